This is an optimization exercise on Yosys and OpenROAD, whose aim is small area, a short achievable clock period and few clock cycles per item, not a production implementation. Where RTL was checked, it was by simulation tests only, not by an equivalence proof against the original. Runs are listed by start time; runs that overlapped did not see each other's results, and the first one shown may already differ from the original design. Some runs may be left out. An edit can pass the tests and still lose a function that they never use. For runs 1 to 3, 6, 8, 10 and 11, only the layout was checked, not whether the RTL still works. Power is estimated from default activity; no workload was simulated.

===== design/flow/run.sh =====
#!/bin/bash
# synth_recipe.tcl (not shown) runs the flow's synth.tcl, then flattens the netlist and writes it again
# the make line also repeats each setting of config.mk as NAME=value (left out here)
make -C /OpenROAD-flow-scripts/flow DESIGN_CONFIG=/design/flow/config.mk WORK_HOME=/design/flow/orfs CLKGATE_MAP_FILE= SYNTH_SCRIPT=/design/flow/synth_recipe.tcl finish

===== design/flow/config.mk =====
export PLATFORM = sky130hd
export DESIGN_NAME = pvrtc_quad_decoder_unit
export DESIGN_NICKNAME = pvrtc_quad_decoder_unit
export VERILOG_FILES = /design/flow/design.v
export SDC_FILE = /design/flow/constraint.sdc
export NUM_CORES = 4
export LEC_CHECK = 0
export CAP_MARGIN = 20
export CORE_MARGIN = 2
export CORE_UTILIZATION = 40
export SLEW_MARGIN = 20

===== design/flow/constraint.sdc =====
create_clock -name core_clock -period 10.0 [get_ports {i_clk}]
set_input_delay 2.0000 -clock core_clock [delete_from_list [all_inputs] [get_ports {i_clk}]]
set_output_delay 2.0000 -clock core_clock [all_outputs]
set_load 0.01 [all_outputs]

===== design/flow/design.v =====
`default_nettype none
module pvq_issue #(
    parameter int unsigned MAX_WORDS_LOG2 = 10
) (
    input  wire logic         i_clk,
    input  wire logic         i_rst_n,
    input  wire logic         i_two_bpp,
    input  wire logic         i_flip,
    input  wire logic [3:0]   i_across_log2,
    input  wire logic [3:0]   i_down_log2,
    input  wire logic         i_valid,
    input  wire logic [275:0] i_in_word,
    output logic              o_stall,
    input  wire logic         i_adv,
    output logic              o_issue,
    output logic [127:0]      o_cols,
    output logic [2:0]        o_x,
    output logic [1:0]        o_y,
    output logic [3:0]        o_m,
    output logic              o_punch,
    output logic [12:0]       o_px,
    output logic [11:0]       o_py,
    output logic              o_last
);
    function automatic logic [3:0] f_rep(input logic [1:0] code);
        logic [3:0] res;
        case (code)
            2'd0:    res = 4'd0;
            2'd1:    res = 4'd3;
            2'd2:    res = 4'd5;
            default: res = 4'd8;
        endcase
        f_rep = res;
    endfunction
    function automatic logic [3:0] f_punch(input logic [1:0] code);
        logic [3:0] res;
        case (code)
            2'd0:    res = 4'd0;
            2'd1:    res = 4'd4;
            2'd2:    res = 4'd14;
            default: res = 4'd8;
        endcase
        f_punch = res;
    endfunction
    function automatic logic [1:0] f_code2(input logic [127:0] mods,
                                           input logic [127:0] cols,
                                           input logic [2:0] r,
                                           input logic [3:0] c);
        logic [1:0]  w;
        logic [31:0] b;
        logic [31:0] t;
        logic [3:0]  k;
        logic [4:0]  bi;
        logic [1:0]  res;
        w  = {r[2], c[3]};
        b  = mods[{w, 5'd0} +: 32];
        t  = b;
        k  = {r[1:0], c[2:1]};
        bi = {r[1:0], c[2:0]};
        if (cols[{w, 5'd0}]) begin
            t[20] = b[0] ? b[21] : b[20];
            t[0]  = b[1];
            if (r[0] == c[0]) begin
                res = t[{k, 1'b0} +: 2];
            end else begin
                res = 2'd0;
            end
        end else begin
            res = b[bi] ? 2'd3 : 2'd0;
        end
        f_code2 = res;
    endfunction
    logic            r_busy, n_busy;
    logic [4:0]      r_cnt, n_cnt;
    logic [275:0]    r_quad;
    logic            two, last_pix, issue, accept;
    logic [2:0]      x;
    logic [1:0]      y;
    logic [127:0]    mods, cols;
    logic [9:0]      quad_x, quad_y;
    logic [3:0]      la, ld;
    logic [4:0]      sh_x, sh_y;
    logic [12:0]     base_x, mask_x;
    logic [11:0]     base_y, mask_y, py;
    logic [2:0]      r2;
    logic [3:0]      c2;
    logic [1:0]      w2, mode2;
    logic [3:0]      m_c, m_u, m_d, m_l, m_r, m2;
    logic [5:0]      sum4;
    logic [4:0]      sum_h, sum_v;
    logic [2:0]      r4, c4;
    logic [1:0]      w4, code4;
    logic [3:0]      pv4;
    assign two      = i_two_bpp;
    assign last_pix = two ? (r_cnt == 5'd31) : (r_cnt == 5'd15);
    assign issue    = r_busy & i_adv;
    assign o_stall  = r_busy & ~(issue & last_pix);
    assign accept   = i_valid & ~o_stall;
    assign o_issue  = issue;
    always_comb begin
        n_busy = r_busy;
        n_cnt  = r_cnt;
        if (accept) begin
            n_busy = 1'b1;
            n_cnt  = 5'd0;
        end else if (issue) begin
            n_cnt = r_cnt + 5'd1;
            if (last_pix) begin
                n_busy = 1'b0;
            end
        end
    end
    assign x = two ? r_cnt[2:0] : {1'b0, r_cnt[1:0]};
    assign y = two ? r_cnt[4:3] : r_cnt[3:2];
    assign mods = {r_quad[83:52],  r_quad[147:116], r_quad[211:180], r_quad[275:244]};
    assign cols = {r_quad[51:20],  r_quad[115:84],  r_quad[179:148], r_quad[243:212]};
    assign quad_x = r_quad[19:10];
    assign quad_y = r_quad[9:0];
    always_comb begin
        r2    = {1'b0, y} + 3'd2;
        c2    = {1'b0, x} + 4'd4;
        w2    = {r2[2], c2[3]};
        mode2 = cols[{w2, 5'd0}] ? (mods[{w2, 5'd0}] ? (mods[{w2, 5'd20}] ? 2'd3 : 2'd2)
                                                     : 2'd1) : 2'd0;
        m_c   = f_rep(f_code2(mods, cols, r2, c2));
        m_u   = f_rep(f_code2(mods, cols, r2 - 3'd1, c2));
        m_d   = f_rep(f_code2(mods, cols, r2 + 3'd1, c2));
        m_l   = f_rep(f_code2(mods, cols, r2, c2 - 4'd1));
        m_r   = f_rep(f_code2(mods, cols, r2, c2 + 4'd1));
        sum4  = 6'(m_u) + 6'(m_d) + 6'(m_l) + 6'(m_r) + 6'd2;
        sum_h = 5'(m_l) + 5'(m_r) + 5'd1;
        sum_v = 5'(m_u) + 5'(m_d) + 5'd1;
        if (mode2 == 2'd0 || r2[0] == c2[0]) begin
            m2 = m_c;
        end else if (mode2 == 2'd1) begin
            m2 = sum4[5:2];
        end else if (mode2 == 2'd2) begin
            m2 = sum_h[4:1];
        end else begin
            m2 = sum_v[4:1];
        end
    end
    always_comb begin
        r4    = {1'b0, y} + 3'd2;
        c4    = {1'b0, x[1:0]} + 3'd2;
        w4    = {r4[2], c4[2]};
        code4 = mods[{w4, r4[1:0], c4[1:0], 1'b0} +: 2];
        pv4   = cols[{w4, 5'd0}] ? f_punch(code4) : f_rep(code4);
    end
    always_comb begin
        la     = (i_across_log2 > 4'(MAX_WORDS_LOG2)) ? 4'(MAX_WORDS_LOG2) : i_across_log2;
        ld     = (i_down_log2 > 4'(MAX_WORDS_LOG2)) ? 4'(MAX_WORDS_LOG2) : i_down_log2;
        sh_x   = {1'b0, la} + (two ? 5'd3 : 5'd2);
        sh_y   = {1'b0, ld} + 5'd2;
        mask_x = ~(13'h1fff << sh_x);
        mask_y = ~(12'hfff << sh_y);
        base_x = (two ? {quad_x, 3'b000} : {1'b0, quad_x, 2'b00})
               + (two ? 13'd4 : 13'd2) + 13'(x);
        base_y = {quad_y, 2'b00} + 12'd2 + 12'(y);
        py     = base_y & mask_y;
        if (i_flip) begin
            py = mask_y - py;
        end
    end
    always_comb begin
        o_cols = cols;
        o_x    = two ? x : {x[1:0], 1'b0};
        o_y    = y;
        if (two) begin
            o_m     = m2;
            o_punch = 1'b0;
        end else if (pv4 > 4'd10) begin
            o_m     = pv4 - 4'd10;
            o_punch = 1'b1;
        end else begin
            o_m     = pv4;
            o_punch = 1'b0;
        end
        o_px   = base_x & mask_x;
        o_py   = py;
        o_last = last_pix;
    end
    always_ff @(posedge i_clk) begin
        if (!i_rst_n) begin
            r_busy <= 1'b0;
            r_cnt  <= 5'd0;
        end else begin
            r_busy <= n_busy;
            r_cnt  <= n_cnt;
        end
    end
    always_ff @(posedge i_clk) begin
        if (accept) begin
            r_quad <= i_in_word;
        end
    end
endmodule
`default_nettype wire
`default_nettype none
module pvq_upscale (
    input  wire logic [127:0] i_cols,
    input  wire logic [2:0]   i_x,
    input  wire logic [1:0]   i_y,
    output logic [31:0]       o_a,
    output logic [31:0]       o_b
);
    function automatic logic [19:0] f_col_a(input logic [31:0] c);
        logic [19:0] res;
        if (c[15]) begin
            res[4:0]   = c[14:10];
            res[9:5]   = c[9:5];
            res[14:10] = {c[4:1], c[4]};
            res[19:15] = 5'd15;
        end else begin
            res[4:0]   = {c[11:8], c[11]};
            res[9:5]   = {c[7:4], c[7]};
            res[14:10] = {c[3:1], c[3:2]};
            res[19:15] = {1'b0, c[14:12], 1'b0};
        end
        f_col_a = res;
    endfunction
    function automatic logic [19:0] f_col_b(input logic [31:0] c);
        logic [19:0] res;
        if (c[31]) begin
            res[4:0]   = c[30:26];
            res[9:5]   = c[25:21];
            res[14:10] = c[20:16];
            res[19:15] = 5'd15;
        end else begin
            res[4:0]   = {c[27:24], c[27]};
            res[9:5]   = {c[23:20], c[23]};
            res[14:10] = {c[19:16], c[19]};
            res[19:15] = {1'b0, c[30:28], 1'b0};
        end
        f_col_b = res;
    endfunction
    function automatic logic [9:0] f_bil(input logic [4:0] c0, input logic [4:0] c1,
                                         input logic [4:0] c2, input logic [4:0] c3,
                                         input logic [2:0] x, input logic [1:0] y);
        logic [6:0] l, r;
        l = {1'b0, (y[1] ? c2 : c0), 1'b0} + {2'b0, (y[0] ? c2 : c0)} + {2'b0, c0};
        r = {1'b0, (y[1] ? c3 : c1), 1'b0} + {2'b0, (y[0] ? c3 : c1)} + {2'b0, c1};
        f_bil = {1'b0, (x[2] ? r : l), 2'b0} + {2'b0, (x[1] ? r : l), 1'b0}
              + {3'b0, (x[0] ? r : l)} + {3'b0, l};
    endfunction
    function automatic logic [7:0] f_scale(input logic [9:0] v, input logic alpha);
        logic [9:0] res;
        res = alpha ? ((v >> 5) + (v >> 1)) : ((v >> 7) + (v >> 2));
        f_scale = res[7:0];
    endfunction
    logic [79:0] dca, dcb;
    always_comb begin
        for (int w = 0; w < 4; w++) begin
            dca[20*w +: 20] = f_col_a(i_cols[32*w +: 32]);
            dcb[20*w +: 20] = f_col_b(i_cols[32*w +: 32]);
        end
        for (int ch = 0; ch < 4; ch++) begin
            o_a[8*ch +: 8] = f_scale(f_bil(dca[5*ch +: 5], dca[20 + 5*ch +: 5],
                                           dca[40 + 5*ch +: 5], dca[60 + 5*ch +: 5],
                                           i_x, i_y), ch == 3);
            o_b[8*ch +: 8] = f_scale(f_bil(dcb[5*ch +: 5], dcb[20 + 5*ch +: 5],
                                           dcb[40 + 5*ch +: 5], dcb[60 + 5*ch +: 5],
                                           i_x, i_y), ch == 3);
        end
    end
endmodule
`default_nettype wire
`default_nettype none
module pvq_blend (
    input  wire logic        i_clk,
    input  wire logic        i_rst_n,
    input  wire logic        i_adv,
    input  wire logic        i_issue,
    input  wire logic [31:0] i_a,
    input  wire logic [31:0] i_b,
    input  wire logic [3:0]  i_m,
    input  wire logic        i_punch,
    input  wire logic [12:0] i_px,
    input  wire logic [11:0] i_py,
    input  wire logic        i_last,
    output logic             o_valid,
    output logic [57:0]      o_out_word
);
    logic        r_valid;
    logic [57:0] n_out;
    logic [31:0] v;
    always_comb begin
        logic [10:0] s;
        logic [7:0]  a, b;
        for (int ch = 0; ch < 4; ch++) begin
            a = i_a[8*ch +: 8];
            b = i_b[8*ch +: 8];
            s = {3'b0, (i_m[3] ? b : a)}
              + {3'b0, ((i_m[3] | i_m[0]) ? b : a)}
              + {2'b0, ((i_m[3] | i_m[1]) ? b : a), 1'b0}
              + {1'b0, ((i_m[3] | i_m[2]) ? b : a), 2'b0};
            v[8*ch +: 8] = s[10:3];
        end
        n_out[57:50] = v[7:0];
        n_out[49:42] = v[15:8];
        n_out[41:34] = v[23:16];
        n_out[33:26] = i_punch ? 8'd0 : v[31:24];
        n_out[25:13] = i_px;
        n_out[12:1]  = i_py;
        n_out[0]     = i_last;
    end
    always_ff @(posedge i_clk) begin
        if (!i_rst_n) begin
            r_valid <= 1'b0;
        end else if (i_adv) begin
            r_valid <= i_issue;
        end
    end
    always_ff @(posedge i_clk) begin
        if (i_issue) begin
            o_out_word <= n_out;
        end
    end
    assign o_valid = r_valid;
endmodule
`default_nettype wire
`default_nettype none
module pvrtc_quad_decoder_unit #(
    parameter int unsigned MAX_WORDS_LOG2 = 10
) (
    input  wire logic         i_clk,
    input  wire logic         i_rst_n,
    input  wire logic         i_valid,
    input  wire logic [275:0] i_in_word,
    output logic              o_stall,
    output logic              o_valid,
    output logic [57:0]       o_out_word,
    input  wire logic         i_stall,
    input  wire logic         i_cfg_valid,
    output logic              o_cfg_ready,
    input  wire logic [1:0]   i_cfg_index,
    input  wire logic [3:0]   i_cfg_data
);
    logic         r_two_bpp, r_flip;
    logic [3:0]   r_across_log2, r_down_log2;
    logic         adv, issue;
    logic [127:0] cols;
    logic [2:0]   px_x;
    logic [1:0]   px_y;
    logic [3:0]   m;
    logic         punch, last;
    logic [12:0]  px;
    logic [11:0]  py;
    logic [31:0]  ca, cb;
    assign o_cfg_ready = 1'b1;
    always_ff @(posedge i_clk) begin
        if (!i_rst_n) begin
            r_two_bpp     <= 1'b0;
            r_flip        <= 1'b0;
            r_across_log2 <= 4'd0;
            r_down_log2   <= 4'd0;
        end else if (i_cfg_valid && o_cfg_ready) begin
            case (i_cfg_index)
                2'd0:    r_two_bpp     <= i_cfg_data[0];
                2'd1:    r_flip        <= i_cfg_data[0];
                2'd2:    r_across_log2 <= i_cfg_data;
                default: r_down_log2   <= i_cfg_data;
            endcase
        end
    end
    assign adv = ~o_valid | ~i_stall;
    pvq_issue #(
        .MAX_WORDS_LOG2(MAX_WORDS_LOG2)
    ) u_issue (
        .i_clk        (i_clk),
        .i_rst_n      (i_rst_n),
        .i_two_bpp    (r_two_bpp),
        .i_flip       (r_flip),
        .i_across_log2(r_across_log2),
        .i_down_log2  (r_down_log2),
        .i_valid      (i_valid),
        .i_in_word    (i_in_word),
        .o_stall      (o_stall),
        .i_adv        (adv),
        .o_issue      (issue),
        .o_cols       (cols),
        .o_x          (px_x),
        .o_y          (px_y),
        .o_m          (m),
        .o_punch      (punch),
        .o_px         (px),
        .o_py         (py),
        .o_last       (last)
    );
    pvq_upscale u_upscale (
        .i_cols (cols),
        .i_x    (px_x),
        .i_y    (px_y),
        .o_a    (ca),
        .o_b    (cb)
    );
    pvq_blend u_blend (
        .i_clk      (i_clk),
        .i_rst_n    (i_rst_n),
        .i_adv      (adv),
        .i_issue    (issue),
        .i_a        (ca),
        .i_b        (cb),
        .i_m        (m),
        .i_punch    (punch),
        .i_px       (px),
        .i_py       (py),
        .i_last     (last),
        .o_valid    (o_valid),
        .o_out_word (o_out_word)
    );
endmodule
`default_nettype wire

==> flow_metrics.tcl, run 1 <==
set metrics [dict create \
    outcome "finished clean" \
    cp_max_fo 18 \
    rrSetupSlack_ns 0.40 \
    die_y_um 314.7 \
    setup_viol 0 \
    maxSlewViolCount 0 \
    critPathArrivalTime_ns 9.97 \
    hold-worst-slack_ns 0.5217 \
    die_x_um 314.7 \
    async_flop_share 0 \
    routedWlPerCell_um 19.98 \
    seqCellArea_um2 10380 \
    cap_viol_max_count 0 \
    vias_per_cell 5.432 \
    crit_path_start "r_two_bpp" \
    nets 5104 \
    stdcell_count 5601 \
    hold_path.class "register to register" \
    cts_sinks 351 \
    avgSynthCellArea_um2 9.890 \
    finClkSkew_ns 0.05343 \
    area_delta_synth_final_pct 21.73 \
    grt_pass1_wl_mm 170.8 \
    crit_path_end "u_blend.o_out_word[40]" \
    ys.warnings.count 4 \
    synth.largest_area_cell "edfxtp_1" \
    dr_total_vias 30426 \
    grt_max_degree 157 \
    cpPeakStageDelay_ns 0.58 \
    yosysMostFrequentCell "nand2_1" \
    start_kind "register" \
    dp_hpwl_mm 88.83 \
    worst-setup-path-type "register to register" \
    cts_tree "done" \
    r2r-start "r_two_bpp" \
    antenna_found_initial 3 \
    cts_root_buffer "clkbuf_16" \
    clkLatencyLatePin_ns 0.62 \
    synth_common_cells "nand2_1, a21oi_1, mux2i_1" \
    h-tree-depth 2 \
    drive_gt1_frac 0.1417 \
    wl_mm 111.9 \
    hold_viol 0 \
    grt_pass1_vias 29473 \
    core_region_area_um2 95290 \
    clk_pin_slew_ns 0.08 \
    synth.area.top_cells "edfxtp_1, fa_1, ha_1" \
    synth-seq-cells 351 \
    syn_area_um2 38610 \
    ant_nets 0 \
    ys_seq_area_frac 0.2686 \
    drc 0 \
    max_freq_ghz 0.1042 \
    critPathCaptureType "register" \
    firstDrtPassIters 5 \
    ys_types 79 \
    min_period_over_period 0.9600 \
    io_buffers 346 \
    relSlewSlack 0.3495 \
    fin_area_um2 47000 \
    initial_core_util 0.4052 \
    dieArea_um2 99030 \
    dominantRegCellSynth "edfxtp_1" \
    n_fill_cell 8828 \
    overflow 0 \
    clockBufferDepth 3 \
    reg2regPathDepth 42 \
    routabilityCongestion 0.9222 \
    worstMarginPinSlew_ns 0.9675 \
    cts_buffers 40 \
    reg2reg_to "u_blend.o_out_word[40]" \
    io_pins 348 \
    rows 113 \
    period_minus_slack_ns 9.600 \
    syn_inst 3904 \
    multi_input_area_um2 27050 \
    synth_top_area_share 0.2598 \
    grtUsageTotal 0.2197 \
    dp.cells 5472 \
    drt-initial-drc-count 2347 \
    dpl-instance-area_um2 44470 \
    crit_path_top_delay_cell "fa_1" \
    crit_required_ns 10.37 \
    synth-edff-count 334 \
]
[per-stage QoR]
step | setup TNS (ns) | util | setup WS [ns]
floorplan | -0.1509 | - | -0.1509
global placement | 0 | 0.4666 | 0.1543
detailed placement | 0 | 0.4666 | 0.02853
CTS | 0 | 0.4807 | 0.1119
global route | -0.2462 | 0.4932 | -0.04510
finish | 0 | 0.4932 | 0.4002
[critical path: cells and delay by family, from the launching register on]
family	cells	cell delay [ns]
flops	1	0.40
xor+xnor	2	0.26
fa+ha+maj	8	2.67
compound gates	14	2.04
buf+inv	7	0.95
mux	5	2.15
simple gates	6	0.84
[cell type report]
| cell class | count | share of cell area |
|---|---|---|
| clock buffers | 48 | 0.02194 |
| multi-input cells | 3026 | 0.5754 |
| flip-flops and latches | 351 | 0.2208 |
| diodes | 2 | 0.0001065 |
| clock inverters | 24 | 0.006123 |
| inverters | 342 | 0.02785 |
| well taps | 1265 | 0.03368 |
| repair buffers | 543 | 0.1140 |
[cell usage in the layout, fill, tap and decap left out, types with 55 or more instances in the layout]
cell	n
edfxtp_1	334
inv_1	335
mux2_2	75
nand2_1	410
o21ai_0	101
mux4_2	120
a21o_1	65
nor2_1	272
fa_1	201
a21oi_1	321
clkdlybuf4s50_1	346
xor2_1	74
mux2i_1	352
ha_1	291
xnor2_1	135
buf_4	162
o21bai_1	55
[sequential cells by signal (all words and copies together) (netlist names)]
register            flops
u_issue.r_busy          1
u_blend.o_out_word     58
u_issue.r_quad        276
r_two_bpp               1
r_down_log2             4
u_issue.r_cnt           5
r_flip                  1
r_across_log2           4
u_blend.r_valid         1
[kinds of logic after synthesis]
group	Yosys count	share of synthesized area
XOR/XNOR	249	0.05716
buffers and inverters	529	0.05415
flip-flops	351	0.2686
AND/OR/NAND/NOR	909	0.1012
multiplexers	554	0.1857
AO/OA/AOI/OAI	792	0.1249
adder cells (fa/ha/maj)	519	0.2082
other	1	0.00009712
[worst min-delay path by stage]
stage	from	end	depth (start not counted)
floorplan	u_issue.r_busy	u_blend.r_valid	2
global placement	r_across_log2[0]	r_across_log2[0]	2
detailed placement	r_down_log2[0]	r_down_log2[0]	2
CTS	r_across_log2[0]	r_across_log2[0]	2
global route	r_down_log2[0]	r_down_log2[0]	2
finish	r_across_log2[0]	r_across_log2[0]	2
[per-layer routing]
metal  up-vias  track usage  wire length, µm
li1      14674            -                -
met1     14663       0.3178            51830
met2       946       0.3457            50500
met3       143      0.03434             7174
met4         0      0.05011             2430
met5         -            0                0
[timing repair]
item / CTS / global route
setup endpoints to repair: 1 / 22
setup buffers: 1 / 47
gates resized for setup: 0 / 134
pin swaps: 1 / 35
hold buffers: 0 / 0
cloned: 0 / 7
Power of run 1 is left out: the tool's default activity adds up to more than one toggle a clock period on the data nets, which glitch-free logic cannot reach.
==> run 2: changes to the inputs <==
--- a/design/flow/design.v
+++ b/design/flow/design.v
@@ -72,4 +72,7 @@
     endfunction
+    localparam logic [127:0] MOD_USED = 128'h001f1f3f00f0fcf91f3f0f01fcf8f001;
     logic            r_busy, n_busy;
-    logic [4:0]      r_cnt, n_cnt;
+    logic [2:0]      r_xe, n_xe;
+    logic [1:0]      r_y, n_y;
+    logic            carry;
     logic [275:0]    r_quad;
@@ -94,3 +97,3 @@
     assign two      = i_two_bpp;
-    assign last_pix = two ? (r_cnt == 5'd31) : (r_cnt == 5'd15);
+    assign last_pix = (r_y == 2'd3) & (r_xe[2:1] == 2'd3) & (r_xe[0] | ~two);
     assign issue    = r_busy & i_adv;
@@ -101,8 +104,12 @@
         n_busy = r_busy;
-        n_cnt  = r_cnt;
+        n_xe   = r_xe;
+        n_y    = r_y;
+        carry  = 1'b0;
         if (accept) begin
             n_busy = 1'b1;
-            n_cnt  = 5'd0;
+            n_xe   = 3'd0;
+            n_y    = 2'd0;
         end else if (issue) begin
-            n_cnt = r_cnt + 5'd1;
+            {carry, n_xe} = {1'b0, r_xe} + (two ? 4'd1 : 4'd2);
+            n_y = r_y + 2'(carry);
             if (last_pix) begin
@@ -112,5 +119,6 @@
     end
-    assign x = two ? r_cnt[2:0] : {1'b0, r_cnt[1:0]};
-    assign y = two ? r_cnt[4:3] : r_cnt[3:2];
-    assign mods = {r_quad[83:52],  r_quad[147:116], r_quad[211:180], r_quad[275:244]};
+    assign x = two ? r_xe : {1'b0, r_xe[2:1]};
+    assign y = r_y;
+    assign mods = {r_quad[83:52],  r_quad[147:116], r_quad[211:180], r_quad[275:244]}
+                & MOD_USED;
     assign cols = {r_quad[51:20],  r_quad[115:84],  r_quad[179:148], r_quad[243:212]};
@@ -166,3 +174,3 @@
         o_cols = cols;
-        o_x    = two ? x : {x[1:0], 1'b0};
+        o_x    = r_xe;
         o_y    = y;
@@ -185,6 +193,8 @@
             r_busy <= 1'b0;
-            r_cnt  <= 5'd0;
+            r_xe   <= 3'd0;
+            r_y    <= 2'd0;
         end else begin
             r_busy <= n_busy;
-            r_cnt  <= n_cnt;
+            r_xe   <= n_xe;
+            r_y    <= n_y;
         end
@@ -200,2 +210,6 @@
 module pvq_upscale (
+    input  wire logic         i_clk,
+    input  wire logic         i_rst_n,
+    input  wire logic         i_adv,
+    input  wire logic         i_issue,
     input  wire logic [127:0] i_cols,
@@ -203,4 +217,15 @@
     input  wire logic [1:0]   i_y,
-    output logic [31:0]       o_a,
-    output logic [31:0]       o_b
+    input  wire logic [3:0]   i_m,
+    input  wire logic         i_punch,
+    input  wire logic [12:0]  i_px,
+    input  wire logic [11:0]  i_py,
+    input  wire logic         i_last,
+    output logic              o_s1_valid,
+    output logic [31:0]       o_s1_a,
+    output logic [31:0]       o_s1_b,
+    output logic [3:0]        o_s1_m,
+    output logic              o_s1_punch,
+    output logic [12:0]       o_s1_px,
+    output logic [11:0]       o_s1_py,
+    output logic              o_s1_last
 );
@@ -251,2 +276,4 @@
     logic [79:0] dca, dcb;
+    logic [31:0] n_a, n_b;
+    logic        r_valid;
     always_comb begin
@@ -257,6 +284,6 @@
         for (int ch = 0; ch < 4; ch++) begin
-            o_a[8*ch +: 8] = f_scale(f_bil(dca[5*ch +: 5], dca[20 + 5*ch +: 5],
+            n_a[8*ch +: 8] = f_scale(f_bil(dca[5*ch +: 5], dca[20 + 5*ch +: 5],
                                            dca[40 + 5*ch +: 5], dca[60 + 5*ch +: 5],
                                            i_x, i_y), ch == 3);
-            o_b[8*ch +: 8] = f_scale(f_bil(dcb[5*ch +: 5], dcb[20 + 5*ch +: 5],
+            n_b[8*ch +: 8] = f_scale(f_bil(dcb[5*ch +: 5], dcb[20 + 5*ch +: 5],
                                            dcb[40 + 5*ch +: 5], dcb[60 + 5*ch +: 5],
@@ -265,2 +292,21 @@
     end
+    always_ff @(posedge i_clk) begin
+        if (!i_rst_n) begin
+            r_valid <= 1'b0;
+        end else if (i_adv) begin
+            r_valid <= i_issue;
+        end
+    end
+    always_ff @(posedge i_clk) begin
+        if (i_adv) begin
+            o_s1_a     <= n_a;
+            o_s1_b     <= n_b;
+            o_s1_m     <= i_m;
+            o_s1_punch <= i_punch;
+            o_s1_px    <= i_px;
+            o_s1_py    <= i_py;
+            o_s1_last  <= i_last;
+        end
+    end
+    assign o_s1_valid = r_valid;
 endmodule
@@ -272,3 +318,3 @@
     input  wire logic        i_adv,
-    input  wire logic        i_issue,
+    input  wire logic        i_s1_valid,
     input  wire logic [31:0] i_a,
@@ -310,3 +356,3 @@
         end else if (i_adv) begin
-            r_valid <= i_issue;
+            r_valid <= i_s1_valid;
         end
@@ -314,3 +360,3 @@
     always_ff @(posedge i_clk) begin
-        if (i_issue) begin
+        if (i_adv) begin
             o_out_word <= n_out;
@@ -348,3 +394,7 @@
     logic [11:0]  py;
-    logic [31:0]  ca, cb;
+    logic         s1_valid, s1_punch, s1_last;
+    logic [31:0]  s1_a, s1_b;
+    logic [3:0]   s1_m;
+    logic [12:0]  s1_px;
+    logic [11:0]  s1_py;
     assign o_cfg_ready = 1'b1;
@@ -390,9 +440,2 @@
     pvq_upscale u_upscale (
-        .i_cols (cols),
-        .i_x    (px_x),
-        .i_y    (px_y),
-        .o_a    (ca),
-        .o_b    (cb)
-    );
-    pvq_blend u_blend (
         .i_clk      (i_clk),
@@ -401,4 +444,5 @@
         .i_issue    (issue),
-        .i_a        (ca),
-        .i_b        (cb),
+        .i_cols     (cols),
+        .i_x        (px_x),
+        .i_y        (px_y),
         .i_m        (m),
@@ -408,2 +452,23 @@
         .i_last     (last),
+        .o_s1_valid (s1_valid),
+        .o_s1_a     (s1_a),
+        .o_s1_b     (s1_b),
+        .o_s1_m     (s1_m),
+        .o_s1_punch (s1_punch),
+        .o_s1_px    (s1_px),
+        .o_s1_py    (s1_py),
+        .o_s1_last  (s1_last)
+    );
+    pvq_blend u_blend (
+        .i_clk      (i_clk),
+        .i_rst_n    (i_rst_n),
+        .i_adv      (adv),
+        .i_s1_valid (s1_valid),
+        .i_a        (s1_a),
+        .i_b        (s1_b),
+        .i_m        (s1_m),
+        .i_punch    (s1_punch),
+        .i_px       (s1_px),
+        .i_py       (s1_py),
+        .i_last     (s1_last),
         .o_valid    (o_valid),
==> run 2 against run 1 <==
  * Routed wire length shrank 5.2%
  * Count of clock-buffer cells in the layout down 1
  * Die area grew 0.33%
  * Register-to-register slack improved by 1.9 ns
  * Maximum frequency up 24%
  * Setup slack better by 1.9 ns
  * Non-clock buffer count is 224 lower
  * Largest cell class unchanged
  * Highest routed layer unchanged
==> flow_metrics.tcl, run 2 <==
set metrics [dict create \
    dp_hpwl_mm 81.64 \
    initial_core_util 0.4024 \
    grt_pass1_vias 28698 \
    cts_resized 0 \
    rsz0062_at_grt "no" \
    cts_root_buffer "clkbuf_16" \
    dominantRegCellSynth "edfxtp_1" \
    synth_common_cells "edfxtp_1, a21oi_1, nor2_1" \
    hold_buffers 0 \
    dieArea_um2 99350 \
    avgSynthCellArea_um2 9.832 \
    clkLatencyLatePin_ns 0.62 \
    critPathArrivalTime_ns 8.02 \
    worstMarginPinSlew_ns 1.046 \
    rows 114 \
    reg2regPathDepth 26 \
    overflow 0 \
    cts_buffers 44 \
    hold_depth 0 \
    n_fill_cell 9101 \
    relSlewSlack 0.3029 \
    drc 0 \
    maxSlewViolCount 0 \
    largest_register "u_issue.r_quad" \
    ant_nets 0 \
    cp_max_fo 81 \
    outcome "finished clean" \
    ys.warnings.count 4 \
    post_cts_buffers 0 \
    drive_gt1_frac 0.09821 \
    synth.area.top_cells "edfxtp_1, fa_1, ha_1" \
    max_freq_ghz 0.1296 \
    vias_per_cell 5.492 \
    place_ws_ns 2.375 \
    crit_required_ns 10.31 \
    dr_total_vias 29767 \
    routedWlPerCell_um 19.57 \
    clockBufferDepth 3 \
    syn_inst 3940 \
    async_flop_share 0 \
    synth-seq-cells 383 \
    antenna_found_initial 0 \
    final_cell_mix "edfxtp_1, a21oi_1, inv_1" \
    cts_sinks 383 \
    synth-edff-count 365 \
    die_x_um 315.2 \
    top_regs "u_issue.r_quad x212, u_blend.o_out_word x58" \
    wl_mm 106.1 \
    yosysMostFrequentCell "edfxtp_1" \
    firstDrtPassIters 5 \
    worst_slack_ns 2.287 \
    syn_area_um2 38740 \
    nets 4916 \
    synth_top_area_share 0.2829 \
    finClkSkew_ns 0.04109 \
    cap_viol_max_count 0 \
    area_delta_synth_final_pct 13.71 \
    h-tree-depth 2 \
    hold_path.class "register to register" \
    drt-initial-drc-count 2145 \
    largest_reg_flops 212 \
    io_buffers 282 \
    min_period_over_period 0.7713 \
    diodes 0 \
    critPathCaptureType "register" \
    hold_viol 0 \
    start_kind "register" \
    setup_viol 0 \
    grtUsageTotal 0.2103 \
    cts_tree "done" \
    ys_seq_area_frac 0.2922 \
    period_minus_slack_ns 7.713 \
    worst-setup-path-type "register to register" \
    final_common_cell "edfxtp_1" \
    grt_pass1_wl_mm 164.4 \
    routabilityCongestion 0.9472 \
    setup_tns_ns 0 \
    grt_max_degree 138 \
    synth.largest_area_cell "edfxtp_1" \
    ys_types 93 \
    io_pins 348 \
    clk_pin_slew_ns 0.06 \
    die_y_um 315.2 \
    core_region_area_um2 96280 \
]
## run 2: cell count changes after synthesis, sizes merged, moves of 19 or more
cell,delta
mux2i,-176
nand2,-168
mux2,+130
mux4,-84
o21ai,+66
xnor2,-63
nor2,+44
edfxtp,+31
a211oi,+30
o21bai,-25
a21o,+20
inv,-19
nor3,+19
## run 2: logic make-up after synthesis
group | synth area share
buffers and inverters | 0.05442
AND/OR/NAND/NOR | 0.1064
multiplexers | 0.1279
XOR/XNOR | 0.04590
AO/OA/AOI/OAI | 0.1646
flip-flops | 0.2922
other | 0.00009680
adder cells (fa/ha/maj) | 0.2085
## run 2: through the flow
| step | utilization | cell area (µm²) | hold slack (ns) | std cells |
|---|---|---|---|---|
| after floorplan | - | 38750 | 0.4003 | 3941 |
| after global placement | 0.4427 | 42620 | 0.4010 | 5341 |
| after detailed placement | 0.4427 | 42620 | 0.4045 | 5341 |
| after CTS | 0.4574 | 44040 | 0.4182 | 5419 |
| after global routing | 0.4575 | 44050 | 0.4250 | 5420 |
| final | 0.4575 | 44050 | 0.4173 | 5420 |
## run 2: worst paths after layout
path | from | end | slack (ns)
worst max-delay path | u_issue.r_y[0] | u_upscale.o_s1_a[15] | 2.29
worst min-delay path | u_upscale.o_s1_last | u_blend.o_out_word[0] | 0.42
worst max register to register | u_issue.r_y[0] | u_upscale.o_s1_a[15] | 2.29
worst min register to register | u_upscale.o_s1_last | u_blend.o_out_word[0] | 0.42
## run 2: area by class of cell
class | instances | area [µm²] | share of cell area
clock buffer | 47 | 1134 | 0.02573
clock inverter | 31 | 284.0 | 0.006448
inverter | 325 | 1225 | 0.02781
multi-input combinational | 3039 | 25350 | 0.5756
sequential | 383 | 11340 | 0.2574
tap | 1276 | 1597 | 0.03624
timing repair buffer | 319 | 3118 | 0.07078
## run 2: worst max-delay path, stage by stage (launching register included)
cell and delay, ns:
dfxtp_4 0.90, buf_4 0.62, nor2_1 0.10, a21oi_1 0.18, fa_1 0.44, ha_1 0.23, inv_1 0.07, fa_1 0.20
inv_1 0.05, a21o_1 0.17, a21oi_1 0.19, xor2_1 0.37, o21ai_0 0.20, fa_1 0.59, inv_1 0.05, fa_1 0.50
inv_1 0.04, ha_1 0.34, o21ai_0 0.11, o21ai_0 0.15, a211oi_1 0.41, nor2_1 0.11, xor2_1 0.37, ha_1 0.32
a31oi_1 0.27, a21oi_1 0.12, xor2_1 0.18
## run 2: routing by layer
| layer | vias up | routed length (µm) | GRT usage |
|---|---|---|---|
| met5 | - | 0 | 0 |
| met4 | 0 | 3344 | 0.06526 |
| met3 | 162 | 7409 | 0.03848 |
| met2 | 928 | 44730 | 0.3139 |
| met1 | 14090 | 50570 | 0.3072 |
| li1 | 14587 | - | - |
Power of run 2 is left out for the same reason.
==> run 3: changes to the inputs <==
--- a/design/flow/design.v
+++ b/design/flow/design.v
@@ -7,5 +7,2 @@
     input  wire logic         i_two_bpp,
-    input  wire logic         i_flip,
-    input  wire logic [3:0]   i_across_log2,
-    input  wire logic [3:0]   i_down_log2,
     input  wire logic         i_valid,
@@ -20,5 +17,7 @@
     output logic              o_punch,
-    output logic [12:0]       o_px,
-    output logic [11:0]       o_py,
-    output logic              o_last
+    output logic              o_first,
+    output logic              o_row0,
+    output logic              o_last,
+    output logic [9:0]        o_quad_x,
+    output logic [9:0]        o_quad_y
 );
@@ -83,6 +82,2 @@
     logic [9:0]      quad_x, quad_y;
-    logic [3:0]      la, ld;
-    logic [4:0]      sh_x, sh_y;
-    logic [12:0]     base_x, mask_x;
-    logic [11:0]     base_y, mask_y, py;
     logic [2:0]      r2;
@@ -158,17 +153,2 @@
     always_comb begin
-        la     = (i_across_log2 > 4'(MAX_WORDS_LOG2)) ? 4'(MAX_WORDS_LOG2) : i_across_log2;
-        ld     = (i_down_log2 > 4'(MAX_WORDS_LOG2)) ? 4'(MAX_WORDS_LOG2) : i_down_log2;
-        sh_x   = {1'b0, la} + (two ? 5'd3 : 5'd2);
-        sh_y   = {1'b0, ld} + 5'd2;
-        mask_x = ~(13'h1fff << sh_x);
-        mask_y = ~(12'hfff << sh_y);
-        base_x = (two ? {quad_x, 3'b000} : {1'b0, quad_x, 2'b00})
-               + (two ? 13'd4 : 13'd2) + 13'(x);
-        base_y = {quad_y, 2'b00} + 12'd2 + 12'(y);
-        py     = base_y & mask_y;
-        if (i_flip) begin
-            py = mask_y - py;
-        end
-    end
-    always_comb begin
         o_cols = cols;
@@ -186,5 +166,7 @@
         end
-        o_px   = base_x & mask_x;
-        o_py   = py;
-        o_last = last_pix;
+        o_first  = (r_xe == 3'd0) & (r_y == 2'd0);
+        o_row0   = (r_xe == 3'd0);
+        o_last   = last_pix;
+        o_quad_x = quad_x;
+        o_quad_y = quad_y;
     end
@@ -219,12 +201,12 @@
     input  wire logic         i_punch,
-    input  wire logic [12:0]  i_px,
-    input  wire logic [11:0]  i_py,
+    input  wire logic         i_first,
+    input  wire logic         i_row0,
     input  wire logic         i_last,
     output logic              o_s1_valid,
-    output logic [31:0]       o_s1_a,
-    output logic [31:0]       o_s1_b,
+    output logic [38:0]       o_s1_va,
+    output logic [38:0]       o_s1_vb,
     output logic [3:0]        o_s1_m,
     output logic              o_s1_punch,
-    output logic [12:0]       o_s1_px,
-    output logic [11:0]       o_s1_py,
+    output logic              o_s1_first,
+    output logic              o_s1_row0,
     output logic              o_s1_last
@@ -270,9 +252,5 @@
     endfunction
-    function automatic logic [7:0] f_scale(input logic [9:0] v, input logic alpha);
-        logic [9:0] res;
-        res = alpha ? ((v >> 5) + (v >> 1)) : ((v >> 7) + (v >> 2));
-        f_scale = res[7:0];
-    endfunction
     logic [79:0] dca, dcb;
-    logic [31:0] n_a, n_b;
+    logic [38:0] n_va, n_vb;
+    logic [9:0]  t_a, t_b;
     logic        r_valid;
@@ -284,8 +262,13 @@
         for (int ch = 0; ch < 4; ch++) begin
-            n_a[8*ch +: 8] = f_scale(f_bil(dca[5*ch +: 5], dca[20 + 5*ch +: 5],
-                                           dca[40 + 5*ch +: 5], dca[60 + 5*ch +: 5],
-                                           i_x, i_y), ch == 3);
-            n_b[8*ch +: 8] = f_scale(f_bil(dcb[5*ch +: 5], dcb[20 + 5*ch +: 5],
-                                           dcb[40 + 5*ch +: 5], dcb[60 + 5*ch +: 5],
-                                           i_x, i_y), ch == 3);
+            t_a = f_bil(dca[5*ch +: 5], dca[20 + 5*ch +: 5],
+                        dca[40 + 5*ch +: 5], dca[60 + 5*ch +: 5], i_x, i_y);
+            t_b = f_bil(dcb[5*ch +: 5], dcb[20 + 5*ch +: 5],
+                        dcb[40 + 5*ch +: 5], dcb[60 + 5*ch +: 5], i_x, i_y);
+            if (ch < 3) begin
+                n_va[10*ch +: 10] = t_a;
+                n_vb[10*ch +: 10] = t_b;
+            end else begin
+                n_va[38:30] = t_a[8:0];
+                n_vb[38:30] = t_b[8:0];
+            end
         end
@@ -301,8 +284,8 @@
         if (i_adv) begin
-            o_s1_a     <= n_a;
-            o_s1_b     <= n_b;
+            o_s1_va    <= n_va;
+            o_s1_vb    <= n_vb;
             o_s1_m     <= i_m;
             o_s1_punch <= i_punch;
-            o_s1_px    <= i_px;
-            o_s1_py    <= i_py;
+            o_s1_first <= i_first;
+            o_s1_row0  <= i_row0;
             o_s1_last  <= i_last;
@@ -314,14 +297,22 @@
 `default_nettype none
-module pvq_blend (
+module pvq_blend #(
+    parameter int unsigned MAX_WORDS_LOG2 = 10
+) (
     input  wire logic        i_clk,
     input  wire logic        i_rst_n,
+    input  wire logic        i_two_bpp,
+    input  wire logic        i_flip,
+    input  wire logic [3:0]  i_across_log2,
+    input  wire logic [3:0]  i_down_log2,
     input  wire logic        i_adv,
     input  wire logic        i_s1_valid,
-    input  wire logic [31:0] i_a,
-    input  wire logic [31:0] i_b,
+    input  wire logic [38:0] i_va,
+    input  wire logic [38:0] i_vb,
     input  wire logic [3:0]  i_m,
     input  wire logic        i_punch,
-    input  wire logic [12:0] i_px,
-    input  wire logic [11:0] i_py,
+    input  wire logic        i_first,
+    input  wire logic        i_row0,
     input  wire logic        i_last,
+    input  wire logic [9:0]  i_quad_x,
+    input  wire logic [9:0]  i_quad_y,
     output logic             o_valid,
@@ -329,5 +320,14 @@
 );
-    logic        r_valid;
+    function automatic logic [7:0] f_scale(input logic [9:0] v, input logic alpha);
+        logic [9:0] res;
+        res = alpha ? ((v >> 5) + (v >> 1)) : ((v >> 7) + (v >> 2));
+        f_scale = res[7:0];
+    endfunction
+    logic        r_valid, load;
     logic [57:0] n_out;
     logic [31:0] v;
+    logic [3:0]  la, ld;
+    logic [4:0]  sh_x, sh_y;
+    logic [12:0] mask_x, px_prev, px;
+    logic [11:0] mask_y, py_prev, py, base_y;
     always_comb begin
@@ -336,4 +336,9 @@
         for (int ch = 0; ch < 4; ch++) begin
-            a = i_a[8*ch +: 8];
-            b = i_b[8*ch +: 8];
+            if (ch < 3) begin
+                a = f_scale(i_va[10*ch +: 10], 1'b0);
+                b = f_scale(i_vb[10*ch +: 10], 1'b0);
+            end else begin
+                a = f_scale({1'b0, i_va[38:30]}, 1'b1);
+                b = f_scale({1'b0, i_vb[38:30]}, 1'b1);
+            end
             s = {3'b0, (i_m[3] ? b : a)}
@@ -344,2 +349,23 @@
         end
+    end
+    always_comb begin
+        la      = (i_across_log2 > 4'(MAX_WORDS_LOG2)) ? 4'(MAX_WORDS_LOG2) : i_across_log2;
+        ld      = (i_down_log2 > 4'(MAX_WORDS_LOG2)) ? 4'(MAX_WORDS_LOG2) : i_down_log2;
+        sh_x    = {1'b0, la} + (i_two_bpp ? 5'd3 : 5'd2);
+        sh_y    = {1'b0, ld} + 5'd2;
+        mask_x  = ~(13'h1fff << sh_x);
+        mask_y  = ~(12'hfff << sh_y);
+        px_prev = o_out_word[25:13];
+        py_prev = o_out_word[12:1];
+        base_y  = {i_quad_y, 2'b10} & mask_y;
+        if (i_first) begin
+            px = (i_two_bpp ? {i_quad_x, 3'b100} : {1'b0, i_quad_x, 2'b10}) & mask_x;
+            py = i_flip ? (mask_y - base_y) : base_y;
+        end else if (i_row0) begin
+            px = (px_prev - (i_two_bpp ? 13'd7 : 13'd3)) & mask_x;
+            py = (i_flip ? (py_prev - 12'd1) : (py_prev + 12'd1)) & mask_y;
+        end else begin
+            px = (px_prev + 13'd1) & mask_x;
+            py = py_prev;
+        end
         n_out[57:50] = v[7:0];
@@ -348,6 +374,7 @@
         n_out[33:26] = i_punch ? 8'd0 : v[31:24];
-        n_out[25:13] = i_px;
-        n_out[12:1]  = i_py;
+        n_out[25:13] = px;
+        n_out[12:1]  = py;
         n_out[0]     = i_last;
     end
+    assign load = i_adv & i_s1_valid;
     always_ff @(posedge i_clk) begin
@@ -360,3 +387,3 @@
     always_ff @(posedge i_clk) begin
-        if (i_adv) begin
+        if (load) begin
             o_out_word <= n_out;
@@ -391,10 +418,7 @@
     logic [3:0]   m;
-    logic         punch, last;
-    logic [12:0]  px;
-    logic [11:0]  py;
-    logic         s1_valid, s1_punch, s1_last;
-    logic [31:0]  s1_a, s1_b;
+    logic         punch, first, row0, last;
+    logic [9:0]   quad_x, quad_y;
+    logic         s1_valid, s1_punch, s1_first, s1_row0, s1_last;
+    logic [38:0]  s1_va, s1_vb;
     logic [3:0]   s1_m;
-    logic [12:0]  s1_px;
-    logic [11:0]  s1_py;
     assign o_cfg_ready = 1'b1;
@@ -422,5 +446,2 @@
         .i_two_bpp    (r_two_bpp),
-        .i_flip       (r_flip),
-        .i_across_log2(r_across_log2),
-        .i_down_log2  (r_down_log2),
         .i_valid      (i_valid),
@@ -435,5 +456,7 @@
         .o_punch      (punch),
-        .o_px         (px),
-        .o_py         (py),
-        .o_last       (last)
+        .o_first      (first),
+        .o_row0       (row0),
+        .o_last       (last),
+        .o_quad_x     (quad_x),
+        .o_quad_y     (quad_y)
     );
@@ -449,28 +472,36 @@
         .i_punch    (punch),
-        .i_px       (px),
-        .i_py       (py),
+        .i_first    (first),
+        .i_row0     (row0),
         .i_last     (last),
         .o_s1_valid (s1_valid),
-        .o_s1_a     (s1_a),
-        .o_s1_b     (s1_b),
+        .o_s1_va    (s1_va),
+        .o_s1_vb    (s1_vb),
         .o_s1_m     (s1_m),
         .o_s1_punch (s1_punch),
-        .o_s1_px    (s1_px),
-        .o_s1_py    (s1_py),
+        .o_s1_first (s1_first),
+        .o_s1_row0  (s1_row0),
         .o_s1_last  (s1_last)
     );
-    pvq_blend u_blend (
-        .i_clk      (i_clk),
-        .i_rst_n    (i_rst_n),
-        .i_adv      (adv),
-        .i_s1_valid (s1_valid),
-        .i_a        (s1_a),
-        .i_b        (s1_b),
-        .i_m        (s1_m),
-        .i_punch    (s1_punch),
-        .i_px       (s1_px),
-        .i_py       (s1_py),
-        .i_last     (s1_last),
-        .o_valid    (o_valid),
-        .o_out_word (o_out_word)
+    pvq_blend #(
+        .MAX_WORDS_LOG2(MAX_WORDS_LOG2)
+    ) u_blend (
+        .i_clk         (i_clk),
+        .i_rst_n       (i_rst_n),
+        .i_two_bpp     (r_two_bpp),
+        .i_flip        (r_flip),
+        .i_across_log2 (r_across_log2),
+        .i_down_log2   (r_down_log2),
+        .i_adv         (adv),
+        .i_s1_valid    (s1_valid),
+        .i_va          (s1_va),
+        .i_vb          (s1_vb),
+        .i_m           (s1_m),
+        .i_punch       (s1_punch),
+        .i_first       (s1_first),
+        .i_row0        (s1_row0),
+        .i_last        (s1_last),
+        .i_quad_x      (quad_x),
+        .i_quad_y      (quad_y),
+        .o_valid       (o_valid),
+        .o_out_word    (o_out_word)
     );
==> run 3 against run 2 <==
  * Utilization increased by 0.82 points
  * Non-clock buffer count is 5 lower
  * Final area fell by 2.8%
  * Global-route usage shrank 0.35 points
  * Hold slack better by 0.0014 ns
  * Register-to-register slack improved by 0.56 ns
  * Setup slack better by 0.56 ns
==> flow_metrics.tcl, run 3 <==
set metrics [dict create \
    top_regs "u_issue.r_quad x212, u_blend.o_out_word x58" \
    rsz0062_at_grt "no" \
    clk_pin_slew_ns 0.06 \
    h-tree-depth 2 \
    io_pins 348 \
    antenna_found_initial 0 \
    post_cts_buffers 0 \
    hold_buffers 0 \
    dp_hpwl_mm 77.11 \
    worstMarginPinSlew_ns 1.011 \
    grtUsageTotal 0.2067 \
    ant_nets 0 \
    cts_sinks 360 \
    critPathCaptureType "register" \
    max_freq_ghz 0.1398 \
    syn_inst 3834 \
    r2r-start "r_two_bpp" \
    ys_seq_area_frac 0.2857 \
    crit_path_top_delay_cell "a2111oi_0" \
    vias_per_cell 5.426 \
    dp.cells 5197 \
    die_y_um 309.0 \
    hold_path.class "register to register" \
    clkLatencyLatePin_ns 0.62 \
    maxSlewViolCount 0 \
    worstPathCellList "buf_4, mux2i_4, buf_4, ha_2, buf_4, mux2_2, nand3_1, a21oi_1, a2111oi_0, a311oi_1, o211ai_1, o21ai_0, ha_1, inv_1, ha_1, a21o_1, ha_1, a21o_1, a21oi_1, o21bai_1, or2_2, a21oi_1, a211o_1, a31oi_1" \
    cts_tree "done" \
    async_flop_share 0 \
    largest_register "u_issue.r_quad" \
    routabilityCongestion 0.9412 \
    hold_viol 0 \
    avgSynthCellArea_um2 9.703 \
    worst-path-buf-inv 4 \
    setup_tns_ns 0 \
    final_cell_mix "a21oi_1, edfxtp_1, nor2_1" \
    relSlewSlack 0.3209 \
    reg2regPathDepth 24 \
    dieArea_um2 95460 \
    clockBufferDepth 3 \
    min_period_over_period 0.7152 \
    firstDrtPassIters 6 \
    largest_reg_flops 212 \
    wl_mm 100.0 \
    synth.area.top_cells "edfxtp_1, fa_1, ha_1" \
    synth_common_cells "a21oi_1, edfxtp_1, nor2_1" \
    synth-edff-count 342 \
    drive_gt1_frac 0.07873 \
    routedWlPerCell_um 18.93 \
    die_x_um 309.0 \
    grt_max_degree 157 \
    drt-initial-drc-count 2265 \
    final_common_cell "a21oi_1" \
    syn_area_um2 37200 \
    cpPeakStageDelay_ns 0.78 \
    cap_viol_max_count 0 \
    dr_total_vias 28659 \
    crit_required_ns 10.32 \
    initial_core_util 0.4046 \
    outcome "finished clean" \
    finClkSkew_ns 0.03091 \
    core_region_area_um2 91940 \
    dominantRegCellSynth "edfxtp_1" \
    critPathTopFamily "compound AO/OA/AOI/OAI gates" \
    cts_buffers 46 \
    stdcell_count 5282 \
    synth_top_area_share 0.2760 \
    synth.largest_area_cell "edfxtp_1" \
    cp_max_fo 60 \
    drc 0 \
    worst-setup-path-type "register to register" \
    rows 111 \
    ys.warnings.count 4 \
    hold_depth 0 \
    synth-seq-cells 360 \
    cts_resized 0 \
    grt_pass1_vias 27350 \
    start_kind "register" \
    grt_pass1_wl_mm 156.2 \
    ys_types 92 \
    rrSetupSlack_ns 2.85 \
    area_delta_synth_final_pct 15.10 \
    min_from "u_upscale.o_s1_last" \
    io_buffers 282 \
    period_minus_slack_ns 7.153 \
    cts_root_buffer "clkbuf_16" \
    worst-path-stages 24 \
    crit_path_end "u_upscale.o_s1_m[2]" \
    reg2reg_to "u_upscale.o_s1_m[2]" \
    yosysMostFrequentCell "a21oi_1" \
    diodes 0 \
    critPathArrivalTime_ns 7.47 \
    setup_viol 0 \
    crit_path_start "r_two_bpp" \
    overflow 0 \
    nets 4827 \
]
run 3: per-stage QoR:
| step | area (µm²) | util | setup WS (ns) | hold WS, ns |
|---|---|---|---|---|
| after floorplan | 37210 | - | 1.484 | 0.4003 |
| after global placement | 41110 | 0.4471 | 3.094 | 0.4043 |
| after detailed placement | 41110 | 0.4471 | 3.094 | 0.4075 |
| after CTS | 42820 | 0.4657 | 3.074 | 0.4223 |
| after global routing | 42820 | 0.4657 | 2.501 | 0.4428 |
| final | 42820 | 0.4657 | 2.848 | 0.4187 |
run 3: logic make-up after synthesis:
group / share of synthesized area
DFF: 0.2857
other: 0.0001008
AOI/OAI and AO/OA: 0.1631
buffers and inverters: 0.05489
muxes: 0.1136
and+or+nand+nor: 0.1064
adders and majority gates: 0.2251
xor gates and xnor gates: 0.05105
run 3: layer usage:
layer	wire length [µm]	share of wire	up-vias	track usage
met3	6663	0.067	132	0.03412
met1	48750	0.49	13513	0.3100
met4	1859	0.019	0	0.04267
met2	42730	0.43	928	0.3122
li1	-	-	14086	-
met5	0	0	-	0
run 3: final cells by class:
cell class | instances | area [µm²]
clock inverter | 31 | 446.7
fill | 8707 | 49120
timing repair buffer | 314 | 3100
multi-input combinational | 2953 | 24570
inverter | 327 | 1230
tap | 1243 | 1555
clock buffer | 54 | 1266
sequential | 360 | 10650
run 3: worst register-to-register path, cell delays in order (launching register included):
cell	delay, ns
dfxtp_2	0.38
buf_4	0.56
mux2i_4	0.33
buf_4	0.48
ha_2	0.31
buf_4	0.57
mux2_2	0.44
nand3_1	0.10
a21oi_1	0.08
a2111oi_0	0.78
a311oi_1	0.08
o211ai_1	0.23
o21ai_0	0.26
ha_1	0.37
inv_1	0.05
ha_1	0.27
a21o_1	0.19
ha_1	0.27
a21o_1	0.19
a21oi_1	0.24
o21bai_1	0.10
or2_2	0.27
a21oi_1	0.13
a211o_1	0.13
a31oi_1	0.07
run 3: how the worst min path moves through the flow:
stage	endpoint
global placement	u_blend.o_out_word[0]
detailed placement	u_blend.o_out_word[0]
finish	u_blend.o_out_word[0]
CTS	u_blend.o_out_word[0]
floorplan	u_blend.o_out_word[0]
global route	u_blend.o_out_word[0]
Power of run 3 is left out for the same reason.
==> run 4: changes to the inputs <==
--- a/design/flow/design.v
+++ b/design/flow/design.v
@@ -12,6 +12,6 @@
     output logic              o_issue,
-    output logic [127:0]      o_cols,
-    output logic [2:0]        o_x,
-    output logic [1:0]        o_y,
-    output logic [3:0]        o_m,
+    output logic [79:0]       o_dca,
+    output logic [79:0]       o_dcb,
+    output logic [19:0]       o_pos,
+    output logic [3:0]        o_sel,
     output logic              o_punch,
@@ -43,2 +43,32 @@
     endfunction
+    function automatic logic [19:0] f_col_a(input logic [31:0] c);
+        logic [19:0] res;
+        if (c[15]) begin
+            res[4:0]   = c[14:10];
+            res[9:5]   = c[9:5];
+            res[14:10] = {c[4:1], c[4]};
+            res[19:15] = 5'd15;
+        end else begin
+            res[4:0]   = {c[11:8], c[11]};
+            res[9:5]   = {c[7:4], c[7]};
+            res[14:10] = {c[3:1], c[3:2]};
+            res[19:15] = {1'b0, c[14:12], 1'b0};
+        end
+        f_col_a = res;
+    endfunction
+    function automatic logic [19:0] f_col_b(input logic [31:0] c);
+        logic [19:0] res;
+        if (c[31]) begin
+            res[4:0]   = c[30:26];
+            res[9:5]   = c[25:21];
+            res[14:10] = c[20:16];
+            res[19:15] = 5'd15;
+        end else begin
+            res[4:0]   = {c[27:24], c[27]};
+            res[9:5]   = {c[23:20], c[23]};
+            res[14:10] = {c[19:16], c[19]};
+            res[19:15] = {1'b0, c[30:28], 1'b0};
+        end
+        f_col_b = res;
+    endfunction
     function automatic logic [1:0] f_code2(input logic [127:0] mods,
@@ -71,21 +101,29 @@
     endfunction
+    localparam logic [1023:0] SEL2_TAB = 1024'hf776776576656554776576556554554376656554654454436554554354434332776576556554554376556554554354336554554354434332554354334332332176656554654454436554554354434332654454434432432254434332432232216554554354434332554354334332332154434332432232214332332132212110;
     localparam logic [127:0] MOD_USED = 128'h001f1f3f00f0fcf91f3f0f01fcf8f001;
+    localparam int NPOS = 7;
     logic            r_busy, n_busy;
-    logic [2:0]      r_xe, n_xe;
-    logic [1:0]      r_y, n_y;
-    logic            carry;
+    logic [4:0]      r_pos [NPOS];
+    logic [2:0]      r_xe, xa, xb;
+    logic [1:0]      r_y, ya, yb, x4, y4;
     logic [275:0]    r_quad;
+    logic [18:0]     r_ca [4];
+    logic [18:0]     r_cb [4];
+    logic [127:0]    in_cols;
+    logic [79:0]     in_ca, in_cb;
     logic            two, last_pix, issue, accept;
-    logic [2:0]      x;
-    logic [1:0]      y;
     logic [127:0]    mods, cols;
     logic [9:0]      quad_x, quad_y;
-    logic [2:0]      r2;
-    logic [3:0]      c2;
-    logic [1:0]      w2, mode2;
-    logic [3:0]      m_c, m_u, m_d, m_l, m_r, m2;
-    logic [5:0]      sum4;
-    logic [4:0]      sum_h, sum_v;
-    logic [2:0]      r4, c4;
-    logic [1:0]      w4, code4;
+    logic [1:0]      q_c [32];
+    logic [1:0]      q_u [16];
+    logic [1:0]      q_d [16];
+    logic [1:0]      q_l [16];
+    logic [1:0]      q_r [16];
+    logic [1:0]      c_c, c_u, c_d, c_l, c_r;
+    logic [7:0]      c4s;
+    logic [1:0]      md [4];
+    logic [1:0]      mode2;
+    logic [3:0]      sel2, m4;
+    logic [1:0]      q4 [16];
+    logic [1:0]      code4;
     logic [3:0]      pv4;
@@ -99,19 +137,15 @@
         n_busy = r_busy;
-        n_xe   = r_xe;
-        n_y    = r_y;
-        carry  = 1'b0;
         if (accept) begin
             n_busy = 1'b1;
-            n_xe   = 3'd0;
-            n_y    = 2'd0;
-        end else if (issue) begin
-            {carry, n_xe} = {1'b0, r_xe} + (two ? 4'd1 : 4'd2);
-            n_y = r_y + 2'(carry);
-            if (last_pix) begin
-                n_busy = 1'b0;
-            end
+        end else if (issue && last_pix) begin
+            n_busy = 1'b0;
         end
     end
-    assign x = two ? r_xe : {1'b0, r_xe[2:1]};
-    assign y = r_y;
+    assign {r_y, r_xe} = r_pos[0];
+    assign xa = r_pos[1][2:0];
+    assign ya = r_pos[1][4:3];
+    assign xb = r_pos[2][2:0];
+    assign yb = r_pos[2][4:3];
+    assign x4 = r_pos[2][2:1];
+    assign y4 = r_pos[2][4:3];
     assign mods = {r_quad[83:52],  r_quad[147:116], r_quad[211:180], r_quad[275:244]}
@@ -119,2 +153,10 @@
     assign cols = {r_quad[51:20],  r_quad[115:84],  r_quad[179:148], r_quad[243:212]};
+    assign in_cols = {i_in_word[51:20],  i_in_word[115:84],  i_in_word[179:148],
+                      i_in_word[243:212]};
+    always_comb begin
+        for (int w = 0; w < 4; w++) begin
+            in_ca[20*w +: 20] = f_col_a(in_cols[32*w +: 32]);
+            in_cb[20*w +: 20] = f_col_b(in_cols[32*w +: 32]);
+        end
+    end
     assign quad_x = r_quad[19:10];
@@ -122,46 +164,54 @@
     always_comb begin
-        r2    = {1'b0, y} + 3'd2;
-        c2    = {1'b0, x} + 4'd4;
-        w2    = {r2[2], c2[3]};
-        mode2 = cols[{w2, 5'd0}] ? (mods[{w2, 5'd0}] ? (mods[{w2, 5'd20}] ? 2'd3 : 2'd2)
-                                                     : 2'd1) : 2'd0;
-        m_c   = f_rep(f_code2(mods, cols, r2, c2));
-        m_u   = f_rep(f_code2(mods, cols, r2 - 3'd1, c2));
-        m_d   = f_rep(f_code2(mods, cols, r2 + 3'd1, c2));
-        m_l   = f_rep(f_code2(mods, cols, r2, c2 - 4'd1));
-        m_r   = f_rep(f_code2(mods, cols, r2, c2 + 4'd1));
-        sum4  = 6'(m_u) + 6'(m_d) + 6'(m_l) + 6'(m_r) + 6'd2;
-        sum_h = 5'(m_l) + 5'(m_r) + 5'd1;
-        sum_v = 5'(m_u) + 5'(m_d) + 5'd1;
-        if (mode2 == 2'd0 || r2[0] == c2[0]) begin
-            m2 = m_c;
+        for (int p = 0; p < 32; p++) begin
+            q_c[p] = f_code2(mods, cols, 3'(p / 8 + 2), 4'(p % 8 + 4));
+        end
+        for (int n = 0; n < 16; n++) begin
+            q_u[n] = f_code2(mods, cols, 3'(n / 4 + 1), 4'((n % 4) * 2 + 1 - (n / 4) % 2 + 4));
+            q_d[n] = f_code2(mods, cols, 3'(n / 4 + 3), 4'((n % 4) * 2 + 1 - (n / 4) % 2 + 4));
+            q_l[n] = f_code2(mods, cols, 3'(n / 4 + 2), 4'((n % 4) * 2 + 1 - (n / 4) % 2 + 3));
+            q_r[n] = f_code2(mods, cols, 3'(n / 4 + 2), 4'((n % 4) * 2 + 1 - (n / 4) % 2 + 5));
+        end
+        for (int w = 0; w < 4; w++) begin
+            md[w] = cols[32 * w] ? (mods[32 * w] ? (mods[32 * w + 20] ? 2'd3 : 2'd2) : 2'd1)
+                                 : 2'd0;
+        end
+        mode2 = md[{ya[1], xa[2]}];
+        c_c   = q_c[{ya, xa}];
+        c_u   = q_u[{ya, xa[2:1]}];
+        c_d   = q_d[{ya, xa[2:1]}];
+        c_l   = q_l[{yb, xb[2:1]}];
+        c_r   = q_r[{yb, xb[2:1]}];
+        if (mode2 == 2'd0 || xa[0] == ya[0]) begin
+            c4s = {c_c, c_c, c_c, c_c};
         end else if (mode2 == 2'd1) begin
-            m2 = sum4[5:2];
+            c4s = {c_u, c_d, c_l, c_r};
         end else if (mode2 == 2'd2) begin
-            m2 = sum_h[4:1];
+            c4s = {c_l, c_r, c_l, c_r};
         end else begin
-            m2 = sum_v[4:1];
+            c4s = {c_u, c_d, c_u, c_d};
         end
+        sel2 = SEL2_TAB[{c4s, 2'b00} +: 4];
     end
     always_comb begin
-        r4    = {1'b0, y} + 3'd2;
-        c4    = {1'b0, x[1:0]} + 3'd2;
-        w4    = {r4[2], c4[2]};
-        code4 = mods[{w4, r4[1:0], c4[1:0], 1'b0} +: 2];
-        pv4   = cols[{w4, 5'd0}] ? f_punch(code4) : f_rep(code4);
+        for (int p = 0; p < 16; p++) begin
+            q4[p] = mods[((p / 8) * 2 + (p % 4) / 2) * 32 + ((p / 4 + 2) % 4) * 8
+                         + ((p % 4 + 2) % 4) * 2 +: 2];
+        end
+        code4 = q4[{y4, x4}];
+        pv4   = cols[{y4[1], x4[1], 5'd0}] ? f_punch(code4) : f_rep(code4);
     end
     always_comb begin
-        o_cols = cols;
-        o_x    = r_xe;
-        o_y    = y;
-        if (two) begin
-            o_m     = m2;
-            o_punch = 1'b0;
-        end else if (pv4 > 4'd10) begin
-            o_m     = pv4 - 4'd10;
-            o_punch = 1'b1;
+        for (int w = 0; w < 4; w++) begin
+            o_dca[20*w +: 20] = {1'b0, r_ca[w]};
+            o_dcb[20*w +: 20] = {1'b0, r_cb[w]};
+        end
+        o_pos  = {r_pos[6], r_pos[5], r_pos[4], r_pos[3]};
+        if (pv4 > 4'd10) begin
+            m4      = pv4 - 4'd10;
+            o_punch = ~two;
         end else begin
-            o_m     = pv4;
+            m4      = pv4;
             o_punch = 1'b0;
         end
+        o_sel = two ? sel2 : {m4[3], m4[3] | m4[2], m4[3] | m4[1], m4[3] | m4[0]};
         o_first  = (r_xe == 3'd0) & (r_y == 2'd0);
@@ -175,8 +225,13 @@
             r_busy <= 1'b0;
-            r_xe   <= 3'd0;
-            r_y    <= 2'd0;
         end else begin
             r_busy <= n_busy;
-            r_xe   <= n_xe;
-            r_y    <= n_y;
+        end
+    end
+    always_ff @(posedge i_clk) begin
+        for (int k = 0; k < NPOS; k++) begin
+            if (!i_rst_n || accept) begin
+                r_pos[k] <= 5'd0;
+            end else if (issue) begin
+                r_pos[k] <= r_pos[k] + (two ? 5'd1 : 5'd2);
+            end
         end
@@ -186,2 +241,6 @@
             r_quad <= i_in_word;
+            for (int w = 0; w < 4; w++) begin
+                r_ca[w] <= in_ca[20*w +: 19];
+                r_cb[w] <= in_cb[20*w +: 19];
+            end
         end
@@ -196,6 +255,6 @@
     input  wire logic         i_issue,
-    input  wire logic [127:0] i_cols,
-    input  wire logic [2:0]   i_x,
-    input  wire logic [1:0]   i_y,
-    input  wire logic [3:0]   i_m,
+    input  wire logic [79:0]  i_dca,
+    input  wire logic [79:0]  i_dcb,
+    input  wire logic [19:0]  i_pos,
+    input  wire logic [3:0]   i_sel,
     input  wire logic         i_punch,
@@ -207,3 +266,4 @@
     output logic [38:0]       o_s1_vb,
-    output logic [3:0]        o_s1_m,
+    output logic [3:0]        o_s1_sel,
+    output logic [3:0]        o_s1_sel_n,
     output logic              o_s1_punch,
@@ -213,32 +273,2 @@
 );
-    function automatic logic [19:0] f_col_a(input logic [31:0] c);
-        logic [19:0] res;
-        if (c[15]) begin
-            res[4:0]   = c[14:10];
-            res[9:5]   = c[9:5];
-            res[14:10] = {c[4:1], c[4]};
-            res[19:15] = 5'd15;
-        end else begin
-            res[4:0]   = {c[11:8], c[11]};
-            res[9:5]   = {c[7:4], c[7]};
-            res[14:10] = {c[3:1], c[3:2]};
-            res[19:15] = {1'b0, c[14:12], 1'b0};
-        end
-        f_col_a = res;
-    endfunction
-    function automatic logic [19:0] f_col_b(input logic [31:0] c);
-        logic [19:0] res;
-        if (c[31]) begin
-            res[4:0]   = c[30:26];
-            res[9:5]   = c[25:21];
-            res[14:10] = c[20:16];
-            res[19:15] = 5'd15;
-        end else begin
-            res[4:0]   = {c[27:24], c[27]};
-            res[9:5]   = {c[23:20], c[23]};
-            res[14:10] = {c[19:16], c[19]};
-            res[19:15] = {1'b0, c[30:28], 1'b0};
-        end
-        f_col_b = res;
-    endfunction
     function automatic logic [9:0] f_bil(input logic [4:0] c0, input logic [4:0] c1,
@@ -257,11 +287,11 @@
     always_comb begin
-        for (int w = 0; w < 4; w++) begin
-            dca[20*w +: 20] = f_col_a(i_cols[32*w +: 32]);
-            dcb[20*w +: 20] = f_col_b(i_cols[32*w +: 32]);
-        end
+        dca = i_dca;
+        dcb = i_dcb;
         for (int ch = 0; ch < 4; ch++) begin
             t_a = f_bil(dca[5*ch +: 5], dca[20 + 5*ch +: 5],
-                        dca[40 + 5*ch +: 5], dca[60 + 5*ch +: 5], i_x, i_y);
+                        dca[40 + 5*ch +: 5], dca[60 + 5*ch +: 5],
+                        i_pos[5*ch +: 3], i_pos[5*ch + 3 +: 2]);
             t_b = f_bil(dcb[5*ch +: 5], dcb[20 + 5*ch +: 5],
-                        dcb[40 + 5*ch +: 5], dcb[60 + 5*ch +: 5], i_x, i_y);
+                        dcb[40 + 5*ch +: 5], dcb[60 + 5*ch +: 5],
+                        i_pos[5*ch +: 3], i_pos[5*ch + 3 +: 2]);
             if (ch < 3) begin
@@ -286,3 +316,4 @@
             o_s1_vb    <= n_vb;
-            o_s1_m     <= i_m;
+            o_s1_sel   <= i_sel;
+            o_s1_sel_n <= ~i_sel;
             o_s1_punch <= i_punch;
@@ -310,3 +341,4 @@
     input  wire logic [38:0] i_vb,
-    input  wire logic [3:0]  i_m,
+    input  wire logic [3:0]  i_sel,
+    input  wire logic [3:0]  i_sel_n,
     input  wire logic        i_punch,
@@ -335,2 +367,3 @@
         logic [7:0]  a, b;
+        logic [3:0]  sel;
         for (int ch = 0; ch < 4; ch++) begin
@@ -343,6 +376,7 @@
             end
-            s = {3'b0, (i_m[3] ? b : a)}
-              + {3'b0, ((i_m[3] | i_m[0]) ? b : a)}
-              + {2'b0, ((i_m[3] | i_m[1]) ? b : a), 1'b0}
-              + {1'b0, ((i_m[3] | i_m[2]) ? b : a), 2'b0};
+            sel = (ch < 2) ? i_sel : ~i_sel_n;
+            s = {3'b0, (sel[3] ? b : a)}
+              + {3'b0, (sel[0] ? b : a)}
+              + {2'b0, (sel[1] ? b : a), 1'b0}
+              + {1'b0, (sel[2] ? b : a), 2'b0};
             v[8*ch +: 8] = s[10:3];
@@ -414,6 +448,5 @@
     logic         adv, issue;
-    logic [127:0] cols;
-    logic [2:0]   px_x;
-    logic [1:0]   px_y;
-    logic [3:0]   m;
+    logic [79:0]  dca, dcb;
+    logic [19:0]  pos;
+    logic [3:0]   sel;
     logic         punch, first, row0, last;
@@ -422,3 +455,3 @@
     logic [38:0]  s1_va, s1_vb;
-    logic [3:0]   s1_m;
+    logic [3:0]   s1_sel, s1_sel_n;
     assign o_cfg_ready = 1'b1;
@@ -451,6 +484,6 @@
         .o_issue      (issue),
-        .o_cols       (cols),
-        .o_x          (px_x),
-        .o_y          (px_y),
-        .o_m          (m),
+        .o_dca        (dca),
+        .o_dcb        (dcb),
+        .o_pos        (pos),
+        .o_sel        (sel),
         .o_punch      (punch),
@@ -467,6 +500,6 @@
         .i_issue    (issue),
-        .i_cols     (cols),
-        .i_x        (px_x),
-        .i_y        (px_y),
-        .i_m        (m),
+        .i_dca      (dca),
+        .i_dcb      (dcb),
+        .i_pos      (pos),
+        .i_sel      (sel),
         .i_punch    (punch),
@@ -478,3 +511,4 @@
         .o_s1_vb    (s1_vb),
-        .o_s1_m     (s1_m),
+        .o_s1_sel   (s1_sel),
+        .o_s1_sel_n (s1_sel_n),
         .o_s1_punch (s1_punch),
@@ -497,3 +531,4 @@
         .i_vb          (s1_vb),
-        .i_m           (s1_m),
+        .i_sel         (s1_sel),
+        .i_sel_n       (s1_sel_n),
         .i_punch       (s1_punch),
==> design/flow/flow/run.sh (new file) <==
#!/bin/bash
# The standard layout (standard.sh), with plain buf_2 cells as the port
# buffers instead of the delay cells buffer_ports picks by default.
set -euo pipefail
echo 'export BUFFER_PORTS_ARGS = -buffer_cell sky130_fd_sc_hd__buf_2' >> config.mk
bash standard.sh > standard.log 2>&1
==> design/flow/standard.sh (new file) <==
#!/bin/bash
# synth_recipe.tcl (not shown) runs the flow's synth.tcl, then flattens the netlist and writes it again
# the make line also repeats each setting of config.mk as NAME=value (left out here)
make -C /OpenROAD-flow-scripts/flow DESIGN_CONFIG=/design/flow/config.mk WORK_HOME=/design/flow/orfs CLKGATE_MAP_FILE= SYNTH_SCRIPT=/design/flow/synth_recipe.tcl "${@:-finish}"
--- a/design/flow/config.mk
+++ b/design/flow/config.mk
@@ -10,2 +10,4 @@
 export CORE_UTILIZATION = 40
+export SETUP_SLACK_MARGIN = 5
 export SLEW_MARGIN = 20
+export BUFFER_PORTS_ARGS = -buffer_cell sky130_fd_sc_hd__buf_2
removed: design/flow/run.sh
==> run 4 against run 3 <==
  * Hold slack improved by 0.00089 ns
  * Setup slack improved by 2.1 ns
  * Area after synthesis up 0.52%
  * Via count is 3.1% lower
  * Sequential share of layout area increased by 2.2 points
  * Critical path depth down 3
  * Still clean
  * Count of clock-buffer cells in the layout is 9 higher
  * Register-to-register slack better by 2.1 ns
  * Die area grew 0.52%
  * Cell count about the same
  * Global-route usage decreased by 0.65 points
  * Highest routed layer unchanged
  * Synthesized cell count shrank 5.2%
==> flow_metrics.tcl, run 4 <==
set metrics [dict create \
    io_buffers 278 \
    hold_path.class "register to register" \
    hold_viol 0 \
    critPathTopFamily "adder cells" \
    drc 0 \
    h-tree-depth 2 \
    max_freq_ghz 0.1975 \
    dominantRegCellSynth "edfxtp_1" \
    crit_path_top_delay_cell "fa_1" \
    worst-path-stages 21 \
    yosysMostFrequentCell "edfxtp_1" \
    cp_max_fo 5 \
    cts_sinks 418 \
    finClkSkew_ns 0.03994 \
    nets 4791 \
    core_region_area_um2 93050 \
    seqCellArea_um2 12100 \
    overflow 0 \
    grt_pass1_wl_mm 150.1 \
    worst_slack_ns 4.935 \
    ys_types 93 \
    place_ws_ns 4.113 \
    drive_gt1_frac 0.2770 \
    dp.cells 5041 \
    antenna_found_initial 8 \
    die_y_um 309.8 \
    dp_hpwl_mm 71.42 \
    synth.largest_area_cell "edfxtp_1" \
    area_delta_synth_final_pct 19.31 \
    final_cell_mix "edfxtp_1, nand2_1, inv_1" \
    final_core_util 0.4795 \
    drt-initial-drc-count 1910 \
    synth-edff-count 370 \
    n_fill_cell 8705 \
    final_common_cell "edfxtp_1" \
    hold_buffers 0 \
    hold_depth 0 \
    grt_max_degree 171 \
    firstDrtPassIters 5 \
    die_x_um 309.8 \
    ys.warnings.count 14 \
    initial_core_util 0.4019 \
    largest_register "u_issue.r_quad" \
    setup_viol 0 \
    cap_viol_max_count 0 \
    multi_input_area_um2 24810 \
    maxSlewViolCount 0 \
    ys_seq_area_frac 0.3228 \
    outcome "finished clean" \
    synth_top_area_share 0.2971 \
    critPathArrivalTime_ns 5.47 \
    top_regs "u_issue.r_quad x92, u_issue.r_ca x72, u_issue.r_cb x72" \
    grt_pass1_vias 26704 \
    grtUsageTotal 0.2003 \
    dr_total_vias 27759 \
    clkLatencyLatePin_ns 0.67 \
    worst-path-buf-inv 7 \
    critPathCaptureType "register" \
    vias_per_cell 5.251 \
    relSlewSlack 0.2207 \
    dieArea_um2 95950 \
    cts_buffers 52 \
    synth-seq-cells 418 \
    reg2regPathDepth 21 \
    routedWlPerCell_um 18.77 \
    cts_root_buffer "clkbuf_16" \
    syn_area_um2 37400 \
    cts_tree "done" \
    largest_reg_flops 92 \
    wl_mm 99.20 \
    io_pins 348 \
    rows 112 \
    syn_inst 3635 \
    worstMarginPinSlew_ns 1.169 \
    avgSynthCellArea_um2 10.29 \
    period_minus_slack_ns 5.065 \
    clockBufferDepth 3 \
    crit_required_ns 10.41 \
    setup_tns_ns 0 \
    synth.area.top_cells "edfxtp_1, fa_1, ha_1" \
    routabilityCongestion 0.9149 \
    worstPathCellList "buf_12, buf_12, mux2_4, fa_1, ha_2, inv_2, fa_2, buf_6, mux2_4, fa_1, fa_1, inv_1, ha_2, inv_2, fa_2, inv_2, a21oi_2, o21bai_1, a21o_1, a21oi_2, xnor2_2" \
    clk_pin_slew_ns 0.06 \
    synth_common_cells "edfxtp_1, inv_1, nand2_1" \
    stdcell_count 5286 \
    ant_nets 0 \
    async_flop_share 0 \
    start_kind "register" \
    rsz0062_at_grt "yes" \
    cpPeakStageDelay_ns 0.50 \
    min_period_over_period 0.5065 \
    worst-setup-path-type "register to register" \
]
==> run 4: changes by cell type in the layout (fill, tap and decap cells not counted), moves of 53 or more <==
cell	delta
clkdlybuf4s50_1	-282
buf_4	+118
mux2_2	+134
a21oi_1	-248
a21oi_2	+75
buf_2	+277
nand2_1	+81
nor2_1	-164
ha_1	-53
==> run 4: worst paths after layout <==
kind                                     startpoint                    end  slack [ns]
worst min register to register  u_upscale.o_s1_last  u_blend.o_out_word[0]        0.42
worst max register to register  u_issue.r_pos[3][3]   u_upscale.o_s1_va[8]        4.94
worst min-delay path            u_upscale.o_s1_last  u_blend.o_out_word[0]        0.42
worst max-delay path            u_issue.r_pos[3][3]   u_upscale.o_s1_va[8]        4.94
==> run 4: area by class of cell <==
type,instances,share of cell area
well taps,1254,0.03517
clock inverters,34,0.01110
clock buffers,63,0.03174
inverters,335,0.02818
multi-input cells,2727,0.5561
repair buffers,452,0.06638
flip-flops and latches,418,0.2712
diodes,3,0.0001683
==> run 4: metal layers <==
metal  GRT usage  part of all wire  up-vias
met5           0                 0        -
met2      0.3161              0.46      663
met3     0.02746             0.054      123
met4     0.05584             0.023        0
met1      0.2870              0.46    13443
li1            -                 -    13530
==> run 4: cells by family (layout without fill, tap and decap cells) <==
group,after synthesis,in the layout,synth area share
other cells,1,4,0.0001003
simple gates,794,796,0.1004
flops,418,418,0.3228
xor+xnor,237,237,0.05551
buf+inv,492,884,0.05099
mux,447,447,0.1311
compound gates,728,728,0.1220
fa+ha+maj,518,518,0.2171
==> run 4: metrics by stage <==
stage / cell area (µm²) / hold WS [ns]
floorplan: 37540 / 0.4003
global placement: 40030 / 0.4050
detailed placement: 40030 / 0.4070
CTS: 42900 / 0.4216
global route: 44620 / 0.4443
finish: 44620 / 0.4196
==> run 4: worst reg2reg max path, stage by stage, from the launching register on <==
cell and delay (ns):
dfxtp_2 0.33, buf_12 0.14, buf_12 0.12, mux2_4 0.29, fa_1 0.49, ha_2 0.18, inv_2 0.04, fa_2 0.49
buf_6 0.14, mux2_4 0.26, fa_1 0.50, fa_1 0.41, inv_1 0.07, ha_2 0.19, inv_2 0.05, fa_2 0.38
inv_2 0.07, a21oi_2 0.04, o21bai_1 0.22, a21o_1 0.18, a21oi_2 0.07, xnor2_2 0.16
==> run 4: timing repair <==
action | in CTS | in global routing
gates resized for setup | 104 | 231
setup buffers | 52 | 88
gates cloned | 5 | 0
pin swaps | 41 | 158
setup endpoints to repair | 48 | 41
Testbench counts for the RTL of run 4, summed over its fixed seeds: cycles 36,960, pixels 36,864.
Power of run 4 is left out for the same reason.
==> run 5: changes to the inputs <==
--- a/design/flow/design.v
+++ b/design/flow/design.v
@@ -11,7 +11,9 @@
     input  wire logic         i_adv,
+    input  wire logic         i_s3_valid,
+    input  wire logic         i_out_valid,
     output logic              o_issue,
-    output logic [79:0]       o_dca,
-    output logic [79:0]       o_dcb,
+    output logic [127:0]      o_cols,
     output logic [19:0]       o_pos,
-    output logic [3:0]        o_sel,
+    output logic [7:0]        o_codes,
+    output logic [3:0]        o_sel4,
     output logic              o_punch,
@@ -43,32 +45,2 @@
     endfunction
-    function automatic logic [19:0] f_col_a(input logic [31:0] c);
-        logic [19:0] res;
-        if (c[15]) begin
-            res[4:0]   = c[14:10];
-            res[9:5]   = c[9:5];
-            res[14:10] = {c[4:1], c[4]};
-            res[19:15] = 5'd15;
-        end else begin
-            res[4:0]   = {c[11:8], c[11]};
-            res[9:5]   = {c[7:4], c[7]};
-            res[14:10] = {c[3:1], c[3:2]};
-            res[19:15] = {1'b0, c[14:12], 1'b0};
-        end
-        f_col_a = res;
-    endfunction
-    function automatic logic [19:0] f_col_b(input logic [31:0] c);
-        logic [19:0] res;
-        if (c[31]) begin
-            res[4:0]   = c[30:26];
-            res[9:5]   = c[25:21];
-            res[14:10] = c[20:16];
-            res[19:15] = 5'd15;
-        end else begin
-            res[4:0]   = {c[27:24], c[27]};
-            res[9:5]   = {c[23:20], c[23]};
-            res[14:10] = {c[19:16], c[19]};
-            res[19:15] = {1'b0, c[30:28], 1'b0};
-        end
-        f_col_b = res;
-    endfunction
     function automatic logic [1:0] f_code2(input logic [127:0] mods,
@@ -101,6 +73,6 @@
     endfunction
-    localparam logic [1023:0] SEL2_TAB = 1024'hf776776576656554776576556554554376656554654454436554554354434332776576556554554376556554554354336554554354434332554354334332332176656554654454436554554354434332654454434432432254434332432232216554554354434332554354334332332154434332432232214332332132212110;
     localparam logic [127:0] MOD_USED = 128'h001f1f3f00f0fcf91f3f0f01fcf8f001;
     localparam int NPOS = 7;
-    logic            r_busy, n_busy;
+    logic            r_busy, n_busy, r_stall, n_out_valid;
+    logic [4:0]      n_pos0;
     logic [4:0]      r_pos [NPOS];
@@ -109,9 +81,4 @@
     logic [275:0]    r_quad;
-    logic [18:0]     r_ca [4];
-    logic [18:0]     r_cb [4];
-    logic [127:0]    in_cols;
-    logic [79:0]     in_ca, in_cb;
     logic            two, last_pix, issue, accept;
     logic [127:0]    mods, cols;
-    logic [9:0]      quad_x, quad_y;
     logic [1:0]      q_c [32];
@@ -125,3 +92,3 @@
     logic [1:0]      mode2;
-    logic [3:0]      sel2, m4;
+    logic [3:0]      m4;
     logic [1:0]      q4 [16];
@@ -132,3 +99,3 @@
     assign issue    = r_busy & i_adv;
-    assign o_stall  = r_busy & ~(issue & last_pix);
+    assign o_stall  = r_stall;
     assign accept   = i_valid & ~o_stall;
@@ -153,12 +120,2 @@
     assign cols = {r_quad[51:20],  r_quad[115:84],  r_quad[179:148], r_quad[243:212]};
-    assign in_cols = {i_in_word[51:20],  i_in_word[115:84],  i_in_word[179:148],
-                      i_in_word[243:212]};
-    always_comb begin
-        for (int w = 0; w < 4; w++) begin
-            in_ca[20*w +: 20] = f_col_a(in_cols[32*w +: 32]);
-            in_cb[20*w +: 20] = f_col_b(in_cols[32*w +: 32]);
-        end
-    end
-    assign quad_x = r_quad[19:10];
-    assign quad_y = r_quad[9:0];
     always_comb begin
@@ -192,3 +149,2 @@
         end
-        sel2 = SEL2_TAB[{c4s, 2'b00} +: 4];
     end
@@ -203,6 +159,3 @@
     always_comb begin
-        for (int w = 0; w < 4; w++) begin
-            o_dca[20*w +: 20] = {1'b0, r_ca[w]};
-            o_dcb[20*w +: 20] = {1'b0, r_cb[w]};
-        end
+        o_cols = cols;
         o_pos  = {r_pos[6], r_pos[5], r_pos[4], r_pos[3]};
@@ -215,3 +168,4 @@
         end
-        o_sel = two ? sel2 : {m4[3], m4[3] | m4[2], m4[3] | m4[1], m4[3] | m4[0]};
+        o_codes  = c4s;
+        o_sel4   = {m4[3], m4[3] | m4[2], m4[3] | m4[1], m4[3] | m4[0]};
         o_first  = (r_xe == 3'd0) & (r_y == 2'd0);
@@ -219,10 +173,14 @@
         o_last   = last_pix;
-        o_quad_x = quad_x;
-        o_quad_y = quad_y;
+        o_quad_x = r_quad[19:10];
+        o_quad_y = r_quad[9:0];
     end
+    assign n_pos0      = accept ? 5'd0 : (issue ? r_pos[0] + (two ? 5'd1 : 5'd2) : r_pos[0]);
+    assign n_out_valid = i_adv ? i_s3_valid : i_out_valid;
     always_ff @(posedge i_clk) begin
         if (!i_rst_n) begin
-            r_busy <= 1'b0;
+            r_busy  <= 1'b0;
+            r_stall <= 1'b0;
         end else begin
-            r_busy <= n_busy;
+            r_busy  <= n_busy;
+            r_stall <= n_busy & ~((n_pos0[4:1] == 4'hf) & (n_pos0[0] | ~two) & ~n_out_valid);
         end
@@ -241,6 +199,2 @@
             r_quad <= i_in_word;
-            for (int w = 0; w < 4; w++) begin
-                r_ca[w] <= in_ca[20*w +: 19];
-                r_cb[w] <= in_cb[20*w +: 19];
-            end
         end
@@ -253,8 +207,9 @@
     input  wire logic         i_rst_n,
+    input  wire logic         i_two_bpp,
     input  wire logic         i_adv,
     input  wire logic         i_issue,
-    input  wire logic [79:0]  i_dca,
-    input  wire logic [79:0]  i_dcb,
+    input  wire logic [127:0] i_cols,
     input  wire logic [19:0]  i_pos,
-    input  wire logic [3:0]   i_sel,
+    input  wire logic [7:0]   i_codes,
+    input  wire logic [3:0]   i_sel4,
     input  wire logic         i_punch,
@@ -263,35 +218,107 @@
     input  wire logic         i_last,
-    output logic              o_s1_valid,
-    output logic [38:0]       o_s1_va,
-    output logic [38:0]       o_s1_vb,
-    output logic [3:0]        o_s1_sel,
-    output logic [3:0]        o_s1_sel_n,
-    output logic              o_s1_punch,
-    output logic              o_s1_first,
-    output logic              o_s1_row0,
-    output logic              o_s1_last
+    output logic              o_s2_valid,
+    output logic [38:0]       o_s2_va,
+    output logic [38:0]       o_s2_vb,
+    output logic [3:0]        o_s2_sel,
+    output logic              o_s2_punch,
+    output logic              o_s2_first,
+    output logic              o_s2_row0,
+    output logic              o_s2_last
 );
-    function automatic logic [9:0] f_bil(input logic [4:0] c0, input logic [4:0] c1,
-                                         input logic [4:0] c2, input logic [4:0] c3,
-                                         input logic [2:0] x, input logic [1:0] y);
-        logic [6:0] l, r;
-        l = {1'b0, (y[1] ? c2 : c0), 1'b0} + {2'b0, (y[0] ? c2 : c0)} + {2'b0, c0};
-        r = {1'b0, (y[1] ? c3 : c1), 1'b0} + {2'b0, (y[0] ? c3 : c1)} + {2'b0, c1};
-        f_bil = {1'b0, (x[2] ? r : l), 2'b0} + {2'b0, (x[1] ? r : l), 1'b0}
-              + {3'b0, (x[0] ? r : l)} + {3'b0, l};
+    function automatic logic [19:0] f_col_a(input logic [31:0] c);
+        logic [19:0] res;
+        if (c[15]) begin
+            res[4:0]   = c[14:10];
+            res[9:5]   = c[9:5];
+            res[14:10] = {c[4:1], c[4]};
+            res[19:15] = 5'd15;
+        end else begin
+            res[4:0]   = {c[11:8], c[11]};
+            res[9:5]   = {c[7:4], c[7]};
+            res[14:10] = {c[3:1], c[3:2]};
+            res[19:15] = {1'b0, c[14:12], 1'b0};
+        end
+        f_col_a = res;
+    endfunction
+    function automatic logic [19:0] f_col_b(input logic [31:0] c);
+        logic [19:0] res;
+        if (c[31]) begin
+            res[4:0]   = c[30:26];
+            res[9:5]   = c[25:21];
+            res[14:10] = c[20:16];
+            res[19:15] = 5'd15;
+        end else begin
+            res[4:0]   = {c[27:24], c[27]};
+            res[9:5]   = {c[23:20], c[23]};
+            res[14:10] = {c[19:16], c[19]};
+            res[19:15] = {1'b0, c[30:28], 1'b0};
+        end
+        f_col_b = res;
+    endfunction
+    localparam logic [1023:0] SEL2_TAB = 1024'hf776776576656554776576556554554376656554654454436554554354434332776576556554554376556554554354336554554354434332554354334332332176656554654454436554554354434332654454434432432254434332432232216554554354434332554354334332332154434332432232214332332132212110;
+    function automatic logic [6:0] f_down(input logic [4:0] c0, input logic [4:0] c2,
+                                          input logic [1:0] y);
+        f_down = {1'b0, (y[1] ? c2 : c0), 1'b0} + {2'b0, (y[0] ? c2 : c0)} + {2'b0, c0};
+    endfunction
+    function automatic logic [9:0] f_across(input logic [6:0] l, input logic [6:0] r,
+                                            input logic [2:0] x);
+        f_across = {1'b0, (x[2] ? r : l), 2'b0} + {2'b0, (x[1] ? r : l), 1'b0}
+                 + {3'b0, (x[0] ? r : l)} + {3'b0, l};
     endfunction
     logic [79:0] dca, dcb;
+    logic [6:0]  n_la [4];
+    logic [6:0]  n_ra [4];
+    logic [6:0]  n_lb [4];
+    logic [6:0]  n_rb [4];
     logic [38:0] n_va, n_vb;
     logic [9:0]  t_a, t_b;
-    logic        r_valid;
+    logic        r_s1_valid, r_s2_valid;
+    logic [6:0]  s1_la [4];
+    logic [6:0]  s1_ra [4];
+    logic [6:0]  s1_lb [4];
+    logic [6:0]  s1_rb [4];
+    logic [2:0]  s1_x [4];
+    logic [7:0]  s1_codes;
+    logic [3:0]  s1_sel4;
+    logic        s1_punch, s1_first, s1_row0, s1_last;
+    always_comb begin
+        for (int w = 0; w < 4; w++) begin
+            dca[20*w +: 20] = f_col_a(i_cols[32*w +: 32]);
+            dcb[20*w +: 20] = f_col_b(i_cols[32*w +: 32]);
+        end
+        for (int ch = 0; ch < 4; ch++) begin
+            n_la[ch] = f_down(dca[5*ch +: 5], dca[40 + 5*ch +: 5], i_pos[5*ch + 3 +: 2]);
+            n_ra[ch] = f_down(dca[20 + 5*ch +: 5], dca[60 + 5*ch +: 5], i_pos[5*ch + 3 +: 2]);
+            n_lb[ch] = f_down(dcb[5*ch +: 5], dcb[40 + 5*ch +: 5], i_pos[5*ch + 3 +: 2]);
+            n_rb[ch] = f_down(dcb[20 + 5*ch +: 5], dcb[60 + 5*ch +: 5], i_pos[5*ch + 3 +: 2]);
+        end
+    end
+    always_ff @(posedge i_clk) begin
+        if (i_adv) begin
+            for (int ch = 0; ch < 4; ch++) begin
+                if (ch < 3) begin
+                    s1_la[ch] <= n_la[ch];
+                    s1_ra[ch] <= n_ra[ch];
+                    s1_lb[ch] <= n_lb[ch];
+                    s1_rb[ch] <= n_rb[ch];
+                end else begin
+                    s1_la[ch] <= {1'b0, n_la[ch][5:0]};
+                    s1_ra[ch] <= {1'b0, n_ra[ch][5:0]};
+                    s1_lb[ch] <= {1'b0, n_lb[ch][5:0]};
+                    s1_rb[ch] <= {1'b0, n_rb[ch][5:0]};
+                end
+                s1_x[ch] <= i_pos[5*ch +: 3];
+            end
+            s1_codes <= i_codes;
+            s1_sel4  <= i_sel4;
+            s1_punch <= i_punch;
+            s1_first <= i_first;
+            s1_row0  <= i_row0;
+            s1_last  <= i_last;
+        end
+    end
     always_comb begin
-        dca = i_dca;
-        dcb = i_dcb;
         for (int ch = 0; ch < 4; ch++) begin
-            t_a = f_bil(dca[5*ch +: 5], dca[20 + 5*ch +: 5],
-                        dca[40 + 5*ch +: 5], dca[60 + 5*ch +: 5],
-                        i_pos[5*ch +: 3], i_pos[5*ch + 3 +: 2]);
-            t_b = f_bil(dcb[5*ch +: 5], dcb[20 + 5*ch +: 5],
-                        dcb[40 + 5*ch +: 5], dcb[60 + 5*ch +: 5],
-                        i_pos[5*ch +: 3], i_pos[5*ch + 3 +: 2]);
+            t_a = f_across(s1_la[ch], s1_ra[ch], s1_x[ch]);
+            t_b = f_across(s1_lb[ch], s1_rb[ch], s1_x[ch]);
             if (ch < 3) begin
@@ -306,6 +333,10 @@
     always_ff @(posedge i_clk) begin
-        if (!i_rst_n) begin
-            r_valid <= 1'b0;
-        end else if (i_adv) begin
-            r_valid <= i_issue;
+        if (i_adv) begin
+            o_s2_va    <= n_va;
+            o_s2_vb    <= n_vb;
+            o_s2_sel   <= i_two_bpp ? SEL2_TAB[{s1_codes, 2'b00} +: 4] : s1_sel4;
+            o_s2_punch <= s1_punch;
+            o_s2_first <= s1_first;
+            o_s2_row0  <= s1_row0;
+            o_s2_last  <= s1_last;
         end
@@ -313,14 +344,11 @@
     always_ff @(posedge i_clk) begin
-        if (i_adv) begin
-            o_s1_va    <= n_va;
-            o_s1_vb    <= n_vb;
-            o_s1_sel   <= i_sel;
-            o_s1_sel_n <= ~i_sel;
-            o_s1_punch <= i_punch;
-            o_s1_first <= i_first;
-            o_s1_row0  <= i_row0;
-            o_s1_last  <= i_last;
+        if (!i_rst_n) begin
+            r_s1_valid <= 1'b0;
+            r_s2_valid <= 1'b0;
+        end else if (i_adv) begin
+            r_s1_valid <= i_issue;
+            r_s2_valid <= r_s1_valid;
         end
     end
-    assign o_s1_valid = r_valid;
+    assign o_s2_valid = r_s2_valid;
 endmodule
@@ -338,3 +366,3 @@
     input  wire logic        i_adv,
-    input  wire logic        i_s1_valid,
+    input  wire logic        i_s2_valid,
     input  wire logic [38:0] i_va,
@@ -342,3 +370,2 @@
     input  wire logic [3:0]  i_sel,
-    input  wire logic [3:0]  i_sel_n,
     input  wire logic        i_punch,
@@ -349,2 +376,3 @@
     input  wire logic [9:0]  i_quad_y,
+    output logic             o_s3_valid,
     output logic             o_valid,
@@ -357,3 +385,5 @@
     endfunction
-    logic        r_valid, load;
+    logic        r_s3_valid, r_valid, load;
+    logic [31:0] n_a, n_b;
+    logic [3:0]  n_sel;
     logic [57:0] n_out;
@@ -364,19 +394,46 @@
     logic [11:0] mask_y, py_prev, py, base_y;
+    logic [10:0] s3_s [4];
+    logic [10:0] s3_c [4];
+    logic        s3_punch, s3_first, s3_row0, s3_last;
+    logic [10:0] n_s [4];
+    logic [10:0] n_c [4];
     always_comb begin
-        logic [10:0] s;
-        logic [7:0]  a, b;
-        logic [3:0]  sel;
         for (int ch = 0; ch < 4; ch++) begin
             if (ch < 3) begin
-                a = f_scale(i_va[10*ch +: 10], 1'b0);
-                b = f_scale(i_vb[10*ch +: 10], 1'b0);
+                n_a[8*ch +: 8] = f_scale(i_va[10*ch +: 10], 1'b0);
+                n_b[8*ch +: 8] = f_scale(i_vb[10*ch +: 10], 1'b0);
             end else begin
-                a = f_scale({1'b0, i_va[38:30]}, 1'b1);
-                b = f_scale({1'b0, i_vb[38:30]}, 1'b1);
+                n_a[8*ch +: 8] = f_scale({1'b0, i_va[38:30]}, 1'b1);
+                n_b[8*ch +: 8] = f_scale({1'b0, i_vb[38:30]}, 1'b1);
             end
-            sel = (ch < 2) ? i_sel : ~i_sel_n;
-            s = {3'b0, (sel[3] ? b : a)}
-              + {3'b0, (sel[0] ? b : a)}
-              + {2'b0, (sel[1] ? b : a), 1'b0}
-              + {1'b0, (sel[2] ? b : a), 2'b0};
+        end
+        n_sel = i_sel;
+        for (int ch = 0; ch < 4; ch++) begin
+            logic [10:0] o0, o1, o2, o3, t0, t1;
+            o0 = {3'b0, (n_sel[3] ? n_b[8*ch +: 8] : n_a[8*ch +: 8])};
+            o1 = {3'b0, (n_sel[0] ? n_b[8*ch +: 8] : n_a[8*ch +: 8])};
+            o2 = {2'b0, (n_sel[1] ? n_b[8*ch +: 8] : n_a[8*ch +: 8]), 1'b0};
+            o3 = {1'b0, (n_sel[2] ? n_b[8*ch +: 8] : n_a[8*ch +: 8]), 2'b0};
+            t0 = o0 ^ o1 ^ o2;
+            t1 = {(o0[9:0] & o1[9:0]) | (o0[9:0] & o2[9:0]) | (o1[9:0] & o2[9:0]), 1'b0};
+            n_s[ch] = t0 ^ t1 ^ o3;
+            n_c[ch] = {(t0[9:0] & t1[9:0]) | (t0[9:0] & o3[9:0]) | (t1[9:0] & o3[9:0]), 1'b0};
+        end
+    end
+    always_ff @(posedge i_clk) begin
+        if (i_adv) begin
+            for (int ch = 0; ch < 4; ch++) begin
+                s3_s[ch] <= n_s[ch];
+                s3_c[ch] <= n_c[ch];
+            end
+            s3_punch <= i_punch;
+            s3_first <= i_first;
+            s3_row0  <= i_row0;
+            s3_last  <= i_last;
+        end
+    end
+    always_comb begin
+        logic [10:0] s;
+        for (int ch = 0; ch < 4; ch++) begin
+            s = s3_s[ch] + s3_c[ch];
             v[8*ch +: 8] = s[10:3];
@@ -394,6 +451,6 @@
         base_y  = {i_quad_y, 2'b10} & mask_y;
-        if (i_first) begin
+        if (s3_first) begin
             px = (i_two_bpp ? {i_quad_x, 3'b100} : {1'b0, i_quad_x, 2'b10}) & mask_x;
             py = i_flip ? (mask_y - base_y) : base_y;
-        end else if (i_row0) begin
+        end else if (s3_row0) begin
             px = (px_prev - (i_two_bpp ? 13'd7 : 13'd3)) & mask_x;
@@ -407,13 +464,15 @@
         n_out[41:34] = v[23:16];
-        n_out[33:26] = i_punch ? 8'd0 : v[31:24];
+        n_out[33:26] = s3_punch ? 8'd0 : v[31:24];
         n_out[25:13] = px;
         n_out[12:1]  = py;
-        n_out[0]     = i_last;
+        n_out[0]     = s3_last;
     end
-    assign load = i_adv & i_s1_valid;
+    assign load = i_adv & r_s3_valid;
     always_ff @(posedge i_clk) begin
         if (!i_rst_n) begin
-            r_valid <= 1'b0;
+            r_s3_valid <= 1'b0;
+            r_valid    <= 1'b0;
         end else if (i_adv) begin
-            r_valid <= i_s1_valid;
+            r_s3_valid <= i_s2_valid;
+            r_valid    <= r_s3_valid;
         end
@@ -425,3 +484,4 @@
     end
-    assign o_valid = r_valid;
+    assign o_valid    = r_valid;
+    assign o_s3_valid = r_s3_valid;
 endmodule
@@ -448,10 +508,10 @@
     logic         adv, issue;
-    logic [79:0]  dca, dcb;
+    logic [127:0] cols;
     logic [19:0]  pos;
-    logic [3:0]   sel;
+    logic [7:0]   codes;
+    logic [3:0]   sel4, s2_sel;
     logic         punch, first, row0, last;
     logic [9:0]   quad_x, quad_y;
-    logic         s1_valid, s1_punch, s1_first, s1_row0, s1_last;
-    logic [38:0]  s1_va, s1_vb;
-    logic [3:0]   s1_sel, s1_sel_n;
+    logic         s2_valid, s2_punch, s2_first, s2_row0, s2_last, s3_valid;
+    logic [38:0]  s2_va, s2_vb;
     assign o_cfg_ready = 1'b1;
@@ -483,7 +543,9 @@
         .i_adv        (adv),
+        .i_s3_valid   (s3_valid),
+        .i_out_valid  (o_valid),
         .o_issue      (issue),
-        .o_dca        (dca),
-        .o_dcb        (dcb),
+        .o_cols       (cols),
         .o_pos        (pos),
-        .o_sel        (sel),
+        .o_codes      (codes),
+        .o_sel4       (sel4),
         .o_punch      (punch),
@@ -498,8 +560,9 @@
         .i_rst_n    (i_rst_n),
+        .i_two_bpp  (r_two_bpp),
         .i_adv      (adv),
         .i_issue    (issue),
-        .i_dca      (dca),
-        .i_dcb      (dcb),
+        .i_cols     (cols),
         .i_pos      (pos),
-        .i_sel      (sel),
+        .i_codes    (codes),
+        .i_sel4     (sel4),
         .i_punch    (punch),
@@ -508,11 +571,10 @@
         .i_last     (last),
-        .o_s1_valid (s1_valid),
-        .o_s1_va    (s1_va),
-        .o_s1_vb    (s1_vb),
-        .o_s1_sel   (s1_sel),
-        .o_s1_sel_n (s1_sel_n),
-        .o_s1_punch (s1_punch),
-        .o_s1_first (s1_first),
-        .o_s1_row0  (s1_row0),
-        .o_s1_last  (s1_last)
+        .o_s2_valid (s2_valid),
+        .o_s2_va    (s2_va),
+        .o_s2_vb    (s2_vb),
+        .o_s2_sel   (s2_sel),
+        .o_s2_punch (s2_punch),
+        .o_s2_first (s2_first),
+        .o_s2_row0  (s2_row0),
+        .o_s2_last  (s2_last)
     );
@@ -528,13 +590,13 @@
         .i_adv         (adv),
-        .i_s1_valid    (s1_valid),
-        .i_va          (s1_va),
-        .i_vb          (s1_vb),
-        .i_sel         (s1_sel),
-        .i_sel_n       (s1_sel_n),
-        .i_punch       (s1_punch),
-        .i_first       (s1_first),
-        .i_row0        (s1_row0),
-        .i_last        (s1_last),
+        .i_s2_valid    (s2_valid),
+        .i_va          (s2_va),
+        .i_vb          (s2_vb),
+        .i_sel         (s2_sel),
+        .i_punch       (s2_punch),
+        .i_first       (s2_first),
+        .i_row0        (s2_row0),
+        .i_last        (s2_last),
         .i_quad_x      (quad_x),
         .i_quad_y      (quad_y),
+        .o_s3_valid    (s3_valid),
         .o_valid       (o_valid),
==> design/flow/flow/run.sh (replaced) <==
#!/bin/bash
# The standard layout (standard.sh) with two changes to how it is made:
# plain buf_2 cells as the port buffers (buffer_ports otherwise picks delay
# cells), and a setup margin for the resizer's timing repair so that it works
# the register-to-register paths below the 10 ns clock.
set -euo pipefail
echo 'export BUFFER_PORTS_ARGS = -buffer_cell sky130_fd_sc_hd__buf_2' >> config.mk
echo 'export SETUP_SLACK_MARGIN = 6.5' >> config.mk
bash standard.sh > standard.log 2>&1
--- a/design/flow/config.mk
+++ b/design/flow/config.mk
@@ -10,4 +10,4 @@
 export CORE_UTILIZATION = 40
-export SETUP_SLACK_MARGIN = 5
 export SLEW_MARGIN = 20
 export BUFFER_PORTS_ARGS = -buffer_cell sky130_fd_sc_hd__buf_2
+export SETUP_SLACK_MARGIN = 6.5
==> run 5 against run 4 <==
  * Critical endpoint is now u_upscale.o_s2_va[8]
  * Via count fell by 0.57%
  * Highest routed layer unchanged
  * Register-to-register slack improved by 1.6 ns
  * First-iteration DRC count fell by 9.4%
  * Maximum frequency rose by 47%
  * Still clean
  * Die area rose by 11%
==> flow_metrics.tcl, run 5 <==
set metrics [dict create \
    dieArea_um2 106700 \
    powerDensity_nw_per_um2 339.3 \
    maxSlewViolCount 0 \
    rsz0062_at_grt "yes" \
    combinationalPowerShare 0.560 \
    netSwitchingFraction 0.3862 \
    nets 4750 \
    hold_buffers 0 \
    synth_top_area_share 0.3907 \
    grt_pass1_vias 26866 \
    drive_gt1_frac 0.1935 \
    yosysMostFrequentCell "edfxtp_1" \
    stdcell_count 5377 \
    ir_drop_uv 268.5 \
    critPathTopFamily "adder cells" \
    worstMarginPinSlew_ns 0.9481 \
    worst-setup-path-type "register to register" \
    initial_core_util 0.4031 \
    power.internal_w 0.009876 \
    min_period_over_period 0.3440 \
    routabilityCongestion 0.9170 \
    power_frac_clock 0.153 \
    ys_seq_area_frac 0.4152 \
    dp_hpwl_mm 69.98 \
    worst-path-stages 15 \
    die_y_um 326.7 \
    synth-seq-cells 593 \
    ant_nets 0 \
    worstPathCellList "buf_6, buf_4, mux2i_1, fa_1, inv_1, fa_1, ha_2, inv_1, fa_2, inv_1, a21oi_1, o21bai_1, a21o_1, a21oi_1, xnor2_1" \
    final_cell_mix "edfxtp_1, a21oi_1, nor2_1" \
    antenna_found_initial 3 \
    area_delta_synth_final_pct 13.83 \
    worst-path-buf-inv 5 \
    finClkSkew_ns 0.02974 \
    crit_path_end "u_upscale.o_s2_va[8]" \
    synth_common_cells "edfxtp_1, a21oi_1, nor2_1" \
    crit_path_top_delay_cell "fa_1" \
    crit_path_start "u_upscale.s1_x[0][0]" \
    cts_root_buffer "clkbuf_16" \
    routedWlPerCell_um 17.62 \
    async_flop_share 0 \
    hold_path.class "register to register" \
    dp.cells 5187 \
    hold_viol 0 \
    ys.warnings.count 25 \
    outcome "finished clean" \
    h-tree-depth 3 \
    grt_max_degree 159 \
    r2r-start "u_upscale.s1_x[0][0]" \
    seq_power_share 0.286 \
    drc 0 \
    setup_tns_ns 0 \
    syn_area_um2 41660 \
    dominantRegCellSynth "edfxtp_1" \
    reg2regPathDepth 15 \
    avgSynthCellArea_um2 11.39 \
    vias_per_cell 5.133 \
    cts_sinks 593 \
    min_from "u_upscale.s1_first" \
    io_pins 348 \
    cp_max_fo 9 \
    grtUsageTotal 0.1736 \
    period_minus_slack_ns 3.440 \
    setup_viol 0 \
    final_common_cell "edfxtp_1" \
    p_sw_w 0.006213 \
    cap_viol_max_count 0 \
    wl_mm 94.76 \
    p_leak_nw 19.21 \
    largest_reg_flops 208 \
    die_x_um 326.7 \
    drt-initial-drc-count 1730 \
    rrSetupSlack_ns 6.56 \
    dr_total_vias 27601 \
    reg2reg_to "u_upscale.o_s2_va[8]" \
    syn_inst 3658 \
    crit_required_ns 10.36 \
    synth-edff-count 542 \
    max_freq_ghz 0.2907 \
    overflow 0 \
    firstDrtPassIters 6 \
    power.total_w 0.01609 \
    rows 118 \
    start_kind "register" \
    grt_pass1_wl_mm 148.5 \
    top_regs "u_issue.r_quad x208, u_blend.o_out_word x58, u_issue.r_pos x35" \
    critPathArrivalTime_ns 3.80 \
    cts_buffers 69 \
    clkLatencyLatePin_ns 0.63 \
    clk_pin_slew_ns 0.06 \
    synth.largest_area_cell "edfxtp_1" \
    cpPeakStageDelay_ns 0.54 \
    clockBufferDepth 3 \
    ys_types 82 \
    synth.area.top_cells "edfxtp_1, fa_1, ha_1" \
    core_region_area_um2 103300 \
    cp_common_cell "inv_1" \
    critPathCaptureType "register" \
    cts_tree "done" \
    io_buffers 278 \
    largest_register "u_issue.r_quad" \
    relSlewSlack 0.3679 \
]
[run 5: how the worst min path moves through the flow]
stage / end / slack (ns) / depth (start not counted)
after floorplan: u_blend.o_out_word[0] / 0.40 / 0
after global placement: u_blend.o_out_word[0] / 0.40 / 0
after detailed placement: u_upscale.o_s2_first / 0.40 / 0
after CTS: u_upscale.o_s2_first / 0.42 / 0
after global routing: u_blend.s3_first / 0.42 / 0
final: u_upscale.o_s2_first / 0.41 / 0
[run 5: per-layer routing]
layer / GRT usage / up-vias / share of wire
met4: 0.05495 / 0 / 0.028
met2: 0.2502 / 663 / 0.41
met3: 0.02963 / 156 / 0.055
met5: 0 / - / 0
li1: - / 13741 / -
met1: 0.2640 / 13041 / 0.51
[run 5: worst reg2reg max path, stage by stage (launching register included)]
cell and delay (ns):
edfxtp_1 0.38, buf_6 0.16, buf_4 0.14, mux2i_1 0.13
fa_1 0.54, inv_1 0.05, fa_1 0.54, ha_2 0.18
inv_1 0.05, fa_2 0.34, inv_1 0.06, a21oi_1 0.05
o21bai_1 0.21, a21o_1 0.15, a21oi_1 0.07, xnor2_1 0.12
[run 5: area by class of cell]
| class | count | area, µm² |
|---|---|---|
| Sequential cell | 593 | 17300 |
| Inverter | 212 | 799.5 |
| Antenna cell | 2 | 5.005 |
| Tap cell | 1380 | 1727 |
| Clock inverter | 33 | 385.4 |
| Timing Repair Buffer | 375 | 2298 |
| Clock buffer | 90 | 1805 |
| Fill cell | 9506 | 55930 |
| Multi-Input combinational cell | 2692 | 23100 |
[run 5: kinds of logic after synthesis]
logic type	share of synthesized area
flip-flops	0.4152
XOR/XNOR	0.04397
AND/OR/NAND/NOR	0.08929
buffers and inverters	0.03529
other	0.00009002
multiplexers	0.1042
AO/OA/AOI/OAI	0.1118
adder cells (fa/ha/maj)	0.2002
[run 5: power groups by stage]
stage | sequential, W | clock (W) | combinational, W
final | 0.00461 | 0.00247 | 0.00901
after global routing | 0.00468 | 0.00265 | 0.0105
after CTS | 0.00461 | 0.00256 | 0.00885
after detailed placement | 0.00467 | 0 | 0.00877
after global placement | 0.00466 | 0 | 0.00863
after floorplan | 0.00447 | 0 | 0.00697
[run 5: metrics by stage]
| stage | hold slack [ns] | utilization | instance area [µm²] | setup WS [ns] |
|---|---|---|---|---|
| floorplan | 0.4003 | - | 41820 | 4.439 |
| global placement | 0.4037 | 0.4301 | 44450 | 5.416 |
| detailed placement | 0.4045 | 0.4301 | 44450 | 5.391 |
| finish | 0.4129 | 0.4588 | 47420 | 6.560 |
| global route | 0.4229 | 0.4588 | 47420 | 6.397 |
| CTS | 0.4163 | 0.4554 | 47060 | 6.509 |
[run 5: repair_timing]
action	in CTS	in global routing
pin swaps	0	23
gates cloned	0	1
setup buffers	45	16
endpoints found under the setup margin	145	233
endpoints found under the hold margin	0	0
resized for setup	5	43
Testbench counts for the RTL of run 5, summed over its fixed seeds: cycles 38,528, pixels 36,864.
==> run 6: changes to the inputs <==
--- a/design/flow/design.v
+++ b/design/flow/design.v
@@ -75,3 +75,3 @@
     localparam int NPOS = 7;
-    logic            r_busy, n_busy, r_stall, n_out_valid;
+    logic            r_busy, n_busy, r_stall, r_take, n_out_valid;
     logic [4:0]      n_pos0;
@@ -100,3 +100,3 @@
     assign o_stall  = r_stall;
-    assign accept   = i_valid & ~o_stall;
+    assign accept   = i_valid & r_take;
     assign o_issue  = issue;
@@ -182,2 +182,3 @@
             r_stall <= 1'b0;
+            r_take  <= 1'b1;
         end else begin
@@ -185,2 +186,3 @@
             r_stall <= n_busy & ~((n_pos0[4:1] == 4'hf) & (n_pos0[0] | ~two) & ~n_out_valid);
+            r_take  <= ~n_busy | ((n_pos0[4:1] == 4'hf) & (n_pos0[0] | ~two) & ~n_out_valid);
         end
@@ -378,2 +380,3 @@
     output logic             o_valid,
+    output logic             o_empty,
     output logic [57:0]      o_out_word
@@ -385,3 +388,3 @@
     endfunction
-    logic        r_s3_valid, r_valid, load;
+    logic        r_s3_valid, r_valid, r_empty, load;
     logic [31:0] n_a, n_b;
@@ -394,4 +397,5 @@
     logic [11:0] mask_y, py_prev, py, base_y;
-    logic [10:0] s3_s [4];
-    logic [10:0] s3_c [4];
+    logic [7:0]  s3_s [4];
+    logic [7:0]  s3_c [4];
+    logic [3:0]  s3_ci;
     logic        s3_punch, s3_first, s3_row0, s3_last;
@@ -399,2 +403,3 @@
     logic [10:0] n_c [4];
+    logic [3:0]  n_ci;
     always_comb begin
@@ -420,2 +425,3 @@
             n_c[ch] = {(t0[9:0] & t1[9:0]) | (t0[9:0] & o3[9:0]) | (t1[9:0] & o3[9:0]), 1'b0};
+            n_ci[ch] = (4'(n_s[ch][2:0]) + 4'(n_c[ch][2:0])) >> 3;
         end
@@ -425,5 +431,6 @@
             for (int ch = 0; ch < 4; ch++) begin
-                s3_s[ch] <= n_s[ch];
-                s3_c[ch] <= n_c[ch];
+                s3_s[ch] <= n_s[ch][10:3];
+                s3_c[ch] <= n_c[ch][10:3];
             end
+            s3_ci    <= n_ci;
             s3_punch <= i_punch;
@@ -435,6 +442,4 @@
     always_comb begin
-        logic [10:0] s;
         for (int ch = 0; ch < 4; ch++) begin
-            s = s3_s[ch] + s3_c[ch];
-            v[8*ch +: 8] = s[10:3];
+            v[8*ch +: 8] = s3_s[ch] + s3_c[ch] + 8'(s3_ci[ch]);
         end
@@ -484,3 +489,11 @@
     end
+    always_ff @(posedge i_clk) begin
+        if (!i_rst_n) begin
+            r_empty <= 1'b1;
+        end else if (i_adv) begin
+            r_empty <= ~r_s3_valid;
+        end
+    end
     assign o_valid    = r_valid;
+    assign o_empty    = r_empty;
     assign o_s3_valid = r_s3_valid;
@@ -507,3 +520,3 @@
     logic [3:0]   r_across_log2, r_down_log2;
-    logic         adv, issue;
+    logic         adv, issue, out_empty;
     logic [127:0] cols;
@@ -532,3 +545,3 @@
     end
-    assign adv = ~o_valid | ~i_stall;
+    assign adv = out_empty | ~i_stall;
     pvq_issue #(
@@ -544,3 +557,3 @@
         .i_s3_valid   (s3_valid),
-        .i_out_valid  (o_valid),
+        .i_out_valid  (~out_empty),
         .o_issue      (issue),
@@ -602,2 +615,3 @@
         .o_valid       (o_valid),
+        .o_empty       (out_empty),
         .o_out_word    (o_out_word)
==> design/flow/flow/run.sh (replaced) <==
#!/bin/bash
# The standard layout (standard.sh) with three changes to how it is made:
# plain buf_1 cells as the port buffers (buffer_ports otherwise picks delay
# cells), clkbuf_8 for the clock tree, and a setup margin for the resizer's
# timing repair so that it works the register-to-register paths below the
# 10 ns clock.
set -euo pipefail
echo 'export BUFFER_PORTS_ARGS = -buffer_cell sky130_fd_sc_hd__buf_1' >> config.mk
echo 'export CTS_BUF_LIST = sky130_fd_sc_hd__clkbuf_8' >> config.mk
echo 'export SETUP_SLACK_MARGIN = 6.5' >> config.mk
bash standard.sh > standard.log 2>&1
--- a/design/flow/config.mk
+++ b/design/flow/config.mk
@@ -11,3 +11,4 @@
 export SLEW_MARGIN = 20
-export BUFFER_PORTS_ARGS = -buffer_cell sky130_fd_sc_hd__buf_2
+export BUFFER_PORTS_ARGS = -buffer_cell sky130_fd_sc_hd__buf_1
+export CTS_BUF_LIST = sky130_fd_sc_hd__clkbuf_8
 export SETUP_SLACK_MARGIN = 6.5
==> run 6 against run 5 <==
  * Routed wire length rose by 2.9%
  * Sequential cell count decreased by 2
  * Still clean on timing, DRC and antenna
  * Largest cell class unchanged
  * Critical endpoint is now u_upscale.o_s2_vb[18]
  * Sequential share of layout area about the same
==> flow_metrics.tcl, run 6 <==
set metrics [dict create \
    power_frac_clock 0.148 \
    synth.largest_area_cell "edfxtp_1" \
    relSlewSlack 0.2835 \
    drc 0 \
    io_pins 348 \
    grt_pass1_vias 27383 \
    worst-setup-path-type "register to register" \
    netSwitchingFraction 0.3938 \
    cts_root_buffer "clkbuf_8" \
    synth-seq-cells 591 \
    clk_pin_slew_ns 0.08 \
    worstMarginPinSlew_ns 1.075 \
    seq_power_share 0.278 \
    seqCellArea_um2 17220 \
    rsz0062_at_grt "yes" \
    routabilityCongestion 0.9133 \
    period_minus_slack_ns 3.473 \
    ys.warnings.count 25 \
    critPathArrivalTime_ns 3.92 \
    setup_viol 0 \
    p_sw_w 0.006466 \
    syn_inst 3657 \
    n_fill_cell 9508 \
    crit_required_ns 10.45 \
    antenna_found_initial 7 \
    dr_total_vias 28041 \
    rows 118 \
    maxSlewViolCount 0 \
    hold_path.class "register to register" \
    initial_core_util 0.4020 \
    cap_viol_max_count 0 \
    grt_pass1_wl_mm 151.4 \
    cts_buffers 98 \
    avgSynthCellArea_um2 11.35 \
    h-tree-depth 3 \
    final_common_cell "edfxtp_1" \
    ir_drop_uv 276.5 \
    final_core_util 0.4568 \
    min_period_over_period 0.3473 \
    final_cell_mix "edfxtp_1, a21oi_1, buf_1" \
    powerDensity_nw_per_um2 348.3 \
    cp_max_fo 4 \
    ys_types 75 \
    combinationalPowerShare 0.574 \
    wl_mm 97.55 \
    die_y_um 326.1 \
    p_leak_nw 18.73 \
    start_kind "register" \
    hold_viol 0 \
    cts_tree "done" \
    yosysMostFrequentCell "edfxtp_1" \
    max_freq_ghz 0.2879 \
    grtUsageTotal 0.1790 \
    io_buffers 278 \
    synth.area.top_cells "edfxtp_1, fa_1, ha_1" \
    critPathCaptureType "register" \
    power.internal_w 0.009954 \
    setup_tns_ns 0 \
    ys_seq_area_frac 0.4150 \
    synth_common_cells "edfxtp_1, a21oi_1, nor2_1" \
    area_delta_synth_final_pct 13.62 \
    multi_input_area_um2 23030 \
    cts_sinks 591 \
    core_region_area_um2 103200 \
    outcome "finished clean" \
    async_flop_share 0 \
    clkLatencyLatePin_ns 0.72 \
    drt-initial-drc-count 1838 \
    dominantRegCellSynth "edfxtp_1" \
    firstDrtPassIters 8 \
    clockBufferDepth 3 \
    routedWlPerCell_um 17.89 \
    finClkSkew_ns 0.02834 \
    dp_hpwl_mm 71.20 \
    largest_register "u_issue.r_quad" \
    vias_per_cell 5.143 \
    die_x_um 326.1 \
    synth-edff-count 538 \
    nets 4790 \
    drive_gt1_frac 0.1360 \
    syn_area_um2 41490 \
    top_regs "u_issue.r_quad x208, u_blend.o_out_word x58, u_issue.r_pos x35" \
    ant_nets 0 \
    dieArea_um2 106300 \
    overflow 0 \
    largest_reg_flops 208 \
    synth_top_area_share 0.3894 \
    grt_max_degree 161 \
]
## run 6: path summary, 6_finish.rpt
check	end	cells after the start	start	slack, ns
setup / recovery	u_upscale.o_s2_vb[18]	15	u_upscale.s1_x[1][0]	6.53
setup reg to reg	u_upscale.o_s2_vb[18]	15	u_upscale.s1_x[1][0]	6.53
hold reg to reg	u_blend.s3_first	0	u_upscale.o_s2_first	0.42
hold / removal	u_blend.s3_first	0	u_upscale.o_s2_first	0.42
## run 6: routing by layer
metal / routed length, µm / track usage
met1: 46550 / 0.2578
met2: 42910 / 0.2712
met3: 5548 / 0.03392
met4: 2542 / 0.05841
met5: 0 / 0
## run 6: logic make-up (layout without fill, tap and decap cells)
group                      after synthesis  count (layout)  synth area share
muxes                                  407             407            0.1080
DFF                                    591             591            0.4150
xor gates and xnor gates               203             203           0.04285
AOI/OAI and AO/OA                      733             733            0.1060
and+or+nand+nor                        809             809           0.08972
other                                    1               7        0.00009038
buffers and inverters                  392             801           0.03646
adders and majority gates              521             521            0.2019
## run 6: critical path, stage by stage (launching register included)
cell and delay [ns]:
edfxtp_1 0.41, buf_4 0.16, buf_4 0.15, mux2i_1 0.14, fa_1 0.54, inv_1 0.05
fa_1 0.54, ha_2 0.18, inv_1 0.05, fa_2 0.35, inv_1 0.06, a21o_1 0.12
a21oi_2 0.06, o21bai_1 0.15, a21oi_1 0.10, xnor2_1 0.14
## run 6: cell type report
type	instances	share of cell area
Antenna cell	6	0.0003185
Clock buffer	113	0.03299
Clock inverter	70	0.01460
Inverter	233	0.01871
Multi-Input combinational cell	2674	0.4885
Sequential cell	591	0.3652
Tap cell	1380	0.03663
Timing Repair Buffer	383	0.04281
Timing Repair inverter	2	0.0002123
## run 6: metrics by stage
step / area, µm² / setup WS (ns) / hold WS (ns) / std cells / total power, W
finish: 47140 / 6.527 / 0.4188 / 5452 / 0.01642
detailed placement: 43950 / 4.923 / 0.4061 / 5187 / 0.01348
CTS: 46610 / 6.503 / 0.4188 / 5414 / 0.01603
floorplan: 41620 / 2.482 / 0.4003 / 3657 / 0.01137
global route: 47140 / 6.385 / 0.4321 / 5452 / 0.01816
global placement: 43950 / 4.955 / 0.4015 / 5187 / 0.01322
## run 6: power by group through the flow
stage                     Sequential (W)  Clock, W  Combinational [W]
after global placement           0.00461         0            0.00861
after CTS                        0.00457   0.00252            0.00894
final                            0.00457   0.00243            0.00942
after global routing             0.00464   0.00262             0.0109
after floorplan                  0.00440         0            0.00697
after detailed placement         0.00463         0            0.00886
## run 6: what timing repair did
item                                    4_1_cts  5_1_grt
cloned                                        2        2
hold buffers                                  0        0
setup buffers                                42       29
pin swaps                                     0       39
endpoints found under the setup margin      247      173
gates resized for setup                       5       63
==> run 7: changes to the inputs <==
--- a/design/flow/design.v
+++ b/design/flow/design.v
@@ -176,3 +176,3 @@
     end
-    assign n_pos0      = accept ? 5'd0 : (issue ? r_pos[0] + (two ? 5'd1 : 5'd2) : r_pos[0]);
+    assign n_pos0      = r_take ? 5'd0 : (issue ? r_pos[0] + (two ? 5'd1 : 5'd2) : r_pos[0]);
     assign n_out_valid = i_adv ? i_s3_valid : i_out_valid;
@@ -191,3 +191,3 @@
         for (int k = 0; k < NPOS; k++) begin
-            if (!i_rst_n || accept) begin
+            if (!i_rst_n || r_take) begin
                 r_pos[k] <= 5'd0;
@@ -199,3 +199,3 @@
     always_ff @(posedge i_clk) begin
-        if (accept) begin
+        if (r_take) begin
             r_quad <= i_in_word;
==> run 7 against run 6 <==
  * Count of clock-buffer cells in the layout fell by 1
  * Final area is 0.58% lower
  * Highest routed layer unchanged
  * Largest cell class unchanged
  * Critical path depth is 3 lower
==> flow_metrics.tcl, run 7 <==
set metrics [dict create \
    clockBufferDepth 3 \
    cap_viol_max_count 0 \
    dominantRegCellSynth "edfxtp_1" \
    critPathArrivalTime_ns 4.00 \
    routabilityCongestion 0.9016 \
    final_common_cell "edfxtp_1" \
    maxSlewViolCount 0 \
    die_y_um 326.0 \
    hold_path.class "register to register" \
    outcome "finished clean" \
    rsz0062_at_grt "yes" \
    rrSetupSlack_ns 6.46 \
    grtUsageTotal 0.1798 \
    critPathCaptureType "register" \
    grt_max_degree 154 \
    hold-worst-slack_ns 0.4176 \
    start_kind "register" \
    final_core_util 0.4541 \
    min_period_over_period 0.3541 \
    avgSynthCellArea_um2 11.42 \
    syn_inst 3632 \
    synth.largest_area_cell "edfxtp_1" \
    ys.warnings.count 25 \
    worstMarginPinSlew_ns 1.053 \
    io_pins 348 \
    hold_viol 0 \
    nets 4762 \
    drt-initial-drc-count 1713 \
    period_minus_slack_ns 3.541 \
    io_buffers 278 \
    worstPathCellList "buf_12, buf_12, buf_4, mux2_2, fa_1, fa_1, ha_1, a21o_1, a21oi_2, o21bai_1, a21oi_2, xnor2_2" \
    cts_sinks 591 \
    cts_root_buffer "clkbuf_8" \
    setup_viol 0 \
    cts_buffers 102 \
    max_freq_ghz 0.2824 \
    routedWlPerCell_um 17.87 \
    yosysMostFrequentCell "edfxtp_1" \
    wl_mm 96.89 \
    synth_common_cells "edfxtp_1, a21oi_1, nor2_1" \
    crit_required_ns 10.46 \
    synth-edff-count 538 \
    r2r-start "u_upscale.s1_x[1][0]" \
    synth.area.top_cells "edfxtp_1, fa_1, ha_1" \
    synth_top_area_share 0.3896 \
    syn_area_um2 41460 \
    worst-setup-path-type "register to register" \
    grt_pass1_vias 27411 \
    rows 118 \
    cts_tree "done" \
    relSlewSlack 0.2977 \
    dieArea_um2 106300 \
    drive_gt1_frac 0.1371 \
    vias_per_cell 5.120 \
    firstDrtPassIters 5 \
    drc 0 \
    core_region_area_um2 103200 \
    dp_hpwl_mm 71.83 \
    largest_reg_flops 208 \
    synth-seq-cells 591 \
    die_x_um 326.0 \
    finClkSkew_ns 0.04860 \
    ant_nets 0 \
    async_flop_share 0 \
    antenna_found_initial 5 \
    final_cell_mix "edfxtp_1, a21oi_1, buf_1" \
    crit_path_start "u_upscale.s1_x[1][0]" \
    area_delta_synth_final_pct 13.03 \
    ys_types 76 \
    overflow 0 \
    clkLatencyLatePin_ns 0.74 \
    hold_buffers 0 \
    cpPeakStageDelay_ns 0.51 \
    crit_path_top_delay_cell "fa_1" \
    cp_max_fo 6 \
    setup_tns_ns 0 \
    top_regs "u_issue.r_quad x208, u_blend.o_out_word x58, u_issue.r_pos x35" \
    n_fill_cell 9570 \
    largest_register "u_issue.r_quad" \
    min_from "u_upscale.o_s2_first" \
    dr_total_vias 27755 \
    initial_core_util 0.4018 \
    clk_pin_slew_ns 0.07 \
    grt_pass1_wl_mm 152.2 \
    ys_seq_area_frac 0.4152 \
    h-tree-depth 3 \
]
## run 7: cell count changes after synthesis, moves of 9 or more
cell | before | now
nor3_1 | 37 | 14
clkbuf_1 | 109 | 98
a21o_1 | 68 | 79
nand2_1 | 247 | 232
a21oi_1 | 362 | 350
a211oi_1 | 24 | 33
## run 7: layer usage
| layer | share of wire | global-route usage | up-vias |
|---|---|---|---|
| li1 | - | - | 13681 |
| met1 | 0.48 | 0.2591 | 13232 |
| met2 | 0.45 | 0.2813 | 700 |
| met3 | 0.049 | 0.02491 | 142 |
| met4 | 0.022 | 0.05440 | 0 |
| met5 | 0 | 0 | - |
## run 7: final cells by class
type                    count  area, µm²  area share
multi-input cells        2655      23020      0.4911
flip-flops and latches    591      17220      0.3675
repair buffers            377       1934     0.04127
well taps                1380       1727     0.03684
clock buffers             112       1541     0.03289
inverters                 228      882.1     0.01882
clock inverters            72      526.8     0.01124
diodes                      6      15.01   0.0003204
## run 7: logic make-up (layout without fill, tap and decap cells)
| group | count (synthesis) | after routing | share of synthesized area |
|---|---|---|---|
| XOR/XNOR | 208 | 208 | 0.04394 |
| AND/OR/NAND/NOR | 770 | 770 | 0.08516 |
| multiplexers | 413 | 413 | 0.1088 |
| flip-flops | 591 | 591 | 0.4152 |
| adder cells (fa/ha/maj) | 520 | 520 | 0.2018 |
| buffers and inverters | 386 | 789 | 0.03618 |
| AO/OA/AOI/OAI | 743 | 743 | 0.1088 |
| other | 1 | 7 | 0.00009044 |
## run 7: timing repair
action,in CTS,in global routing
setup buffers,46,24
pin swaps,3,61
setup endpoints to repair,31,37
hold endpoints to repair,0,0
gates resized for setup,7,82
## run 7: path summary, 6_finish.rpt
check,end,depth (start not counted)
min,u_blend.s3_first,0
max reg2reg,u_upscale.o_s2_va[18],12
min reg2reg,u_blend.s3_first,0
max,u_upscale.o_s2_va[18],12
## run 7: through the flow
stage | cells | instance area [µm²] | worst slack [ns]
CTS | 5391 | 46370 | 6.447
floorplan | 3632 | 41570 | 6.145
global placement | 5161 | 43880 | 5.892
detailed placement | 5161 | 43880 | 5.870
global route | 5421 | 46870 | 6.361
finish | 5421 | 46870 | 6.459
## run 7: critical path, delay by kind of cell, from the launching register on
family / cells / cell delay, ns
xor gates and xnor gates: 1 / 0.12
buffers and inverters: 3 / 0.41
AOI/OAI and AO/OA: 4 / 0.67
DFF: 1 / 0.41
muxes: 1 / 0.28
adders and majority gates: 3 / 1.38
Testbench counts for the RTL of run 7, summed over its fixed seeds: cycles 38,528, pixels 36,864.
Power of run 7 is not shown: the default activity estimate is doubtful for this run.
==> run 8: changes to the inputs <==
--- a/design/flow/design.v
+++ b/design/flow/design.v
@@ -45,2 +45,5 @@
     endfunction
+    function automatic logic f_last(input logic [4:0] p);
+        f_last = (p[4:1] == 4'hf) & (p[0] | ~i_two_bpp);
+    endfunction
     function automatic logic [1:0] f_code2(input logic [127:0] mods,
@@ -75,4 +78,3 @@
     localparam int NPOS = 7;
-    logic            r_busy, n_busy, r_stall, r_take, n_out_valid;
-    logic [4:0]      n_pos0;
+    logic            r_busy, n_busy, r_stall, r_take, n_stall, k_adv, k_hold;
     logic [4:0]      r_pos [NPOS];
@@ -176,4 +178,7 @@
     end
-    assign n_pos0      = r_take ? 5'd0 : (issue ? r_pos[0] + (two ? 5'd1 : 5'd2) : r_pos[0]);
-    assign n_out_valid = i_adv ? i_s3_valid : i_out_valid;
+    assign k_adv  = ~r_take & (r_busy ? f_last(r_pos[0] + (two ? 5'd1 : 5'd2)) : f_last(r_pos[0]))
+                  & ~i_s3_valid;
+    assign k_hold = ~r_take & f_last(r_pos[0]) & ~i_out_valid;
+    assign n_stall = i_adv ? (((i_valid & r_take) | (r_busy & ~last_pix)) & ~k_adv)
+                           : (((i_valid & r_take) | r_busy) & ~k_hold);
     always_ff @(posedge i_clk) begin
@@ -185,4 +190,4 @@
             r_busy  <= n_busy;
-            r_stall <= n_busy & ~((n_pos0[4:1] == 4'hf) & (n_pos0[0] | ~two) & ~n_out_valid);
-            r_take  <= ~n_busy | ((n_pos0[4:1] == 4'hf) & (n_pos0[0] | ~two) & ~n_out_valid);
+            r_stall <= n_stall;
+            r_take  <= ~n_stall;
         end
==> design/flow/flow/run.sh (replaced) <==
#!/bin/bash
# The standard layout (standard.sh) with three changes to how it is made:
# plain buf_1 cells as the port buffers (buffer_ports otherwise picks delay
# cells); a clock tree of clkbuf_16 in clusters of up to 25 sinks within
# 80 um; and a setup margin for the resizer's timing repair so that it works
# the register-to-register paths below the 10 ns clock.
set -euo pipefail
{
  echo 'export BUFFER_PORTS_ARGS = -buffer_cell sky130_fd_sc_hd__buf_1'
  echo 'export CTS_BUF_LIST = sky130_fd_sc_hd__clkbuf_16'
  echo 'export CTS_CLUSTER_SIZE = 25'
  echo 'export CTS_CLUSTER_DIAMETER = 80'
  echo 'export SETUP_SLACK_MARGIN = 6.5'
} >> config.mk
bash standard.sh > standard.log 2>&1
--- a/design/flow/config.mk
+++ b/design/flow/config.mk
@@ -12,3 +12,5 @@
 export BUFFER_PORTS_ARGS = -buffer_cell sky130_fd_sc_hd__buf_1
-export CTS_BUF_LIST = sky130_fd_sc_hd__clkbuf_8
+export CTS_BUF_LIST = sky130_fd_sc_hd__clkbuf_16
+export CTS_CLUSTER_SIZE = 25
+export CTS_CLUSTER_DIAMETER = 80
 export SETUP_SLACK_MARGIN = 6.5
==> run 8 against run 7 <==
  * Maximum frequency increased by 0.37%
  * Non-clock buffer count decreased by 5
  * Via count decreased by 0.32%
  * Sequential cell count unchanged
  * Clock skew decreased by 0.014 ns
  * Setup slack improved by 0.013 ns
  * Synthesized cell count increased by 0.58%
  * Still clean on timing, DRC and antenna
  * Count of clock-buffer cells in the layout decreased by 70
  * Utilization decreased by 0.73 points
  * First-iteration DRC count increased by 16%
  * Area after synthesis about the same
==> flow_metrics.tcl, run 8 <==
set metrics [dict create \
    synth-seq-cells 591 \
    grtUsageTotal 0.1724 \
    hold_buffers 0 \
    overflow 0 \
    drive_gt1_frac 0.1188 \
    critPathTopFamily "adder cells" \
    dp_hpwl_mm 69.91 \
    clockBufferDepth 3 \
    worst-path-buf-inv 3 \
    avgSynthCellArea_um2 11.35 \
    cts_buffers 40 \
    hold_path.class "register to register" \
    final_common_cell "edfxtp_1" \
    syn_inst 3653 \
    synth-edff-count 538 \
    routedWlPerCell_um 17.64 \
    period_minus_slack_ns 3.528 \
    grt_max_degree 157 \
    rows 118 \
    firstDrtPassIters 5 \
    worst-setup-path-type "register to register" \
    ys_types 75 \
    hold_depth 0 \
    relSlewSlack 0.3178 \
    finClkSkew_ns 0.03464 \
    synth.largest_area_cell "edfxtp_1" \
    worst-path-stages 13 \
    core_region_area_um2 103200 \
    dr_total_vias 27667 \
    cp_max_fo 2 \
    ys_seq_area_frac 0.4153 \
    cts_sinks 591 \
    io_pins 348 \
    worstPathCellList "buf_6, mux2_2, fa_1, fa_1, ha_2, inv_2, fa_2, inv_2, a21o_1, a21oi_2, o21bai_1, a21oi_2, xnor2_2" \
    synth_top_area_share 0.3897 \
    critPathArrivalTime_ns 3.91 \
    syn_area_um2 41460 \
    drc 0 \
    drt-initial-drc-count 1987 \
    wl_mm 93.86 \
    nets 4717 \
    outcome "finished clean" \
    die_y_um 325.9 \
    worstMarginPinSlew_ns 1.023 \
    h-tree-depth 2 \
    rsz0062_at_grt "yes" \
    maxSlewViolCount 0 \
    die_x_um 325.9 \
    dieArea_um2 106200 \
    setup_viol 0 \
    io_buffers 278 \
    crit_path_top_delay_cell "fa_1" \
    top_regs "u_issue.r_quad x208, u_blend.o_out_word x58, u_issue.r_pos x35" \
    synth.area.top_cells "edfxtp_1, fa_1, ha_1" \
    max_freq_ghz 0.2834 \
    vias_per_cell 5.200 \
    antenna_found_initial 2 \
    cts_tree "done" \
    clk_pin_slew_ns 0.10 \
    area_delta_synth_final_pct 11.21 \
    largest_register "u_issue.r_quad" \
    min_period_over_period 0.3528 \
    ys.warnings.count 25 \
    setup_tns_ns 0 \
    clkLatencyLatePin_ns 0.63 \
    grt_pass1_vias 26519 \
    grt_pass1_wl_mm 147.2 \
    crit_required_ns 10.39 \
    dominantRegCellSynth "edfxtp_1" \
    cap_viol_max_count 0 \
    synth_common_cells "edfxtp_1, a21oi_1, nor2_1" \
    routabilityCongestion 0.8909 \
    reg2regPathDepth 13 \
    largest_reg_flops 208 \
    cts_root_buffer "clkbuf_16" \
    initial_core_util 0.4017 \
    critPathCaptureType "register" \
    final_cell_mix "edfxtp_1, a21oi_1, nor2_1" \
    diodes 0 \
    start_kind "register" \
    ant_nets 0 \
    hold_viol 0 \
    cpPeakStageDelay_ns 0.52 \
    async_flop_share 0 \
    yosysMostFrequentCell "edfxtp_1" \
]
==> run 8: metal layers <==
metal  share of wire  vias up  global-route usage
met5         0.00019        -                   0
met4           0.025        4             0.04358
met3           0.049      141             0.02180
met2            0.43      686              0.2572
met1            0.50    13208              0.2644
li1                -    13628                   -
==> run 8: layout make-up <==
class | count | area, µm²
fillers | 9650 | 57090
clock buffers | 42 | 1051
well taps | 1380 | 1727
multi-input cells | 2680 | 22960
clock inverters | 31 | 357.8
flip-flops and latches | 591 | 17220
repair buffers | 372 | 1921
inverters | 225 | 870.8
==> run 8: cells by family (layout without fill, tap and decap cells) <==
logic type,Yosys count,in the layout,share of synthesized area
adders and majority gates,520,520,0.2018
buffers and inverters,382,670,0.03573
other,1,1,0.00009045
muxes,396,396,0.1051
AOI/OAI and AO/OA,760,760,0.1107
DFF,591,591,0.4153
xor gates and xnor gates,206,206,0.04352
and+or+nand+nor,797,797,0.08770
==> run 8: worst paths after layout <==
| kind | from | endpoint | slack (ns) |
|---|---|---|---|
| max | u_upscale.s1_x[1][2] | u_upscale.o_s2_vb[18] | 6.47 |
| min | u_upscale.s1_last | u_upscale.o_s2_last | 0.43 |
| max reg2reg | u_upscale.s1_x[1][2] | u_upscale.o_s2_vb[18] | 6.47 |
| min reg2reg | u_upscale.s1_last | u_upscale.o_s2_last | 0.43 |
==> run 8: stage by stage <==
step	cell area, µm²	utilization	instances	worst slack (ns)	hold WS, ns
after global routing	46110	0.4468	5321	6.359	0.4319
after detailed placement	43900	0.4253	5184	5.823	0.4090
final	46110	0.4468	5321	6.472	0.4326
after floorplan	41560	-	3653	6.148	0.4003
after global placement	43900	0.4253	5184	5.834	0.4030
after CTS	45690	0.4427	5292	6.420	0.4332
==> run 8: repair_timing <==
action | 4_1_cts | 5_1_grt
gates cloned | 0 | 0
endpoints found under the setup margin | 35 | 33
pin swaps | 1 | 45
gates resized for setup | 6 | 50
setup buffers | 35 | 29
==> run 8: worst register-to-register path, cell delays in order, from the launching register on <==
cell and delay [ns]:
edfxtp_1 0.43, buf_6 0.15, mux2_2 0.28, fa_1 0.50, fa_1 0.52, ha_2 0.19
inv_2 0.04, fa_2 0.37, inv_2 0.05, a21o_1 0.12, a21oi_2 0.06, o21bai_1 0.19
a21oi_2 0.09, xnor2_2 0.31
Power of run 8 is not shown: the default activity estimate is doubtful for this run.
==> run 9: changes to the inputs <==
--- a/design/flow/design.v
+++ b/design/flow/design.v
@@ -45,5 +45,2 @@
     endfunction
-    function automatic logic f_last(input logic [4:0] p);
-        f_last = (p[4:1] == 4'hf) & (p[0] | ~i_two_bpp);
-    endfunction
     function automatic logic [1:0] f_code2(input logic [127:0] mods,
@@ -78,3 +75,4 @@
     localparam int NPOS = 7;
-    logic            r_busy, n_busy, r_stall, r_take, n_stall, k_adv, k_hold;
+    logic            r_busy, n_busy, r_stall, r_take, n_out_valid;
+    logic [4:0]      n_pos0;
     logic [4:0]      r_pos [NPOS];
@@ -178,7 +176,4 @@
     end
-    assign k_adv  = ~r_take & (r_busy ? f_last(r_pos[0] + (two ? 5'd1 : 5'd2)) : f_last(r_pos[0]))
-                  & ~i_s3_valid;
-    assign k_hold = ~r_take & f_last(r_pos[0]) & ~i_out_valid;
-    assign n_stall = i_adv ? (((i_valid & r_take) | (r_busy & ~last_pix)) & ~k_adv)
-                           : (((i_valid & r_take) | r_busy) & ~k_hold);
+    assign n_pos0      = r_take ? 5'd0 : (issue ? r_pos[0] + (two ? 5'd1 : 5'd2) : r_pos[0]);
+    assign n_out_valid = i_adv ? i_s3_valid : i_out_valid;
     always_ff @(posedge i_clk) begin
@@ -190,4 +185,4 @@
             r_busy  <= n_busy;
-            r_stall <= n_stall;
-            r_take  <= ~n_stall;
+            r_stall <= n_busy & ~((n_pos0[4:1] == 4'hf) & (n_pos0[0] | ~two) & ~n_out_valid);
+            r_take  <= ~n_busy | ((n_pos0[4:1] == 4'hf) & (n_pos0[0] | ~two) & ~n_out_valid);
         end
==> run 9 against run 8 <==
  * Utilization about the same
  * Critical path type unchanged
  * Routed wire length up 2.1%
  * Count of clock-buffer cells in the layout down 1
  * Cell count down 0.36%
  * Via count down 1.4%
  * Still clean on timing, DRC and antenna
  * Sequential share of layout area about the same
  * Maximum frequency up 1.4%
  * Critical endpoint is now u_upscale.o_s2_va[8]
  * Setup slack better by 0.048 ns
==> flow_metrics.tcl, run 9 <==
set metrics [dict create \
    outcome "finished clean" \
    largest_register "u_issue.r_quad" \
    cap_viol_max_count 0 \
    worstPathCellList "buf_12, buf_4, mux2_2, fa_1, fa_1, ha_2, inv_2, fa_2, inv_2, a21oi_2, o21bai_1, a21o_1, a21oi_2, xnor2_1" \
    grt_pass1_vias 26743 \
    die_x_um 326.0 \
    dpl-instance-area_um2 43880 \
    finClkSkew_ns 0.02569 \
    hold_end "u_blend.s3_first" \
    grt_max_degree 154 \
    n_fill_cell 9576 \
    antenna_found_initial 3 \
    die_y_um 326.0 \
    grt_pass1_wl_mm 150.0 \
    synth_common_cells "edfxtp_1, a21oi_1, nor2_1" \
    critPathTopFamily "adder cells" \
    routedWlPerCell_um 18.08 \
    final_common_cell "edfxtp_1" \
    r2r-start "u_upscale.s1_x[0][1]" \
    dp_hpwl_mm 71.83 \
    top_regs "u_issue.r_quad x208, u_blend.o_out_word x58, u_issue.r_pos x35" \
    min_period_over_period 0.3481 \
    drt-initial-drc-count 1822 \
    synthAdderAreaFrac 0.2018 \
    rsz0062_at_grt "yes" \
    critPathCaptureType "register" \
    hold_path.class "register to register" \
    ys.warnings.count 25 \
    muxShareOfSynthArea 0.1088 \
    ys_types 76 \
    dr_total_vias 27273 \
    cts_root_buffer "clkbuf_16" \
    drive_gt1_frac 0.1184 \
    initial_core_util 0.4018 \
    hold_viol 0 \
    area_delta_synth_final_pct 11.32 \
    clkLatencyLatePin_ns 0.61 \
    crit_required_ns 10.34 \
    dieArea_um2 106300 \
    largest_reg_flops 208 \
    ys_seq_area_frac 0.4152 \
    rrSetupSlack_ns 6.52 \
    h-tree-depth 2 \
    reg2reg_to "u_upscale.o_s2_va[8]" \
    routabilityCongestion 0.9016 \
    synth.area.top_cells "edfxtp_1, fa_1, ha_1" \
    setup_viol 0 \
    syn_inst 3632 \
    reg2regPathDepth 14 \
    ant_nets 0 \
    synth.largest_area_cell "edfxtp_1" \
    min_from "u_upscale.o_s2_first" \
    synth_comb_area_leader "adder cells" \
    core_region_area_um2 103200 \
    clk_pin_slew_ns 0.10 \
    wl_mm 95.84 \
    place_ws_ns 5.870 \
    cts_tree "done" \
    worstMarginPinSlew_ns 0.9974 \
    start_kind "register" \
    io_pins 348 \
    cts_sinks 591 \
    yosys.area_share.simple 0.08516 \
    hold_depth 0 \
    clockBufferDepth 3 \
    setup_tns_ns 0 \
    worst-setup-path-type "register to register" \
    final_core_util 0.4473 \
    maxSlewViolCount 0 \
    max_freq_ghz 0.2873 \
    synth_compound_area_frac 0.1088 \
    grtUsageTotal 0.1769 \
    synth_top_area_share 0.3896 \
    io_buffers 278 \
    critPathArrivalTime_ns 3.82 \
    synth-edff-count 538 \
    worst_slack_ns 6.519 \
    fin_area_um2 46160 \
    nets 4696 \
    worst-path-buf-inv 4 \
    yosysMostFrequentCell "edfxtp_1" \
    relSlewSlack 0.3351 \
    period_minus_slack_ns 3.481 \
    final_cell_mix "edfxtp_1, a21oi_1, buf_1" \
    vias_per_cell 5.144 \
    syn_area_um2 41460 \
    drc 0 \
    firstDrtPassIters 6 \
    avgSynthCellArea_um2 11.42 \
    cpPeakStageDelay_ns 0.55 \
    overflow 0 \
    cts_buffers 40 \
    dominantRegCellSynth "edfxtp_1" \
    synth-seq-cells 591 \
    synth_xor_area_frac 0.04394 \
    crit_path_top_delay_cell "fa_1" \
    async_flop_share 0 \
    rows 118 \
    cp_max_fo 8 \
]
-- run 9: cell families after synthesis --
| group | Yosys count |
|---|---|
| XOR/XNOR | 208 |
| adder cells (fa/ha/maj) | 520 |
| AO/OA/AOI/OAI | 743 |
| AND/OR/NAND/NOR | 770 |
| flip-flops | 591 |
| multiplexers | 413 |
| other | 1 |
| buffers and inverters | 386 |
-- run 9: final cells by class --
type / instances / area, µm² / area share
Clock buffer: 41 / 1026 / 0.02223
Timing Repair Buffer: 373 / 1917 / 0.04153
Antenna cell: 3 / 7.507 / 0.0001626
Tap cell: 1380 / 1727 / 0.03741
Inverter: 228 / 882.1 / 0.01911
Clock inverter: 31 / 354.1 / 0.007671
Sequential cell: 591 / 17220 / 0.3731
Multi-Input combinational cell: 2655 / 23020 / 0.4988
-- run 9: worst max-delay path by stage --
stage | startpoint | end | slack (ns) | depth (start not counted)
2_1_floorplan | i_stall | u_issue.r_pos[2][4] | 6.15 | 8
3_3_place_gp | i_stall | u_issue.r_stall | 5.89 | 8
3_5_place_dp | i_stall | u_issue.r_stall | 5.87 | 8
4_1_cts | u_upscale.s1_x[1][0] | u_upscale.o_s2_va[18] | 6.43 | 13
5_1_grt | u_upscale.s1_x[0][1] | u_upscale.o_s2_va[8] | 6.40 | 14
6_report | u_upscale.s1_x[0][1] | u_upscale.o_s2_va[8] | 6.52 | 14
-- run 9: metrics by stage --
| stage | std cells | hold WS (ns) |
|---|---|---|
| floorplan | 3632 | 0.4003 |
| global placement | 5161 | 0.4004 |
| detailed placement | 5161 | 0.4052 |
| CTS | 5275 | 0.4185 |
| global route | 5302 | 0.4249 |
| finish | 5302 | 0.4104 |
-- run 9: repair_timing --
| item | CTS | global route |
|---|---|---|
| setup buffers | 42 | 22 |
| gates resized for setup | 6 | 81 |
| setup endpoints to repair | 31 | 38 |
| hold buffers | 0 | 0 |
| pin swaps | 2 | 57 |
| gates cloned | 0 | 2 |
-- run 9: layer usage --
metal,up-vias,share of wire,global-route usage
met1,13030,0.48,0.2607
li1,13497,-,-
met4,0,0.019,0.03857
met2,641,0.45,0.2809
met5,-,0,0
met3,105,0.042,0.01924
Testbench counts for the RTL of run 9, summed over its fixed seeds: cycles 38,528, pixels 36,864.
Power of run 9 is not shown: the default activity estimate is doubtful for this run.
==> run 10: changes to the inputs <==
--- a/design/flow/design.v
+++ b/design/flow/design.v
@@ -45,2 +45,5 @@
     endfunction
+    function automatic logic f_last(input logic [4:0] p);
+        f_last = (p[4:1] == 4'hf) & (p[0] | ~i_two_bpp);
+    endfunction
     function automatic logic [1:0] f_code2(input logic [127:0] mods,
@@ -75,4 +78,3 @@
     localparam int NPOS = 7;
-    logic            r_busy, n_busy, r_stall, r_take, n_out_valid;
-    logic [4:0]      n_pos0;
+    logic            r_busy, n_busy, r_stall, r_take, n_stall, k_adv, k_hold;
     logic [4:0]      r_pos [NPOS];
@@ -176,4 +178,7 @@
     end
-    assign n_pos0      = r_take ? 5'd0 : (issue ? r_pos[0] + (two ? 5'd1 : 5'd2) : r_pos[0]);
-    assign n_out_valid = i_adv ? i_s3_valid : i_out_valid;
+    assign k_adv  = ~r_take & (r_busy ? f_last(r_pos[0] + (two ? 5'd1 : 5'd2)) : f_last(r_pos[0]))
+                  & ~i_s3_valid;
+    assign k_hold = ~r_take & f_last(r_pos[0]) & ~i_out_valid;
+    assign n_stall = i_adv ? (((i_valid & r_take) | (r_busy & ~last_pix)) & ~k_adv)
+                           : (((i_valid & r_take) | r_busy) & ~k_hold);
     always_ff @(posedge i_clk) begin
@@ -185,4 +190,4 @@
             r_busy  <= n_busy;
-            r_stall <= n_busy & ~((n_pos0[4:1] == 4'hf) & (n_pos0[0] | ~two) & ~n_out_valid);
-            r_take  <= ~n_busy | ((n_pos0[4:1] == 4'hf) & (n_pos0[0] | ~two) & ~n_out_valid);
+            r_stall <= n_stall;
+            r_take  <= ~n_stall;
         end
--- a/design/flow/flow/run.sh
+++ b/design/flow/flow/run.sh
@@ -12,3 +12,3 @@
   echo 'export CTS_CLUSTER_DIAMETER = 80'
-  echo 'export SETUP_SLACK_MARGIN = 6.5'
+  echo 'export SETUP_SLACK_MARGIN = 6.75'
 } >> config.mk
--- a/design/flow/config.mk
+++ b/design/flow/config.mk
@@ -15,2 +15,2 @@
 export CTS_CLUSTER_DIAMETER = 80
-export SETUP_SLACK_MARGIN = 6.5
+export SETUP_SLACK_MARGIN = 6.75
==> run 10 against run 9 <==
  * Maximum frequency is 0.90% lower
  * Setup slack got worse by 0.032 ns
  * Highest routed layer is now met5
  * Die area hardly changed
  * Global-route usage shrank 0.20 points
  * Routed wire length fell by 0.82%
  * Critical path type unchanged
  * Hold slack improved by 0.019 ns
  * Via count increased by 1.9%
  * Still clean
  * Register-to-register slack lost 0.03 ns
  * Area after synthesis about the same
==> flow_metrics.tcl, run 10 <==
set metrics [dict create \
    outcome "finished clean" \
    grt_max_degree 142 \
    largest_reg_flops 208 \
    core_region_area_um2 103200 \
    drt-initial-drc-count 1819 \
    crit_required_ns 10.42 \
    wl_mm 95.06 \
    drive_gt1_frac 0.1575 \
    synth_top_area_share 0.3897 \
    drc 0 \
    dpl-instance-area_um2 44000 \
    dominantRegCellSynth "edfxtp_1" \
    syn_area_um2 41460 \
    nets 4787 \
    dp_hpwl_mm 69.72 \
    ys_types 75 \
    dp.cells 5183 \
    vias_per_cell 5.151 \
    top_regs "u_issue.r_quad x208, u_blend.o_out_word x58, u_issue.r_pos x35" \
    cts_sinks 591 \
    final_cell_mix "edfxtp_1, a21oi_1, nor2_1" \
    synth-seq-cells 591 \
    cts_buffers 40 \
    clk_pin_slew_ns 0.10 \
    max_freq_ghz 0.2847 \
    clockBufferDepth 3 \
    hold-worst-slack_ns 0.4296 \
    ys.warnings.count 25 \
    setup_viol 0 \
    setup_tns_ns 0 \
    hold_path.class "register to register" \
    h-tree-depth 2 \
    final_common_cell "edfxtp_1" \
    ant_nets 0 \
    critPathCaptureType "register" \
    die_x_um 325.9 \
    area_delta_synth_final_pct 13.85 \
    ys_seq_area_frac 0.4153 \
    grtUsageTotal 0.1748 \
    worst-setup-path-type "register to register" \
    maxSlewViolCount 0 \
    synth.largest_area_cell "edfxtp_1" \
    routedWlPerCell_um 17.63 \
    antenna_found_initial 3 \
    io_pins 348 \
    die_y_um 325.9 \
    cap_viol_max_count 0 \
    async_flop_share 0 \
    rows 118 \
    cp_max_fo 4 \
    firstDrtPassIters 6 \
    largest_register "u_issue.r_quad" \
    grt_pass1_wl_mm 148.6 \
    overflow 0 \
    cts_tree "done" \
    finClkSkew_ns 0.03568 \
    critPathArrivalTime_ns 3.93 \
    synth-edff-count 538 \
    fin_area_um2 47200 \
    start_kind "register" \
    grt_pass1_vias 26998 \
    cts_root_buffer "clkbuf_16" \
    r2r-start "u_upscale.s1_x[1][1]" \
    dieArea_um2 106200 \
    crit_path_end "u_upscale.o_s2_vb[18]" \
    worstMarginPinSlew_ns 1.187 \
    avgSynthCellArea_um2 11.35 \
    reg2reg_to "u_upscale.o_s2_vb[18]" \
    hold_viol 0 \
    dr_total_vias 27779 \
    initial_core_util 0.4017 \
    stdcell_count 5393 \
    io_buffers 278 \
    min_period_over_period 0.3512 \
    reg2regPathDepth 13 \
    synth_common_cells "edfxtp_1, a21oi_1, nor2_1" \
    relSlewSlack 0.1987 \
    crit_path_start "u_upscale.s1_x[1][1]" \
    yosysMostFrequentCell "edfxtp_1" \
    clkLatencyLatePin_ns 0.63 \
    syn_inst 3653 \
    rrSetupSlack_ns 6.49 \
    routabilityCongestion 0.9002 \
    synth.area.top_cells "edfxtp_1, fa_1, ha_1" \
    period_minus_slack_ns 3.512 \
    rsz0062_at_grt "yes" \
]
run 10: cell count changes after synthesis, sizes merged, moves of 7 or more:
cell / before / now
mux2i: 206 / 171
nor3: 14 / 33
mux2: 197 / 215
a21oi: 350 / 362
o21ai: 109 / 121
buf: 60 / 49
nand2b: 56 / 45
a21o: 79 / 69
clkbuf: 98 / 108
nand3: 26 / 34
a211o: 12 / 5
a22oi: 2 / 9
run 10: cell type report:
type | count | area [µm²]
diodes | 1 | 2.502
well taps | 1380 | 1727
clock buffers | 42 | 1051
multi-input cells | 2681 | 23400
flip-flops and latches | 591 | 17230
inverters | 225 | 870.8
clock inverters | 32 | 360.3
fillers | 9441 | 56000
repair buffers | 440 | 2549
repair inverters | 1 | 16.27
run 10: stage by stage:
stage                       util  worst slack (ns)
after floorplan                -             6.148
after global placement    0.4263             5.341
after detailed placement  0.4263             5.316
after CTS                 0.4493             6.597
after global routing      0.4573             6.405
final                     0.4573             6.488
run 10: critical path, stage by stage (launching register included):
cell and delay (ns):
edfxtp_1 0.40, buf_6 0.15, mux2_2 0.34, fa_1 0.48, fa_1 0.52, ha_2 0.18, inv_1 0.05, fa_2 0.34
inv_1 0.08, a21o_1 0.12, a21oi_2 0.08, o21bai_1 0.20, a21oi_2 0.10, xnor2_2 0.26
run 10: cells by family after synthesis:
family                   after synthesis  synth area share
AO/OA/AOI/OAI                        760            0.1107
AND/OR/NAND/NOR                      797           0.08770
flip-flops                           591            0.4153
other                                  1        0.00009045
XOR/XNOR                             206           0.04352
buffers and inverters                382           0.03573
adder cells (fa/ha/maj)              520            0.2018
multiplexers                         396            0.1051
run 10: per-layer routing:
metal / part of all wire / GRT usage / vias to the layer above / wire (µm)
met5: 0.000084 / 0 / - / 8
met4: 0.023 / 0.04658 / 2 / 2200
met3: 0.051 / 0.02947 / 121 / 4814
met2: 0.44 / 0.2656 / 615 / 41630
met1: 0.49 / 0.2581 / 13289 / 46410
li1: - / - / 13752 / -
run 10: worst min path at each step:
stage | start | endpoint | cells past startpoint
4_1_cts | u_upscale.o_s2_last | u_blend.s3_last | 0
6_report | u_blend.s3_last | u_blend.o_out_word[0] | 0
2_1_floorplan | u_blend.s3_last | u_blend.o_out_word[0] | 0
3_3_place_gp | u_upscale.o_s2_last | u_blend.s3_last | 0
5_1_grt | u_upscale.o_s2_last | u_blend.s3_last | 0
3_5_place_dp | u_upscale.o_s2_last | u_blend.s3_last | 0
run 10: what timing repair did:
action                     in CTS  in global routing
resized for setup              57                 95
hold buffers                    0                  0
cloned                          1                  1
pin swaps                      37                 56
setup buffers                  85                 48
setup endpoints to repair     198                195
Power of run 10 is not shown: the default activity estimate is doubtful for this run.
==> run 11: changes to the inputs <==
--- a/design/flow/design.v
+++ b/design/flow/design.v
@@ -77,3 +77,3 @@
     localparam logic [127:0] MOD_USED = 128'h001f1f3f00f0fcf91f3f0f01fcf8f001;
-    localparam int NPOS = 7;
+    localparam int NPOS = 3;
     logic            r_busy, n_busy, r_stall, r_take, n_stall, k_adv, k_hold;
@@ -113,8 +113,8 @@
     assign {r_y, r_xe} = r_pos[0];
-    assign xa = r_pos[1][2:0];
-    assign ya = r_pos[1][4:3];
-    assign xb = r_pos[2][2:0];
-    assign yb = r_pos[2][4:3];
-    assign x4 = r_pos[2][2:1];
-    assign y4 = r_pos[2][4:3];
+    assign xa = r_pos[0][2:0];
+    assign ya = r_pos[0][4:3];
+    assign xb = r_pos[0][2:0];
+    assign yb = r_pos[0][4:3];
+    assign x4 = r_pos[0][2:1];
+    assign y4 = r_pos[0][4:3];
     assign mods = {r_quad[83:52],  r_quad[147:116], r_quad[211:180], r_quad[275:244]}
@@ -162,3 +162,3 @@
         o_cols = cols;
-        o_pos  = {r_pos[6], r_pos[5], r_pos[4], r_pos[3]};
+        o_pos  = {r_pos[2], r_pos[2], r_pos[1], r_pos[1]};
         if (pv4 > 4'd10) begin
@@ -316,3 +316,3 @@
                 end
-                s1_x[ch] <= i_pos[5*ch +: 3];
+                s1_x[ch] <= (ch % 2 == 1) ? ~i_pos[5*ch +: 3] : i_pos[5*ch +: 3];
             end
@@ -328,4 +328,4 @@
         for (int ch = 0; ch < 4; ch++) begin
-            t_a = f_across(s1_la[ch], s1_ra[ch], s1_x[ch]);
-            t_b = f_across(s1_lb[ch], s1_rb[ch], s1_x[ch]);
+            t_a = f_across(s1_la[ch], s1_ra[ch], (ch % 2 == 1) ? ~s1_x[ch] : s1_x[ch]);
+            t_b = f_across(s1_lb[ch], s1_rb[ch], (ch % 2 == 1) ? ~s1_x[ch] : s1_x[ch]);
             if (ch < 3) begin
--- a/design/flow/flow/run.sh
+++ b/design/flow/flow/run.sh
@@ -12,3 +12,3 @@
   echo 'export CTS_CLUSTER_DIAMETER = 80'
-  echo 'export SETUP_SLACK_MARGIN = 6.75'
+  echo 'export SETUP_SLACK_MARGIN = 6.5'
 } >> config.mk
--- a/design/flow/config.mk
+++ b/design/flow/config.mk
@@ -15,2 +15,2 @@
 export CTS_CLUSTER_DIAMETER = 80
-export SETUP_SLACK_MARGIN = 6.75
+export SETUP_SLACK_MARGIN = 6.5
==> run 11 against run 10 <==
  * Still clean
  * Maximum frequency is 1.9% lower
  * Synthesized cell count is 4.7% lower
  * Sequential share of layout area is 1.1 points higher
  * Area after synthesis is 3.0% lower
  * Register-to-register slack worse by 0.07 ns
  * Routed wire length is 2.3% lower
  * Clock skew hardly changed
  * Cell count is 6.0% lower
==> flow_metrics.tcl, run 11 <==
set metrics [dict create \
    outcome "finished clean" \
    routedWlPerCell_um 18.31 \
    relSlewSlack 0.3239 \
    wl_mm 92.83 \
    yosysMostFrequentCell "edfxtp_1" \
    diodes 0 \
    cp_max_fo 5 \
    setup_viol 0 \
    hold_path.class "register to register" \
    largest_reg_flops 208 \
    rrSetupSlack_ns 6.42 \
    drc 0 \
    maxSlewViolCount 0 \
    grt_max_degree 158 \
    reg2reg_to "u_upscale.o_s2_va[18]" \
    cts_root_buffer "clkbuf_16" \
    grt_pass1_vias 25790 \
    top_regs "u_issue.r_quad x208, u_blend.o_out_word x58" \
    hold_depth 0 \
    overflow 0 \
    die_x_um 321.1 \
    period_minus_slack_ns 3.580 \
    dr_total_vias 26325 \
    hold_end "u_blend.s3_first" \
    dominantRegCellSynth "edfxtp_1" \
    async_flop_share 0 \
    crit_required_ns 10.33 \
    grtUsageMet2 0.2807 \
    synth.largest_area_cell "edfxtp_1" \
    min_from "u_upscale.o_s2_first" \
    initial_core_util 0.4028 \
    synth_top_area_share 0.4016 \
    setup_tns_ns 0 \
    ys_types 90 \
    drive_gt1_frac 0.1246 \
    grtUsageMet3 0.02582 \
    hold_viol 0 \
    rsz0062_at_grt "yes" \
    crit_path_top_delay_cell "fa_1" \
    clkLatencyLatePin_ns 0.62 \
    syn_area_um2 40220 \
    avgSynthCellArea_um2 11.56 \
    n_fill_cell 9268 \
    met1_usage 0.2591 \
    drt-initial-drc-count 1699 \
    min_period_over_period 0.3580 \
    cts_buffers 38 \
    synth-seq-cells 571 \
    r2r-start "u_upscale.s1_x[1][1]" \
    antenna_found_initial 1 \
    reg2regPathDepth 11 \
    firstDrtPassIters 5 \
    critPathArrivalTime_ns 3.91 \
    hold_buffers 0 \
    final_common_cell "edfxtp_1" \
    grt_pass1_wl_mm 144.9 \
    h-tree-depth 2 \
    cpPeakStageDelay_ns 0.50 \
    largest_register "u_issue.r_quad" \
    vias_per_cell 5.193 \
    ant_nets 0 \
    clk_pin_slew_ns 0.10 \
    worstMarginPinSlew_ns 1.014 \
    max_freq_ghz 0.2794 \
    worstPathCellList "buf_12, buf_4, mux2_2, fa_1, fa_1, ha_1, a21oi_1, o21bai_1, a21o_1, a21oi_1, xnor2_2" \
    syn_inst 3480 \
    critPathCaptureType "register" \
    start_kind "register" \
    rows 116 \
    area_delta_synth_final_pct 11.34 \
    grt_busiest_layer "met2" \
    io_buffers 278 \
    die_y_um 321.1 \
    synth.area.top_cells "edfxtp_1, fa_1, ha_1" \
    grtUsageTotal 0.1783 \
    final_cell_mix "edfxtp_1, a21oi_1, buf_1" \
    nets 4537 \
    cap_viol_max_count 0 \
    routabilityCongestion 0.8966 \
    cts_tree "done" \
    ys_seq_area_frac 0.4181 \
    finClkSkew_ns 0.03546 \
    core_region_area_um2 99860 \
    synth_common_cells "edfxtp_1, a21oi_1, ha_1" \
    worst-setup-path-type "register to register" \
    dieArea_um2 103100 \
    cts_sinks 571 \
    synth-edff-count 538 \
    io_pins 348 \
    dp_hpwl_mm 70.47 \
    ys.warnings.count 25 \
    clockBufferDepth 3 \
]
## run 11: changes by cell type after synthesis, moves of 9 or more
cell     before  now
a21oi_1     362  341
dfxtp_1      53   33
nor2_1      282  248
o21ai_1       1   10
buf_1        25   13
o21ai_0     120  108
a22oi_1       9   18
nand2_1     238  213
## run 11: worst max path at each step
stage | from | end | slack [ns] | cells after the start
detailed placement | u_upscale.s1_x[1][2] | u_upscale.o_s2_va[18] | 5.93 | 12
global placement | u_upscale.s1_x[1][1] | u_upscale.o_s2_va[18] | 5.98 | 12
floorplan | i_stall | u_issue.r_pos[0][4] | 6.20 | 7
global route | u_upscale.s1_x[1][2] | u_upscale.o_s2_va[18] | 6.28 | 13
CTS | u_upscale.s1_x[1][0] | u_upscale.o_s2_va[18] | 6.38 | 13
finish | u_upscale.s1_x[1][1] | u_upscale.o_s2_va[18] | 6.42 | 11
## run 11: worst max-delay path: cells and delay by family, from the launching register on
family | cells | cell delay [ns]
adders and majority gates | 3 | 1.36
AOI/OAI and AO/OA | 4 | 0.75
DFF | 1 | 0.38
muxes | 1 | 0.36
buffers and inverters | 2 | 0.30
xor gates and xnor gates | 1 | 0.14
## run 11: metrics by stage
stage | cells | hold slack (ns) | worst slack (ns) | utilization | instance area [µm²]
2_1_floorplan | 3480 | 0.4003 | 6.195 | - | 40310
3_3_place_gp | 4938 | 0.4010 | 5.975 | 0.4261 | 42550
3_5_place_dp | 4938 | 0.4045 | 5.930 | 0.4261 | 42550
4_1_cts | 5046 | 0.4222 | 6.377 | 0.4441 | 44340
5_1_grt | 5069 | 0.4286 | 6.282 | 0.4485 | 44790
6_report | 5069 | 0.4246 | 6.420 | 0.4485 | 44790
## run 11: repair_timing
item                                    CTS  global route
setup buffers                            39            22
gates resized for setup                  11            57
pin swaps                                 5            55
endpoints found under the setup margin   31            31
gates cloned                              0             1
## run 11: routing by layer
layer / share of wire / up-vias
li1: - / 13019
met1: 0.48 / 12652
met2: 0.45 / 548
met3: 0.048 / 106
met4: 0.022 / 0
met5: 0 / -
## run 11: area by class of cell
class	instances	area, µm²	area share
Multi-Input combinational cell	2539	22200	0.4958
Sequential cell	571	16830	0.3757
Timing Repair Buffer	366	1876	0.04188
Tap cell	1298	1624	0.03626
Clock buffer	41	1026	0.02291
Inverter	226	874.6	0.01953
Clock inverter	28	355.3	0.007934
## run 11: kinds of logic (layout without fill, tap and decap cells)
family	Yosys count	after routing	synth area share
AOI/OAI and AO/OA	721	721	0.1084
and+or+nand+nor	719	719	0.08386
DFF	571	571	0.4181
adders and majority gates	508	508	0.2036
muxes	391	391	0.1060
buffers and inverters	370	661	0.03674
xor gates and xnor gates	199	199	0.04333
other	1	1	0.00009323
Power of run 11 is not shown: the default activity estimate is doubtful for this run.
==> run 12: changes to the inputs <==
--- a/design/flow/design.v
+++ b/design/flow/design.v
@@ -45,5 +45,2 @@
     endfunction
-    function automatic logic f_last(input logic [4:0] p);
-        f_last = (p[4:1] == 4'hf) & (p[0] | ~i_two_bpp);
-    endfunction
     function automatic logic [1:0] f_code2(input logic [127:0] mods,
@@ -78,3 +75,4 @@
     localparam int NPOS = 3;
-    logic            r_busy, n_busy, r_stall, r_take, n_stall, k_adv, k_hold;
+    logic            r_busy, n_busy, r_stall, r_take, n_out_valid;
+    logic [4:0]      n_pos0;
     logic [4:0]      r_pos [NPOS];
@@ -178,7 +176,4 @@
     end
-    assign k_adv  = ~r_take & (r_busy ? f_last(r_pos[0] + (two ? 5'd1 : 5'd2)) : f_last(r_pos[0]))
-                  & ~i_s3_valid;
-    assign k_hold = ~r_take & f_last(r_pos[0]) & ~i_out_valid;
-    assign n_stall = i_adv ? (((i_valid & r_take) | (r_busy & ~last_pix)) & ~k_adv)
-                           : (((i_valid & r_take) | r_busy) & ~k_hold);
+    assign n_pos0      = r_take ? 5'd0 : (issue ? r_pos[0] + (two ? 5'd1 : 5'd2) : r_pos[0]);
+    assign n_out_valid = i_adv ? i_s3_valid : i_out_valid;
     always_ff @(posedge i_clk) begin
@@ -190,4 +185,4 @@
             r_busy  <= n_busy;
-            r_stall <= n_stall;
-            r_take  <= ~n_stall;
+            r_stall <= n_busy & ~((n_pos0[4:1] == 4'hf) & (n_pos0[0] | ~two) & ~n_out_valid);
+            r_take  <= ~n_busy | ((n_pos0[4:1] == 4'hf) & (n_pos0[0] | ~two) & ~n_out_valid);
         end
@@ -316,3 +311,3 @@
                 end
-                s1_x[ch] <= (ch % 2 == 1) ? ~i_pos[5*ch +: 3] : i_pos[5*ch +: 3];
+                s1_x[ch] <= i_pos[5*ch +: 3];
             end
@@ -328,4 +323,4 @@
         for (int ch = 0; ch < 4; ch++) begin
-            t_a = f_across(s1_la[ch], s1_ra[ch], (ch % 2 == 1) ? ~s1_x[ch] : s1_x[ch]);
-            t_b = f_across(s1_lb[ch], s1_rb[ch], (ch % 2 == 1) ? ~s1_x[ch] : s1_x[ch]);
+            t_a = f_across(s1_la[ch], s1_ra[ch], s1_x[ch]);
+            t_b = f_across(s1_lb[ch], s1_rb[ch], s1_x[ch]);
             if (ch < 3) begin
==> run 12 against run 11 <==
  * Utilization up 0.81 points
  * Final area increased by 0.65%
  * First-iteration DRC count up 9.6%
  * Hold slack worse by 0.013 ns
  * Global-route usage is 0.45 points higher
  * Cell count about the same
  * Non-clock buffer count is 28 higher
  * Routed wire length increased by 3.1%
  * Synthesized cell count down 0.63%
  * Sequential cell count decreased by 6
==> flow_metrics.tcl, run 12 <==
set metrics [dict create \
    outcome "finished clean" \
    ys_types 87 \
    setup_tns_ns 0 \
    drc 0 \
    dr_total_vias 26433 \
    top_regs "u_issue.r_quad x208, u_blend.o_out_word x58" \
    place_ws_ns 5.209 \
    hold_path.class "register to register" \
    drt-initial-drc-count 1862 \
    antenna_found_initial 4 \
    rsz0062_at_grt "yes" \
    die_y_um 320 \
    synth-seq-cells 565 \
    met1_usage 0.2750 \
    setup_viol 0 \
    die_x_um 320 \
    drive_gt1_frac 0.1367 \
    largest_reg_flops 208 \
    synth_top_area_share 0.4000 \
    final_common_cell "edfxtp_1" \
    maxSlewViolCount 0 \
    synth.area.top_cells "edfxtp_1, fa_1, ha_1" \
    async_flop_share 0 \
    routedWlPerCell_um 18.88 \
    cap_viol_max_count 0 \
    ant_nets 0 \
    worstMarginPinSlew_ns 1.028 \
    yosysMostFrequentCell "edfxtp_1" \
    grt_pass1_vias 25807 \
    io_buffers 278 \
    dieArea_um2 102400 \
    initial_core_util 0.4047 \
    cp_max_fo 7 \
    min_period_over_period 0.3541 \
    grt_max_degree 126 \
    synth-edff-count 532 \
    synth_common_cells "edfxtp_1, a21oi_1, ha_1" \
    cts_sinks 565 \
    grtUsageMet2 0.2824 \
    critPathArrivalTime_ns 3.92 \
    start_kind "register" \
    syn_area_um2 39940 \
    ys.warnings.count 25 \
    grt_busiest_layer "met2" \
    vias_per_cell 5.216 \
    clockBufferDepth 3 \
    critPathCaptureType "register" \
    grt_pass1_wl_mm 148.0 \
    finClkSkew_ns 0.03544 \
    overflow 0 \
    area_delta_synth_final_pct 12.85 \
    ys_seq_area_frac 0.4165 \
    cts_root_buffer "clkbuf_16" \
    hold_viol 0 \
    clk_pin_slew_ns 0.10 \
    max_freq_ghz 0.2824 \
    crit_required_ns 10.38 \
    worst_slack_ns 6.459 \
    synth.largest_area_cell "edfxtp_1" \
    dp_hpwl_mm 69.65 \
    grtUsageMet3 0.01976 \
    final_cell_mix "edfxtp_1, a21oi_1, buf_1" \
    worst-setup-path-type "register to register" \
    cts_buffers 39 \
    hold_buffers 0 \
    nets 4543 \
    syn_inst 3458 \
    firstDrtPassIters 5 \
    dominantRegCellSynth "edfxtp_1" \
    largest_register "u_issue.r_quad" \
    clkLatencyLatePin_ns 0.62 \
    rows 115 \
    cts_tree "done" \
    period_minus_slack_ns 3.541 \
    avgSynthCellArea_um2 11.55 \
    h-tree-depth 2 \
    wl_mm 95.67 \
    grtUsageTotal 0.1827 \
    routabilityCongestion 0.8832 \
    relSlewSlack 0.3130 \
    io_pins 348 \
    core_region_area_um2 98710 \
]
run 12: repair_timing:
item                       4_1_cts  5_1_grt
pin swaps                       34       35
setup endpoints to repair      119       48
hold endpoints to repair         0        0
cloned                           6        4
setup buffers                   17       58
gates resized for setup         59       66
run 12: critical path, stage by stage, from the launching register on:
cell,delay (ns)
edfxtp_1,0.44
buf_6,0.17
buf_4,0.12
buf_4,0.14
mux2_2,0.35
fa_1,0.50
fa_1,0.50
ha_1,0.36
a21oi_1,0.16
o21bai_1,0.11
a21o_1,0.18
a21oi_1,0.17
xnor2_1,0.09
run 12: worst paths after layout:
kind | to | cells after the start | slack (ns) | startpoint
max | u_upscale.o_s2_vb[38] | 12 | 6.46 | u_upscale.s1_x[2][2]
min | u_upscale.o_s2_first | 0 | 0.41 | u_upscale.s1_first
max reg2reg | u_upscale.o_s2_vb[38] | 12 | 6.46 | u_upscale.s1_x[2][2]
min reg2reg | u_upscale.o_s2_first | 0 | 0.41 | u_upscale.s1_first
run 12: cells by family (layout without fill, tap and decap cells):
family / Yosys count / count (layout) / share of synthesized area
and+or+nand+nor: 709 / 709 / 0.08405
muxes: 382 / 382 / 0.1031
AOI/OAI and AO/OA: 720 / 720 / 0.1104
xor gates and xnor gates: 197 / 197 / 0.04320
DFF: 565 / 565 / 0.4165
adders and majority gates: 508 / 508 / 0.2050
buffers and inverters: 376 / 694 / 0.03768
other: 1 / 6 / 0.00009389
run 12: area by class of cell:
type	instances	area, µm²
clock inverter	29	401.6
timing repair buffer	394	2285
clock buffer	40	1001
multi-input combinational	2517	22250
timing repair inverter	1	5.005
inverter	230	867.1
fill	9164	53630
sequential	565	16650
tap	1287	1610
antenna	5	12.51
run 12: routing by layer:
metal	wire [µm]	share of wire	up-vias
met2	42520	0.44	586
met5	0	0	-
met1	47330	0.49	12738
met4	1859	0.019	0
met3	3964	0.041	102
li1	-	-	13007
run 12: through the flow:
step / utilization / hold slack [ns] / instance area (µm²) / std cells
floorplan: - / 0.4003 / 40070 / 3458
global placement: 0.4283 / 0.4016 / 42270 / 4908
detailed placement: 0.4283 / 0.4045 / 42270 / 4908
CTS: 0.4480 / 0.4092 / 44220 / 5000
global route: 0.4566 / 0.4298 / 45070 / 5067
finish: 0.4566 / 0.4116 / 45070 / 5068
Testbench counts for the RTL of run 12, summed over its fixed seeds: cycles 38,528, pixels 36,864.
Power of run 12 is not shown: the default activity estimate is doubtful for this run.
==> run 13: changes to the inputs <==
--- a/design/flow/flow/run.sh
+++ b/design/flow/flow/run.sh
@@ -12,3 +12,3 @@
   echo 'export CTS_CLUSTER_DIAMETER = 80'
-  echo 'export SETUP_SLACK_MARGIN = 6.5'
+  echo 'export SETUP_SLACK_MARGIN = 6.3'
 } >> config.mk
--- a/design/flow/config.mk
+++ b/design/flow/config.mk
@@ -15,2 +15,2 @@
 export CTS_CLUSTER_DIAMETER = 80
-export SETUP_SLACK_MARGIN = 6.5
+export SETUP_SLACK_MARGIN = 6.3
==> run 13 against run 12 <==
  * Still clean
  * Global-route usage is 0.66 points lower
  * Sequential cell count unchanged
  * Via count fell by 1.8%
  * Cell count down 1.3%
  * Maximum frequency shrank 2.4%
  * Final area down 2.2%
  * Routed wire length is 3.8% lower
  * Synthesized cell count stayed put
  * Register-to-register slack got worse by 0.09 ns
  * Critical path depth up 1
  * Area after synthesis is the same
  * Count of clock-buffer cells in the layout increased by 1
  * Largest cell class unchanged
==> flow_metrics.tcl, run 13 <==
set metrics [dict create \
    critPathArrivalTime_ns 3.99 \
    ys_seq_area_frac 0.4165 \
    ys_types 87 \
    initial_core_util 0.4047 \
    critPathCaptureType "register" \
    dp_hpwl_mm 69.43 \
    cts_root_buffer "clkbuf_16" \
    clockBufferDepth 3 \
    synth-edff-count 532 \
    synth_top_area_share 0.4000 \
    rsz0062_at_grt "yes" \
    drt-initial-drc-count 1802 \
    dieArea_um2 102400 \
    die_x_um 320 \
    h-tree-depth 2 \
    core_region_area_um2 98710 \
    overflow 0 \
    syn_inst 3458 \
    grt_pass1_vias 25442 \
    worst-setup-path-type "register to register" \
    cap_viol_max_count 0 \
    hold_buffers 0 \
    die_y_um 320 \
    cts_buffers 41 \
    firstDrtPassIters 5 \
    io_pins 348 \
    start_kind "register" \
    avgSynthCellArea_um2 11.55 \
    vias_per_cell 5.190 \
    synth_comb_area_leader "adder cells" \
    fin_area_um2 44070 \
    finClkSkew_ns 0.02681 \
    largest_register "u_issue.r_quad" \
    worstPathCellList "buf_12, mux2_2, fa_1, fa_1, ha_1, inv_1, fa_1, inv_1, a21oi_1, o21bai_1, a21o_1, a21oi_1, xnor2_1" \
    io_buffers 278 \
    worstMarginPinSlew_ns 1.068 \
    setup_viol 0 \
    hold_viol 0 \
    cp_common_cell "fa_1" \
    cp_max_fo 12 \
    ant_nets 0 \
    setup_tns_ns 0 \
    cts_tree "done" \
    clk_pin_slew_ns 0.10 \
    hold_path.class "register to register" \
    final_common_cell "edfxtp_1" \
    yosys.area_share.simple 0.08405 \
    final_core_util 0.4465 \
    routedWlPerCell_um 18.39 \
    largest_reg_flops 208 \
    synthAdderAreaFrac 0.2050 \
    muxShareOfSynthArea 0.1031 \
    synth.largest_area_cell "edfxtp_1" \
    drive_gt1_frac 0.1034 \
    async_flop_share 0 \
    period_minus_slack_ns 3.629 \
    maxSlewViolCount 0 \
    crit_path_top_delay_cell "fa_1" \
    synth_common_cells "edfxtp_1, a21oi_1, ha_1" \
    critPathTopFamily "adder cells" \
    yosysMostFrequentCell "edfxtp_1" \
    top_regs "u_issue.r_quad x208, u_blend.o_out_word x58" \
    grt_pass1_wl_mm 143.9 \
    clkLatencyLatePin_ns 0.61 \
    wl_mm 91.99 \
    n_fill_cell 9169 \
    synth_compound_area_frac 0.1104 \
    worst-path-buf-inv 3 \
    min_period_over_period 0.3629 \
    dr_total_vias 25957 \
    dpl-instance-area_um2 42270 \
    cts_sinks 565 \
    max_freq_ghz 0.2756 \
    routabilityCongestion 0.8962 \
    cpPeakStageDelay_ns 0.60 \
    relSlewSlack 0.2879 \
    ys.warnings.count 25 \
    drc 0 \
    syn_area_um2 39940 \
    antenna_found_initial 2 \
    outcome "finished clean" \
    dominantRegCellSynth "edfxtp_1" \
    grt_max_degree 179 \
    synth.area.top_cells "edfxtp_1, fa_1, ha_1" \
    grtUsageTotal 0.1761 \
    rows 115 \
    nets 4478 \
    synth_xor_area_frac 0.04320 \
    final_cell_mix "edfxtp_1, a21oi_1, buf_1" \
    area_delta_synth_final_pct 10.34 \
    synth-seq-cells 565 \
    crit_required_ns 10.36 \
]
run 13: path summary, 6_finish.rpt:
kind / cells past startpoint / startpoint / endpoint / slack, ns
setup / recovery: 13 / u_upscale.s1_x[2][2] / u_upscale.o_s2_vb[38] / 6.37
hold / removal: 0 / u_upscale.s1_row0 / u_upscale.o_s2_row0 / 0.40
setup reg to reg: 13 / u_upscale.s1_x[2][2] / u_upscale.o_s2_vb[38] / 6.37
hold reg to reg: 0 / u_upscale.s1_row0 / u_upscale.o_s2_row0 / 0.40
run 13: through the flow:
step / setup WS, ns / cells / hold slack [ns]
global placement: 5.917 / 4908 / 0.4011
finish: 6.371 / 5001 / 0.4047
CTS: 6.295 / 4981 / 0.4070
global route: 6.231 / 5001 / 0.4146
detailed placement: 5.891 / 4908 / 0.4045
floorplan: 2.577 / 3458 / 0.4003
run 13: logic make-up after synthesis:
group	after synthesis
DFF	565
other	1
adders and majority gates	508
xor gates and xnor gates	197
and+or+nand+nor	709
muxes	382
AOI/OAI and AO/OA	720
buffers and inverters	376
run 13: layout make-up:
type	instances	area [µm²]	share of cell area
Sequential cell	565	16650	0.3777
Multi-Input combinational cell	2517	21880	0.4966
Timing Repair Buffer	328	1635	0.03710
Clock buffer	41	1026	0.02328
Antenna cell	1	2.502	0.00005678
Tap cell	1287	1610	0.03654
Clock inverter	32	400.4	0.009084
Inverter	230	867.1	0.01967
run 13: metal layers:
metal	vias to the layer above	track usage	part of all wire
met1	12422	0.2660	0.50
met2	541	0.2711	0.44
met3	115	0.01824	0.041
met4	2	0.04184	0.022
li1	12877	-	-
met5	-	0	0.00014
run 13: timing repair:
item / 4_1_cts / 5_1_grt
setup buffers: 0 / 12
pin swaps: 0 / 2
endpoints found under the setup margin: 8 / 18
cloned: 0 / 6
resized for setup: 10 / 18
Power of run 13 is not shown: the default activity estimate is doubtful for this run.

what the ideal ports hide:
In the flow no input, the clock included, has a driving cell. The finished layouts below were timed again as built, in two steps.
Step 1 assumes that a clkbuf_16 drives the clock port and a buf_2 every other input.
Step 2 moves the port delays by t, midway between the first and last clock arrival at a register: inputs arrive t later, outputs are due t later. That takes back most of the time a late clock gives input paths.
Three values: ideal ports, drivers, drivers and shift; two values: the first two.
run | t (ns) | setup WS [ns] | worst setup path at the end
run 1 | 0.665 | 0.400 / 0.400 / 0.400 | register to register
run 2 | 0.666 | 2.287 / 2.287 / 2.287 | register to register
run 3 | 0.671 | 2.847 / 2.848 / 2.848 | register to register
run 4 | 0.718 | 4.935 / 4.935 / 4.935 | register to register
run 5 | 0.676 | 6.560 / 6.560 / 6.023 | input to register
run 6 | 0.767 | 6.527 / 6.524 / 5.926 | input to register
run 7 | 0.786 | 6.459 / 6.459 / 5.950 | input to register
run 8 | 0.675 | 6.472 / 6.472 / 6.045 | input to register
run 9 | 0.666 | 6.519 / 6.519 / 6.066 | input to register
run 10 | 0.685 | 6.488 / 6.488 / 6.221 | input to register
run 11 | 0.663 | 6.420 / 6.420 / 6.118 | input to register
run 12 | 0.667 | 6.459 / 6.459 / 6.153 | input to register
run 13 | 0.657 | 6.371 / 6.371 / 5.960 | input to register
After both steps every run listed still meets setup and hold. For run 6, which loses most, drivers alone change the setup slack by -0.003 ns; drivers and shift together by -0.601 ns.
